This is an optimization exercise on Yosys and OpenROAD, whose aim is small area, a short achievable clock period and few clock cycles per item, not a production implementation.
In this exercise RTL edits were held to simulation tests only and were not proved equivalent to the original.
The runs stand in the order in which they began. Some may have run side by side, so a run need not build on the results above it, and the first need not be the original design.
Some runs may be left out. An edit can pass the tests and still lose a function that they never use.

File: flow/run.sh
#!/bin/bash
# synth_recipe.tcl (not shown) runs the flow's synth.tcl, then flattens the netlist and writes it again
# the make line also repeats each setting of config.mk as NAME=value (left out here)
make -C /OpenROAD-flow-scripts/flow DESIGN_CONFIG=/design/flow/config.mk WORK_HOME=/design/flow/orfs CLKGATE_MAP_FILE= SYNTH_SCRIPT=/design/flow/synth_recipe.tcl finish
File: flow/config.mk
export PLATFORM = sky130hd
export DESIGN_NAME = key_set_with_rank_query
export DESIGN_NICKNAME = key_set_with_rank_query
export VERILOG_FILES = /design/flow/design.v
export SDC_FILE = /design/flow/constraint.sdc
export NUM_CORES = 4
export LEC_CHECK = 0
export CAP_MARGIN = 20
export CORE_MARGIN = 2
export CORE_UTILIZATION = 40
export SLEW_MARGIN = 20
File: flow/constraint.sdc
create_clock -name core_clock -period 6.5 [get_ports {aclk}]
set_input_delay 1.3000 -clock core_clock [delete_from_list [all_inputs] [get_ports {aclk}]]
set_output_delay 1.3000 -clock core_clock [all_outputs]
set_load 0.01 [all_outputs]
File: flow/design.v
package ksrq_pkg;
    localparam int CAPACITY_DEFAULT  = 16;
    localparam int KEY_WIDTH_DEFAULT = 32;
    localparam int CMD_W = 2;
    typedef enum logic [CMD_W-1:0] {
        CMD_INSERT = 2'd0,
        CMD_ERASE  = 2'd1,
        CMD_TEST   = 2'd2,
        CMD_SELECT = 2'd3
    } cmd_t;
    typedef enum logic [2:0] {
        ST_IDLE,
        ST_SCAN,
        ST_SEL_NEXT,
        ST_SEL_CAND,
        ST_RESULT
    } state_t;
endpackage
module key_set_with_rank_query #(
    parameter int CAPACITY  = ksrq_pkg::CAPACITY_DEFAULT,
    parameter int KEY_WIDTH = ksrq_pkg::KEY_WIDTH_DEFAULT
) (
    input  logic        aclk,
    input  logic        aresetn,
    input  logic        s_valid,
    output logic        s_ready,
    input  logic [1:0]  s_command,
    input  logic [31:0] s_key,
    input  logic [3:0]  s_rank,
    output logic        m_valid,
    input  logic        m_ready,
    output logic        m_success,
    output logic [31:0] m_selected_key,
    output logic [4:0]  m_item_count,
    output logic        m_table_full
);
    localparam int IDX_W = (CAPACITY > 1) ? $clog2(CAPACITY) : 1;
    localparam int CNT_W = $clog2(CAPACITY + 1);
    localparam logic [IDX_W-1:0] LAST_IDX = IDX_W'(CAPACITY - 1);
    ksrq_pkg::state_t state_reg, state_next;
    ksrq_pkg::cmd_t   cmd_reg, cmd_next;
    logic [KEY_WIDTH-1:0] key_reg, key_next;
    logic [3:0]           rank_reg, rank_next;
    logic [CNT_W-1:0]     count_reg, count_next;
    logic [CAPACITY-1:0]  valid_reg, valid_next;
    logic [IDX_W-1:0]     scan_idx_reg, scan_idx_next;
    logic                 issue_reg, issue_next;
    logic                 pipe_vld_reg, pipe_vld_next;
    logic [IDX_W-1:0]     pipe_idx_reg, pipe_idx_next;
    logic                 found_reg, found_next;
    logic [IDX_W-1:0]     slot_reg, slot_next;
    logic                 free_found_reg, free_found_next;
    logic [IDX_W-1:0]     free_reg, free_next;
    logic [IDX_W-1:0]     outer_reg, outer_next;
    logic [KEY_WIDTH-1:0] cand_reg, cand_next;
    logic [CNT_W-1:0]     below_reg, below_next;
    logic                 res_success_reg, res_success_next;
    logic [31:0]          res_sel_reg, res_sel_next;
    logic                 res_full_reg, res_full_next;
    logic                 m_valid_reg, m_valid_next;
    logic                 m_success_reg;
    logic [31:0]          m_selected_key_reg;
    logic [4:0]           m_item_count_reg;
    logic                 m_table_full_reg;
    logic [KEY_WIDTH-1:0] mem [CAPACITY];
    logic [KEY_WIDTH-1:0] rd_reg;
    logic                 mem_we;
    logic [IDX_W-1:0]     mem_waddr;
    logic [IDX_W-1:0]     mem_raddr;
    logic                 out_load;
    logic [KEY_WIDTH-1:0] cmp_a;
    logic                 hit;
    logic                 free_hit;
    logic                 less;
    logic                 found_now;
    logic [IDX_W-1:0]     slot_now;
    logic                 free_now;
    logic [IDX_W-1:0]     free_slot_now;
    logic [CNT_W-1:0]     below_now;
    logic [63:0]          s_key_ext;
    logic [63:0]          cand_ext;
    logic [15:0]          count_ext;
    assign s_ready        = (state_reg == ksrq_pkg::ST_IDLE);
    assign m_valid        = m_valid_reg;
    assign m_success      = m_success_reg;
    assign m_selected_key = m_selected_key_reg;
    assign m_item_count   = m_item_count_reg;
    assign m_table_full   = m_table_full_reg;
    assign s_key_ext = {32'd0, s_key};
    assign cand_ext  = 64'(cand_reg);
    assign count_ext = 16'(count_reg);
    assign cmp_a    = (cmd_reg == ksrq_pkg::CMD_SELECT) ? cand_reg : key_reg;
    assign hit      = pipe_vld_reg && valid_reg[pipe_idx_reg] && (cmp_a == rd_reg);
    assign free_hit = pipe_vld_reg && !valid_reg[pipe_idx_reg];
    assign less     = pipe_vld_reg && valid_reg[pipe_idx_reg] && (cmp_a > rd_reg);
    assign found_now     = found_reg || hit;
    assign slot_now      = found_reg ? slot_reg : pipe_idx_reg;
    assign free_now      = free_found_reg || free_hit;
    assign free_slot_now = free_found_reg ? free_reg : pipe_idx_reg;
    assign below_now     = below_reg + CNT_W'(less);
    always_ff @(posedge aclk) begin
        if (mem_we) begin
            mem[mem_waddr] <= key_reg;
        end
        rd_reg <= mem[mem_raddr];
    end
    always_comb begin
        state_next       = state_reg;
        cmd_next         = cmd_reg;
        key_next         = key_reg;
        rank_next        = rank_reg;
        count_next       = count_reg;
        valid_next       = valid_reg;
        scan_idx_next    = scan_idx_reg;
        issue_next       = issue_reg;
        pipe_vld_next    = 1'b0;
        pipe_idx_next    = scan_idx_reg;
        found_next       = found_reg;
        slot_next        = slot_reg;
        free_found_next  = free_found_reg;
        free_next        = free_reg;
        outer_next       = outer_reg;
        cand_next        = cand_reg;
        below_next       = below_reg;
        res_success_next = res_success_reg;
        res_sel_next     = res_sel_reg;
        res_full_next    = res_full_reg;
        mem_we           = 1'b0;
        mem_waddr        = free_slot_now;
        mem_raddr        = scan_idx_reg;
        out_load         = 1'b0;
        unique case (state_reg)
            ksrq_pkg::ST_IDLE: begin
                if (s_valid) begin
                    cmd_next         = ksrq_pkg::cmd_t'(s_command);
                    key_next         = s_key_ext[KEY_WIDTH-1:0];
                    rank_next        = s_rank;
                    res_success_next = 1'b0;
                    res_sel_next     = 32'd0;
                    res_full_next    = 1'b0;
                    if (ksrq_pkg::cmd_t'(s_command) == ksrq_pkg::CMD_SELECT) begin
                        if (16'(s_rank) < count_ext) begin
                            outer_next = '0;
                            state_next = ksrq_pkg::ST_SEL_NEXT;
                        end else begin
                            state_next = ksrq_pkg::ST_RESULT;
                        end
                    end else begin
                        scan_idx_next   = '0;
                        issue_next      = 1'b1;
                        found_next      = 1'b0;
                        free_found_next = 1'b0;
                        state_next      = ksrq_pkg::ST_SCAN;
                    end
                end
            end
            ksrq_pkg::ST_SEL_NEXT: begin
                mem_raddr = outer_reg;
                if (valid_reg[outer_reg]) begin
                    state_next = ksrq_pkg::ST_SEL_CAND;
                end else if (outer_reg == LAST_IDX) begin
                    state_next = ksrq_pkg::ST_RESULT;
                end else begin
                    outer_next = outer_reg + IDX_W'(1);
                end
            end
            ksrq_pkg::ST_SEL_CAND: begin
                cand_next     = rd_reg;
                below_next    = '0;
                scan_idx_next = '0;
                issue_next    = 1'b1;
                state_next    = ksrq_pkg::ST_SCAN;
            end
            ksrq_pkg::ST_SCAN: begin
                if (issue_reg) begin
                    pipe_vld_next = 1'b1;
                    pipe_idx_next = scan_idx_reg;
                    if (scan_idx_reg == LAST_IDX) begin
                        issue_next = 1'b0;
                    end else begin
                        scan_idx_next = scan_idx_reg + IDX_W'(1);
                    end
                end
                if (hit && !found_reg) begin
                    found_next = 1'b1;
                    slot_next  = pipe_idx_reg;
                end
                if (free_hit && !free_found_reg) begin
                    free_found_next = 1'b1;
                    free_next       = pipe_idx_reg;
                end
                below_next = below_now;
                if (pipe_vld_reg && (pipe_idx_reg == LAST_IDX)) begin
                    state_next = ksrq_pkg::ST_RESULT;
                    unique case (cmd_reg)
                        ksrq_pkg::CMD_INSERT: begin
                            if (!found_now) begin
                                if (free_now) begin
                                    mem_we                    = 1'b1;
                                    valid_next[free_slot_now] = 1'b1;
                                    count_next                = count_reg + CNT_W'(1);
                                    res_success_next          = 1'b1;
                                end else begin
                                    res_full_next = 1'b1;
                                end
                            end
                        end
                        ksrq_pkg::CMD_ERASE: begin
                            if (found_now) begin
                                valid_next[slot_now] = 1'b0;
                                count_next           = count_reg - CNT_W'(1);
                                res_success_next     = 1'b1;
                            end
                        end
                        ksrq_pkg::CMD_TEST: begin
                            res_success_next = found_now;
                        end
                        ksrq_pkg::CMD_SELECT: begin
                            if (16'(below_now) == 16'(rank_reg)) begin
                                res_success_next = 1'b1;
                                res_sel_next     = cand_ext[31:0];
                            end else if (outer_reg != LAST_IDX) begin
                                outer_next = outer_reg + IDX_W'(1);
                                state_next = ksrq_pkg::ST_SEL_NEXT;
                            end
                        end
                        default: begin
                            state_next = ksrq_pkg::ST_RESULT;
                        end
                    endcase
                end
            end
            ksrq_pkg::ST_RESULT: begin
                if (!m_valid_reg || m_ready) begin
                    out_load   = 1'b1;
                    state_next = ksrq_pkg::ST_IDLE;
                end
            end
            default: begin
                state_next = ksrq_pkg::ST_IDLE;
            end
        endcase
        if (out_load) begin
            m_valid_next = 1'b1;
        end else if (m_ready) begin
            m_valid_next = 1'b0;
        end else begin
            m_valid_next = m_valid_reg;
        end
    end
    always_ff @(posedge aclk) begin
        if (!aresetn) begin
            state_reg    <= ksrq_pkg::ST_IDLE;
            count_reg    <= '0;
            valid_reg    <= '0;
            issue_reg    <= 1'b0;
            pipe_vld_reg <= 1'b0;
            m_valid_reg  <= 1'b0;
        end else begin
            state_reg    <= state_next;
            count_reg    <= count_next;
            valid_reg    <= valid_next;
            issue_reg    <= issue_next;
            pipe_vld_reg <= pipe_vld_next;
            m_valid_reg  <= m_valid_next;
        end
    end
    always_ff @(posedge aclk) begin
        cmd_reg         <= cmd_next;
        key_reg         <= key_next;
        rank_reg        <= rank_next;
        scan_idx_reg    <= scan_idx_next;
        pipe_idx_reg    <= pipe_idx_next;
        found_reg       <= found_next;
        slot_reg        <= slot_next;
        free_found_reg  <= free_found_next;
        free_reg        <= free_next;
        outer_reg       <= outer_next;
        cand_reg        <= cand_next;
        below_reg       <= below_next;
        res_success_reg <= res_success_next;
        res_sel_reg     <= res_sel_next;
        res_full_reg    <= res_full_next;
        if (out_load) begin
            m_success_reg      <= res_success_reg;
            m_selected_key_reg <= res_sel_reg;
            m_item_count_reg   <= count_ext[4:0];
            m_table_full_reg   <= res_full_reg;
        end
    end
endmodule
==> flow_summary.json, run 1 <==
{
  "status": "complete, no violations",
  "synth.area.mux_share": 0.02489,
  "grt_max_degree": 181,
  "core-area_um2": 74320,
  "fillers": 6442,
  "grt_pass1_vias": 17381,
  "r2r-start": "cmd_reg[0]",
  "synth-adder-area-share": 0.02029,
  "crit_path_top_delay_cell": "a2111oi_1",
  "io_pins": 83,
  "worstMarginPinSlew_ns": 1.085,
  "min_path_type": "reg2reg",
  "top_register": "mem",
  "yosysUniqueCellTypes": 65,
  "gr-total-overflow": 0,
  "endpoint": "res_sel_reg[27]",
  "setup_tns_ns": 0,
  "cts_buffers": 77,
  "reg2reg_depth": 18,
  "cts_hold_buffers": 0,
  "fin_crit_sh": 0.9252,
  "grt_pass1_wl_um": 110500,
  "netlist_area_um2": 29970,
  "fin_nets": 2261,
  "critPathTopFamily": "simple AND/OR/NAND/NOR gates",
  "cts_resized": 0,
  "cp_common_cell": "ha_1",
  "ys_warn_count": 1,
  "port_buffers": 82,
  "drt_pre_antenna_iters": 6,
  "antenna_cells": 0,
  "cap_violations": 0,
  "die_area_um2": 77120,
  "final_antenna_net_count": 0,
  "cts_root_buf": "clkbuf_16",
  "cts_tree": "done",
  "clk_pin_slew_ns": 0.06,
  "grt_usage": 0.1898,
  "setup.worst_path.class": "reg2reg",
  "setup_violations": 0,
  "maxSlewHeadroom": 0.2614,
  "arrival_ns": 6.33,
  "place.gp.congestion": 0.8808,
  "vias_per_cell": 5.555,
  "synth_ff_type": "edfxtp_1",
  "h-tree-depth": 3,
  "wire_per_inst_um": 22.88,
  "cts_buffer_depth": 3,
  "fin_cells": 3203,
  "r2r_slack_ns": 0.49,
  "cp.required_ns": 6.81,
  "synthSimpleGateAreaFrac": 0.09683,
  "period_minus_slack_ns": 6.014,
  "dpl.cell_count": 3060,
  "final_cell_mix": "edfxtp_1, nand2_1, a211oi_1",
  "whs_ns": 0.4059,
  "die_height_um": 277.7,
  "synth-compound-area-share": 0.1054,
  "startpoint": "cmd_reg[0]",
  "clock_latency_ns": 0.63,
  "cp_max_fo": 23,
  "largest_register_ff_count": 512,
  "critPathMaxStageDelay_ns": 0.52,
  "clock_sinks": 741,
  "async_flop_share": 0,
  "first_iter_violations": 1662,
  "rsz0062_at_grt": "no",
  "post_cts_buffers": 0,
  "start_kind": "flop",
  "syn2layout_area_growth_pct": 15.60,
  "drive_above_1_share": 0.1047,
  "final_cell_area_um2": 34640,
  "finalHoldViolCount": 0,
  "skew_ns": 0.02635,
  "postSynthAreaPerCell_um2": 14.27,
  "synth_comb_area_leader": "compound AO/OA/AOI/OAI gates",
  "yosysSeqAreaShare": 0.7215,
  "end_kind": "flop",
  "cp_num_buf_inv": 2,
  "dpl_cell_area_um2": 32060,
  "antenna_found_initial": 1,
  "fmax_mhz": 166.3,
  "synthCells": 2100,
  "drc_errors": 0,
  "crit_chain": "nand2_2, buf_4, mux2_2, ha_1, nand3_1, nor3_1, and3_1, or3b_2, a31oi_1, ha_1, ha_1, nand3_1, or3b_2, a2111oi_1, nor3_1, nand2b_1, a21oi_4, buf_12",
  "cp.depth": 18,
  "synth_edf_count": 678,
  "hpwl_um": 40910,
  "drt-total-wl_um": 73290,
  "start_util": 0.4032,
  "final_common_cell": "edfxtp_1",
  "timing.rr.end": "res_sel_reg[27]",
  "num_vias": 17793,
  "syn_nets": 2190,
  "synth-seq-cells": 741,
  "die_x_um": 277.7,
  "rows": 100,
  "synth_xor_area_frac": 0.005553,
  "slew_viol_final": 0
}
==> final cells by class <==
type	instances	area, um2	share of cell area
Sequential cell	741	21620	0.6241
Multi-Input combinational cell	1177	7791	0.2249
Clock buffer	109	2201	0.06353
Timing Repair Buffer	123	1269	0.03662
Tap cell	969	1212	0.03500
Clock inverter	33	356.6	0.01029
Inverter	51	191.4	0.005526
==> routing by layer <==
metal | vias to the layer above | GRT usage | wire length, um
met3 | 102 | 0.02880 | 4380
met2 | 561 | 0.3147 | 35580
li1 | 8168 | - | -
met1 | 8960 | 0.2574 | 31690
met5 | - | 0 | 13
met4 | 2 | 0.06001 | 1627
==> worst register-to-register path, delay by kind of cell (launching register included) <==
| kind | cells | cell delay (ns) |
|---|---|---|
| AO/OA/AOI/OAI | 3 | 1.09 |
| flip-flops | 1 | 0.48 |
| buffers and inverters | 2 | 0.62 |
| multiplexers | 1 | 0.37 |
| adder cells (fa/ha/maj) | 3 | 0.78 |
| AND/OR/NAND/NOR | 9 | 2.36 |
==> logic make-up after synthesis <==
| logic type | Yosys count |
|---|---|
| multiplexers | 59 |
| AND/OR/NAND/NOR | 600 |
| AO/OA/AOI/OAI | 451 |
| buffers and inverters | 182 |
| flip-flops | 741 |
| adder cells (fa/ha/maj) | 48 |
| XOR/XNOR | 19 |
==> cells in the mapped netlist (3+ instances only) <==
library cell	number	area share
nand2b_1	6	0.0013
o31ai_1	3	0.00075
xnor2_1	12	0.0035
and3_1	45	0.0094
clkbuf_1	90	0.011
nand3_1	20	0.0033
and2_0	65	0.014
and2_1	67	0.014
ha_1	47	0.020
buf_4	9	0.0023
a311oi_1	65	0.019
dfxtp_1	63	0.042
nand2_1	288	0.036
inv_1	50	0.0063
xor2_1	7	0.0020
o21ai_0	16	0.0027
a21oi_1	91	0.015
mux2_2	33	0.012
buf_1	3	0.00038
nor2b_1	11	0.0023
or3_1	4	0.00083
clkbuf_2	3	0.00050
nor2_1	49	0.0061
mux2i_1	15	0.0050
edfxtp_1	678	0.68
a211oi_1	164	0.041
nor3_1	17	0.0028
mux4_2	8	0.0060
o211ai_1	4	0.0010
o21ai_1	3	0.00050
nand4_1	14	0.0029
a41oi_1	4	0.0012
buf_2	24	0.0040
nor3b_1	4	0.0010
o21a_1	4	0.0010
a21o_1	7	0.0018
a31oi_1	67	0.014
a32oi_1	9	0.0026
==> per-stage QoR <==
step / setup slack [ns] / utilization
global placement: 0.6660 / 0.4307
floorplan: 0.1234 / -
CTS: 0.4964 / 0.4657
finish: 0.4864 / 0.4661
detailed placement: 0.5108 / 0.4313
global route: 0.09340 / 0.4661
==> worst min-delay path by stage <==
stage                    startpoint                      to  cells after the start
floorplan            res_sel_reg[0]   m_selected_key_reg[0]                      0
global placement    res_sel_reg[30]  m_selected_key_reg[30]                      0
finish              res_sel_reg[28]  m_selected_key_reg[28]                      0
detailed placement  res_sel_reg[26]  m_selected_key_reg[26]                      0
global route        res_sel_reg[28]  m_selected_key_reg[28]                      0
CTS                 res_sel_reg[28]  m_selected_key_reg[28]                      0
Testbench counts, summed over its fixed seeds: cycles 211,569, ops 4,800.
Power of run 1 is not shown: the default activity estimate is doubtful for this run.
==> inputs of run 2 (changes only) <==
==> flow/design.v (replaced) <==
package ksrq_pkg;
    localparam int CAPACITY_DEFAULT  = 16;
    localparam int KEY_WIDTH_DEFAULT = 32;
    localparam logic [1:0] CMD_INSERT = 2'd0;
    localparam logic [1:0] CMD_ERASE  = 2'd1;
    localparam logic [1:0] CMD_TEST   = 2'd2;
    localparam logic [1:0] CMD_SELECT = 2'd3;
endpackage
module key_set_with_rank_query (
    input  logic        aclk,
    input  logic        aresetn,
    input  logic        s_valid,
    output logic        s_ready,
    input  logic [1:0]  s_command,
    input  logic [31:0] s_key,
    input  logic [3:0]  s_rank,
    output logic        m_valid,
    input  logic        m_ready,
    output logic        m_success,
    output logic [31:0] m_selected_key,
    output logic [4:0]  m_item_count,
    output logic        m_table_full
);
    localparam int N  = 16;
    localparam int W  = 32;
    localparam int FD = 4;             
    localparam int RW = 1 + 1 + 5 + W;  
    logic [W-1:0] key_q [N];
    logic [N-1:0] val_q;
    logic [4:0]   cnt_q;
    logic         i_v;
    logic [1:0]   i_cmd;
    logic [W-1:0] i_key;
    logic [3:0]   i_rank;
    logic         x_v;
    logic [1:0]   x_cmd;
    logic [W-1:0] x_key;
    logic [3:0]   x_rank;
    logic [N-1:0] x_gt, x_eq;
    logic         x_pgt, x_peq;
    logic [N-1:0] la_up, la_new, la_dn;
    logic [FD-1:0] f_v;
    logic [RW-1:0] f_d [FD];
    logic [2:0]    oc_q;
    logic          s_ready_q;
    logic [N-1:0] a_gt, a_eq;
    logic         a_pgt, a_peq;
    always_comb begin
        for (int i = 0; i < N; i++) begin
            a_gt[i] = key_q[i] > i_key;
            a_eq[i] = key_q[i] == i_key;
        end
        a_pgt = x_key > i_key;
        a_peq = x_key == i_key;
    end
    logic [N-1:0] gt_c, eq_c, tt, ge;
    logic [N-1:0] up, nw, dn;
    logic         found, full, ins, era, sel_ok;
    logic [4:0]   cnt_n;
    logic [RW-1:0] res;
    always_comb begin
        for (int i = 0; i < N; i++) begin
            if (la_new[i]) begin
                gt_c[i] = x_pgt;
                eq_c[i] = x_peq;
            end else if (la_up[i] && i > 0) begin
                gt_c[i] = x_gt[(i > 0) ? i - 1 : 0];
                eq_c[i] = x_eq[(i > 0) ? i - 1 : 0];
            end else if (la_dn[i] && i < N - 1) begin
                gt_c[i] = x_gt[(i < N - 1) ? i + 1 : N - 1];
                eq_c[i] = x_eq[(i < N - 1) ? i + 1 : N - 1];
            end else begin
                gt_c[i] = x_gt[i];
                eq_c[i] = x_eq[i];
            end
        end
        found  = |(val_q & eq_c);
        full   = val_q[N-1];
        tt     = ~val_q | gt_c;
        ge     = ~val_q | gt_c | eq_c;
        ins    = x_v && x_cmd == ksrq_pkg::CMD_INSERT && !found && !full;
        era    = x_v && x_cmd == ksrq_pkg::CMD_ERASE && found;
        sel_ok = x_cmd == ksrq_pkg::CMD_SELECT && {1'b0, x_rank} < cnt_q;
        for (int i = 0; i < N; i++) begin
            up[i] = ins && i > 0 && tt[(i > 0) ? i - 1 : 0];
            nw[i] = ins && tt[i] && !(i > 0 && tt[(i > 0) ? i - 1 : 0]);
            dn[i] = era && ge[i];
        end
        cnt_n = cnt_q + 5'(ins) - 5'(era);
        res[RW-1]       = ins || era || (x_cmd == ksrq_pkg::CMD_TEST && found) || sel_ok;
        res[RW-2]       = x_cmd == ksrq_pkg::CMD_INSERT && !found && full;
        res[W+4:W]      = cnt_n;
        res[W-1:0]      = sel_ok ? key_q[x_rank] : '0;
    end
    always_ff @(posedge aclk) begin
        for (int i = 0; i < N; i++) begin
            if (up[i]) begin
                key_q[i] <= key_q[(i > 0) ? i - 1 : 0];
            end else if (nw[i]) begin
                key_q[i] <= x_key;
            end else if (dn[i] && i < N - 1) begin
                key_q[i] <= key_q[(i < N - 1) ? i + 1 : N - 1];
            end
        end
    end
    logic          acc, take;
    logic [FD-1:0] s_v, w_v;
    logic [RW-1:0] s_d [FD];
    logic [2:0]    oc_n;
    always_comb begin
        acc  = s_valid && s_ready_q;
        take = f_v[0] && m_ready;
        for (int i = 0; i < FD; i++) begin
            s_v[i] = take ? ((i < FD - 1) ? f_v[(i < FD - 1) ? i + 1 : 0] : 1'b0) : f_v[i];
            s_d[i] = (take && i < FD - 1) ? f_d[(i < FD - 1) ? i + 1 : 0] : f_d[i];
        end
        for (int i = 0; i < FD; i++) begin
            w_v[i] = x_v && !s_v[i] && (i == 0 || s_v[(i > 0) ? i - 1 : 0]);
        end
        oc_n = oc_q + 3'(acc) - 3'(take);
    end
    assign s_ready        = s_ready_q;
    assign m_valid        = f_v[0];
    assign m_success      = f_d[0][RW-1];
    assign m_table_full   = f_d[0][RW-2];
    assign m_item_count   = f_d[0][W+4:W];
    assign m_selected_key = f_d[0][W-1:0];
    always_ff @(posedge aclk) begin
        for (int i = 0; i < FD; i++) begin
            f_d[i] <= w_v[i] ? res : s_d[i];
        end
    end
    always_ff @(posedge aclk) begin
        i_cmd  <= s_command;
        i_key  <= s_key;
        i_rank <= s_rank;
        x_cmd  <= i_cmd;
        x_key  <= i_key;
        x_rank <= i_rank;
        x_gt   <= a_gt;
        x_eq   <= a_eq;
        x_pgt  <= a_pgt;
        x_peq  <= a_peq;
    end
    always_ff @(posedge aclk) begin
        if (!aresetn) begin
            i_v       <= 1'b0;
            x_v       <= 1'b0;
            val_q     <= '0;
            cnt_q     <= '0;
            la_up     <= '0;
            la_new    <= '0;
            la_dn     <= '0;
            f_v       <= '0;
            oc_q      <= '0;
            s_ready_q <= 1'b1;
        end else begin
            i_v    <= acc;
            x_v    <= i_v;
            for (int i = 0; i < N; i++) begin
                if (up[i]) begin
                    val_q[i] <= val_q[(i > 0) ? i - 1 : 0];
                end else if (nw[i]) begin
                    val_q[i] <= 1'b1;
                end else if (dn[i]) begin
                    val_q[i] <= (i < N - 1) ? val_q[(i < N - 1) ? i + 1 : 0] : 1'b0;
                end
            end
            cnt_q     <= cnt_n;
            la_up     <= up;
            la_new    <= nw;
            la_dn     <= dn;
            f_v       <= s_v | w_v;
            oc_q      <= oc_n;
            s_ready_q <= oc_n < 3'(FD);
        end
    end
endmodule
==> run 2 against run 1 <==
Effect of this change: clock skew rose by 0.019 ns; register-to-register slack improved by 1.2 ns; die area rose by 76%; highest routed layer unchanged; first-iteration DRC count rose to 4.6 times the previous value; core utilization fell by 1.4 points; critical endpoint is now f_d[2][36]; cell count rose by 120%; still clean on timing, DRC and antenna; clock-buffer cell count rose by 37; largest cell class is now multi-input combinational cells.
==> flow_summary.json, run 2 <==
{
  "status": "complete, no violations",
  "cap_violations": 0,
  "syn_nets": 5729,
  "finalHoldViolCount": 0,
  "min_path_cells": 0,
  "synth.area.mux_share": 0.02032,
  "antenna_found_initial": 23,
  "gr-total-overflow": 0,
  "hpwl_um": 169600,
  "fmax_mhz": 208.1,
  "grt_pass1_vias": 45521,
  "post_cts_buffers": 0,
  "h-tree-depth": 3,
  "clock_latency_ns": 0.77,
  "synth-adder-area-share": 0.1312,
  "async_flop_share": 0,
  "ys_warn_count": 4,
  "postSynthAreaPerCell_um2": 10.38,
  "rows": 133,
  "final_antenna_net_count": 0,
  "cts_root_buf": "clkbuf_16",
  "setup_tns_ns": 0,
  "fin_nets": 5703,
  "maxSlewHeadroom": 0.1431,
  "top_regs": "key_q: 512 flops, f_d: 156 flops",
  "synthSimpleGateAreaFrac": 0.1141,
  "grt_pass1_wl_um": 348400,
  "place.gp.congestion": 1.057,
  "port_buffers": 82,
  "grt_max_degree": 145,
  "end_kind": "flop",
  "cts_resized": 0,
  "synth_xor_area_frac": 0.0009868,
  "cts_buffers": 97,
  "netlist_top_cells_count": "edfxtp_1, ha_1, o22ai_1",
  "synth_top_area_frac": 0.3767,
  "synth_ff_type": "edfxtp_1",
  "place_ws_ns": 1.816,
  "cts_hold_buffers": 0,
  "drt_pre_antenna_iters": 10,
  "min_path_type": "reg2reg",
  "fin_crit_sh": 0.7394,
  "synth-seq-cells": 854,
  "synth-compound-area-share": 0.2477,
  "die_x_um": 368.9,
  "die_area_um2": 136100,
  "synthCells": 5130,
  "core-area_um2": 131800,
  "io_pins": 83,
  "cp.required_ns": 6.95,
  "slew_viol_final": 0,
  "top_register": "key_q",
  "final_common_cell": "edfxtp_1",
  "worstMarginPinSlew_ns": 1.272,
  "start_kind": "flop",
  "final_cell_mix": "edfxtp_1, ha_1, o22ai_1",
  "drt-total-wl_um": 250800,
  "synth_edf_count": 668,
  "synth_area_leaders": "edfxtp_1, ha_1, dfxtp_1",
  "yosys.cell_count.top_type": "edfxtp_1",
  "cp_max_fo": 29,
  "skew_ns": 0.04527,
  "period_minus_slack_ns": 4.806,
  "dpl_cell_area_um2": 56190,
  "start_util": 0.4040,
  "grt_usage": 0.3588,
  "wire_per_inst_um": 36.04,
  "final_cell_area_um2": 59530,
  "vias_per_cell": 6.964,
  "syn2layout_area_growth_pct": 11.78,
  "first_iter_violations": 7588,
  "setup_violations": 0,
  "netlist_area_um2": 53250,
  "yosysSeqAreaShare": 0.4466,
  "synth_comb_area_leader": "compound AO/OA/AOI/OAI gates",
  "setup.worst_path.class": "reg2reg",
  "rsz0062_at_grt": "no",
  "drive_above_1_share": 0.1731,
  "largest_register_ff_count": 512,
  "cts_buffer_depth": 3,
  "setup_ws_ns": 1.694,
  "num_vias": 48467,
  "fillers": 12384,
  "cts_tree": "done",
  "yosysUniqueCellTypes": 74,
  "yosysTopAreaCell": "edfxtp_1",
  "die_height_um": 368.9,
  "clk_pin_slew_ns": 0.07,
  "clock_sinks": 854,
  "drc_errors": 0,
  "reg2reg_depth": 14,
  "arrival_ns": 5.26
}
[run 2: cell types whose count changed in the layout (fill, tap and decap cells not counted), moves of 180 or more]
cell / delta
a21oi_1: +301
a21oi_2: +237
ha_1: +508
nor2_1: +366
nor2_2: +180
o22ai_1: +476
[run 2: logic make-up after synthesis]
family                   count (synthesis)
buffers and inverters                  464
XOR/XNOR                                 6
adder cells (fa/ha/maj)                557
AND/OR/NAND/NOR                       1231
flip-flops                             854
multiplexers                            98
AO/OA/AOI/OAI                         1920
[run 2: layout make-up]
class	instances	area (um2)	share of cell area
multi-input cells	3812	27840	0.4678
flip-flops and latches	854	23780	0.3995
clock buffers	146	2753	0.04624
well taps	1755	2196	0.03689
repair buffers	236	2034	0.03418
clock inverters	38	489.2	0.008219
inverters	103	386.6	0.006495
diodes	16	40.04	0.0006726
[run 2: stage by stage]
stage / util / cells / hold slack (ns)
final: 0.4517 / 6960 / 0.3286
after global routing: 0.4514 / 6949 / 0.3351
after CTS: 0.4510 / 6943 / 0.3296
after detailed placement: 0.4264 / 6759 / 0.3190
after global placement: 0.4260 / 6757 / 0.3174
after floorplan: - / 5130 / 0.3096
[run 2: routing by layer]
metal	track usage	routed length (um)	vias to the layer above
met4	0.2610	22470	24
met5	0	418	-
li1	-	-	19960
met3	0.1413	35570	1027
met2	0.5052	101700	3971
met1	0.4426	90690	23485
[run 2: critical path: stages (launching register included)]
cell       delay [ns]
dfxtp_1          0.57
inv_1            0.25
a221oi_1         0.13
a2111o_1         0.44
a2111oi_0        0.69
and2_1           0.34
or3_1            0.27
inv_2            0.28
ha_1             0.34
fa_1             0.45
inv_1            0.07
a21o_1           0.11
a21oi_1          0.07
xnor2_1          0.31
o21ai_0          0.15
[run 2: final timing paths]
check	startpoint	to	slack, ns
worst max-delay path	x_peq	f_d[2][36]	1.69
worst min-delay path	i_rank[3]	x_rank[3]	0.33
worst max register to register	x_peq	f_d[2][36]	1.69
worst min register to register	i_rank[3]	x_rank[3]	0.33
Testbench counts for the RTL of run 2, summed over its fixed seeds: cycles 4,824, ops 4,800.
Power of run 2 is not shown: the default activity estimate is doubtful for this run.
==> inputs of run 3 (changes only) <==
==> flow/design.v (replaced) <==
package ksrq_pkg;
    localparam int CAPACITY_DEFAULT  = 16;
    localparam int KEY_WIDTH_DEFAULT = 32;
    localparam logic [1:0] CMD_INSERT = 2'd0;
    localparam logic [1:0] CMD_ERASE  = 2'd1;
    localparam logic [1:0] CMD_TEST   = 2'd2;
    localparam logic [1:0] CMD_SELECT = 2'd3;
endpackage
module key_set_with_rank_query (
    input  logic        aclk,
    input  logic        aresetn,
    input  logic        s_valid,
    output logic        s_ready,
    input  logic [1:0]  s_command,
    input  logic [31:0] s_key,
    input  logic [3:0]  s_rank,
    output logic        m_valid,
    input  logic        m_ready,
    output logic        m_success,
    output logic [31:0] m_selected_key,
    output logic [4:0]  m_item_count,
    output logic        m_table_full
);
    localparam int N  = 16;
    localparam int W  = 32;
    localparam int RW = 1 + 1 + 5 + W;  
    logic [W-1:0] key_q [N];
    logic [N-1:0] val_q;
    logic [4:0]   cnt_q;
    logic         i_v;
    logic [1:0]   i_cmd;
    logic [W-1:0] i_key;
    logic [3:0]   i_rank;
    logic         x_v;
    logic [1:0]   x_cmd;
    logic [W-1:0] x_key;
    logic [3:0]   x_rank;
    logic [N-1:0] x_gt, x_eq;
    logic         x_pgt, x_peq;
    logic [N-1:0] la_up, la_new, la_dn;
    logic          r0_v, r1_v;
    logic [RW-1:0] r0_d, r1_d;
    logic          go_q;        
    logic          s_ready_q;   
    logic [N-1:0] a_gt, a_eq;
    logic         a_pgt, a_peq;
    function automatic logic [1:0] cmp(input logic [W-1:0] a, input logic [W-1:0] b);
        logic [W-1:0] g, e;
        g = a & ~b;
        e = ~(a ^ b);
        for (int w = W / 2; w >= 1; w = w / 2) begin
            for (int j = 0; j < w; j++) begin
                g[j] = g[2*j+1] | (e[2*j+1] & g[2*j]);
                e[j] = e[2*j+1] & e[2*j];
            end
        end
        cmp = {g[0], e[0]};
    endfunction
    logic [1:0] a_c [N+1];
    always_comb begin
        for (int i = 0; i < N; i++) begin
            a_c[i] = cmp(key_q[i], i_key);
            a_gt[i] = a_c[i][1];
            a_eq[i] = a_c[i][0];
        end
        a_c[N] = cmp(x_key, i_key);
        a_pgt = a_c[N][1];
        a_peq = a_c[N][0];
    end
    logic [N-1:0] gt_c, eq_c, tt, ge;
    logic [N-1:0] up, nw, dn, rk_oh;
    logic         exec, found, full, ins, era, sel_ok;
    logic [4:0]   cnt_n;
    logic [W-1:0] sel_key;
    logic [RW-1:0] res;
    always_comb begin
        for (int i = 0; i < N; i++) begin
            if (la_new[i]) begin
                gt_c[i] = x_pgt;
                eq_c[i] = x_peq;
            end else if (la_up[i] && i > 0) begin
                gt_c[i] = x_gt[(i > 0) ? i - 1 : 0];
                eq_c[i] = x_eq[(i > 0) ? i - 1 : 0];
            end else if (la_dn[i] && i < N - 1) begin
                gt_c[i] = x_gt[(i < N - 1) ? i + 1 : N - 1];
                eq_c[i] = x_eq[(i < N - 1) ? i + 1 : N - 1];
            end else begin
                gt_c[i] = x_gt[i];
                eq_c[i] = x_eq[i];
            end
        end
        exec   = x_v && go_q;
        found  = |(val_q & eq_c);
        full   = val_q[N-1];
        tt     = ~val_q | gt_c;
        ge     = ~val_q | gt_c | eq_c;
        ins    = exec && x_cmd == ksrq_pkg::CMD_INSERT && !found && !full;
        era    = exec && x_cmd == ksrq_pkg::CMD_ERASE && found;
        sel_ok = x_cmd == ksrq_pkg::CMD_SELECT && {1'b0, x_rank} < cnt_q;
        for (int i = 0; i < N; i++) begin
            up[i]    = ins && i > 0 && tt[(i > 0) ? i - 1 : 0];
            nw[i]    = ins && tt[i] && !(i > 0 && tt[(i > 0) ? i - 1 : 0]);
            dn[i]    = era && ge[i];
            rk_oh[i] = sel_ok && x_rank == 4'(i);
        end
        sel_key = '0;
        for (int i = 0; i < N; i++) begin
            sel_key = sel_key | ({W{rk_oh[i]}} & key_q[i]);
        end
        cnt_n = cnt_q + 5'(ins) - 5'(era);
        res[RW-1]  = ins || era || (x_cmd == ksrq_pkg::CMD_TEST && found) || sel_ok;
        res[RW-2]  = x_cmd == ksrq_pkg::CMD_INSERT && !found && full;
        res[W+4:W] = cnt_n;
        res[W-1:0] = sel_key;
    end
    always_ff @(posedge aclk) begin
        for (int i = 0; i < N; i++) begin
            if (up[i]) begin
                key_q[i] <= key_q[(i > 0) ? i - 1 : 0];
            end else if (nw[i]) begin
                key_q[i] <= x_key;
            end else if (dn[i] && i < N - 1) begin
                key_q[i] <= key_q[(i < N - 1) ? i + 1 : N - 1];
            end
        end
    end
    logic take, x_free, i_adv;
    logic r0_vn, r1_vn, i_vn, x_vn, go_n;
    always_comb begin
        take   = r0_v && m_ready;
        x_free = !x_v || go_q;
        i_adv  = i_v && x_free;
        if (take) begin
            r0_vn = r1_v || exec;
            r1_vn = r1_v && exec;
        end else begin
            r0_vn = r0_v || exec;
            r1_vn = r1_v || (r0_v && exec);
        end
        go_n = !(r0_vn && r1_vn);
        i_vn = s_ready_q ? s_valid : i_v;
        x_vn = x_free ? i_v : x_v;
    end
    assign s_ready        = s_ready_q;
    assign m_valid        = r0_v;
    assign m_success      = r0_d[RW-1];
    assign m_table_full   = r0_d[RW-2];
    assign m_item_count   = r0_d[W+4:W];
    assign m_selected_key = r0_d[W-1:0];
    always_ff @(posedge aclk) begin
        if (take) begin
            r0_d <= r1_v ? r1_d : res;
        end else if (!r0_v) begin
            r0_d <= res;
        end
        if (take || !r1_v) begin
            r1_d <= res;
        end
    end
    always_ff @(posedge aclk) begin
        if (s_ready_q) begin
            i_cmd  <= s_command;
            i_key  <= s_key;
            i_rank <= s_rank;
        end
        if (x_free) begin
            x_cmd  <= i_cmd;
            x_key  <= i_key;
            x_rank <= i_rank;
            x_gt   <= a_gt;
            x_eq   <= a_eq;
            x_pgt  <= a_pgt;
            x_peq  <= a_peq;
        end else begin
            x_gt   <= gt_c;
            x_eq   <= eq_c;
        end
    end
    always_ff @(posedge aclk) begin
        if (!aresetn) begin
            i_v       <= 1'b0;
            x_v       <= 1'b0;
            val_q     <= '0;
            cnt_q     <= '0;
            la_up     <= '0;
            la_new    <= '0;
            la_dn     <= '0;
            r0_v      <= 1'b0;
            r1_v      <= 1'b0;
            go_q      <= 1'b1;
            s_ready_q <= 1'b1;
        end else begin
            i_v    <= i_vn;
            x_v    <= x_vn;
            for (int i = 0; i < N; i++) begin
                if (up[i]) begin
                    val_q[i] <= val_q[(i > 0) ? i - 1 : 0];
                end else if (nw[i]) begin
                    val_q[i] <= 1'b1;
                end else if (dn[i]) begin
                    val_q[i] <= (i < N - 1) ? val_q[(i < N - 1) ? i + 1 : 0] : 1'b0;
                end
            end
            cnt_q     <= cnt_n;
            la_up     <= up;
            la_new    <= nw;
            la_dn     <= dn;
            r0_v      <= r0_vn;
            r1_v      <= r1_vn;
            go_q      <= go_n;
            s_ready_q <= !i_vn || !x_vn || go_n;
        end
    end
endmodule
--- a/flow/config.mk
+++ b/flow/config.mk
@@ -7,5 +7,6 @@
 export LEC_CHECK = 0
 export CAP_MARGIN = 20
 export CORE_MARGIN = 2
-export CORE_UTILIZATION = 40
+export CORE_UTILIZATION = 55
+export SETUP_SLACK_MARGIN = 3.0
 export SLEW_MARGIN = 20
==> run 3 against run 2 <==
Effect of this change: still clean; routed wire length increased by 6.4%; flip-flop and latch count decreased by 82; critical path depth decreased by 5; via count increased by 6.1%; clock skew down 0.016 ns; fmax increased by 32%; area after synthesis down 5.0%; register-to-register slack better by 1.2 ns; final area is 2.9% lower; worst hold slack gained 0.11 ns; core utilization up 18 points; first-iteration DRC count rose by 45%; highest routed layer unchanged.
==> flow_summary.json, run 3 <==
{
  "hpwl_um": 179500,
  "fin_crit_sh": 0.5618,
  "worstMarginPinSlew_ns": 1.247,
  "synthSimpleGateAreaFrac": 0.1118,
  "maxSlewHeadroom": 0.1631,
  "min-delay-start": "i_cmd[1]",
  "setup_violations": 0,
  "cp_max_fo": 55,
  "whs_ns": 0.4365,
  "end_kind": "flop",
  "place.gp.congestion": 1.115,
  "rows": 111,
  "netlist_area_um2": 50610,
  "synth_area_leaders": "edfxtp_1, ha_1, a21oi_1",
  "r2r_slack_ns": 2.85,
  "grt_pass1_wl_um": 359400,
  "start_util": 0.5538,
  "yosysTopAreaCell": "edfxtp_1",
  "final_antenna_net_count": 0,
  "port_buffers": 82,
  "gr-total-overflow": 0,
  "rsz0062_at_grt": "yes",
  "status": "complete, no violations",
  "cp.required_ns": 6.91,
  "place_ws_ns": 2.196,
  "top_register": "key_q",
  "cts_hold_buffers": 0,
  "postSynthAreaPerCell_um2": 9.988,
  "drt-total-wl_um": 267000,
  "async_flop_share": 0,
  "period_minus_slack_ns": 3.652,
  "vias_per_cell": 7.987,
  "io_pins": 83,
  "yosysUniqueCellTypes": 83,
  "cts_root_buf": "clkbuf_16",
  "reg2reg_depth": 9,
  "clock_latency_ns": 0.72,
  "cts_tree": "done",
  "synth-adder-area-share": 0.1371,
  "synth-compound-area-share": 0.2424,
  "min_path_cells": 0,
  "slew_viol_final": 0,
  "synth_ff_type": "edfxtp_1",
  "yosys.cell_count.top_type": "edfxtp_1",
  "skew_ns": 0.02966,
  "largest_register_ff_count": 512,
  "start_kind": "flop",
  "first_iter_violations": 11000,
  "setup_ws_ns": 2.848,
  "yosysSeqAreaShare": 0.4375,
  "core-area_um2": 91390,
  "final_common_cell": "edfxtp_1",
  "drt_pre_antenna_iters": 11,
  "cts_buffer_depth": 3,
  "synth_edf_count": 668,
  "min_path_type": "reg2reg",
  "clock_sinks": 772,
  "grt_max_degree": 194,
  "finalHoldViolCount": 0,
  "drc_errors": 0,
  "r2r-start": "x_rank[2]",
  "die_area_um2": 94450,
  "final_cell_mix": "edfxtp_1, a21oi_1, nor2_1",
  "timing.rr.end": "r0_d[2]",
  "syn_nets": 5663,
  "wire_per_inst_um": 41.45,
  "netlist_top_cells_count": "edfxtp_1, nor2_1, a21oi_1",
  "synth_comb_area_leader": "compound AO/OA/AOI/OAI gates",
  "h-tree-depth": 3,
  "fin_nets": 5767,
  "die_height_um": 307.3,
  "grt_usage": 0.5422,
  "arrival_ns": 4.06,
  "antenna_found_initial": 16,
  "synth.area.mux_share": 0.03686,
  "setup_tns_ns": 0,
  "fillers": 7596,
  "num_vias": 51437,
  "synthCells": 5067,
  "ys_warn_count": 3,
  "synth-seq-cells": 772,
  "synth_top_area_frac": 0.3964,
  "grt_pass1_vias": 46008,
  "fmax_mhz": 273.9,
  "setup.worst_path.class": "reg2reg",
  "cap_violations": 0,
  "drive_above_1_share": 0.1184,
  "min_to": "x_cmd[1]",
  "cts_buffers": 89,
  "syn2layout_area_growth_pct": 14.16,
  "synth_xor_area_frac": 0.0006923,
  "clk_pin_slew_ns": 0.06,
  "die_x_um": 307.3,
  "top_regs": "key_q: 512 flops, r0_d: 39 flops, r1_d: 39 flops"
}
[run 3: changes by cell type after synthesis, moves of 78 or more]
| cell | previous run | this run |
|---|---|---|
| dfxtp_1 | 186 | 104 |
| a21oi_1 | 395 | 615 |
| a21oi_2 | 237 | 0 |
| nor2_1 | 399 | 616 |
| o31ai_1 | 98 | 6 |
| a22oi_1 | 179 | 101 |
| nor2_2 | 181 | 0 |
[run 3: kinds of logic (layout without fill, tap and decap cells)]
group                    after synthesis  in the layout
AO/OA/AOI/OAI                       1894           1894
AND/OR/NAND/NOR                     1253           1255
XOR/XNOR                               4              4
multiplexers                         167            167
buffers and inverters                423            600
other                                  0              8
adder cells (fa/ha/maj)              554            554
flip-flops                           772            772
[run 3: layout make-up]
cell class	count	area, um2	share of cell area
Inverter	86	355.3	0.006150
Clock inverter	53	475.5	0.008229
Timing Repair Buffer	348	3236	0.05600
Antenna cell	8	20.02	0.0003465
Multi-Input combinational cell	3874	27660	0.4788
Tap cell	1186	1484	0.02568
Clock buffer	113	2401	0.04156
Sequential cell	772	22140	0.3833
[run 3: worst max-delay path by stage]
stage	from	end	cells after the start
floorplan	x_cmd[0]	key_q[12][0]	7
global placement	x_peq	key_q[9][19]	9
detailed placement	cnt_q[1]	r0_d[28]	10
CTS	x_peq	key_q[1][26]	11
global route	x_peq	r0_d[36]	16
finish	x_rank[2]	r0_d[2]	9
[run 3: metal layers]
layer  track usage  vias up  wire length, um
li1              -    20186                -
met1        0.7224    24328            94560
met2        0.6986     5601            97390
met3        0.2558     1298            51720
met4        0.3391       24            23030
met5      0.005685        -              268
[run 3: critical path: stages (launching register included)]
cell,delay [ns]
edfxtp_1,0.55
buf_12,0.36
nand2b_2,0.51
nor2_4,0.21
buf_4,0.30
a222oi_1,0.31
nand3_1,0.13
and3_1,0.22
a221oi_2,0.40
a31oi_1,0.14
[run 3: repair_timing]
item	CTS	global route
setup buffers	44	49
setup endpoints to repair	930	542
resized for setup	92	43
cloned	1	6
pin swaps	23	23
[run 3: metrics by stage]
stage                     std cells  cell area [um2]  utilization
after global routing           6433            57760       0.6320
after CTS                      6377            57050       0.6243
after floorplan                5067            50630            -
after global placement         6165            53320       0.5835
after detailed placement       6166            53340       0.5837
final                          6440            57780       0.6322
Testbench counts for the RTL of run 3, summed over its fixed seeds: cycles 4,824, ops 4,800.
Power of run 3 is not shown: the default activity estimate is doubtful for this run.
==> inputs of run 4 (changes only) <==
==> flow/design.v (replaced) <==
package ksrq_pkg;
    localparam int CAPACITY_DEFAULT  = 16;
    localparam int KEY_WIDTH_DEFAULT = 32;
    localparam logic [1:0] CMD_INSERT = 2'd0;
    localparam logic [1:0] CMD_ERASE  = 2'd1;
    localparam logic [1:0] CMD_TEST   = 2'd2;
    localparam logic [1:0] CMD_SELECT = 2'd3;
endpackage
module key_set_with_rank_query (
    input  logic        aclk,
    input  logic        aresetn,
    input  logic        s_valid,
    output logic        s_ready,
    input  logic [1:0]  s_command,
    input  logic [31:0] s_key,
    input  logic [3:0]  s_rank,
    output logic        m_valid,
    input  logic        m_ready,
    output logic        m_success,
    output logic [31:0] m_selected_key,
    output logic [4:0]  m_item_count,
    output logic        m_table_full
);
    localparam int N  = 16;
    localparam int W  = 32;
    localparam int RW = 1 + 1 + 5 + W;  
    logic [W-1:0] key_q [N];
    logic [3:0]   rank_q [N];
    logic [N-1:0] val_q;
    logic [4:0]   cnt_q;
    logic         x_v;
    logic [1:0]   x_cmd;
    logic [W-1:0] x_key;
    logic [3:0]   x_rank;
    logic [N-1:0] x_gt, x_eq;
    logic         x_pgt, x_peq;
    logic [N-1:0] la_new;
    logic          r0_v, r1_v;
    logic [RW-1:0] r0_d, r1_d;
    logic          go_q;        
    logic          s_ready_q;   
    logic [N-1:0] a_gt, a_eq;
    logic         a_pgt, a_peq;
    function automatic logic [1:0] cmp(input logic [W-1:0] a, input logic [W-1:0] b);
        logic [W-1:0] g, e;
        g = a & ~b;
        e = ~(a ^ b);
        for (int w = W / 2; w >= 1; w = w / 2) begin
            for (int j = 0; j < w; j++) begin
                g[j] = g[2*j+1] | (e[2*j+1] & g[2*j]);
                e[j] = e[2*j+1] & e[2*j];
            end
        end
        cmp = {g[0], e[0]};
    endfunction
    function automatic logic [3:0] popcount(input logic [N-1:0] v);
        logic [1:0] p2 [8];
        logic [2:0] p4 [4];
        logic [3:0] p8 [2];
        for (int j = 0; j < 8; j++) p2[j] = 2'(v[2*j]) + 2'(v[2*j+1]);
        for (int j = 0; j < 4; j++) p4[j] = 3'(p2[2*j]) + 3'(p2[2*j+1]);
        for (int j = 0; j < 2; j++) p8[j] = 4'(p4[2*j]) + 4'(p4[2*j+1]);
        popcount = p8[0] + p8[1];
    endfunction
    logic [1:0] a_c [N+1];
    always_comb begin
        for (int i = 0; i < N; i++) begin
            a_c[i] = cmp(key_q[i], s_key);
            a_gt[i] = a_c[i][1];
            a_eq[i] = a_c[i][0];
        end
        a_c[N] = cmp(x_key, s_key);
        a_pgt = a_c[N][1];
        a_peq = a_c[N][0];
    end
    logic [N-1:0] gt_c, eq_c, lt_v, gt_v, free, fill, rk_hit;
    logic         exec, found, full, ins, era, sel_ok;
    logic [4:0]   cnt_n;
    logic [3:0]   rank_new;
    logic [W-1:0] sel_key;
    logic [RW-1:0] res;
    always_comb begin
        for (int i = 0; i < N; i++) begin
            gt_c[i] = la_new[i] ? x_pgt : x_gt[i];
            eq_c[i] = la_new[i] ? x_peq : x_eq[i];
        end
        exec   = x_v && go_q;
        found  = |(val_q & eq_c);
        full   = cnt_q[4];
        ins    = exec && x_cmd == ksrq_pkg::CMD_INSERT && !found && !full;
        era    = exec && x_cmd == ksrq_pkg::CMD_ERASE && found;
        sel_ok = x_cmd == ksrq_pkg::CMD_SELECT && {1'b0, x_rank} < cnt_q;
        gt_v = val_q & gt_c;
        lt_v = val_q & ~gt_c & ~eq_c;
        free = ~val_q;
        for (int i = 0; i < N; i++) begin
            fill[i] = ins && free[i] && (i == 0 || !(|(free & ((N)'(1 << i) - 1'b1))));
        end
        rank_new = popcount(lt_v);
        for (int i = 0; i < N; i++) begin
            rk_hit[i] = val_q[i] && rank_q[i] == x_rank;
        end
        sel_key = '0;
        for (int i = 0; i < N; i++) begin
            sel_key = sel_key | ({W{rk_hit[i]}} & key_q[i]);
        end
        cnt_n = ins ? cnt_q + 5'd1 : era ? cnt_q - 5'd1 : cnt_q;
        res[RW-1]  = ins || era || (x_cmd == ksrq_pkg::CMD_TEST && found) || sel_ok;
        res[RW-2]  = x_cmd == ksrq_pkg::CMD_INSERT && !found && full;
        res[W+4:W] = cnt_n;
        res[W-1:0] = (x_cmd == ksrq_pkg::CMD_SELECT) ? sel_key : '0;
    end
    always_ff @(posedge aclk) begin
        for (int i = 0; i < N; i++) begin
            if (fill[i]) begin
                key_q[i]  <= x_key;
                rank_q[i] <= rank_new;
            end else if (ins && gt_v[i]) begin
                rank_q[i] <= rank_q[i] + 4'd1;
            end else if (era && gt_v[i]) begin
                rank_q[i] <= rank_q[i] - 4'd1;
            end
        end
    end
    logic take, x_free;
    logic r0_vn, r1_vn, x_vn, go_n;
    always_comb begin
        take   = r0_v && m_ready;
        x_free = s_ready_q;   
        if (take) begin
            r0_vn = r1_v || exec;
            r1_vn = r1_v && exec;
        end else begin
            r0_vn = r0_v || exec;
            r1_vn = r1_v || (r0_v && exec);
        end
        go_n = !(r0_vn && r1_vn);
        x_vn = x_free ? s_valid : x_v;
    end
    assign s_ready        = s_ready_q;
    assign m_valid        = r0_v;
    assign m_success      = r0_d[RW-1];
    assign m_table_full   = r0_d[RW-2];
    assign m_item_count   = r0_d[W+4:W];
    assign m_selected_key = r0_d[W-1:0];
    always_ff @(posedge aclk) begin
        if (take) begin
            r0_d <= r1_v ? r1_d : res;
        end else if (!r0_v) begin
            r0_d <= res;
        end
        if (take || !r1_v) begin
            r1_d <= res;
        end
    end
    always_ff @(posedge aclk) begin
        if (x_free) begin
            x_cmd  <= s_command;
            x_key  <= s_key;
            x_rank <= s_rank;
            x_gt   <= a_gt;
            x_eq   <= a_eq;
            x_pgt  <= a_pgt;
            x_peq  <= a_peq;
        end else begin
            x_gt   <= gt_c;
            x_eq   <= eq_c;
        end
    end
    always_ff @(posedge aclk) begin
        if (!aresetn) begin
            x_v       <= 1'b0;
            val_q     <= '0;
            cnt_q     <= '0;
            la_new    <= '0;
            r0_v      <= 1'b0;
            r1_v      <= 1'b0;
            go_q      <= 1'b1;
            s_ready_q <= 1'b1;
        end else begin
            x_v <= x_vn;
            for (int i = 0; i < N; i++) begin
                if (fill[i]) begin
                    val_q[i] <= 1'b1;
                end else if (era && eq_c[i]) begin
                    val_q[i] <= 1'b0;
                end
            end
            cnt_q     <= cnt_n;
            la_new    <= fill;
            r0_v      <= r0_vn;
            r1_v      <= r1_vn;
            go_q      <= go_n;
            s_ready_q <= !x_vn || go_n;
        end
    end
endmodule
--- a/flow/config.mk
+++ b/flow/config.mk
@@ -8,5 +8,5 @@
 export CAP_MARGIN = 20
 export CORE_MARGIN = 2
 export CORE_UTILIZATION = 55
-export SETUP_SLACK_MARGIN = 3.0
+export SETUP_SLACK_MARGIN = 3.3
 export SLEW_MARGIN = 20
==> run 4 against run 3 <==
Effect of this change: first-iteration DRC count shrank 54%; cell count decreased by 23%; worst hold slack improved by 0.11 ns; core utilization increased by 4.7 points; global-route usage decreased by 9.7 points; final area shrank 8.7%; routed wire length decreased by 31%; critical path depth grew 8; largest cell class is now registers.
==> flow_summary.json, run 4 <==
{
  "status": "complete, no violations",
  "synth.area.mux_share": 0.02771,
  "antenna_found_initial": 7,
  "r2r-start": "x_pgt",
  "cp.required_ns": 6.89,
  "final_antenna_net_count": 0,
  "synth-compound-area-share": 0.1356,
  "timing.rr.end": "rank_q[0][3]",
  "setup.worst_path.class": "reg2reg",
  "largest_register_ff_count": 512,
  "final_cell_area_um2": 52770,
  "clock_latency_ns": 0.66,
  "top_register": "key_q",
  "fin_crit_sh": 0.7252,
  "fin_util": 0.6789,
  "vias_per_cell": 7.133,
  "cts_buffers": 84,
  "core-area_um2": 77720,
  "min_path_type": "reg2reg",
  "grt_pass1_wl_um": 255400,
  "hpwl_um": 126800,
  "cts_hold_buffers": 0,
  "fmax_mhz": 212.1,
  "h-tree-depth": 3,
  "grt_pass1_vias": 34752,
  "rows": 102,
  "postSynthAreaPerCell_um2": 12.45,
  "drt-total-wl_um": 184400,
  "syn2layout_area_growth_pct": 21.98,
  "end_kind": "flop",
  "syn_nets": 4130,
  "synth_edf_count": 694,
  "startpoint": "x_pgt",
  "start_util": 0.5566,
  "setup_tns_ns": 0,
  "start_kind": "flop",
  "port_buffers": 82,
  "die_x_um": 284.5,
  "wire_per_inst_um": 36.99,
  "netlist_area_um2": 43260,
  "finalHoldViolCount": 0,
  "period_minus_slack_ns": 4.714,
  "grt_max_degree": 40,
  "clock_sinks": 768,
  "arrival_ns": 5.10,
  "setup_violations": 0,
  "dpl.cell_count": 4582,
  "async_flop_share": 0,
  "synth_comb_area_leader": "adder cells",
  "cts_root_buf": "clkbuf_16",
  "yosysTopAreaCell": "edfxtp_1",
  "ys_warn_count": 7,
  "cts_tree": "done",
  "synth_xor_area_frac": 0.02247,
  "first_iter_violations": 5082,
  "yosysSeqAreaShare": 0.5160,
  "drive_above_1_share": 0.2082,
  "maxSlewHeadroom": 0.3805,
  "synth_area_leaders": "edfxtp_1, ha_1, dfxtp_1",
  "slew_viol_final": 0,
  "skew_ns": 0.01946,
  "grt_usage": 0.4449,
  "drt_pre_antenna_iters": 6,
  "reg2reg_depth": 17,
  "final_cell_mix": "edfxtp_1, ha_1, buf_4",
  "synthSimpleGateAreaFrac": 0.09713,
  "rsz0062_at_grt": "yes",
  "fin_nets": 4533,
  "yosys.cell_count.top_type": "edfxtp_1",
  "synth-adder-area-share": 0.1818,
  "yosysUniqueCellTypes": 76,
  "worstMarginPinSlew_ns": 0.9292,
  "num_vias": 35558,
  "top_regs": "key_q: 512 flops, rank_q: 64 flops",
  "endpoint": "rank_q[0][3]",
  "netlist_top_cells_count": "edfxtp_1, ha_1, a21oi_1",
  "synth-seq-cells": 768,
  "synth_top_area_frac": 0.4817,
  "io_pins": 83,
  "synth_ff_type": "edfxtp_1",
  "final_common_cell": "edfxtp_1",
  "r2r_slack_ns": 1.79,
  "cts_buffer_depth": 3,
  "fin_cells": 4985,
  "dpl_cell_area_um2": 45890,
  "synthCells": 3476,
  "gr-total-overflow": 0,
  "die_height_um": 284.5,
  "cap_violations": 0,
  "place.gp.congestion": 1.044,
  "cp_max_fo": 9,
  "clk_pin_slew_ns": 0.06,
  "die_area_um2": 80910,
  "drc_errors": 0
}
==> run 4: cell count changes after synthesis, sizes merged, moves of 52 or more <==
cell    delta
nor2     -457
a21oi    -434
o22ai    -414
clkbuf   -161
o21ai     -83
nand2     -75
xor2      +61
buf       -58
a22oi     +52
==> run 4: metal layers <==
metal  GRT usage  part of all wire
met4      0.3012             0.084
met2      0.6580              0.42
met1      0.5717              0.36
met5           0           0.00011
met3      0.1213              0.13
==> run 4: cell families (layout without fill, tap and decap cells) <==
| group | Yosys count | count (layout) |
|---|---|---|
| buffers and inverters | 200 | 666 |
| flip-flops | 768 | 768 |
| multiplexers | 109 | 109 |
| AND/OR/NAND/NOR | 820 | 821 |
| AO/OA/AOI/OAI | 855 | 855 |
| other | 0 | 2 |
| adder cells (fa/ha/maj) | 613 | 613 |
| XOR/XNOR | 111 | 111 |
==> run 4: worst max-delay path, cell delays in order, from the launching register on <==
cell and delay, ns:
edfxtp_1 0.44, buf_12 0.18, mux2_4 0.32, nor2_1 0.11, nand2_1 0.08, fa_1 0.57
fa_2 0.47, fa_2 0.40, fa_1 0.52, inv_1 0.05, ha_1 0.27, a21o_1 0.19
a21oi_2 0.17, xor2_2 0.22, buf_6 0.18, nand2_1 0.06, o22ai_1 0.14, a21oi_1 0.06
==> run 4: what timing repair did <==
action,4_1_cts,5_1_grt
pin swaps,69,51
setup buffers,186,52
gates resized for setup,311,131
gates cloned,7,6
endpoints found under the hold margin,0,0
endpoints found under the setup margin,761,623
==> run 4: final cells by class <==
cell class	instances	area, um2
Fill cell	5671	24960
Clock buffer	101	2228
Sequential cell	768	22330
Multi-Input combinational cell	2509	21640
Inverter	82	454.2
Clock inverter	49	415.4
Tap cell	1040	1301
Antenna cell	2	5.005
Timing Repair inverter	1	8.758
Timing Repair Buffer	433	4385
==> run 4: worst min-delay path by stage <==
stage	from	depth (start not counted)	end
4_1_cts	r1_d[1]	1	r0_d[1]
2_1_floorplan	val_q[9]	1	la_new[9]
6_report	r1_d[3]	1	r0_d[3]
3_5_place_dp	r1_d[9]	1	r0_d[9]
5_1_grt	r1_d[6]	1	r0_d[6]
3_3_place_gp	r1_d[8]	1	r0_d[8]
==> run 4: per-stage QoR <==
stage / setup slack [ns] / hold slack (ns)
6_report: 1.786 / 0.5508
5_1_grt: 1.678 / 0.5739
3_5_place_dp: 1.354 / 0.5338
2_1_floorplan: 1.999 / 0.5015
4_1_cts: 1.782 / 0.5514
3_3_place_gp: 1.332 / 0.5332
Testbench counts for the RTL of run 4, summed over its fixed seeds: cycles 4,816, ops 4,800.
Power of run 4 is not shown: the default activity estimate is doubtful for this run.
==> inputs of run 5 (changes only) <==
--- a/flow/design.v
+++ b/flow/design.v
@@ -54,13 +54,27 @@
         cmp = {g[0], e[0]};
     endfunction
     function automatic logic [3:0] popcount(input logic [N-1:0] v);
-        logic [1:0] p2 [8];
-        logic [2:0] p4 [4];
-        logic [3:0] p8 [2];
-        for (int j = 0; j < 8; j++) p2[j] = 2'(v[2*j]) + 2'(v[2*j+1]);
-        for (int j = 0; j < 4; j++) p4[j] = 3'(p2[2*j]) + 3'(p2[2*j+1]);
-        for (int j = 0; j < 2; j++) p8[j] = 4'(p4[2*j]) + 4'(p4[2*j+1]);
-        popcount = p8[0] + p8[1];
+        logic [N-1:0] t;
+        logic a, b;
+        t = v;
+        for (int p = 1; p < N; p = p * 2) begin
+            for (int k = p; k >= 1; k = k / 2) begin
+                for (int j = k % p; j + k < N; j = j + 2 * k) begin
+                    for (int i = 0; i < k; i++) begin
+                        if (i + j + k < N && ((i + j) / (p * 2)) == ((i + j + k) / (p * 2))) begin
+                            a = t[i+j];
+                            b = t[i+j+k];
+                            t[i+j]   = a | b;
+                            t[i+j+k] = a & b;
+                        end
+                    end
+                end
+            end
+        end
+        popcount[3] = t[7];
+        popcount[2] = (t[3] & ~t[7]) | t[11];
+        popcount[1] = (t[1] & ~t[3]) | (t[5] & ~t[7]) | (t[9] & ~t[11]) | t[13];
+        popcount[0] = ^v;
     endfunction
     logic [1:0] a_c [N+1];
     always_comb begin
--- a/flow/config.mk
+++ b/flow/config.mk
@@ -7,6 +7,7 @@
 export LEC_CHECK = 0
 export CAP_MARGIN = 20
 export CORE_MARGIN = 2
-export CORE_UTILIZATION = 55
-export SETUP_SLACK_MARGIN = 3.3
+export CORE_UTILIZATION = 45
+export SETUP_SLACK_MARGIN = 3.5
 export SLEW_MARGIN = 20
+export TNS_END_PERCENT = 10
==> run 5 against run 4 <==
Effect of this change: still clean on timing, DRC and antenna; non-clock buffer count increased by 51; sequential share of layout area is 1.8 points lower; flip-flop and latch count stayed put; clock-buffer cell count is 1 lower; register-to-register slack improved by 1.1 ns; fmax grew 31%; global-route usage shrank 12 points; critical path depth shrank 2; synthesized cell count is 0.92% lower; area after synthesis up 0.62%; worst hold slack lost 0.019 ns; critical path type unchanged; critical endpoint is now rank_q[5][1]; largest cell class is now multi-input combinational cells.
==> flow_summary.json, run 5 <==
{
  "worstMarginPinSlew_ns": 1.154,
  "min_path_type": "reg2reg",
  "cp_common_cell": "clkbuf_16",
  "yosys.cell_count.top_type": "edfxtp_1",
  "grt_pass1_vias": 31512,
  "cts_buffers": 85,
  "cp_num_buf_inv": 5,
  "multi_input_area_um2": 23010,
  "async_flop_share": 0,
  "synth_edf_count": 694,
  "cts_root_buf": "clkbuf_16",
  "final_antenna_net_count": 0,
  "io_pins": 83,
  "whs_ns": 0.5314,
  "synth_top_area_frac": 0.4788,
  "fin_util": 0.5730,
  "fmax_mhz": 277.7,
  "skew_ns": 0.03451,
  "port_buffers": 82,
  "largest_register_ff_count": 512,
  "synth_area_leaders": "edfxtp_1, ha_1, dfxtp_1",
  "setup.worst_path.class": "reg2reg",
  "h-tree-depth": 3,
  "crit_path_top_delay_cell": "edfxtp_1",
  "slew_viol_final": 0,
  "syn_nets": 4099,
  "cp.required_ns": 7.02,
  "rows": 114,
  "drc_errors": 0,
  "cp_max_fo": 8,
  "clock_latency_ns": 0.67,
  "synth_ff_type": "edfxtp_1",
  "end_kind": "flop",
  "cts_tree": "done",
  "start_kind": "flop",
  "cts_hold_buffers": 0,
  "drt-total-wl_um": 169700,
  "synthCells": 3444,
  "grt_max_degree": 48,
  "first_iter_violations": 5264,
  "fillers": 7822,
  "start_util": 0.4521,
  "setup_ws_ns": 2.899,
  "critPathTopFamily": "compound AO/OA/AOI/OAI gates",
  "netlist_top_cells_count": "edfxtp_1, ha_1, a21o_1",
  "antenna_found_initial": 5,
  "place.gp.congestion": 0.9630,
  "netlist_area_um2": 43530,
  "drt_pre_antenna_iters": 7,
  "core-area_um2": 96280,
  "ys_warn_count": 4,
  "die_x_um": 315.0,
  "maxSlewHeadroom": 0.2298,
  "antenna_cells": 0,
  "top_regs": "key_q: 512 flops, rank_q: 64 flops",
  "die_area_um2": 99230,
  "fin_nets": 4572,
  "top_register": "key_q",
  "arrival_ns": 4.12,
  "period_minus_slack_ns": 3.601,
  "syn2layout_area_growth_pct": 26.75,
  "finalHoldViolCount": 0,
  "gr-total-overflow": 0,
  "setup_violations": 0,
  "hpwl_um": 109800,
  "yosysUniqueCellTypes": 74,
  "synth-seq-cells": 768,
  "setup_tns_ns": 0,
  "num_vias": 34362,
  "vias_per_cell": 6.526,
  "ff_latch_area_um2": 22330,
  "rsz0062_at_grt": "yes",
  "place_ws_ns": 1.536,
  "final_common_cell": "edfxtp_1",
  "grt_usage": 0.3200,
  "drive_above_1_share": 0.2524,
  "fin_crit_sh": 0.5540,
  "wire_per_inst_um": 32.22,
  "die_height_um": 315.0,
  "clk_pin_slew_ns": 0.06,
  "cts_buffer_depth": 3,
  "clock_sinks": 768,
  "status": "complete, no violations",
  "critPathMaxStageDelay_ns": 0.47,
  "final_cell_mix": "edfxtp_1, ha_1, buf_4",
  "cap_violations": 0,
  "crit_chain": "clkbuf_16, mux2i_4, buf_6, nand3_4, inv_1, ha_2, or2_4, a22oi_2, a211oi_4, or3_4, a2111o_1, buf_4, a2bb2oi_4, clkbuf_16, a2bb2oi_2",
  "postSynthAreaPerCell_um2": 12.64,
  "r2r_slack_ns": 2.90,
  "grt_pass1_wl_um": 227900,
  "yosysSeqAreaShare": 0.5128,
  "yosysTopAreaCell": "edfxtp_1"
}
==> run 5: changes by cell type after synthesis, moves of 19 or more <==
| cell | delta |
|---|---|
| nand2b_1 | +19 |
| nand2_1 | -38 |
| xnor2_1 | +23 |
| a221oi_1 | +21 |
| mux2_2 | -22 |
| nand3_1 | -43 |
| nor3_1 | -26 |
| a222oi_1 | +25 |
| xor2_1 | -23 |
| a22oi_1 | -27 |
| nor2_1 | -44 |
| a21o_1 | +53 |
| mux2i_1 | +34 |
| and4_1 | +21 |
==> run 5: worst register-to-register path: cells and delay by family, from the launching register on <==
kind	cells	cell delay, ns
adder cells (fa/ha/maj)	1	0.21
AO/OA/AOI/OAI	5	1.14
AND/OR/NAND/NOR	3	0.71
flip-flops	1	0.47
multiplexers	1	0.11
buffers and inverters	5	0.81
==> run 5: worst paths after layout <==
kind | from | end | cells after the start
worst max register to register | x_peq | rank_q[5][1] | 15
worst min register to register | r1_d[34] | r0_d[34] | 2
worst min-delay path | r1_d[34] | r0_d[34] | 2
worst max-delay path | x_peq | rank_q[5][1] | 15
==> run 5: repair_timing <==
action	4_1_cts	5_1_grt
resized for setup	154	460
setup buffers	59	228
setup endpoints to repair	769	752
gates cloned	13	14
pin swaps	20	183
==> run 5: cells by family (layout without fill, tap and decap cells) <==
group           count (synthesis)  in the layout  share of synthesized area
compound gates                929            932                     0.1506
mux                           119            119                    0.02929
flops                         768            768                     0.5128
xor+xnor                      111            111                    0.02233
simple gates                  703            705                    0.08698
buf+inv                       201            741                    0.01903
fa+ha+maj                     613            613                     0.1790
==> run 5: metrics by stage <==
step | instance area [um2] | cells
floorplan | 43740 | 3444
global placement | 46480 | 4791
detailed placement | 46500 | 4792
CTS | 50930 | 5023
global route | 55170 | 5265
finish | 55170 | 5265
==> run 5: layer usage <==
metal | vias up | share of wire | track usage
met5 | - | 0.00017 | 0
met4 | 4 | 0.068 | 0.1702
met3 | 484 | 0.11 | 0.05131
met2 | 2131 | 0.43 | 0.4771
met1 | 16870 | 0.39 | 0.4481
li1 | 14873 | - | -
==> run 5: layout make-up <==
class                           instances  share of cell area
Multi-Input combinational cell       2480              0.4170
Sequential cell                       768              0.4047
Timing Repair Buffer                  484             0.08554
Clock buffer                          100             0.04146
Tap cell                             1276             0.02894
Clock inverter                         59             0.01100
Inverter                               86            0.009049
Timing Repair inverter                 12            0.002313
Testbench counts for the RTL of run 5, summed over its fixed seeds: cycles 4,816, ops 4,800.
Power of run 5 is not shown: the default activity estimate is doubtful for this run.
==> inputs of run 6 (changes only) <==
--- a/flow/design.v
+++ b/flow/design.v
@@ -28,6 +28,10 @@
     logic [3:0]   rank_q [N];
     logic [N-1:0] val_q;
     logic [4:0]   cnt_q;
+    logic         i_v;
+    logic [1:0]   i_cmd;
+    logic [W-1:0] i_key;
+    logic [3:0]   i_rank;
     logic         x_v;
     logic [1:0]   x_cmd;
     logic [W-1:0] x_key;
@@ -79,11 +83,11 @@
     logic [1:0] a_c [N+1];
     always_comb begin
         for (int i = 0; i < N; i++) begin
-            a_c[i] = cmp(key_q[i], s_key);
+            a_c[i] = cmp(key_q[i], i_key);
             a_gt[i] = a_c[i][1];
             a_eq[i] = a_c[i][0];
         end
-        a_c[N] = cmp(x_key, s_key);
+        a_c[N] = cmp(x_key, i_key);
         a_pgt = a_c[N][1];
         a_peq = a_c[N][0];
     end
@@ -137,10 +141,10 @@
         end
     end
     logic take, x_free;
-    logic r0_vn, r1_vn, x_vn, go_n;
+    logic r0_vn, r1_vn, i_vn, x_vn, go_n;
     always_comb begin
         take   = r0_v && m_ready;
-        x_free = s_ready_q;   
+        x_free = !x_v || go_q;
         if (take) begin
             r0_vn = r1_v || exec;
             r1_vn = r1_v && exec;
@@ -149,7 +153,8 @@
             r1_vn = r1_v || (r0_v && exec);
         end
         go_n = !(r0_vn && r1_vn);
-        x_vn = x_free ? s_valid : x_v;
+        i_vn = s_ready_q ? s_valid : i_v;
+        x_vn = x_free ? i_v : x_v;
     end
     assign s_ready        = s_ready_q;
     assign m_valid        = r0_v;
@@ -168,10 +173,15 @@
         end
     end
     always_ff @(posedge aclk) begin
+        if (s_ready_q) begin
+            i_cmd  <= s_command;
+            i_key  <= s_key;
+            i_rank <= s_rank;
+        end
         if (x_free) begin
-            x_cmd  <= s_command;
-            x_key  <= s_key;
-            x_rank <= s_rank;
+            x_cmd  <= i_cmd;
+            x_key  <= i_key;
+            x_rank <= i_rank;
             x_gt   <= a_gt;
             x_eq   <= a_eq;
             x_pgt  <= a_pgt;
@@ -183,6 +193,7 @@
     end
     always_ff @(posedge aclk) begin
         if (!aresetn) begin
+            i_v       <= 1'b0;
             x_v       <= 1'b0;
             val_q     <= '0;
             cnt_q     <= '0;
@@ -192,6 +203,7 @@
             go_q      <= 1'b1;
             s_ready_q <= 1'b1;
         end else begin
+            i_v <= i_vn;
             x_v <= x_vn;
             for (int i = 0; i < N; i++) begin
                 if (fill[i]) begin
@@ -205,7 +217,7 @@
             r0_v      <= r0_vn;
             r1_v      <= r1_vn;
             go_q      <= go_n;
-            s_ready_q <= !x_vn || go_n;
+            s_ready_q <= !i_vn || !x_vn || go_n;
         end
     end
 endmodule
==> run 6 against run 5 <==
Effect of this change: still clean on timing, DRC and antenna; die area increased by 2.1%; register-to-register slack got worse by 0.27 ns; final area decreased by 4.7%; synthesized cell count increased by 0.23%; non-clock buffer count decreased by 199; worst hold slack got worse by 0.11 ns; flip-flop and latch count increased by 39; first-iteration DRC count decreased by 8.1%; clock-buffer cell count increased by 28; cell count decreased by 3.1%.
==> flow_summary.json, run 6 <==
{
  "status": "complete, no violations",
  "whs_ns": 0.4173,
  "die_height_um": 318.3,
  "cts_buffer_depth": 3,
  "maxSlewHeadroom": 0.2034,
  "cts_tree": "done",
  "period_minus_slack_ns": 3.869,
  "drt-total-wl_um": 171500,
  "io_pins": 83,
  "cap_violations": 0,
  "min_path_type": "reg2reg",
  "antenna_found_initial": 16,
  "drt_pre_antenna_iters": 8,
  "netlist_top_cells_count": "edfxtp_1, ha_1, a21oi_1",
  "drive_above_1_share": 0.1544,
  "cp_max_fo": 9,
  "yosys.cell_count.top_type": "edfxtp_1",
  "yosysTopAreaCell": "edfxtp_1",
  "die_area_um2": 101300,
  "rows": 115,
  "top_register": "key_q",
  "arrival_ns": 4.48,
  "wire_per_inst_um": 33.60,
  "port_buffers": 82,
  "dpl.cell_count": 4808,
  "final_antenna_net_count": 0,
  "synth_edf_count": 732,
  "clock_sinks": 807,
  "grt_max_degree": 46,
  "setup.worst_path.class": "reg2reg",
  "largest_register_ff_count": 512,
  "final_cell_mix": "edfxtp_1, ha_1, a21o_1",
  "rsz0062_at_grt": "yes",
  "fin_nets": 4392,
  "hpwl_um": 116200,
  "synth_area_leaders": "edfxtp_1, ha_1, dfxtp_1",
  "fmax_mhz": 258.5,
  "die_x_um": 318.3,
  "place.gp.congestion": 0.9600,
  "h-tree-depth": 3,
  "start_kind": "flop",
  "final_common_cell": "edfxtp_1",
  "synth_top_area_frac": 0.4944,
  "grt_pass1_vias": 32584,
  "syn2layout_area_growth_pct": 18.33,
  "skew_ns": 0.02322,
  "fillers": 8413,
  "worstMarginPinSlew_ns": 1.165,
  "drc_errors": 0,
  "netlist_area_um2": 44460,
  "syn_nets": 4107,
  "end_kind": "flop",
  "setup_tns_ns": 0,
  "top_regs": "key_q: 512 flops, rank_q: 64 flops",
  "cp.required_ns": 7.11,
  "postSynthAreaPerCell_um2": 12.88,
  "num_vias": 33750,
  "clock_latency_ns": 0.69,
  "start_util": 0.4530,
  "setup_ws_ns": 2.631,
  "yosysSeqAreaShare": 0.5282,
  "grt_usage": 0.3300,
  "cts_hold_buffers": 0,
  "vias_per_cell": 6.612,
  "synthCells": 3452,
  "async_flop_share": 0,
  "grt_pass1_wl_um": 239600,
  "synth-seq-cells": 807,
  "ff_latch_area_um2": 23490,
  "slew_viol_final": 0,
  "gr-total-overflow": 0,
  "synth_ff_type": "edfxtp_1",
  "core-area_um2": 98130,
  "cts_buffers": 93,
  "clk_pin_slew_ns": 0.06,
  "ys_warn_count": 4,
  "yosysUniqueCellTypes": 77,
  "finalHoldViolCount": 0,
  "place_ws_ns": 1.494,
  "first_iter_violations": 4836,
  "fin_crit_sh": 0.5952,
  "fin_cells": 5104,
  "setup_violations": 0,
  "multi_input_area_um2": 21310,
  "cts_root_buf": "clkbuf_16"
}
run 6: logic make-up (layout without fill, tap and decap cells):
family / after synthesis / after routing / synth area share
adder cells (fa/ha/maj): 613 / 613 / 0.1752
flip-flops: 807 / 807 / 0.5282
other: 0 / 3 / 0
multiplexers: 119 / 119 / 0.02859
XOR/XNOR: 114 / 114 / 0.02246
AO/OA/AOI/OAI: 922 / 922 / 0.1451
buffers and inverters: 191 / 551 / 0.01708
AND/OR/NAND/NOR: 686 / 688 / 0.08336
run 6: what timing repair did:
item                                    CTS  global route
setup buffers                            83            26
endpoints found under the setup margin  777           763
cloned                                    7             5
gates resized for setup                 161            69
pin swaps                                55            26
run 6: area by class of cell:
cell class	instances	area share
antenna	3	0.0001427
clock buffer	128	0.04957
clock inverter	44	0.006422
inverter	87	0.007873
multi-input combinational	2456	0.4051
sequential	807	0.4466
tap	1287	0.03061
timing repair buffer	285	0.05209
timing repair inverter	7	0.001570
run 6: per-layer routing:
| metal | up-vias | global-route usage | routed length [um] |
|---|---|---|---|
| li1 | 14471 | - | - |
| met1 | 16769 | 0.4480 | 68070 |
| met2 | 2087 | 0.5059 | 75180 |
| met3 | 411 | 0.07314 | 19310 |
| met4 | 12 | 0.1490 | 8829 |
| met5 | - | 0 | 89 |
run 6: final timing paths:
| path | slack [ns] | start | depth (start not counted) | to |
|---|---|---|---|---|
| worst min-delay path | 0.42 | i_rank[2] | 0 | x_rank[2] |
| worst max register to register | 2.63 | i_key[27] | 10 | x_gt[0] |
| worst min register to register | 0.42 | i_rank[2] | 0 | x_rank[2] |
| worst max-delay path | 2.63 | i_key[27] | 10 | x_gt[0] |
run 6: per-stage QoR:
stage | instance area (um2) | utilization
CTS | 52010 | 0.5300
global placement | 47400 | 0.4830
finish | 52600 | 0.5361
detailed placement | 47420 | 0.4832
floorplan | 44670 | -
global route | 52600 | 0.5360
run 6: critical path, cell delays in order (launching register included):
cell and delay (ns):
edfxtp_1 0.40, inv_1 0.46, buf_4 0.35, ha_1 0.19, nand4_1 0.10, nor2_1 0.55, and3_1 0.42, nand4_1 0.34
a21oi_1 0.50, a2111oi_0 0.20, a32oi_1 0.27
Testbench counts for the RTL of run 6, summed over its fixed seeds: cycles 4,824, ops 4,800.
Power of run 6 is not shown: the default activity estimate is doubtful for this run.
==> inputs of run 7 (changes only) <==
--- a/flow/design.v
+++ b/flow/design.v
@@ -39,24 +39,17 @@
     logic [N-1:0] x_gt, x_eq;
     logic         x_pgt, x_peq;
     logic [N-1:0] la_new;
+    logic [N-1:0] pend_q;
+    logic [3:0]   pend_rank_q;
     logic          r0_v, r1_v;
     logic [RW-1:0] r0_d, r1_d;
     logic          go_q;        
+    logic          c_v;
+    logic [6:0]    c_res;
+    logic [N-1:0]  c_hit;
     logic          s_ready_q;   
     logic [N-1:0] a_gt, a_eq;
     logic         a_pgt, a_peq;
-    function automatic logic [1:0] cmp(input logic [W-1:0] a, input logic [W-1:0] b);
-        logic [W-1:0] g, e;
-        g = a & ~b;
-        e = ~(a ^ b);
-        for (int w = W / 2; w >= 1; w = w / 2) begin
-            for (int j = 0; j < w; j++) begin
-                g[j] = g[2*j+1] | (e[2*j+1] & g[2*j]);
-                e[j] = e[2*j+1] & e[2*j];
-            end
-        end
-        cmp = {g[0], e[0]};
-    endfunction
     function automatic logic [3:0] popcount(input logic [N-1:0] v);
         logic [N-1:0] t;
         logic a, b;
@@ -80,22 +73,22 @@
         popcount[1] = (t[1] & ~t[3]) | (t[5] & ~t[7]) | (t[9] & ~t[11]) | t[13];
         popcount[0] = ^v;
     endfunction
-    logic [1:0] a_c [N+1];
-    always_comb begin
-        for (int i = 0; i < N; i++) begin
-            a_c[i] = cmp(key_q[i], i_key);
-            a_gt[i] = a_c[i][1];
-            a_eq[i] = a_c[i][0];
-        end
-        a_c[N] = cmp(x_key, i_key);
-        a_pgt = a_c[N][1];
-        a_peq = a_c[N][0];
+    always_comb begin
+        for (int i = 0; i < N; i++) begin
+            a_gt[i] = key_q[i] > i_key;
+            a_eq[i] = key_q[i] == i_key;
+        end
+        a_pgt = x_key > i_key;
+        a_peq = x_key == i_key;
     end
     logic [N-1:0] gt_c, eq_c, lt_v, gt_v, free, fill, rk_hit;
+    logic [3:0]   rank_b [N];
     logic         exec, found, full, ins, era, sel_ok;
     logic [4:0]   cnt_n;
     logic [3:0]   rank_new;
     logic [W-1:0] sel_key;
+    logic [6:0]   b_res;
+    logic [N-1:0] b_hit;
     logic [RW-1:0] res;
     always_comb begin
         for (int i = 0; i < N; i++) begin
@@ -116,43 +109,58 @@
         end
         rank_new = popcount(lt_v);
         for (int i = 0; i < N; i++) begin
-            rk_hit[i] = val_q[i] && rank_q[i] == x_rank;
-        end
+            rank_b[i] = pend_q[i] ? pend_rank_q : rank_q[i];
+            rk_hit[i] = val_q[i] && rank_b[i] == x_rank;
+        end
+        cnt_n = ins ? cnt_q + 5'd1 : era ? cnt_q - 5'd1 : cnt_q;
+        b_res[6]   = ins || era || (x_cmd == ksrq_pkg::CMD_TEST && found) || sel_ok;
+        b_res[5]   = x_cmd == ksrq_pkg::CMD_INSERT && !found && full;
+        b_res[4:0] = cnt_n;
+        b_hit      = (x_cmd == ksrq_pkg::CMD_SELECT) ? rk_hit : '0;
+    end
+    always_comb begin
         sel_key = '0;
         for (int i = 0; i < N; i++) begin
-            sel_key = sel_key | ({W{rk_hit[i]}} & key_q[i]);
-        end
-        cnt_n = ins ? cnt_q + 5'd1 : era ? cnt_q - 5'd1 : cnt_q;
-        res[RW-1]  = ins || era || (x_cmd == ksrq_pkg::CMD_TEST && found) || sel_ok;
-        res[RW-2]  = x_cmd == ksrq_pkg::CMD_INSERT && !found && full;
-        res[W+4:W] = cnt_n;
-        res[W-1:0] = (x_cmd == ksrq_pkg::CMD_SELECT) ? sel_key : '0;
-    end
-    always_ff @(posedge aclk) begin
+            sel_key = sel_key | ({W{c_hit[i]}} & key_q[i]);
+        end
+        res = {c_res, sel_key};
+    end
+    always_ff @(posedge aclk) begin
+        if (exec) begin
+            c_res <= b_res;
+            c_hit <= b_hit;
+        end
+    end
+    always_ff @(posedge aclk) begin
+        pend_rank_q <= rank_new;
         for (int i = 0; i < N; i++) begin
             if (fill[i]) begin
-                key_q[i]  <= x_key;
-                rank_q[i] <= rank_new;
-            end else if (ins && gt_v[i]) begin
-                rank_q[i] <= rank_q[i] + 4'd1;
+                key_q[i] <= x_key;
+            end
+            if (ins && gt_v[i]) begin
+                rank_q[i] <= rank_b[i] + 4'd1;
             end else if (era && gt_v[i]) begin
-                rank_q[i] <= rank_q[i] - 4'd1;
-            end
-        end
-    end
-    logic take, x_free;
-    logic r0_vn, r1_vn, i_vn, x_vn, go_n;
+                rank_q[i] <= rank_b[i] - 4'd1;
+            end else begin
+                rank_q[i] <= rank_b[i];
+            end
+        end
+    end
+    logic take, c_move, x_free;
+    logic r0_vn, r1_vn, c_vn, i_vn, x_vn, go_n;
     always_comb begin
         take   = r0_v && m_ready;
+        c_move = c_v && (!r1_v || take);
         x_free = !x_v || go_q;
         if (take) begin
-            r0_vn = r1_v || exec;
-            r1_vn = r1_v && exec;
+            r0_vn = r1_v || c_move;
+            r1_vn = r1_v && c_move;
         end else begin
-            r0_vn = r0_v || exec;
-            r1_vn = r1_v || (r0_v && exec);
-        end
-        go_n = !(r0_vn && r1_vn);
+            r0_vn = r0_v || c_move;
+            r1_vn = r1_v || (r0_v && c_move);
+        end
+        c_vn = exec || (c_v && !c_move);
+        go_n = !c_vn || !(r0_vn && r1_vn);
         i_vn = s_ready_q ? s_valid : i_v;
         x_vn = x_free ? i_v : x_v;
     end
@@ -173,7 +181,7 @@
         end
     end
     always_ff @(posedge aclk) begin
-        if (s_ready_q) begin
+        if (!i_v || x_free) begin   
             i_cmd  <= s_command;
             i_key  <= s_key;
             i_rank <= s_rank;
@@ -198,8 +206,10 @@
             val_q     <= '0;
             cnt_q     <= '0;
             la_new    <= '0;
+            pend_q    <= '0;
             r0_v      <= 1'b0;
             r1_v      <= 1'b0;
+            c_v       <= 1'b0;
             go_q      <= 1'b1;
             s_ready_q <= 1'b1;
         end else begin
@@ -214,8 +224,10 @@
             end
             cnt_q     <= cnt_n;
             la_new    <= fill;
+            pend_q    <= fill;
             r0_v      <= r0_vn;
             r1_v      <= r1_vn;
+            c_v       <= c_vn;
             go_q      <= go_n;
             s_ready_q <= !i_vn || !x_vn || go_n;
         end
==> run 7 against run 6 <==
Effect of this change: still clean; final area shrank 0.89%; worst hold slack lost 0.0042 ns; die area grew 1.1%; critical endpoint is now key_q[1][29]; highest routed layer unchanged.
==> flow_summary.json, run 7 <==
{
  "status": "complete, no violations",
  "yosysUniqueCellTypes": 58,
  "finalHoldViolCount": 0,
  "arrival_ns": 3.93,
  "drive_above_1_share": 0.1138,
  "io_pins": 83,
  "r2r-start": "x_peq",
  "period_minus_slack_ns": 3.610,
  "cp_max_fo": 33,
  "synth_edf_count": 691,
  "yosysSeqAreaShare": 0.5256,
  "fmax_mhz": 277.0,
  "final_common_cell": "edfxtp_1",
  "crit_chain": "buf_6, buf_8, mux2_2, o2bb2ai_1, or4_4, nor3_4, buf_8, nand2_1, nor2_4, buf_6",
  "setup_violations": 0,
  "slew_viol_final": 0,
  "start_kind": "flop",
  "cp.required_ns": 6.82,
  "grt_usage": 0.3050,
  "final_antenna_net_count": 0,
  "drc_errors": 0,
  "fin_nets": 4439,
  "hpwl_um": 108200,
  "min_path_type": "reg2reg",
  "synth-seq-cells": 835,
  "clk_pin_slew_ns": 0.06,
  "yosys.cell_count.top_type": "edfxtp_1",
  "cap_violations": 0,
  "crit_path_top_delay_cell": "nor3_4",
  "die_height_um": 320.1,
  "top_register": "key_q",
  "cts_buffer_depth": 3,
  "reg2reg_depth": 10,
  "drt-total-wl_um": 161900,
  "min_path_cells": 0,
  "critPathMaxStageDelay_ns": 0.58,
  "rows": 115,
  "timing.rr.end": "key_q[1][29]",
  "rsz0062_at_grt": "yes",
  "num_vias": 33515,
  "antenna_found_initial": 8,
  "min_to": "x_rank[3]",
  "dpl_cell_area_um2": 47830,
  "dpl.cell_count": 4936,
  "syn2layout_area_growth_pct": 15.95,
  "fin_crit_sh": 0.5554,
  "postSynthAreaPerCell_um2": 12.50,
  "start_util": 0.4555,
  "yosysTopAreaCell": "edfxtp_1",
  "end_kind": "flop",
  "wire_per_inst_um": 31.34,
  "skew_ns": 0.02652,
  "h-tree-depth": 3,
  "netlist_area_um2": 44960,
  "cts_buffers": 94,
  "synth_top_area_frac": 0.4615,
  "drt_pre_antenna_iters": 6,
  "grt_max_degree": 40,
  "final_cell_area_um2": 52140,
  "synth_ff_type": "edfxtp_1",
  "clock_latency_ns": 0.69,
  "syn_nets": 4237,
  "place.gp.congestion": 0.9723,
  "vias_per_cell": 6.488,
  "fin_util": 0.5282,
  "largest_register_ff_count": 512,
  "cts_root_buf": "clkbuf_16",
  "worstMarginPinSlew_ns": 1.103,
  "async_flop_share": 0,
  "top_regs": "key_q: 512 flops, rank_q: 64 flops",
  "grt_pass1_vias": 31802,
  "grt_pass1_wl_um": 225300,
  "netlist_top_cells_count": "edfxtp_1, ha_1, a21o_1, a21oi_1, nand4_1",
  "min-delay-start": "i_rank[3]",
  "core-area_um2": 98710,
  "synth_area_leaders": "edfxtp_1, ha_1, dfxtp_1",
  "die_area_um2": 102500,
  "cts_tree": "done",
  "gr-total-overflow": 0,
  "r2r_slack_ns": 2.89,
  "synthCells": 3598,
  "port_buffers": 82,
  "final_cell_mix": "edfxtp_1, ha_1, a21oi_1, a21o_1, nand4_1",
  "clock_sinks": 835,
  "die_x_um": 320.1,
  "setup_tns_ns": 0,
  "ys_warn_count": 4,
  "setup.worst_path.class": "reg2reg",
  "maxSlewHeadroom": 0.2648,
  "fin_cells": 5166,
  "first_iter_violations": 4035
}
run 7: cell count changes after synthesis, sizes merged, moves of 24 or more:
cell,previous run,this run
dfxtp,75,144
a222oi,38,0
mux2i,64,91
edfxtp,732,691
a22o,39,78
a221oi,46,70
inv,87,127
o21ai,99,144
nand4,127,164
nand2,144,74
a22oi,124,163
nor2b,19,43
nor4,25,67
run 7: cells by family (layout without fill, tap and decap cells):
family	after synthesis	after routing	synth area share
AO/OA/AOI/OAI	946	947	0.1436
XOR/XNOR	122	122	0.02377
adder cells (fa/ha/maj)	597	597	0.1661
buffers and inverters	258	534	0.02243
flip-flops	835	835	0.5256
multiplexers	143	143	0.03337
other	0	3	0
AND/OR/NAND/NOR	697	698	0.08507
run 7: worst max-delay path: cells and delay by family (launching register included):
kind                   cells  cell delay [ns]
AO/OA/AOI/OAI              1             0.14
AND/OR/NAND/NOR            4             1.38
multiplexers               1             0.29
flip-flops                 1             0.40
buffers and inverters      4             0.97
run 7: stage by stage:
stage	setup slack [ns]	hold slack (ns)
finish	2.890	0.4131
global route	2.853	0.4448
CTS	2.927	0.4178
detailed placement	1.121	0.4045
global placement	1.231	0.4031
floorplan	2.614	0.4003
run 7: layer usage:
metal	track usage	vias to the layer above	wire length (um)
met3	0.06649	366	17270
met5	0	-	27
met2	0.4688	1923	70490
met4	0.1263	4	8327
li1	-	14670	-
met1	0.4177	16552	65800
run 7: layout make-up:
cell class / instances / area (um2)
Antenna cell: 3 / 7.507
Clock buffer: 117 / 2526
Clock inverter: 55 / 544.3
Fill cell: 8379 / 46570
Inverter: 127 / 485.5
Multi-Input combinational cell: 2507 / 20830
Sequential cell: 835 / 23650
Tap cell: 1287 / 1610
Timing Repair Buffer: 235 / 2481
run 7: timing repair:
action / in CTS / in global routing
hold buffers: 0 / 0
pin swaps: 13 / 12
gates resized for setup: 37 / 77
setup endpoints to repair: 643 / 663
setup buffers: 31 / 10
cloned: 4 / 10
run 7: worst max path at each step:
| stage | from | to | slack, ns | cells after the start |
|---|---|---|---|---|
| detailed placement | x_peq | key_q[13][3] | 1.12 | 8 |
| floorplan | x_peq | key_q[14][0] | 2.61 | 10 |
| global route | i_key[13] | x_gt[0] | 2.85 | 9 |
| finish | x_peq | key_q[1][29] | 2.89 | 10 |
| CTS | x_peq | rank_q[13][3] | 2.93 | 11 |
| global placement | x_peq | key_q[13][2] | 1.23 | 8 |
Testbench counts for the RTL of run 7, summed over its fixed seeds: cycles 4,832, ops 4,800.
Power of run 7 is not shown: the default activity estimate is doubtful for this run.
==> inputs of run 8 (changes only) <==
--- a/flow/config.mk
+++ b/flow/config.mk
@@ -8,6 +8,6 @@
 export CAP_MARGIN = 20
 export CORE_MARGIN = 2
 export CORE_UTILIZATION = 45
-export SETUP_SLACK_MARGIN = 3.5
+export SETUP_SLACK_MARGIN = 4.0
 export SLEW_MARGIN = 20
-export TNS_END_PERCENT = 10
+export TNS_END_PERCENT = 5
==> run 8 against run 7 <==
Effect of this change: critical path depth unchanged; final area fell by 0.85%; synthesized cell count stayed put; fmax is 1.1% lower; routed wire length decreased by 1.3%; global-route usage hardly changed; critical endpoint unchanged.
==> flow_summary.json, run 8 <==
{
  "fin_nets": 4427,
  "num_vias": 33253,
  "setup_tns_ns": 0,
  "grt_pass1_wl_um": 225200,
  "drc_errors": 0,
  "yosysSeqAreaShare": 0.5256,
  "cts_buffer_depth": 3,
  "die_x_um": 320.1,
  "core-area_um2": 98710,
  "clk_pin_slew_ns": 0.06,
  "fmax_mhz": 273.9,
  "cts_root_buf": "clkbuf_16",
  "grt_usage": 0.3048,
  "syn2layout_area_growth_pct": 14.97,
  "crit_path_top_delay_cell": "nor3_4",
  "worstMarginPinSlew_ns": 1.048,
  "setup_violations": 0,
  "synth-seq-cells": 835,
  "synthSimpleGateAreaFrac": 0.08507,
  "first_iter_violations": 4218,
  "rows": 115,
  "arrival_ns": 3.96,
  "gr-total-overflow": 0,
  "cp_num_buf_inv": 4,
  "fin_crit_sh": 0.5617,
  "die_height_um": 320.1,
  "cts_hold_buffers": 0,
  "cts_tree": "done",
  "drt_pre_antenna_iters": 6,
  "postSynthAreaPerCell_um2": 12.50,
  "synth-compound-area-share": 0.1436,
  "yosysUniqueCellTypes": 58,
  "synth_ff_type": "edfxtp_1",
  "status": "complete, no violations",
  "top_regs": "key_q: 512 flops, rank_q: 64 flops",
  "final_common_cell": "edfxtp_1",
  "netlist_top_cells_count": "edfxtp_1, ha_1, a21o_1, a21oi_1, nand4_1",
  "place.gp.congestion": 0.9723,
  "async_flop_share": 0,
  "ys_warn_count": 4,
  "antenna_found_initial": 5,
  "skew_ns": 0.03209,
  "cp_common_cell": "buf_6",
  "wire_per_inst_um": 31.02,
  "maxSlewHeadroom": 0.2938,
  "start_kind": "flop",
  "end_kind": "flop",
  "synth-adder-area-share": 0.1661,
  "yosys.cell_count.top_type": "edfxtp_1",
  "critPathMaxStageDelay_ns": 0.60,
  "syn_nets": 4237,
  "synth_xor_area_frac": 0.02377,
  "drive_above_1_share": 0.1053,
  "critPathTopFamily": "simple AND/OR/NAND/NOR gates",
  "grt_pass1_vias": 31824,
  "synthCells": 3598,
  "grt_max_degree": 40,
  "min_path_type": "reg2reg",
  "netlist_area_um2": 44960,
  "synth.area.mux_share": 0.03337,
  "crit_chain": "buf_6, buf_6, mux2_2, o2bb2ai_1, or4_4, nor3_4, buf_8, nand2_1, nor2_4, buf_6",
  "final_cell_mix": "edfxtp_1, ha_1, a21oi_1, a21o_1, nand4_1",
  "die_area_um2": 102500,
  "drt-total-wl_um": 159800,
  "port_buffers": 82,
  "period_minus_slack_ns": 3.651,
  "cp.required_ns": 6.81,
  "synth_area_leaders": "edfxtp_1, ha_1, dfxtp_1",
  "synth_top_area_frac": 0.4615,
  "h-tree-depth": 3,
  "final_antenna_net_count": 0,
  "finalHoldViolCount": 0,
  "cts_buffers": 94,
  "setup.worst_path.class": "reg2reg",
  "synth_comb_area_leader": "adder cells",
  "clock_sinks": 835,
  "synth_edf_count": 691,
  "cp_max_fo": 33,
  "clock_latency_ns": 0.69,
  "vias_per_cell": 6.454,
  "largest_register_ff_count": 512,
  "yosysTopAreaCell": "edfxtp_1",
  "fillers": 8422,
  "start_util": 0.4555,
  "rsz0062_at_grt": "yes",
  "hpwl_um": 108200,
  "top_register": "key_q",
  "cap_violations": 0,
  "slew_viol_final": 0,
  "io_pins": 83
}
[run 8: cell count changes in the layout (fill, tap and decap cells not counted), moves of 4 or more]
cell / before / now
clkbuf_16: 104 / 100
mux2i_1: 83 / 87
or2_4: 4 / 0
buf_12: 18 / 14
mux2i_2: 7 / 3
nor2_4: 14 / 10
or2_2: 3 / 7
[run 8: cell families (layout without fill, tap and decap cells)]
logic type	after synthesis	in the layout
adder cells (fa/ha/maj)	597	597
multiplexers	143	143
AND/OR/NAND/NOR	697	698
buffers and inverters	258	522
XOR/XNOR	122	122
other	0	1
AO/OA/AOI/OAI	946	947
flip-flops	835	835
[run 8: final timing paths]
path	from	to	slack, ns	cells past startpoint
min	i_rank[3]	x_rank[3]	0.41	0
max reg2reg	x_peq	key_q[1][29]	2.85	10
min reg2reg	i_rank[3]	x_rank[3]	0.41	0
max	x_peq	key_q[1][29]	2.85	10
[run 8: cell type report]
| class | instances | area [um2] | area share |
|---|---|---|---|
| multi-input combinational | 2507 | 20660 | 0.3997 |
| clock inverter | 55 | 544.3 | 0.01053 |
| timing repair buffer | 223 | 2218 | 0.04291 |
| tap | 1287 | 1610 | 0.03115 |
| antenna | 1 | 2.502 | 0.00004841 |
| sequential | 835 | 23640 | 0.4574 |
| clock buffer | 117 | 2526 | 0.04887 |
| inverter | 127 | 485.5 | 0.009391 |
[run 8: stage by stage]
step	cells	hold slack (ns)	cell area, um2	setup WS, ns	util
floorplan	3598	0.4003	45120	2.614	-
finish	5152	0.4088	51690	2.849	0.5237
CTS	5141	0.4178	51400	2.927	0.5207
global route	5151	0.4435	51690	2.849	0.5237
detailed placement	4936	0.4045	47830	1.121	0.4846
global placement	4935	0.4031	47820	1.231	0.4844
[run 8: timing repair]
item,4_1_cts,5_1_grt
setup buffers,30,5
endpoints found under the setup margin,789,808
gates cloned,3,5
hold endpoints to repair,0,0
gates resized for setup,33,32
pin swaps,13,5
[run 8: per-layer routing]
metal  wire (um)  vias to the layer above  global-route usage
met2       70180                     1853              0.4680
met5          13                        -                   0
met1       65050                    16428              0.4193
met4        7516                        2              0.1249
met3       17070                      340             0.06510
li1            -                    14630                   -
Power of run 8 is not shown: the default activity estimate is doubtful for this run.
==> inputs of run 9 (changes only) <==
--- a/flow/design.v
+++ b/flow/design.v
@@ -81,9 +81,9 @@
         a_pgt = x_key > i_key;
         a_peq = x_key == i_key;
     end
-    logic [N-1:0] gt_c, eq_c, lt_v, gt_v, free, fill, rk_hit;
+    logic [N-1:0] gt_c, eq_c, lt_v, gt_v, free, we, fill, rk_hit;
     logic [3:0]   rank_b [N];
-    logic         exec, found, full, ins, era, sel_ok;
+    logic         exec, found, full, ins, era, sel_ok, up_pre, dn_pre;
     logic [4:0]   cnt_n;
     logic [3:0]   rank_new;
     logic [W-1:0] sel_key;
@@ -98,14 +98,18 @@
         exec   = x_v && go_q;
         found  = |(val_q & eq_c);
         full   = cnt_q[4];
-        ins    = exec && x_cmd == ksrq_pkg::CMD_INSERT && !found && !full;
+        up_pre = exec && x_cmd == ksrq_pkg::CMD_INSERT && !full;
+        dn_pre = exec && x_cmd == ksrq_pkg::CMD_ERASE;
+        ins    = up_pre && !found;
         era    = exec && x_cmd == ksrq_pkg::CMD_ERASE && found;
         sel_ok = x_cmd == ksrq_pkg::CMD_SELECT && {1'b0, x_rank} < cnt_q;
         gt_v = val_q & gt_c;
         lt_v = val_q & ~gt_c & ~eq_c;
         free = ~val_q;
         for (int i = 0; i < N; i++) begin
-            fill[i] = ins && free[i] && (i == 0 || !(|(free & ((N)'(1 << i) - 1'b1))));
+            we[i]   = exec && x_cmd == ksrq_pkg::CMD_INSERT && free[i] &&
+                      (i == 0 || !(|(free & ((N)'(1 << i) - 1'b1))));
+            fill[i] = we[i] && !found;
         end
         rank_new = popcount(lt_v);
         for (int i = 0; i < N; i++) begin
@@ -134,15 +138,13 @@
     always_ff @(posedge aclk) begin
         pend_rank_q <= rank_new;
         for (int i = 0; i < N; i++) begin
-            if (fill[i]) begin
+            if (we[i]) begin
                 key_q[i] <= x_key;
             end
-            if (ins && gt_v[i]) begin
-                rank_q[i] <= rank_b[i] + 4'd1;
-            end else if (era && gt_v[i]) begin
-                rank_q[i] <= rank_b[i] - 4'd1;
+            if (found) begin
+                rank_q[i] <= (dn_pre && gt_v[i]) ? rank_b[i] - 4'd1 : rank_b[i];
             end else begin
-                rank_q[i] <= rank_b[i];
+                rank_q[i] <= (up_pre && gt_v[i]) ? rank_b[i] + 4'd1 : rank_b[i];
             end
         end
     end
@@ -223,8 +225,8 @@
                 end
             end
             cnt_q     <= cnt_n;
-            la_new    <= fill;
-            pend_q    <= fill;
+            la_new    <= we;
+            pend_q    <= we;
             r0_v      <= r0_vn;
             r1_v      <= r1_vn;
             c_v       <= c_vn;
--- a/flow/config.mk
+++ b/flow/config.mk
@@ -8,6 +8,6 @@
 export CAP_MARGIN = 20
 export CORE_MARGIN = 2
 export CORE_UTILIZATION = 45
-export SETUP_SLACK_MARGIN = 4.0
+export SETUP_SLACK_MARGIN = 3.5
 export SLEW_MARGIN = 20
-export TNS_END_PERCENT = 5
+export TNS_END_PERCENT = 10
==> run 9 against run 8 <==
Effect of this change: critical path type is now reg2out; still clean; clock skew fell by 0.0064 ns; routed wire length rose by 3.5%; global-route usage rose by 1.0 points; first-iteration DRC count fell by 0.85%; synthesized cell count fell by 1.0%; clock-buffer cell count rose by 7; via count rose by 1.1%; worst setup slack improved by 0.55 ns; highest routed layer unchanged.
==> flow_summary.json, run 9 <==
{
  "largest_register_ff_count": 512,
  "core-area_um2": 99710,
  "netlist_top_cells_count": "edfxtp_1, ha_1, nand4_1",
  "grt_usage": 0.3152,
  "end_kind": "output port",
  "yosysUniqueCellTypes": 71,
  "crit_path_top_delay_cell": "clkdlybuf4s50_1",
  "yosysSeqAreaShare": 0.5240,
  "fillers": 8522,
  "synthCells": 3561,
  "num_vias": 33635,
  "die_area_um2": 102800,
  "multi_input_area_um2": 21000,
  "clock_sinks": 835,
  "grt_pass1_vias": 31904,
  "async_flop_share": 0,
  "place.gp.congestion": 1.016,
  "fmax_mhz": 322.3,
  "fin_util": 0.5256,
  "wire_per_inst_um": 31.86,
  "setup_violations": 0,
  "gr-total-overflow": 0,
  "die_x_um": 320.6,
  "cp_max_fo": 8,
  "cts_buffer_depth": 3,
  "drt_pre_antenna_iters": 6,
  "first_iter_violations": 4182,
  "finalHoldViolCount": 0,
  "cts_tree": "done",
  "synth-seq-cells": 835,
  "top_register": "key_q",
  "h-tree-depth": 3,
  "start_util": 0.4523,
  "cap_violations": 0,
  "fin_nets": 4453,
  "skew_ns": 0.02568,
  "critPathMaxStageDelay_ns": 0.61,
  "slew_viol_final": 0,
  "clk_pin_slew_ns": 0.06,
  "synth_ff_type": "edfxtp_1",
  "postSynthAreaPerCell_um2": 12.66,
  "vias_per_cell": 6.478,
  "final_common_cell": "edfxtp_1",
  "die_height_um": 320.6,
  "port_buffers": 82,
  "grt_pass1_wl_um": 232000,
  "cp_num_buf_inv": 1,
  "grt_max_degree": 47,
  "drive_above_1_share": 0.1390,
  "setup.worst_path.class": "reg2out",
  "synth_top_area_frac": 0.4601,
  "hpwl_um": 110500,
  "status": "complete, no violations",
  "drc_errors": 0,
  "syn2layout_area_growth_pct": 16.22,
  "crit_chain": "clkdlybuf4s50_1",
  "clock_latency_ns": 0.68,
  "ff_latch_area_um2": 23650,
  "yosysTopAreaCell": "edfxtp_1",
  "drt-total-wl_um": 165400,
  "io_pins": 83,
  "arrival_ns": 1.80,
  "antenna_found_initial": 8,
  "cts_root_buf": "clkbuf_16",
  "start_kind": "flop",
  "ys_warn_count": 4,
  "synth_area_leaders": "edfxtp_1, ha_1, dfxtp_1",
  "final_antenna_net_count": 0,
  "worstMarginPinSlew_ns": 1.221,
  "rsz0062_at_grt": "yes",
  "setup_tns_ns": 0,
  "top_regs": "key_q: 512 flops, rank_q: 64 flops",
  "cts_buffers": 94,
  "syn_nets": 4200,
  "rows": 116,
  "synth_edf_count": 691,
  "final_cell_mix": "edfxtp_1, ha_1, nand4_1",
  "netlist_area_um2": 45100,
  "period_minus_slack_ns": 3.102,
  "yosys.cell_count.top_type": "edfxtp_1",
  "critPathTopFamily": "buffers and inverters",
  "cp.required_ns": 5.20,
  "fin_crit_sh": 0.4773,
  "min_path_type": "reg2reg",
  "maxSlewHeadroom": 0.1848
}
[run 9: per-stage QoR]
stage                     std cells  instance area (um2)  hold slack (ns)  setup WS, ns
after floorplan                3561                45120           0.4003         2.511
after global placement         4903                47800           0.4046         2.677
after detailed placement       4903                47810           0.4045         2.710
after CTS                      5086                51130           0.4186         3.143
after global routing           5189                52400           0.4366         3.302
final                          5192                52410           0.4166         3.398
[run 9: layer usage]
| metal | track usage | wire length, um |
|---|---|---|
| met1 | 0.4384 | 68890 |
| met2 | 0.4643 | 70410 |
| met3 | 0.07356 | 17630 |
| met4 | 0.1459 | 8341 |
| met5 | 0.007565 | 148 |
[run 9: final timing paths]
| path | endpoint | cells past startpoint | start | slack (ns) |
|---|---|---|---|---|
| worst min-delay path | x_rank[1] | 0 | i_rank[1] | 0.42 |
| worst max-delay path | m_valid | 1 | r0_v | 3.40 |
| worst max register to register | pend_rank_q[1] | 12 | x_peq | 3.40 |
| worst min register to register | x_rank[1] | 0 | i_rank[1] | 0.42 |
[run 9: area by class of cell]
| class | instances | share of cell area |
|---|---|---|
| timing repair buffer | 276 | 0.04743 |
| clock buffer | 124 | 0.04999 |
| clock inverter | 49 | 0.008952 |
| antenna | 3 | 0.0001432 |
| multi-input combinational | 2481 | 0.4007 |
| tap | 1298 | 0.03099 |
| inverter | 126 | 0.01050 |
| sequential | 835 | 0.4513 |
[run 9: worst reg2reg max path: stages (launching register included)]
cell,delay (ns)
edfxtp_1,0.41
buf_12,0.17
buf_4,0.16
mux2i_4,0.24
nand3_1,0.22
ha_2,0.28
nor2_4,0.26
nor4_4,0.10
or4_1,0.53
nor4_1,0.29
nor3_1,0.12
o21ai_0,0.09
o211ai_1,0.10
[run 9: cells by family (layout without fill, tap and decap cells)]
family,count (synthesis),count (layout),share of synthesized area
AOI/OAI and AO/OA,940,940,0.1446
xor gates and xnor gates,122,122,0.02369
adders and majority gates,598,598,0.1659
buffers and inverters,246,575,0.02200
DFF,835,835,0.5240
muxes,146,146,0.03410
other,0,3,0
and+or+nand+nor,674,675,0.08573
[run 9: timing repair]
| action | in CTS | in global routing |
|---|---|---|
| endpoints found under the setup margin | 265 | 190 |
| gates resized for setup | 46 | 80 |
| pin swaps | 4 | 11 |
| hold buffers | 0 | 0 |
| setup buffers | 10 | 100 |
| gates cloned | 0 | 2 |
Testbench counts for the RTL of run 9, summed over its fixed seeds: cycles 4,832, ops 4,800.
Power of run 9 is not shown: the default activity estimate is doubtful for this run.
==> inputs of run 10 (changes only) <==
==> flow/flow/run.sh (new file) <==
#!/bin/bash
# The standard layout, with plain buffers (instead of the default delay cells)
# on the input and output ports. Every port still gets its own buffer.
set -euo pipefail
export BUFFER_PORTS_ARGS="-buffer_cell sky130_fd_sc_hd__buf_2"
bash standard.sh > standard.log 2>&1
==> flow/standard.sh (new file) <==
#!/bin/bash
# synth_recipe.tcl (not shown) runs the flow's synth.tcl, then flattens the netlist and writes it again
# the make line also repeats each setting of config.mk as NAME=value (left out here)
make -C /OpenROAD-flow-scripts/flow DESIGN_CONFIG=/design/flow/config.mk WORK_HOME=/design/flow/orfs CLKGATE_MAP_FILE= SYNTH_SCRIPT=/design/flow/synth_recipe.tcl "${@:-finish}"
removed: flow/run.sh
==> run 10 against run 9 <==
Effect of this change: flip-flop and latch count unchanged; worst hold slack improved by 0.00053 ns; clock-buffer cell count unchanged; core utilization decreased by 1.0 points; register-to-register slack about the same; first-iteration DRC count decreased by 0.50%; critical endpoint is now x_gt[10]; non-clock buffer count decreased by 47; via count decreased by 1.1%; area after synthesis unchanged; critical path depth increased by 7; global-route usage decreased by 0.15 points; die area unchanged.
==> flow_summary.json, run 10 <==
{
  "core-area_um2": 99710,
  "synth-adder-area-share": 0.1659,
  "cts_root_buf": "clkbuf_16",
  "drt_pre_antenna_iters": 5,
  "synth_comb_area_leader": "adder cells",
  "vias_per_cell": 6.478,
  "synth_ff_type": "edfxtp_1",
  "hpwl_um": 110400,
  "final_common_cell": "edfxtp_1",
  "min-delay-start": "i_rank[1]",
  "min_to": "x_rank[1]",
  "syn2layout_area_growth_pct": 13.93,
  "cp_common_cell": "a21o_1",
  "ys_warn_count": 4,
  "antenna_found_initial": 4,
  "fmax_mhz": 320.9,
  "synth_xor_area_frac": 0.02369,
  "synth-compound-area-share": 0.1446,
  "maxSlewHeadroom": 0.1885,
  "async_flop_share": 0,
  "clk_pin_slew_ns": 0.06,
  "cap_violations": 0,
  "die_area_um2": 102800,
  "drt-total-wl_um": 163600,
  "setup_violations": 0,
  "port_buffers": 82,
  "clock_sinks": 835,
  "synth_top_area_frac": 0.4601,
  "reg2reg_depth": 8,
  "fin_nets": 4404,
  "syn_nets": 4200,
  "grt_usage": 0.3137,
  "clock_latency_ns": 0.69,
  "grt_pass1_vias": 31721,
  "cp_max_fo": 17,
  "min_path_cells": 0,
  "min_path_type": "reg2reg",
  "yosysSeqAreaShare": 0.5240,
  "synth.area.mux_share": 0.03410,
  "drive_above_1_share": 0.1404,
  "antenna_cells": 0,
  "synthCells": 3561,
  "setup.worst_path.class": "reg2reg",
  "crit_path_top_delay_cell": "inv_1",
  "end_kind": "flop",
  "status": "complete, no violations",
  "top_register": "key_q",
  "start_kind": "flop",
  "cts_buffers": 93,
  "io_pins": 83,
  "synthSimpleGateAreaFrac": 0.08573,
  "grt_max_degree": 48,
  "worstMarginPinSlew_ns": 1.205,
  "slew_viol_final": 0,
  "yosys.cell_count.top_type": "edfxtp_1",
  "fin_crit_sh": 0.4795,
  "final_antenna_net_count": 0,
  "synth_edf_count": 691,
  "start_util": 0.4523,
  "cts_hold_buffers": 0,
  "timing.rr.end": "x_gt[10]",
  "rsz0062_at_grt": "yes",
  "period_minus_slack_ns": 3.116,
  "synth_area_leaders": "edfxtp_1, ha_1, dfxtp_1",
  "yosysTopAreaCell": "edfxtp_1",
  "final_cell_mix": "edfxtp_1, ha_1, nand4_1",
  "setup_tns_ns": 0,
  "gr-total-overflow": 0,
  "h-tree-depth": 3,
  "crit_chain": "inv_1, ha_1, a21o_1, a21oi_1, o21ai_0, a21o_1, a221oi_2, a211oi_1",
  "num_vias": 33280,
  "die_x_um": 320.6,
  "cts_buffer_depth": 3,
  "yosysUniqueCellTypes": 71,
  "skew_ns": 0.03014,
  "postSynthAreaPerCell_um2": 12.66,
  "first_iter_violations": 4161,
  "finalHoldViolCount": 0,
  "die_height_um": 320.6,
  "netlist_top_cells_count": "edfxtp_1, ha_1, nand4_1",
  "drc_errors": 0,
  "critPathMaxStageDelay_ns": 0.63,
  "r2r_slack_ns": 3.38,
  "synth-seq-cells": 835,
  "top_regs": "key_q: 512 flops, rank_q: 64 flops",
  "grt_pass1_wl_um": 231700,
  "cts_tree": "done",
  "netlist_area_um2": 45100,
  "place.gp.congestion": 1.022,
  "wire_per_inst_um": 31.86,
  "cp.required_ns": 7.02,
  "rows": 116,
  "largest_register_ff_count": 512,
  "arrival_ns": 3.64,
  "r2r-start": "i_key[6]"
}
run 10: changes by cell type in the layout (fill, tap and decap cells not counted), moves of 4 or more:
cell,change
buf_2,+82
clkdlybuf4s50_1,-82
buf_4,-42
clkinvlp_4,-9
inv_1,+7
nor4_1,+7
nor4_2,-6
clkinv_1,+5
clkinv_2,-5
mux2i_1,+4
run 10: kinds of logic (layout without fill, tap and decap cells):
logic type,after synthesis,in the layout
compound gates,940,940
fa+ha+maj,598,598
buf+inv,246,524
simple gates,674,674
flops,835,835
mux,146,146
xor+xnor,122,122
run 10: cell type report:
class | count | area (um2)
fill | 8567 | 48330
sequential | 835 | 23650
multi-input combinational | 2480 | 20860
clock buffer | 124 | 2608
timing repair buffer | 229 | 1692
tap | 1298 | 1624
inverter | 126 | 519.2
clock inverter | 45 | 432.9
run 10: metrics by stage:
stage | cell area, um2 | worst slack [ns] | hold slack [ns] | util | cells
3_3_place_gp | 47430 | 2.748 | 0.4049 | 0.4757 | 4909
5_1_grt | 51380 | 3.289 | 0.4331 | 0.5153 | 5137
6_report | 51380 | 3.384 | 0.4171 | 0.5153 | 5137
4_1_cts | 51000 | 3.322 | 0.4187 | 0.5114 | 5114
2_1_floorplan | 45120 | 2.511 | 0.4003 | - | 3561
3_5_place_dp | 47430 | 2.726 | 0.4056 | 0.4757 | 4909
run 10: layer usage:
layer,routed length [um],global-route usage,up-vias
li1,-,-,14575
met1,68780,0.4422,16496
met2,70060,0.4692,1872
met3,17060,0.06226,337
met4,7744,0.1344,0
met5,0,0,-
run 10: critical path, delay by kind of cell (launching register included):
kind / cells / cell delay (ns)
DFF: 1 / 0.40
adders and majority gates: 1 / 0.38
AOI/OAI and AO/OA: 6 / 1.55
buffers and inverters: 1 / 0.63
run 10: worst max path at each step:
stage	start	to	slack, ns
4_1_cts	x_cmd[0]	key_q[12][14]	3.32
2_1_floorplan	x_cmd[0]	key_q[10][0]	2.51
3_3_place_gp	x_peq	pend_rank_q[1]	2.75
6_report	i_key[6]	x_gt[10]	3.38
5_1_grt	x_pgt	pend_rank_q[1]	3.29
3_5_place_dp	x_peq	pend_rank_q[1]	2.73
run 10: what timing repair did:
| item | CTS | global route |
|---|---|---|
| resized for setup | 48 | 40 |
| gates cloned | 0 | 0 |
| setup buffers | 36 | 23 |
| pin swaps | 3 | 7 |
| setup endpoints to repair | 241 | 190 |
Power of run 10 is not shown: the default activity estimate is doubtful for this run.
==> inputs of run 11 (changes only) <==
--- a/flow/design.v
+++ b/flow/design.v
@@ -37,10 +37,13 @@
     logic [W-1:0] x_key;
     logic [3:0]   x_rank;
     logic [N-1:0] x_gt, x_eq;
+    logic [N-1:0] x_lt, x_va;       
     logic         x_pgt, x_peq;
     logic [N-1:0] la_new;
+    logic         la_ins, la_era;
     logic [N-1:0] pend_q;
     logic [3:0]   pend_rank_q;
+    logic         pend_inc_q, pend_dec_q;
     logic          r0_v, r1_v;
     logic [RW-1:0] r0_d, r1_d;
     logic          go_q;        
@@ -68,9 +71,9 @@
                 end
             end
         end
-        popcount[3] = t[7];
-        popcount[2] = (t[3] & ~t[7]) | t[11];
-        popcount[1] = (t[1] & ~t[3]) | (t[5] & ~t[7]) | (t[9] & ~t[11]) | t[13];
+        popcount[3] = t[7] & ~t[15];
+        popcount[2] = (t[3] & ~t[7]) | (t[11] & ~t[15]);
+        popcount[1] = (t[1] & ~t[3]) | (t[5] & ~t[7]) | (t[9] & ~t[11]) | (t[13] & ~t[15]);
         popcount[0] = ^v;
     endfunction
     always_comb begin
@@ -81,11 +84,12 @@
         a_pgt = x_key > i_key;
         a_peq = x_key == i_key;
     end
-    logic [N-1:0] gt_c, eq_c, lt_v, gt_v, free, we, fill, rk_hit;
+    logic [N-1:0] gt_c, eq_c, gt_v, free, we, fill, rk_hit;
     logic [3:0]   rank_b [N];
     logic         exec, found, full, ins, era, sel_ok, up_pre, dn_pre;
     logic [4:0]   cnt_n;
-    logic [3:0]   rank_new;
+    logic [3:0]   rank_new, pend_val;
+    logic         plt;
     logic [W-1:0] sel_key;
     logic [6:0]   b_res;
     logic [N-1:0] b_hit;
@@ -104,16 +108,17 @@
         era    = exec && x_cmd == ksrq_pkg::CMD_ERASE && found;
         sel_ok = x_cmd == ksrq_pkg::CMD_SELECT && {1'b0, x_rank} < cnt_q;
         gt_v = val_q & gt_c;
-        lt_v = val_q & ~gt_c & ~eq_c;
         free = ~val_q;
         for (int i = 0; i < N; i++) begin
             we[i]   = exec && x_cmd == ksrq_pkg::CMD_INSERT && free[i] &&
                       (i == 0 || !(|(free & ((N)'(1 << i) - 1'b1))));
             fill[i] = we[i] && !found;
         end
-        rank_new = popcount(lt_v);
-        for (int i = 0; i < N; i++) begin
-            rank_b[i] = pend_q[i] ? pend_rank_q : rank_q[i];
+        rank_new = popcount(x_va & x_lt);
+        plt      = !x_pgt && !x_peq;
+        pend_val = pend_inc_q ? pend_rank_q + 4'd1 : pend_dec_q ? pend_rank_q - 4'd1 : pend_rank_q;
+        for (int i = 0; i < N; i++) begin
+            rank_b[i] = pend_q[i] ? pend_val : rank_q[i];
             rk_hit[i] = val_q[i] && rank_b[i] == x_rank;
         end
         cnt_n = ins ? cnt_q + 5'd1 : era ? cnt_q - 5'd1 : cnt_q;
@@ -137,6 +142,9 @@
     end
     always_ff @(posedge aclk) begin
         pend_rank_q <= rank_new;
+        pend_inc_q  <= la_ins && plt;
+        pend_dec_q  <= la_era && plt;
+        x_va        <= val_q;
         for (int i = 0; i < N; i++) begin
             if (we[i]) begin
                 key_q[i] <= x_key;
@@ -194,11 +202,13 @@
             x_rank <= i_rank;
             x_gt   <= a_gt;
             x_eq   <= a_eq;
+            x_lt   <= ~a_gt & ~a_eq;
             x_pgt  <= a_pgt;
             x_peq  <= a_peq;
         end else begin
             x_gt   <= gt_c;
             x_eq   <= eq_c;
+            x_lt   <= ~gt_c & ~eq_c;
         end
     end
     always_ff @(posedge aclk) begin
@@ -208,6 +218,8 @@
             val_q     <= '0;
             cnt_q     <= '0;
             la_new    <= '0;
+            la_ins    <= 1'b0;
+            la_era    <= 1'b0;
             pend_q    <= '0;
             r0_v      <= 1'b0;
             r1_v      <= 1'b0;
@@ -226,6 +238,8 @@
             end
             cnt_q     <= cnt_n;
             la_new    <= we;
+            la_ins    <= ins;
+            la_era    <= era;
             pend_q    <= we;
             r0_v      <= r0_vn;
             r1_v      <= r1_vn;
==> flow/run.sh (new file) <==
#!/bin/bash
# synth_recipe.tcl (not shown) runs the flow's synth.tcl, then flattens the netlist and writes it again
# the make line also repeats each setting of config.mk as NAME=value (left out here)
make -C /OpenROAD-flow-scripts/flow DESIGN_CONFIG=/design/flow/config.mk WORK_HOME=/design/flow/orfs CLKGATE_MAP_FILE= SYNTH_SCRIPT=/design/flow/synth_recipe.tcl finish
removed: flow/flow/run.sh
removed: flow/standard.sh
==> run 11 against run 10 <==
Effect of this change: still clean on timing, DRC and antenna; via count grew 2.0%; cell count up 4.1%; non-clock buffer count is 35 higher; core utilization increased by 1.2 points; clock-buffer cell count is 8 higher; first-iteration DRC count up 0.12%; global-route usage decreased by 0.65 points; clock skew up 0.0060 ns; sequential share of layout area decreased by 0.55 points; critical path depth shrank 1; area after synthesis rose by 2.1%; highest routed layer is now met5.
==> flow_summary.json, run 11 <==
{
  "vias_per_cell": 6.351,
  "clk_pin_slew_ns": 0.06,
  "fin_nets": 4537,
  "die_x_um": 323.8,
  "cp.required_ns": 7.09,
  "arrival_ns": 3.79,
  "top_regs": "key_q: 512 flops, rank_q: 64 flops",
  "period_minus_slack_ns": 3.203,
  "finalHoldViolCount": 0,
  "wire_per_inst_um": 30.45,
  "port_buffers": 82,
  "cp_max_fo": 6,
  "synth_edf_count": 691,
  "maxSlewHeadroom": 0.2484,
  "start_util": 0.4531,
  "synth_top_area_frac": 0.4508,
  "drc_errors": 0,
  "hpwl_um": 108700,
  "cts_buffer_depth": 3,
  "clock_sinks": 871,
  "min_path_type": "reg2reg",
  "yosys.cell_count.top_type": "edfxtp_1",
  "synthCells": 3657,
  "die_area_um2": 104900,
  "syn_nets": 4298,
  "top_register": "key_q",
  "yosysUniqueCellTypes": 71,
  "netlist_area_um2": 46030,
  "syn2layout_area_growth_pct": 16.41,
  "grt_pass1_wl_um": 231500,
  "ys_warn_count": 4,
  "yosysTopAreaCell": "edfxtp_1",
  "synth_area_leaders": "edfxtp_1, ha_1, dfxtp_1",
  "place.gp.congestion": 0.9418,
  "synth_ff_type": "edfxtp_1",
  "setup.worst_path.class": "reg2reg",
  "skew_ns": 0.03609,
  "fin_crit_sh": 0.4928,
  "gr-total-overflow": 0,
  "worstMarginPinSlew_ns": 1.113,
  "dpl_cell_area_um2": 48940,
  "cts_hold_buffers": 0,
  "rsz0062_at_grt": "yes",
  "num_vias": 33958,
  "final_antenna_net_count": 0,
  "first_iter_violations": 4166,
  "final_cell_mix": "edfxtp_1, ha_1, a21o_1",
  "grt_max_degree": 65,
  "netlist_top_cells_count": "edfxtp_1, ha_1, a21o_1",
  "drt-total-wl_um": 162800,
  "largest_register_ff_count": 512,
  "fmax_mhz": 312.2,
  "cts_buffers": 97,
  "end_kind": "flop",
  "io_pins": 83,
  "grt_usage": 0.3072,
  "drt_pre_antenna_iters": 6,
  "slew_viol_final": 0,
  "start_kind": "flop",
  "final_common_cell": "edfxtp_1",
  "setup_tns_ns": 0,
  "cap_violations": 0,
  "synth-seq-cells": 871,
  "die_height_um": 323.8,
  "setup_violations": 0,
  "drive_above_1_share": 0.1342,
  "postSynthAreaPerCell_um2": 12.59,
  "grt_pass1_vias": 32519,
  "rows": 117,
  "cts_root_buf": "clkbuf_16",
  "final_cell_area_um2": 53590,
  "cts_tree": "done",
  "clock_latency_ns": 0.70,
  "h-tree-depth": 3,
  "async_flop_share": 0,
  "status": "complete, no violations",
  "core-area_um2": 101600,
  "yosysSeqAreaShare": 0.5290,
  "antenna_found_initial": 5
}
run 11: cell count changes after synthesis, sizes merged, moves of 13 or more:
cell | previous run | this run
o21ai | 139 | 78
a21o | 177 | 215
dfxtp | 144 | 180
nand2 | 76 | 111
mux2i | 97 | 63
nor4 | 57 | 26
nor2 | 100 | 130
nand3 | 48 | 19
clkbuf | 71 | 98
nor3 | 27 | 49
o22ai | 20 | 42
buf | 49 | 28
a21boi | 15 | 1
or3 | 3 | 16
run 11: worst paths after layout:
check	depth (start not counted)	endpoint	slack [ns]	startpoint
hold / removal	0	x_rank[1]	0.42	i_rank[1]
setup / recovery	7	x_lt[4]	3.30	i_key[30]
hold reg to reg	0	x_rank[1]	0.42	i_rank[1]
setup reg to reg	7	x_lt[4]	3.30	i_key[30]
run 11: metrics by stage:
step                  util  hold slack (ns)  setup WS [ns]  cells
floorplan                -           0.3290          2.858   3657
global placement    0.4809           0.4069          2.370   5055
detailed placement  0.4817           0.4052          2.473   5059
CTS                 0.5254           0.4192          3.368   5339
global route        0.5274           0.4323          3.263   5346
finish              0.5275           0.4187          3.297   5347
run 11: critical path, stage by stage, from the launching register on:
cell and delay [ns]:
edfxtp_1 0.39, clkinvlp_4 0.17, buf_4 0.21, ha_1 0.30, nand4_1 0.48, nor4_4 0.86, a31oi_1 0.39, a22o_1 0.30
run 11: timing repair:
item / CTS / global route
pin swaps: 9 / 2
setup endpoints to repair: 456 / 153
gates cloned: 1 / 3
gates resized for setup: 65 / 25
setup buffers: 98 / 3
run 11: cell type report:
cell class / count / area, um2
antenna: 1 / 2.502
clock buffer: 132 / 2806
clock inverter: 49 / 457.9
fill: 8714 / 48010
inverter: 126 / 569.3
multi-input combinational: 2536 / 21190
sequential: 871 / 24370
tap: 1368 / 1712
timing repair buffer: 264 / 2480
run 11: kinds of logic (layout without fill, tap and decap cells):
group | count (synthesis) | in the layout | synth area share
fa+ha+maj | 599 | 599 | 0.1628
flops | 871 | 871 | 0.5290
mux | 122 | 122 | 0.02821
compound gates | 964 | 964 | 0.1488
simple gates | 724 | 726 | 0.08614
other cells | 0 | 1 | 0
xor+xnor | 125 | 125 | 0.02378
buf+inv | 252 | 571 | 0.02120
run 11: metal layers:
| layer | global-route usage | routed length (um) |
|---|---|---|
| met1 | 0.4218 | 67160 |
| met3 | 0.05088 | 15050 |
| met2 | 0.4681 | 71410 |
| met5 | 0 | 32 |
| met4 | 0.1587 | 9163 |
Testbench counts for the RTL of run 11, summed over its fixed seeds: cycles 4,832, ops 4,800.
Power of run 11 is not shown: the default activity estimate is doubtful for this run.
==> inputs of run 12 (changes only) <==
==> flow/flow/run.sh (new file) <==
#!/bin/bash
# The standard layout, with plain buffers (instead of the default delay cells)
# on the input and output ports. Every port still gets its own buffer.
set -euo pipefail
export BUFFER_PORTS_ARGS="-buffer_cell sky130_fd_sc_hd__buf_2"
bash standard.sh > standard.log 2>&1
==> flow/standard.sh (new file) <==
#!/bin/bash
# synth_recipe.tcl (not shown) runs the flow's synth.tcl, then flattens the netlist and writes it again
# the make line also repeats each setting of config.mk as NAME=value (left out here)
make -C /OpenROAD-flow-scripts/flow DESIGN_CONFIG=/design/flow/config.mk WORK_HOME=/design/flow/orfs CLKGATE_MAP_FILE= SYNTH_SCRIPT=/design/flow/synth_recipe.tcl "${@:-finish}"
removed: flow/run.sh
==> run 12 against run 11 <==
Effect of this change: critical path type unchanged; clock skew shrank 0.0030 ns; largest cell class unchanged; fmax is 1.5% lower; flip-flop and latch count did not move; die area unchanged; cell count is 0.26% higher.
==> flow_summary.json, run 12 <==
{
  "status": "complete, no violations",
  "clock_sinks": 871,
  "grt_pass1_vias": 32140,
  "final_cell_mix": "edfxtp_1, ha_1, a21o_1",
  "endpoint": "x_lt[4]",
  "dpl_cell_area_um2": 48450,
  "die_x_um": 323.8,
  "yosysUniqueCellTypes": 71,
  "postSynthAreaPerCell_um2": 12.59,
  "yosysSeqAreaShare": 0.5290,
  "synthCells": 3657,
  "rsz0062_at_grt": "yes",
  "r2r_slack_ns": 3.25,
  "min_path_type": "reg2reg",
  "whs_ns": 0.4219,
  "cts_root_buf": "clkbuf_16",
  "fmax_mhz": 307.6,
  "reg2reg_depth": 8,
  "start_util": 0.4531,
  "end_kind": "flop",
  "synth_top_area_frac": 0.4508,
  "cap_violations": 0,
  "port_buffers": 82,
  "syn2layout_area_growth_pct": 16.34,
  "wire_per_inst_um": 30.33,
  "largest_register_ff_count": 512,
  "arrival_ns": 3.83,
  "drt_pre_antenna_iters": 6,
  "netlist_top_cells_count": "edfxtp_1, ha_1, a21o_1",
  "yosysTopAreaCell": "edfxtp_1",
  "startpoint": "i_key[30]",
  "worstMarginPinSlew_ns": 0.9566,
  "synth_edf_count": 691,
  "r2r-start": "i_key[30]",
  "yosys.cell_count.top_type": "edfxtp_1",
  "place.gp.congestion": 0.9730,
  "antenna_found_initial": 2,
  "clk_pin_slew_ns": 0.06,
  "grt_usage": 0.3060,
  "core-area_um2": 101600,
  "setup.worst_path.class": "reg2reg",
  "period_minus_slack_ns": 3.250,
  "ys_warn_count": 4,
  "grt_pass1_wl_um": 229800,
  "netlist_area_um2": 46030,
  "die_area_um2": 104900,
  "vias_per_cell": 6.340,
  "drc_errors": 0,
  "grt_max_degree": 65,
  "syn_nets": 4298,
  "final_antenna_net_count": 0,
  "fin_crit_sh": 0.5001,
  "drive_above_1_share": 0.1609,
  "fin_cells": 5361,
  "timing.rr.end": "x_lt[4]",
  "final_cell_area_um2": 53560,
  "cts_buffers": 96,
  "top_register": "key_q",
  "num_vias": 33991,
  "slew_viol_final": 0,
  "rows": 117,
  "clock_latency_ns": 0.69,
  "final_common_cell": "edfxtp_1",
  "io_pins": 83,
  "start_kind": "flop",
  "fin_nets": 4548,
  "synth_area_leaders": "edfxtp_1, ha_1, dfxtp_1",
  "die_height_um": 323.8,
  "setup_violations": 0,
  "critPathMaxStageDelay_ns": 0.82,
  "hpwl_um": 108700,
  "cp.required_ns": 7.08,
  "crit_path_top_delay_cell": "o21ai_0",
  "setup_tns_ns": 0,
  "cts_buffer_depth": 3,
  "synth-seq-cells": 871,
  "skew_ns": 0.03309,
  "cp_max_fo": 4,
  "top_regs": "key_q: 512 flops, rank_q: 64 flops",
  "finalHoldViolCount": 0,
  "h-tree-depth": 3,
  "first_iter_violations": 4023,
  "synth_ff_type": "edfxtp_1",
  "cts_tree": "done",
  "gr-total-overflow": 0,
  "dpl.cell_count": 5055,
  "maxSlewHeadroom": 0.3623,
  "drt-total-wl_um": 162600,
  "async_flop_share": 0,
  "crit_chain": "clkinvlp_4, buf_4, ha_1, nand4_1, o21ai_0, or3_1, a21oi_1, a22o_1",
  "fillers": 8745
}
-- run 12: cell count changes in the layout (fill, tap and decap cells not counted), moves of 4 or more --
cell,change
buf_12,+10
clkdlybuf4s50_1,-82
clkbuf_8,-7
buf_4,+5
buf_2,+83
dfxtp_2,-7
buf_6,+4
dfxtp_1,+7
-- run 12: stage by stage --
step | setup slack [ns] | util
2_1_floorplan | 2.858 | -
3_3_place_gp | 2.513 | 0.4767
3_5_place_dp | 2.685 | 0.4769
6_report | 3.250 | 0.5271
5_1_grt | 3.343 | 0.5271
4_1_cts | 3.393 | 0.5205
-- run 12: cell type report --
type                       count  area (um2)  area share
antenna                        2       5.005  0.00009345
multi-input combinational   2536       21310      0.3980
sequential                   871       24360      0.4549
timing repair buffer         276        2200     0.04107
inverter                     126       573.1     0.01070
clock inverter                52       551.8     0.01030
tap                         1368        1712     0.03196
clock buffer                 130        2835     0.05294
-- run 12: worst min-delay path by stage --
| stage | start | slack [ns] | cells past startpoint | endpoint |
|---|---|---|---|---|
| after detailed placement | i_rank[1] | 0.41 | 0 | x_rank[1] |
| final | la_ins | 0.42 | 1 | pend_inc_q |
| after floorplan | val_q[10] | 0.33 | 0 | x_va[10] |
| after global placement | i_rank[1] | 0.41 | 0 | x_rank[1] |
| after global routing | i_rank[1] | 0.43 | 0 | x_rank[1] |
| after CTS | i_rank[1] | 0.42 | 0 | x_rank[1] |
-- run 12: critical path: cells and delay by family (launching register included) --
kind	cells	cell delay [ns]
fa+ha+maj	1	0.29
buf+inv	2	0.32
simple gates	2	0.93
flops	1	0.39
compound gates	3	1.20
-- run 12: timing repair --
action / CTS / global route
gates resized for setup: 70 / 37
hold buffers: 0 / 0
cloned: 2 / 0
pin swaps: 10 / 5
endpoints found under the setup margin: 461 / 307
setup buffers: 70 / 50
-- run 12: cells by family after synthesis --
group | count (synthesis) | synth area share
AO/OA/AOI/OAI | 964 | 0.1488
XOR/XNOR | 125 | 0.02378
adder cells (fa/ha/maj) | 599 | 0.1628
buffers and inverters | 252 | 0.02120
flip-flops | 871 | 0.5290
multiplexers | 122 | 0.02821
AND/OR/NAND/NOR | 724 | 0.08614
-- run 12: layer usage --
| layer | vias up | GRT usage | part of all wire |
|---|---|---|---|
| met4 | 0 | 0.1470 | 0.054 |
| met5 | - | 0 | 0 |
| li1 | 15016 | - | - |
| met3 | 356 | 0.05207 | 0.087 |
| met1 | 16873 | 0.4198 | 0.42 |
| met2 | 1746 | 0.4707 | 0.44 |
Power of run 12 is not shown: the default activity estimate is doubtful for this run.
==> inputs of run 13 (changes only) <==
==> flow/design.v: back to that of run 9 <==
--- a/flow/config.mk
+++ b/flow/config.mk
@@ -10,4 +10,4 @@
 export CORE_UTILIZATION = 45
 export SETUP_SLACK_MARGIN = 3.5
 export SLEW_MARGIN = 20
-export TNS_END_PERCENT = 10
+export TNS_END_PERCENT = 100
==> run 13 against run 12 <==
Effect of this change: still clean; non-clock buffer count is 15 higher; critical path depth is 1 higher; synthesized cell count is 2.6% lower; critical endpoint is now x_gt[3].
==> flow_summary.json, run 13 <==
{
  "status": "complete, no violations",
  "yosysUniqueCellTypes": 71,
  "cts_root_buf": "clkbuf_16",
  "period_minus_slack_ns": 3.060,
  "largest_register_ff_count": 512,
  "top_register": "key_q",
  "skew_ns": 0.03591,
  "synth_ff_type": "edfxtp_1",
  "cap_violations": 0,
  "crit_path_top_delay_cell": "a21oi_1",
  "fin_crit_sh": 0.4707,
  "antenna_found_initial": 7,
  "synthSimpleGateAreaFrac": 0.08573,
  "synth_area_leaders": "edfxtp_1, ha_1, dfxtp_1",
  "drt_pre_antenna_iters": 8,
  "r2r_slack_ns": 3.44,
  "multi_input_area_um2": 21160,
  "fmax_mhz": 326.8,
  "fillers": 8516,
  "synth_edf_count": 691,
  "synth-seq-cells": 835,
  "rsz0062_at_grt": "yes",
  "netlist_top_cells_count": "edfxtp_1, ha_1, nand4_1",
  "gr-total-overflow": 0,
  "grt_usage": 0.3207,
  "cts_tree": "done",
  "cp_max_fo": 7,
  "hpwl_um": 111800,
  "drc_errors": 0,
  "setup_tns_ns": 0,
  "worstMarginPinSlew_ns": 1.080,
  "grt_pass1_vias": 32220,
  "synth_top_area_frac": 0.4601,
  "startpoint": "i_key[17]",
  "yosys.cell_count.top_type": "edfxtp_1",
  "final_common_cell": "edfxtp_1",
  "clock_sinks": 835,
  "top_regs": "key_q: 512 flops, rank_q: 64 flops",
  "core-area_um2": 99710,
  "clk_pin_slew_ns": 0.06,
  "die_area_um2": 102800,
  "finalHoldViolCount": 0,
  "endpoint": "x_gt[3]",
  "synth-adder-area-share": 0.1659,
  "setup.worst_path.class": "reg2reg",
  "fin_nets": 4470,
  "yosysSeqAreaShare": 0.5240,
  "synth_xor_area_frac": 0.02369,
  "drive_above_1_share": 0.1721,
  "maxSlewHeadroom": 0.2791,
  "start_kind": "flop",
  "min_path_type": "reg2reg",
  "grt_max_degree": 47,
  "clock_latency_ns": 0.70,
  "final_cell_mix": "edfxtp_1, ha_1, buf_4",
  "h-tree-depth": 3,
  "die_height_um": 320.6,
  "die_x_um": 320.6,
  "syn_nets": 4200,
  "io_pins": 83,
  "ff_latch_area_um2": 23660,
  "wire_per_inst_um": 32.17,
  "num_vias": 33822,
  "setup_violations": 0,
  "r2r-start": "i_key[17]",
  "async_flop_share": 0,
  "port_buffers": 82,
  "ys_warn_count": 4,
  "synth-compound-area-share": 0.1446,
  "start_util": 0.4523,
  "postSynthAreaPerCell_um2": 12.66,
  "cp.required_ns": 7.06,
  "timing.rr.end": "x_gt[3]",
  "cp_common_cell": "a21o_1",
  "synthCells": 3561,
  "crit_chain": "clkinvlp_4, buf_4, ha_1, a21o_1, a21o_1, a21oi_1, nand2_1, nand3_1, a31oi_1",
  "cts_buffer_depth": 3,
  "reg2reg_depth": 9,
  "end_kind": "flop",
  "drt-total-wl_um": 167600,
  "synth_comb_area_leader": "adder cells",
  "cts_buffers": 96,
  "grt_pass1_wl_um": 235500,
  "arrival_ns": 3.62,
  "yosysTopAreaCell": "edfxtp_1",
  "slew_viol_final": 0,
  "synth.area.mux_share": 0.03410,
  "place.gp.congestion": 0.9806,
  "critPathMaxStageDelay_ns": 0.55,
  "syn2layout_area_growth_pct": 16.42,
  "rows": 116,
  "first_iter_violations": 4312,
  "final_antenna_net_count": 0,
  "netlist_area_um2": 45100,
  "vias_per_cell": 6.493
}
[run 13: changes by cell type in the layout (fill, tap and decap cells not counted), moves of 26 or more]
cell / delta
o21ai_0: +57
nor2_1: -29
nand2_1: -36
nand3_1: +26
a21o_1: -39
dfxtp_1: -44
[run 13: cell type report]
cell class	count	area share
clock buffers	119	0.05038
flip-flops and latches	835	0.4506
clock inverters	58	0.01108
multi-input cells	2481	0.4030
diodes	1	0.00004766
inverters	126	0.01096
repair buffers	291	0.04306
well taps	1298	0.03093
[run 13: worst min path at each step]
| stage | start | end | slack (ns) | cells past startpoint |
|---|---|---|---|---|
| finish | i_rank[2] | x_rank[2] | 0.42 | 0 |
| global route | i_rank[1] | x_rank[1] | 0.43 | 0 |
| CTS | i_rank[1] | x_rank[1] | 0.42 | 0 |
| detailed placement | i_rank[0] | x_rank[0] | 0.41 | 0 |
| global placement | i_rank[3] | x_rank[3] | 0.40 | 0 |
| floorplan | i_cmd[0] | x_cmd[0] | 0.40 | 0 |
[run 13: critical path: cells and delay by family (launching register included)]
| kind | cells | cell delay (ns) |
|---|---|---|
| fa+ha+maj | 1 | 0.32 |
| flops | 1 | 0.39 |
| buf+inv | 2 | 0.32 |
| compound gates | 4 | 1.00 |
| simple gates | 2 | 0.89 |
[run 13: metal layers]
metal	up-vias	track usage	wire length, um
li1	14735	-	-
met1	16868	0.4493	71130
met2	1885	0.4717	70990
met3	330	0.07937	17950
met4	4	0.1363	7471
met5	-	0	19
[run 13: through the flow]
stage / utilization / area [um2] / hold slack, ns / setup WS (ns) / std cells
floorplan: - / 45250 / 0.4003 / 2.998 / 3561
global placement: 0.4754 / 47400 / 0.4032 / 2.781 / 4893
detailed placement: 0.4754 / 47410 / 0.4089 / 2.706 / 4893
CTS: 0.5228 / 52130 / 0.4219 / 3.501 / 5186
global route: 0.5265 / 52500 / 0.4256 / 3.345 / 5208
finish: 0.5266 / 52500 / 0.4200 / 3.440 / 5209
[run 13: repair_timing]
| action | CTS | global route |
|---|---|---|
| cloned | 2 | 0 |
| endpoints found under the setup margin | 217 | 47 |
| setup buffers | 114 | 22 |
| pin swaps | 18 | 18 |
| gates resized for setup | 102 | 46 |
| hold buffers | 0 | 0 |
[run 13: logic make-up after synthesis]
group	count (synthesis)
xor+xnor	122
compound gates	940
flops	835
fa+ha+maj	598
simple gates	674
buf+inv	246
mux	146
Testbench counts for the RTL of run 13, summed over its fixed seeds: cycles 4,832, ops 4,800.
Power of run 13 is not shown: the default activity estimate is doubtful for this run.
==> inputs of run 14 (changes only) <==
--- a/flow/design.v
+++ b/flow/design.v
@@ -31,6 +31,7 @@
     logic         i_v;
     logic [1:0]   i_cmd;
     logic [W-1:0] i_key;
+    logic [W-1:0] i_key_hi;         
     logic [3:0]   i_rank;
     logic         x_v;
     logic [1:0]   x_cmd;
@@ -75,11 +76,11 @@
     endfunction
     always_comb begin
         for (int i = 0; i < N; i++) begin
-            a_gt[i] = key_q[i] > i_key;
-            a_eq[i] = key_q[i] == i_key;
-        end
-        a_pgt = x_key > i_key;
-        a_peq = x_key == i_key;
+            a_gt[i] = key_q[i] > ((i < N / 2) ? i_key : i_key_hi);
+            a_eq[i] = key_q[i] == ((i < N / 2) ? i_key : i_key_hi);
+        end
+        a_pgt = x_key > i_key_hi;
+        a_peq = x_key == i_key_hi;
     end
     logic [N-1:0] gt_c, eq_c, lt_v, gt_v, free, we, fill, rk_hit;
     logic [3:0]   rank_b [N];
@@ -187,6 +188,9 @@
             i_cmd  <= s_command;
             i_key  <= s_key;
             i_rank <= s_rank;
+        end
+        if (s_ready_q) begin
+            i_key_hi <= s_key;
         end
         if (x_free) begin
             x_cmd  <= i_cmd;
--- a/flow/config.mk
+++ b/flow/config.mk
@@ -10,4 +10,4 @@
 export CORE_UTILIZATION = 45
 export SETUP_SLACK_MARGIN = 3.5
 export SLEW_MARGIN = 20
-export TNS_END_PERCENT = 100
+export TNS_END_PERCENT = 10
==> run 14 against run 13 <==
Effect of this change: still clean; routed wire length decreased by 0.65%; via count fell by 0.30%; flip-flop and latch count is 32 higher; fmax is 7.5% lower; critical endpoint is now x_gt[12].
==> flow_summary.json, run 14 <==
{
  "status": "complete, no violations",
  "crit_chain": "inv_1, ha_1, nand4_1, nor4_1, nand3_1, o21ai_0, a31oi_1",
  "cts_hold_buffers": 0,
  "ys_warn_count": 4,
  "drt_pre_antenna_iters": 6,
  "whs_ns": 0.4189,
  "setup_tns_ns": 0,
  "place.gp.congestion": 0.9705,
  "grt_pass1_vias": 32423,
  "ff_latch_area_um2": 24600,
  "die_x_um": 324.3,
  "fillers": 8865,
  "num_vias": 33722,
  "drc_errors": 0,
  "async_flop_share": 0,
  "netlist_area_um2": 46160,
  "yosysTopAreaCell": "edfxtp_1",
  "fin_crit_sh": 0.5087,
  "first_iter_violations": 4016,
  "yosys.cell_count.top_type": "edfxtp_1",
  "start_util": 0.4537,
  "final_cell_mix": "edfxtp_1, ha_1, a21oi_1",
  "final_antenna_net_count": 0,
  "yosysSeqAreaShare": 0.5327,
  "cts_buffer_depth": 3,
  "synth_edf_count": 723,
  "grt_usage": 0.3140,
  "cts_root_buf": "clkbuf_16",
  "h-tree-depth": 3,
  "clock_latency_ns": 0.69,
  "drive_above_1_share": 0.1177,
  "synth-seq-cells": 867,
  "io_pins": 83,
  "core-area_um2": 101700,
  "netlist_top_cells_count": "edfxtp_1, ha_1, a21oi_1",
  "antenna_found_initial": 5,
  "setup.worst_path.class": "reg2reg",
  "synth_top_area_frac": 0.4703,
  "port_buffers": 82,
  "cp_max_fo": 9,
  "syn2layout_area_growth_pct": 12.67,
  "maxSlewHeadroom": 0.1082,
  "fin_nets": 4410,
  "grt_pass1_wl_um": 234300,
  "drt-total-wl_um": 166500,
  "worstMarginPinSlew_ns": 1.326,
  "rsz0062_at_grt": "yes",
  "end_kind": "flop",
  "die_area_um2": 105200,
  "critPathMaxStageDelay_ns": 0.95,
  "cap_violations": 0,
  "vias_per_cell": 6.461,
  "final_common_cell": "edfxtp_1",
  "cts_buffers": 97,
  "setup_violations": 0,
  "largest_register_ff_count": 512,
  "period_minus_slack_ns": 3.306,
  "top_regs": "key_q: 512 flops, rank_q: 64 flops",
  "syn_nets": 4281,
  "crit_path_top_delay_cell": "nor4_1",
  "postSynthAreaPerCell_um2": 12.68,
  "hpwl_um": 113100,
  "synth_area_leaders": "edfxtp_1, ha_1, dfxtp_1",
  "min_path_type": "reg2reg",
  "skew_ns": 0.03609,
  "fmax_mhz": 302.4,
  "synthCells": 3642,
  "gr-total-overflow": 0,
  "rows": 117,
  "yosysUniqueCellTypes": 69,
  "arrival_ns": 3.82,
  "multi_input_area_um2": 20810,
  "clk_pin_slew_ns": 0.06,
  "synth_ff_type": "edfxtp_1",
  "finalHoldViolCount": 0,
  "cp.required_ns": 7.01,
  "top_register": "key_q",
  "slew_viol_final": 0,
  "grt_max_degree": 53,
  "start_kind": "flop",
  "cts_tree": "done",
  "die_height_um": 324.3,
  "wire_per_inst_um": 31.90,
  "clock_sinks": 867
}
==> run 14: final cells by class <==
type                    count  area share
clock buffers             130     0.05165
clock inverters            47     0.01075
repair buffers            160     0.02018
flip-flops and latches    867      0.4730
diodes                      2  0.00009623
well taps                1368     0.03291
inverters                 157     0.01135
multi-input cells        2488      0.4000
==> run 14: cell families after synthesis <==
logic type	share of synthesized area
xor gates and xnor gates	0.02315
AOI/OAI and AO/OA	0.1417
muxes	0.03331
DFF	0.5327
and+or+nand+nor	0.08226
buffers and inverters	0.02499
adders and majority gates	0.1618
==> run 14: stage by stage <==
step / cell area, um2 / cells / utilization / setup WS (ns)
6_report: 52010 / 5219 / 0.5112 / 3.194
5_1_grt: 52010 / 5217 / 0.5112 / 3.222
4_1_cts: 51800 / 5211 / 0.5092 / 3.345
3_5_place_dp: 48330 / 5022 / 0.4751 / 2.697
3_3_place_gp: 48330 / 5022 / 0.4751 / 2.764
2_1_floorplan: 46200 / 3642 / - / 2.985
==> run 14: path summary, 6_finish.rpt <==
check / startpoint / to / slack (ns) / cells after the start
setup / recovery: i_key_hi[19] / x_gt[12] / 3.19 / 7
hold / removal: i_rank[2] / x_rank[2] / 0.42 / 0
setup reg to reg: i_key_hi[19] / x_gt[12] / 3.19 / 7
hold reg to reg: i_rank[2] / x_rank[2] / 0.42 / 0
==> run 14: critical path: cells and delay by family (launching register included) <==
kind / cells / cell delay [ns]
AO/OA/AOI/OAI: 2 / 0.29
adder cells (fa/ha/maj): 1 / 0.24
buffers and inverters: 1 / 0.44
flip-flops: 1 / 0.47
AND/OR/NAND/NOR: 3 / 1.69
==> run 14: routing by layer <==
| metal | vias up | global-route usage | routed length [um] |
|---|---|---|---|
| met3 | 417 | 0.05746 | 15990 |
| met1 | 16765 | 0.4304 | 68930 |
| met5 | - | 0 | 31 |
| met2 | 1871 | 0.4845 | 72860 |
| li1 | 14663 | - | - |
| met4 | 6 | 0.1425 | 8658 |
==> run 14: what timing repair did <==
action,CTS,global route
setup buffers,12,6
gates resized for setup,34,39
pin swaps,8,7
setup endpoints to repair,317,317
Testbench counts for the RTL of run 14, summed over its fixed seeds: cycles 4,832, ops 4,800.
Power of run 14 is not shown: the default activity estimate is doubtful for this run.
==> inputs of run 15 (changes only) <==
--- a/flow/design.v
+++ b/flow/design.v
@@ -31,7 +31,6 @@
     logic         i_v;
     logic [1:0]   i_cmd;
     logic [W-1:0] i_key;
-    logic [W-1:0] i_key_hi;         
     logic [3:0]   i_rank;
     logic         x_v;
     logic [1:0]   x_cmd;
@@ -76,11 +75,11 @@
     endfunction
     always_comb begin
         for (int i = 0; i < N; i++) begin
-            a_gt[i] = key_q[i] > ((i < N / 2) ? i_key : i_key_hi);
-            a_eq[i] = key_q[i] == ((i < N / 2) ? i_key : i_key_hi);
-        end
-        a_pgt = x_key > i_key_hi;
-        a_peq = x_key == i_key_hi;
+            a_gt[i] = key_q[i] > i_key;
+            a_eq[i] = key_q[i] == i_key;
+        end
+        a_pgt = x_key > i_key;
+        a_peq = x_key == i_key;
     end
     logic [N-1:0] gt_c, eq_c, lt_v, gt_v, free, we, fill, rk_hit;
     logic [3:0]   rank_b [N];
@@ -188,9 +187,6 @@
             i_cmd  <= s_command;
             i_key  <= s_key;
             i_rank <= s_rank;
-        end
-        if (s_ready_q) begin
-            i_key_hi <= s_key;
         end
         if (x_free) begin
             x_cmd  <= i_cmd;
--- a/flow/config.mk
+++ b/flow/config.mk
@@ -8,6 +8,6 @@
 export CAP_MARGIN = 20
 export CORE_MARGIN = 2
 export CORE_UTILIZATION = 45
-export SETUP_SLACK_MARGIN = 3.5
+export SETUP_SLACK_MARGIN = 3.7
 export SLEW_MARGIN = 20
-export TNS_END_PERCENT = 10
+export TNS_END_PERCENT = 100
==> run 15 against run 14 <==
Effect of this change: flip-flop and latch count down 32; worst hold slack worse by 0.0021 ns; clock skew down 0.010 ns; final area up 1.8%; cell count up 0.38%; still clean on timing, DRC and antenna.
==> flow_summary.json, run 15 <==
{
  "status": "complete, no violations",
  "first_iter_violations": 3942,
  "hpwl_um": 108100,
  "num_vias": 33959,
  "multi_input_area_um2": 21320,
  "ff_latch_area_um2": 23660,
  "synth-seq-cells": 835,
  "cts_buffers": 93,
  "netlist_area_um2": 45100,
  "start_util": 0.4523,
  "clock_latency_ns": 0.69,
  "fin_crit_sh": 0.4636,
  "finalHoldViolCount": 0,
  "drc_errors": 0,
  "dpl_cell_area_um2": 47540,
  "min_path_type": "reg2reg",
  "final_cell_mix": "edfxtp_1, ha_1, buf_4",
  "cts_buffer_depth": 3,
  "skew_ns": 0.02606,
  "wire_per_inst_um": 31.12,
  "synth_top_area_frac": 0.4601,
  "synthCells": 3561,
  "drt_pre_antenna_iters": 6,
  "io_pins": 83,
  "period_minus_slack_ns": 3.014,
  "netlist_top_cells_count": "edfxtp_1, ha_1, nand4_1",
  "grt_max_degree": 48,
  "place_ws_ns": 2.532,
  "synth_area_leaders": "edfxtp_1, ha_1, dfxtp_1",
  "cp.required_ns": 7.10,
  "drt-total-wl_um": 163000,
  "place.gp.congestion": 0.9655,
  "fillers": 8523,
  "cts_hold_buffers": 0,
  "largest_register_ff_count": 512,
  "arrival_ns": 3.61,
  "vias_per_cell": 6.482,
  "antenna_found_initial": 2,
  "setup_ws_ns": 3.486,
  "clock_sinks": 835,
  "cp_max_fo": 9,
  "yosys.cell_count.top_type": "edfxtp_1",
  "core-area_um2": 99710,
  "fin_cells": 5239,
  "port_buffers": 82,
  "die_x_um": 320.6,
  "top_regs": "key_q: 512 flops, rank_q: 64 flops",
  "rows": 116,
  "grt_pass1_wl_um": 230800,
  "die_height_um": 320.6,
  "async_flop_share": 0,
  "fmax_mhz": 331.8,
  "postSynthAreaPerCell_um2": 12.66,
  "yosysSeqAreaShare": 0.5240,
  "drive_above_1_share": 0.1827,
  "cts_tree": "done",
  "grt_pass1_vias": 32777,
  "rsz0062_at_grt": "yes",
  "setup.worst_path.class": "reg2reg",
  "slew_viol_final": 0,
  "final_cell_area_um2": 52940,
  "grt_usage": 0.3098,
  "setup_violations": 0,
  "yosysUniqueCellTypes": 71,
  "syn_nets": 4200,
  "h-tree-depth": 3,
  "clk_pin_slew_ns": 0.07,
  "cts_root_buf": "clkbuf_16",
  "yosysTopAreaCell": "edfxtp_1",
  "final_common_cell": "edfxtp_1",
  "cap_violations": 0,
  "syn2layout_area_growth_pct": 17.38,
  "die_area_um2": 102800,
  "setup_tns_ns": 0,
  "start_kind": "flop",
  "maxSlewHeadroom": 0.2652,
  "gr-total-overflow": 0,
  "final_antenna_net_count": 0,
  "top_register": "key_q",
  "end_kind": "flop",
  "ys_warn_count": 4,
  "dpl.cell_count": 4902,
  "synth_ff_type": "edfxtp_1",
  "worstMarginPinSlew_ns": 1.101,
  "fin_nets": 4501,
  "synth_edf_count": 691
}
run 15: changes by cell type after synthesis, moves of 13 or more:
cell      change
inv_1        -31
a21boi_0     +13
edfxtp_1     -32
a21oi_1      -31
clkbuf_1     -17
run 15: final timing paths:
check | startpoint | endpoint | slack (ns) | depth (start not counted)
hold / removal | i_rank[0] | x_rank[0] | 0.42 | 0
hold reg to reg | i_rank[0] | x_rank[0] | 0.42 | 0
setup / recovery | x_peq | pend_rank_q[1] | 3.49 | 13
setup reg to reg | x_peq | pend_rank_q[1] | 3.49 | 13
run 15: metal layers:
metal / vias to the layer above / part of all wire / track usage
li1: 14808 / - / -
met1: 16935 / 0.42 / 0.4210
met2: 1833 / 0.44 / 0.4775
met3: 383 / 0.096 / 0.06592
met4: 0 / 0.049 / 0.1352
met5: - / 0 / 0
run 15: worst max-delay path, cell delays in order (launching register included):
cell and delay (ns):
edfxtp_1 0.37, buf_12 0.15, buf_12 0.12, mux2i_4 0.08, nand3_1 0.15, inv_1 0.06
ha_2 0.19, or2_4 0.29, a221oi_4 0.38, a22oi_2 0.14, or4_4 0.55, a21o_1 0.17
o21a_1 0.16, o211ai_1 0.09
run 15: logic make-up after synthesis:
| logic type | share of synthesized area |
|---|---|
| compound gates | 0.1446 |
| xor+xnor | 0.02369 |
| fa+ha+maj | 0.1659 |
| buf+inv | 0.02200 |
| flops | 0.5240 |
| mux | 0.03410 |
| simple gates | 0.08573 |
run 15: stage by stage:
stage                       util  hold slack, ns
after floorplan                -          0.4003
after global placement    0.4764          0.4071
after detailed placement  0.4768          0.4045
after CTS                 0.5244          0.4210
after global routing      0.5309          0.4280
final                     0.5309          0.4169
run 15: layout make-up:
| type | count | area share |
|---|---|---|
| well taps | 1298 | 0.03068 |
| flip-flops and latches | 835 | 0.4469 |
| repair inverters | 1 | 0.0001418 |
| clock inverters | 59 | 0.01137 |
| multi-input cells | 2482 | 0.4028 |
| diodes | 1 | 0.00004727 |
| inverters | 126 | 0.01075 |
| clock buffers | 114 | 0.04623 |
| repair buffers | 323 | 0.05108 |
run 15: repair_timing:
action	CTS	global route
pin swaps	23	26
resized for setup	139	53
cloned	3	6
endpoints found under the hold margin	0	0
endpoints found under the setup margin	269	130
setup buffers	117	37
Testbench counts for the RTL of run 15, summed over its fixed seeds: cycles 4,832, ops 4,800.
Power of run 15 is not shown: the default activity estimate is doubtful for this run.
==> inputs of run 16 (changes only) <==
--- a/flow/config.mk
+++ b/flow/config.mk
@@ -7,7 +7,7 @@
 export LEC_CHECK = 0
 export CAP_MARGIN = 20
 export CORE_MARGIN = 2
-export CORE_UTILIZATION = 45
-export SETUP_SLACK_MARGIN = 3.7
+export CORE_UTILIZATION = 50
+export SETUP_SLACK_MARGIN = 3.6
 export SLEW_MARGIN = 20
-export TNS_END_PERCENT = 100
+export TNS_END_PERCENT = 50
==> run 16 against run 15 <==
Effect of this change: clock skew is 0.0022 ns higher; via count up 0.70%; core utilization increased by 5.2 points; synthesized cell count did not move; area after synthesis unchanged; clock-buffer cell count down 1; critical endpoint unchanged; largest cell class unchanged; still clean; fmax shrank 2.4%; flip-flop and latch count did not move; final area shrank 1.1%; register-to-register slack worse by 0.08 ns.
==> flow_summary.json, run 16 <==
{
  "grtUsageMet1": 0.4940,
  "syn_nets": 4200,
  "synth_area_leaders": "edfxtp_1, ha_1, dfxtp_1",
  "vias_per_cell": 6.741,
  "final_common_cell": "edfxtp_1",
  "num_vias": 34198,
  "postSynthAreaPerCell_um2": 12.66,
  "synthCells": 3561,
  "fin_nets": 4458,
  "crit_chain": "buf_6, clkbuf_16, buf_6, mux2i_1, and3_4, ha_4, or2_4, a221oi_4, a22oi_2, or4_4, a21o_1, o21a_1, o211ai_1",
  "clock_latency_ns": 0.68,
  "worstMarginPinSlew_ns": 1.113,
  "clk_pin_slew_ns": 0.06,
  "drc_errors": 0,
  "grt_pass1_vias": 33486,
  "yosysTopAreaCell": "edfxtp_1",
  "yosysSeqAreaShare": 0.5240,
  "cp_common_cell": "buf_6",
  "drt_pre_antenna_iters": 6,
  "period_minus_slack_ns": 3.089,
  "final_cell_area_um2": 52330,
  "cts_buffer_depth": 3,
  "die_height_um": 304.3,
  "grtUsageMet2": 0.5590,
  "setup_violations": 0,
  "final_cell_mix": "edfxtp_1, ha_1, nand4_1",
  "grt_pass1_wl_um": 241300,
  "synth-seq-cells": 835,
  "status": "complete, no violations",
  "final_antenna_net_count": 0,
  "clock_sinks": 835,
  "dpl_cell_area_um2": 47220,
  "cts_root_buf": "clkbuf_16",
  "arrival_ns": 3.69,
  "whs_ns": 0.4195,
  "syn2layout_area_growth_pct": 16.04,
  "finalHoldViolCount": 0,
  "grt_max_degree": 62,
  "async_flop_share": 0,
  "top_register": "key_q",
  "end_kind": "flop",
  "drt-total-wl_um": 171100,
  "skew_ns": 0.02827,
  "cts_buffers": 91,
  "crit_path_top_delay_cell": "or4_4",
  "slew_viol_final": 0,
  "place.gp.congestion": 0.9878,
  "core-area_um2": 89740,
  "cp.required_ns": 7.10,
  "first_iter_violations": 4399,
  "min_path_type": "reg2reg",
  "top_regs": "key_q: 512 flops, rank_q: 64 flops",
  "critPathMaxStageDelay_ns": 0.56,
  "port_buffers": 82,
  "io_pins": 83,
  "largest_register_ff_count": 512,
  "fillers": 7325,
  "yosysUniqueCellTypes": 71,
  "ff_latch_area_um2": 23660,
  "synth_top_area_frac": 0.4601,
  "rsz0062_at_grt": "yes",
  "synth_edf_count": 691,
  "gr-total-overflow": 0,
  "setup.worst_path.class": "reg2reg",
  "multi_input_area_um2": 21340,
  "grt.busiest_layer": "met2",
  "netlist_area_um2": 45100,
  "cts_tree": "done",
  "fin_crit_sh": 0.4752,
  "rows": 110,
  "cp_max_fo": 6,
  "fmax_mhz": 323.7,
  "yosys.cell_count.top_type": "edfxtp_1",
  "cp_num_buf_inv": 3,
  "netlist_top_cells_count": "edfxtp_1, ha_1, nand4_1",
  "ys_warn_count": 4,
  "die_x_um": 304.3,
  "setup_tns_ns": 0,
  "grt_usage": 0.3605,
  "die_area_um2": 92610,
  "grt_use_met3": 0.06665,
  "wire_per_inst_um": 33.73,
  "cap_violations": 0,
  "h-tree-depth": 3,
  "maxSlewHeadroom": 0.2581,
  "antenna_found_initial": 4,
  "cts_hold_buffers": 0,
  "critPathTopFamily": "simple AND/OR/NAND/NOR gates",
  "start_kind": "flop",
  "synth_ff_type": "edfxtp_1",
  "drive_above_1_share": 0.1705,
  "hpwl_um": 116200,
  "start_util": 0.5026
}
run 16: cell counts after synthesis:
No cell type changed its count.
run 16: cell families after synthesis:
family          share of synthesized area
compound gates                     0.1446
simple gates                      0.08573
xor+xnor                          0.02369
fa+ha+maj                          0.1659
buf+inv                           0.02200
flops                              0.5240
mux                               0.03410
run 16: final timing paths:
kind / endpoint / cells after the start / slack (ns) / startpoint
max reg2reg: pend_rank_q[1] / 13 / 3.41 / x_pgt
max: pend_rank_q[1] / 13 / 3.41 / x_pgt
min: x_rank[3] / 0 / 0.42 / i_rank[3]
min reg2reg: x_rank[3] / 0 / 0.42 / i_rank[3]
run 16: what timing repair did:
action	CTS	global route
setup buffers	67	50
gates cloned	1	7
setup endpoints to repair	344	220
pin swaps	12	34
resized for setup	92	121
run 16: through the flow:
| stage | worst slack (ns) | utilization | cells |
|---|---|---|---|
| 3_5_place_dp | 2.644 | 0.5262 | 4777 |
| 3_3_place_gp | 2.713 | 0.5262 | 4777 |
| 6_report | 3.411 | 0.5832 | 5073 |
| 5_1_grt | 3.301 | 0.5831 | 5071 |
| 2_1_floorplan | 2.911 | - | 3561 |
| 4_1_cts | 3.372 | 0.5704 | 5014 |
run 16: final cells by class:
| type | instances | area share |
|---|---|---|
| Antenna cell | 2 | 0.00009564 |
| Multi-Input combinational cell | 2482 | 0.4077 |
| Sequential cell | 835 | 0.4521 |
| Clock inverter | 56 | 0.01059 |
| Timing Repair Buffer | 283 | 0.04452 |
| Tap cell | 1176 | 0.02812 |
| Clock buffer | 113 | 0.04646 |
| Inverter | 126 | 0.01040 |
run 16: worst reg2reg max path, cell delays in order (launching register included):
cell	delay, ns
edfxtp_1	0.39
buf_6	0.14
clkbuf_16	0.14
buf_6	0.10
mux2i_1	0.06
and3_4	0.22
ha_4	0.18
or2_4	0.30
a221oi_4	0.34
a22oi_2	0.17
or4_4	0.56
a21o_1	0.17
o21a_1	0.16
o211ai_1	0.08
run 16: per-layer routing:
| layer | up-vias | part of all wire |
|---|---|---|
| met3 | 389 | 0.10 |
| met5 | - | 0.000076 |
| met4 | 2 | 0.050 |
| met1 | 17174 | 0.41 |
| met2 | 1941 | 0.44 |
| li1 | 14692 | - |
Power of run 16 is not shown: the default activity estimate is doubtful for this run.

separate check: timing with driven ports:
In the flow no input, the clock included, has a driving cell. The finished layouts below were timed again as built, in two steps.
Step 1 sets driving cells, clkbuf_16 on the clock port and buf_2 on the other inputs (assumed; they add their load-dependent delay and slew).
Step 2 moves the port delays by t, midway between the first and last clock arrival at a register: inputs arrive t later, outputs are due t later. That takes back most of the time a late clock gives input paths.
a / b / c = no drivers / after step 1 / after step 2; a / b = the first two.
| run | shift t [ns] | slack for setup (ns) | slew at the worst register clock pin (ns) |
|---|---|---|---|
| run 1 | 0.685 | 0.486 / 0.486 / 0.486 | 0.06 / 0.06 |
| run 2 | 0.831 | 1.694 / 1.694 / 1.694 | 0.07 / 0.07 |
| run 3 | 0.786 | 2.848 / 2.848 / 2.848 | 0.07 / 0.07 |
| run 4 | 0.724 | 1.786 / 1.786 / 1.786 | 0.07 / 0.07 |
| run 5 | 0.732 | 2.899 / 2.899 / 2.604 | 0.07 / 0.07 |
| run 6 | 0.755 | 2.631 / 2.631 / 2.631 | 0.06 / 0.06 |
| run 7 | 0.749 | 2.890 / 2.890 / 2.890 | 0.07 / 0.07 |
| run 8 | 0.750 | 2.849 / 2.849 / 2.849 | 0.07 / 0.07 |
| run 9 | 0.737 | 3.398 / 3.328 / 3.033 | 0.07 / 0.07 |
| run 10 | 0.744 | 3.384 / 3.384 / 3.384 | 0.06 / 0.06 |
| run 11 | 0.747 | 3.297 / 3.297 / 3.021 | 0.07 / 0.07 |
| run 12 | 0.747 | 3.250 / 3.250 / 3.250 | 0.07 / 0.07 |
| run 13 | 0.761 | 3.440 / 3.440 / 3.440 | 0.07 / 0.07 |
| run 14 | 0.742 | 3.194 / 3.194 / 3.194 | 0.07 / 0.07 |
| run 15 | 0.753 | 3.486 / 3.486 / 3.408 | 0.07 / 0.07 |
| run 16 | 0.739 | 3.411 / 3.411 / 3.411 | 0.07 / 0.07 |
After both steps setup and hold are still met in every run listed. For run 9, which loses most, drivers alone change the setup slack by -0.070 ns; drivers and shift together by -0.365 ns.
